What follows belongs to an exercise in optimizing a design on an open flow for small area; a production flow would make more cautious choices.
RTL that was checked went through simulation tests only; none was proved equivalent to the original.
Order is by start time. A run may have started before the one above it ended, and the first run may already hold edits.
Not every run is shown, and edits may drop behaviour that the tests do not exercise.
No functional check of the RTL was part of run 9.
Power and IR drop assume default switching activity.

File: flow/config.mk
export PLATFORM = sky130hd
export DESIGN_NAME = dither_top
export DESIGN_NICKNAME = dither_top
export VERILOG_FILES = /design/flow/design.v
export SDC_FILE = /design/flow/constraint.sdc
export NUM_CORES = 4
export LEC_CHECK = 0
export CAP_MARGIN = 20
export CORE_MARGIN = 2
export CORE_UTILIZATION = 40
export SLEW_MARGIN = 20
File: flow/constraint.sdc
create_clock -name core_clock -period 7.0 [get_ports {clk}]
set_input_delay 1.4000 -clock core_clock [delete_from_list [all_inputs] [get_ports {clk}]]
set_output_delay 1.4000 -clock core_clock [all_outputs]
set_load 0.01 [all_outputs]
File: flow/design.v
module luma_stage (
    input  logic             clk,
    input  logic             rst,
    input  logic [23:0] din,
    input  logic             hs_in,
    input  logic             vs_in,
    input  logic             de_in,
    output logic signed [9:0] pix_gray,
    output logic [11:0] pix_col,
    output logic             pix_de,
    output logic             pix_hs,
    output logic             pix_vs
);
    logic [7:0]  luma;
    logic signed [9:0]  gray_q;
    logic [11:0]  col_q;
    logic  de_q;
    logic  hs_q;
    logic  vs_q;
    assign luma = (din[23:16] >> 2) + (din[15:8] >> 1) + (din[7:0] >> 2);
    always_ff @(posedge clk) begin
        if (rst) begin
            gray_q <= '0;
            col_q  <= '0;
            de_q   <= 1'b0;
            hs_q   <= 1'b0;
            vs_q   <= 1'b0;
        end else begin
            gray_q <= {2'b00, luma};
            de_q   <= de_in;
            hs_q   <= hs_in;
            vs_q   <= vs_in;
            if (de_in) begin
                col_q <= de_q ? col_q + 12'd1 : '0;
            end
        end
    end
    assign pix_gray = gray_q;
    assign pix_col  = col_q;
    assign pix_de   = de_q;
    assign pix_hs   = hs_q;
    assign pix_vs   = vs_q;
endmodule
module diffusion_taps #(
    parameter int TAPS = 5
) (
    input  logic                  clk,
    input  logic                  rst,
    input  logic signed [9:0]      up_gray,
    input  logic [11:0]      up_col,
    input  logic                  up_de,
    input  logic                  up_hs,
    input  logic                  up_vs,
    input  logic [TAPS*10-1:0]    err,
    output logic signed [9:0]      down_gray,
    output logic [11:0]      down_col,
    output logic                  down_de,
    output logic                  down_hs,
    output logic                  down_vs
);
    logic signed [9:0] gray_in [TAPS];
    logic [11:0] col_in  [TAPS];
    logic de_in   [TAPS];
    logic hs_in   [TAPS];
    logic vs_in   [TAPS];
    logic signed [9:0] err_s   [TAPS];
    logic signed [9:0] sum     [TAPS];
    logic signed [9:0] sat     [TAPS];
    logic signed [9:0] gray_q  [TAPS];
    logic [11:0] col_q   [TAPS];
    logic de_q    [TAPS];
    logic hs_q    [TAPS];
    logic vs_q    [TAPS];
    for (genvar s = 0; s < TAPS; s++) begin : g_stage
        if (s == 0) begin : g_head
            assign gray_in[s] = up_gray;
            assign col_in[s]  = up_col;
            assign de_in[s]   = up_de;
            assign hs_in[s]   = up_hs;
            assign vs_in[s]   = up_vs;
        end else begin : g_link
            assign gray_in[s] = gray_q[s-1];
            assign col_in[s]  = col_q[s-1];
            assign de_in[s]   = de_q[s-1];
            assign hs_in[s]   = hs_q[s-1];
            assign vs_in[s]   = vs_q[s-1];
        end
        assign err_s[s] = err[(TAPS-1-s)*10 +: 10];
        assign sum[s] = gray_in[s] + err_s[s];
        assign sat[s] = (sum[s] < 0) ? '0 :
                        (sum[s] > $signed(10'(255))) ? $signed(10'(255)) : sum[s];
        always_ff @(posedge clk) begin
            if (rst) begin
                gray_q[s] <= '0;
                col_q[s]  <= '0;
                de_q[s]   <= 1'b0;
                hs_q[s]   <= 1'b0;
                vs_q[s]   <= 1'b0;
            end else begin
                gray_q[s] <= sat[s];
                col_q[s]  <= col_in[s];
                de_q[s]   <= de_in[s];
                hs_q[s]   <= hs_in[s];
                vs_q[s]   <= vs_in[s];
            end
        end
    end
    assign down_gray = gray_q[TAPS-1];
    assign down_col  = col_q[TAPS-1];
    assign down_de   = de_q[TAPS-1];
    assign down_hs   = hs_q[TAPS-1];
    assign down_vs   = vs_q[TAPS-1];
endmodule
module line_delay #(
    parameter int DEPTH = 19
) (
    input  logic             clk,
    input  logic             rst,
    input  logic signed [9:0] up_gray,
    input  logic [11:0] up_col,
    input  logic             up_de,
    input  logic             up_hs,
    input  logic             up_vs,
    output logic signed [9:0] down_gray,
    output logic [11:0] down_col,
    output logic             down_de,
    output logic             down_hs,
    output logic             down_vs
);
    logic signed [9:0] gray_sr [DEPTH];
    logic [11:0] col_sr  [DEPTH];
    logic de_sr   [DEPTH];
    logic hs_sr   [DEPTH];
    logic vs_sr   [DEPTH];
    always_ff @(posedge clk) begin
        if (rst) begin
            for (int i = 0; i < DEPTH; i++) begin
                gray_sr[i] <= '0;
                col_sr[i]  <= '0;
                de_sr[i]   <= 1'b0;
                hs_sr[i]   <= 1'b0;
                vs_sr[i]   <= 1'b0;
            end
        end else begin
            gray_sr[0] <= up_gray;
            col_sr[0]  <= up_col;
            de_sr[0]   <= up_de;
            hs_sr[0]   <= up_hs;
            vs_sr[0]   <= up_vs;
            for (int i = 1; i < DEPTH; i++) begin
                gray_sr[i] <= gray_sr[i-1];
                col_sr[i]  <= col_sr[i-1];
                de_sr[i]   <= de_sr[i-1];
                hs_sr[i]   <= hs_sr[i-1];
                vs_sr[i]   <= vs_sr[i-1];
            end
        end
    end
    assign down_gray = gray_sr[DEPTH-1];
    assign down_col  = col_sr[DEPTH-1];
    assign down_de   = de_sr[DEPTH-1];
    assign down_hs   = hs_sr[DEPTH-1];
    assign down_vs   = vs_sr[DEPTH-1];
endmodule
module error_quantizer (
    input  logic                        clk,
    input  logic                        rst,
    input  logic signed [9:0]            pix_gray,
    input  logic [11:0]            pix_col,
    input  logic                        pix_de,
    input  logic                        pix_hs,
    input  logic                        pix_vs,
    output logic [2*10-1:0]    err_row,
    output logic [5*10-1:0]    err_near,
    output logic [5*10-1:0]    err_far,
    output logic [23:0]            dout,
    output logic                        hs_out,
    output logic                        vs_out,
    output logic                        de_out
);
    logic signed [31:0] coli;
    logic ok_m2;
    logic ok_m1;
    logic ok_0;
    logic ok_p1;
    logic ok_p2;
    assign coli  = {20'b0, pix_col};
    assign ok_m2 = pix_de && (coli - 2 >= 0) && (coli - 2 < 16);
    assign ok_m1 = pix_de && (coli - 1 >= 0) && (coli - 1 < 16);
    assign ok_0  = pix_de && (coli < 16);
    assign ok_p1 = pix_de && (coli + 1 < 16);
    assign ok_p2 = pix_de && (coli + 2 < 16);
    logic signed [9:0] level;
    logic signed [9:0] q;
    logic signed [9:0] w7;
    logic signed [9:0] w5;
    logic signed [9:0] w3;
    logic signed [9:0] w1;
    logic [23:0] dout_q;
    logic hs_q;
    logic vs_q;
    logic de_q;
    assign level = (pix_gray >= $signed(10'(128))) ? $signed(10'(255)) : '0;
    assign q = pix_gray - level;
    assign w7 = (q >>> 4) + (q >>> 3) - (q >>> 5);
    assign w5 = (q >>> 3) - (q >>> 6);
    assign w3 = q >>> 4;
    assign w1 = (q >>> 6) + (q >>> 7);
    assign err_row[0*10 +: 10]  = ok_p1 ? w7 : '0;
    assign err_row[1*10 +: 10]  = ok_p2 ? w5 : '0;
    assign err_near[0*10 +: 10] = ok_m2 ? w3 : '0;
    assign err_near[1*10 +: 10] = ok_m1 ? w5 : '0;
    assign err_near[2*10 +: 10] = ok_0  ? w7 : '0;
    assign err_near[3*10 +: 10] = ok_p1 ? w5 : '0;
    assign err_near[4*10 +: 10] = ok_p2 ? w3 : '0;
    assign err_far[0*10 +: 10]  = ok_m2 ? w1 : '0;
    assign err_far[1*10 +: 10]  = ok_m1 ? w3 : '0;
    assign err_far[2*10 +: 10]  = ok_0  ? w5 : '0;
    assign err_far[3*10 +: 10]  = ok_p1 ? w3 : '0;
    assign err_far[4*10 +: 10]  = ok_p2 ? w1 : '0;
    always_ff @(posedge clk) begin
        if (rst) begin
            dout_q <= '0;
            hs_q   <= 1'b0;
            vs_q   <= 1'b0;
            de_q   <= 1'b0;
        end else begin
            dout_q <= {3{level[7:0]}};
            hs_q   <= pix_hs;
            vs_q   <= pix_vs;
            de_q   <= pix_de;
        end
    end
    assign dout   = dout_q;
    assign hs_out = hs_q;
    assign vs_out = vs_q;
    assign de_out = de_q;
endmodule
module dither_top (
    input  logic [23:0] din,
    input  logic        clk,
    input  logic        rst,
    input  logic        hs_in,
    input  logic        vs_in,
    input  logic        de_in,
    output logic [23:0] dout,
    output logic        hs_out,
    output logic        vs_out,
    output logic        de_out
);
    logic [2*10-1:0] err_row;
    logic [5*10-1:0] err_near;
    logic [5*10-1:0] err_far;
    logic signed [9:0] luma_far_gray, far_dly_gray, dly_near_gray, near_dly_gray, dly_row_gray, row_quant_gray;
    logic [11:0] luma_far_col,  far_dly_col,  dly_near_col,  near_dly_col,  dly_row_col,  row_quant_col;
    logic luma_far_de,   far_dly_de,   dly_near_de,   near_dly_de,   dly_row_de,   row_quant_de;
    logic luma_far_hs,   far_dly_hs,   dly_near_hs,   near_dly_hs,   dly_row_hs,   row_quant_hs;
    logic luma_far_vs,   far_dly_vs,   dly_near_vs,   near_dly_vs,   dly_row_vs,   row_quant_vs;
    luma_stage luma_stage_i (
        .clk      (clk),
        .rst      (rst),
        .din      (din),
        .hs_in    (hs_in),
        .vs_in    (vs_in),
        .de_in    (de_in),
        .pix_gray (luma_far_gray),
        .pix_col  (luma_far_col),
        .pix_de   (luma_far_de),
        .pix_hs   (luma_far_hs),
        .pix_vs   (luma_far_vs)
    );
    diffusion_taps #(.TAPS(5)) far_taps_i (
        .clk       (clk),
        .rst       (rst),
        .up_gray   (luma_far_gray),
        .up_col    (luma_far_col),
        .up_de     (luma_far_de),
        .up_hs     (luma_far_hs),
        .up_vs     (luma_far_vs),
        .err       (err_far),
        .down_gray (far_dly_gray),
        .down_col  (far_dly_col),
        .down_de   (far_dly_de),
        .down_hs   (far_dly_hs),
        .down_vs   (far_dly_vs)
    );
    line_delay #(.DEPTH(24 - 5)) far_delay_i (
        .clk       (clk),
        .rst       (rst),
        .up_gray   (far_dly_gray),
        .up_col    (far_dly_col),
        .up_de     (far_dly_de),
        .up_hs     (far_dly_hs),
        .up_vs     (far_dly_vs),
        .down_gray (dly_near_gray),
        .down_col  (dly_near_col),
        .down_de   (dly_near_de),
        .down_hs   (dly_near_hs),
        .down_vs   (dly_near_vs)
    );
    diffusion_taps #(.TAPS(5)) near_taps_i (
        .clk       (clk),
        .rst       (rst),
        .up_gray   (dly_near_gray),
        .up_col    (dly_near_col),
        .up_de     (dly_near_de),
        .up_hs     (dly_near_hs),
        .up_vs     (dly_near_vs),
        .err       (err_near),
        .down_gray (near_dly_gray),
        .down_col  (near_dly_col),
        .down_de   (near_dly_de),
        .down_hs   (near_dly_hs),
        .down_vs   (near_dly_vs)
    );
    line_delay #(.DEPTH(24 - 5)) near_delay_i (
        .clk       (clk),
        .rst       (rst),
        .up_gray   (near_dly_gray),
        .up_col    (near_dly_col),
        .up_de     (near_dly_de),
        .up_hs     (near_dly_hs),
        .up_vs     (near_dly_vs),
        .down_gray (dly_row_gray),
        .down_col  (dly_row_col),
        .down_de   (dly_row_de),
        .down_hs   (dly_row_hs),
        .down_vs   (dly_row_vs)
    );
    diffusion_taps #(.TAPS(2)) row_taps_i (
        .clk       (clk),
        .rst       (rst),
        .up_gray   (dly_row_gray),
        .up_col    (dly_row_col),
        .up_de     (dly_row_de),
        .up_hs     (dly_row_hs),
        .up_vs     (dly_row_vs),
        .err       (err_row),
        .down_gray (row_quant_gray),
        .down_col  (row_quant_col),
        .down_de   (row_quant_de),
        .down_hs   (row_quant_hs),
        .down_vs   (row_quant_vs)
    );
    error_quantizer error_quantizer_i (
        .clk      (clk),
        .rst      (rst),
        .pix_gray (row_quant_gray),
        .pix_col  (row_quant_col),
        .pix_de   (row_quant_de),
        .pix_hs   (row_quant_hs),
        .pix_vs   (row_quant_vs),
        .err_row  (err_row),
        .err_near (err_near),
        .err_far  (err_far),
        .dout     (dout),
        .hs_out   (hs_out),
        .vs_out   (vs_out),
        .de_out   (de_out)
    );
endmodule
File: flow/run.sh
#!/bin/bash
# synth_recipe.tcl (not shown) runs the flow's synth.tcl, then flattens the netlist and writes it again
# the make line also repeats each setting of config.mk as NAME=value (left out here)
make -C /OpenROAD-flow-scripts/flow DESIGN_CONFIG=/design/flow/config.mk WORK_HOME=/design/flow/orfs CLKGATE_MAP_FILE= SYNTH_SCRIPT=/design/flow/synth_recipe.tcl finish
==> results of run 1 <==
==> cell type report <==
| class | count | share of cell area (%) |
|---|---|---|
| clock buffers | 180 | 7.79 |
| clock inverters | 48 | 1.38 |
| multi-input cells | 2185 | 31.0 |
| well taps | 1368 | 3.61 |
| inverters | 78 | 0.618 |
| repair buffers | 81 | 1.69 |
| flip-flops and latches | 1277 | 53.9 |
==> kinds of logic after synthesis <==
logic type / Yosys count / share of synthesized area, %
compound gates: 276 / 4.43
xor+xnor: 123 / 2.78
fa+ha+maj: 164 / 5.44
buf+inv: 259 / 2.58
flops: 1277 / 62.1
mux: 7 / 0.182
other cells: 1 / 0.00911
simple gates: 1591 / 22.5
==> metrics by stage <==
stage	worst slack (ns)	util [%]	std cells	total power, mW	area, um^2
3_5_place_dp	0.422	42.2	4989	8.38	43000
6_report	0.597	46.5	5217	15.0	47400
4_1_cts	0.377	46.5	5217	15.3	47400
2_1_floorplan	0.856	-	3721	8.09	41300
3_3_place_gp	0.426	42.2	4989	8.38	43000
5_1_grt	0.00346	46.5	5217	15.7	47400
==> registers in the layout (all words and copies together) (netlist names), 20 cells and up <==
| name | flops |
|---|---|
| far_delay_i.col_sr | 228 |
| near_delay_i.col_sr | 228 |
| far_delay_i.gray_sr | 190 |
| near_delay_i.gray_sr | 190 |
| far_taps_i.col_q | 60 |
| near_taps_i.col_q | 60 |
| far_taps_i.gray_q | 50 |
| near_taps_i.gray_q | 50 |
| row_taps_i.col_q | 24 |
| row_taps_i.gray_q | 20 |
==> report_power, final <==
part	internal (mW)	switching, mW	leakage, nW	total [mW]
Clock	3.97	2.82	2.12	6.79
Sequential	7.32	0.0208	10.3	7.35
Combinational	0.320	0.549	6.79	0.869
==> repair_timing <==
item	CTS	global route
resized for setup	0	6
hold endpoints to repair	0	0
setup buffers	0	0
endpoints found under the setup margin	0	48
==> per-layer routing <==
metal	vias up	part of all wire (%)	routed length (um)	track usage, %
met5	-	0	0	0
met4	0	2.7	1580	4.66
met3	115	3.9	2270	2.77
met2	241	41	23400	16.3
met1	10136	53	30400	15.7
li1	11805	-	-	-
==> final timing paths <==
| kind | endpoint | slack [ns] | depth (start not counted) |
|---|---|---|---|
| worst max-delay path | far_taps_i.gray_q[2][7]$_SDFF_PP0_ | 0.60 | 25 |
| worst min-delay path | near_delay_i.gray_sr[16][2]$_SDFF_PP0_ | 0.41 | 1 |
| worst max register to register | far_taps_i.gray_q[2][7]$_SDFF_PP0_ | 0.60 | 25 |
| worst min register to register | near_delay_i.gray_sr[16][2]$_SDFF_PP0_ | 0.41 | 1 |
==> critical path, stage by stage (launching register included) <==
cell	delay, ns
dfxtp_1	0.38
o21bai_2	0.32
ha_1	0.26
or3_1	0.37
o22a_1	0.29
a21oi_1	0.25
inv_1	0.06
a21oi_1	0.17
xor2_1	0.25
inv_1	0.10
ha_1	0.32
o21ai_0	0.14
or4b_2	0.61
mux2i_1	0.19
o32ai_2	0.23
xnor2_1	0.19
buf_4	0.19
nor2_1	0.16
ha_1	0.30
nor3_1	0.22
nor2_1	0.08
a31o_2	0.24
a21oi_1	0.18
xor2_1	0.10
xnor2_1	0.52
nor3_1	0.16
==> cells in the final DEF (no fill, tap or decap), drive strengths merged, types with 24 or more instances in the layout <==
cell	count
buf	32
xnor2	70
ha	139
inv	87
conb	24
clkbuf	180
nor3	102
a21oi	78
nor2b	1160
clkinv	29
fa	25
o21a	25
dfxtp	1277
o21ai	59
nand2	38
clkdlybuf4s50	49
a211oi	32
xor2	52
a21o	27
nor2	200
==> qor.csv, run 1 <==
metric,value,unit
status,timing/DRC/antenna clean,
fin_tns_setup,0,ns
worst-path-max-fanout,10,
dr.pass1.iters,5,
die_y,325,um
syn-cell-area,0.0412,mm^2
fin_hold_ws,0.406,ns
slew_viol_final,0,
gp_congestion,0.804,
wirelength,57700,um
arrival,6.95,ns
async_flop_share,0,%
coreArea,0.102,mm^2
drt_iter0_drc,953,
fin_nets,3946,
ir_drop,249,uV
max_slew_margin,23.8,%
max_slew.worst_pin.slew,1.14,ns
hp-start,near_delay_i.gray_sr[15][2]$_SDFF_PP0_,
seqCellArea,0.0256,mm^2
yosysMostFrequentCell,dfxtp_1,
p_leak,19.2,nW
post-dp-hpwl,34000,um
grt_pass1_wl,99400,um
chipWidth,325,um
htree_levels,4,
reg2reg_from,row_taps_i.gray_q[1][9]$_SDFF_PP0_,
fillers,9617,
final-setup-viol-count,0,
cts-root-buf,clkbuf_16,
timing.fmax,156,MHz
clk_pin_slew_worst_paths,0.06,ns
start_kind,register,
fin_worst_skew,0.0456,ns
clk_latency,0.72,ns
hold_buffers,0,
synth.distinct_cells,72,
grt.overflow.total,0,
start_util,40.4,%
powerDensity,317,mW/mm^2
cap_violations,0,
criticalPathCategory,register to register,
hold_viol,0,
ys.flop_type,dfxtp_1,
num_vias,22297,
hold_path_class,register to register,
cp.required,7.55,ns
synth_edf_count,0,
multi_input_area,0.0147,mm^2
clock_sinks,1277,
final_layout_size_suffix_gt1_share,7.17,%
diodes,0,
syn2layout_area_growth,15.1,%
cts_tree,built,
cts_buffer_depth,3,
io_pins,56,
dieArea,0.106,mm^2
synth_top_area_share,62.1,%
num_rows,117,
place.port_buffers,50,
crit_start,row_taps_i.gray_q[1][9]$_SDFF_PP0_,
grt_setup_unrepaired,no,
period_needed,6.40,ns
grt_max_degree,264,
gr-usage-all-layers,11.2,%
avgSynthCellArea,11.1,um^2
drc_errors,0,
via_per_inst,4.27,
final_antenna_net_count,0,
grt_antenna_before_repair,1,
ys_top_cells_by_count,"dfxtp_1, nor2b_1, nor2_1",
synth_cells,3698,
synth_top_area_cell,dfxtp_1,
wire_per_inst,11.1,um
fin_crit_sh,91.5,%
grt_pass1_vias,20657,
numCtsBuffers,130,
synth_warnings,36,
cp-end-kind,register,
synth-seq-area-share,62.1,%
ys_top_cells_by_area,"dfxtp_1, nor2b_1, ha_1, nor2_1, xnor2_1",
synth-seq-cells,1277,
==> run 2, diff against run 1 <==
==> flow/design.v (replaced) <==
module dither_top (
    input  logic [23:0] din,
    input  logic        clk,
    input  logic        rst,
    input  logic        hs_in,
    input  logic        vs_in,
    input  logic        de_in,
    output logic [23:0] dout,
    output logic        hs_out,
    output logic        vs_out,
    output logic        de_out
);
    localparam int NST = 52;
    localparam int NGR = 50;
    logic [NST-1:0] de_sr;
    logic [NST-1:0] hs_sr;
    logic [NST-1:0] vs_sr;
    always_ff @(posedge clk) begin
        de_sr <= {de_sr[NST-2:0], de_in};
        hs_sr <= {hs_sr[NST-2:0], hs_in};
        vs_sr <= {vs_sr[NST-2:0], vs_in};
    end
    logic [5:0] rcnt;
    logic       ok50;    
    logic       ok51;    
    assign ok51 = rcnt[5] & rcnt[4] & rcnt[2];
    assign ok50 = rcnt[5] & rcnt[4] & (rcnt[2] | (rcnt[1] & rcnt[0]));
    always_ff @(posedge clk) begin
        if (rst)
            rcnt <= '0;
        else if (!ok51)
            rcnt <= rcnt + 6'd1;
    end
    logic [4:0] q_hi;    
    logic       q_cy;    
    logic       de_q;
    logic [11:0] col;    
    logic signed [7:0] qs;
    logic signed [7:0] w7, w5, w3, w1;
    assign de_q = de_sr[50] & ok50;
    assign qs = 8'($signed(q_hi + {4'b0, q_cy}));
    assign w3 = qs >>> 1;
    assign w7 = (qs >>> 1) + qs - (qs >>> 2);
    assign w5 = qs - (qs >>> 3);
    assign w1 = (qs >>> 3) + (qs >>> 4);
    always_ff @(posedge clk) begin
        col <= de_q ? col + 12'd1 : 12'd0;
    end
    logic in_line;
    logic ok_m2, ok_m1, ok_0, ok_p1, ok_p2;
    assign in_line = de_q && (col[11:5] == 7'd0);
    assign ok_m2 = in_line && (col[4:0] >= 5'd2) && (col[4:0] < 5'd18);
    assign ok_m1 = in_line && (col[4:0] >= 5'd1) && (col[4:0] < 5'd17);
    assign ok_0  = in_line && (col[4:0] < 5'd16);
    assign ok_p1 = in_line && (col[4:0] < 5'd15);
    assign ok_p2 = in_line && (col[4:0] < 5'd14);
    logic [7:0] gr [NGR];
    logic signed [7:0] term [NGR+1];
    logic [7:0] nv [NGR+1];
    always_comb begin
        for (int k = 0; k <= NGR; k++) term[k] = '0;
        term[1]  = ok_p2 ? w1 : '0;
        term[2]  = ok_p1 ? w3 : '0;
        term[3]  = ok_0  ? w5 : '0;
        term[4]  = ok_m1 ? w3 : '0;
        term[5]  = ok_m2 ? w1 : '0;
        term[25] = ok_p2 ? w3 : '0;
        term[26] = ok_p1 ? w5 : '0;
        term[27] = ok_0  ? w7 : '0;
        term[28] = ok_m1 ? w5 : '0;
        term[29] = ok_m2 ? w3 : '0;
        term[49] = ok_p2 ? w5 : '0;
        term[50] = ok_p1 ? w7 : '0;
    end
    assign nv[0] = (din[23:16] >> 2) + (din[15:8] >> 1) + (din[7:0] >> 2);
    for (genvar k = 1; k <= NGR; k++) begin : g_add
        logic signed [9:0] s;
        assign s = $signed({2'b00, gr[k-1]}) + 10'(term[k]);
        assign nv[k] = s[9] ? 8'd0 : s[8] ? 8'd255 : s[7:0];
    end
    always_ff @(posedge clk) begin
        for (int k = 0; k < NGR; k++) gr[k] <= nv[k];
        q_hi <= nv[NGR][7:3];
        q_cy <= nv[NGR][7] & (&nv[NGR][2:0]);
    end
    logic lvl;
    always_ff @(posedge clk) begin
        lvl <= q_hi[4];
    end
    assign dout   = {24{lvl}};
    assign de_out = de_sr[51] & ok51;
    assign hs_out = hs_sr[51] & ok51;
    assign vs_out = vs_sr[51] & ok51;
endmodule
==> qor.csv, run 2 <==
metric,value,unit
status,timing/DRC/antenna clean,
fin_worst_skew,0.0248,ns
placed_cells,2158,
ys_top_cells_by_count,"dfxtp_1, a21oi_1, ha_1",
worst-r2r-cell-count,17,
wire_per_inst,12.4,um
synth-adder-area-share,10.9,%
htree_levels,2,
synth-seq-area-share,62.9,%
gp_congestion,0.853,
slew_viol_final,0,
powerDensity,378,mW/mm^2
hold_path_class,register to register,
post_cts.repair.setup_buffers,0,
syn-cell-area,0.0185,mm^2
p_leak,9.39,nW
cts_buffer_depth,3,
coreArea,0.0455,mm^2
cts_resized,0,
gr-usage-all-layers,12.2,%
postLayoutCoreUtil,47.3,%
via_per_inst,4.46,
start_kind,register,
synth-xor-area-share,5.58,%
worstPathCellList,ha_1 > ha_1 > nand3_1 > xnor2_2 > buf_4 > ha_1 > xnor2_1 > ha_1 > or2_2 > a21oi_1 > nor2b_1 > ha_1 > o21a_1 > a211o_1 > a21oi_1 > a31oi_1 > o221a_2,
clk_latency,0.61,ns
max_slew.worst_pin.slew,0.910,ns
hold_viol,0,
async_flop_share,0,%
cp_num_buf_inv,1,
cp-end-kind,register,
syn2layout_area_growth,16.3,%
grt_pass1_vias,9997,
synth_comb_area_leader,adder cells,
grtUsageMet2,19.1,%
period_needed,4.96,ns
fin_nets,1793,
avgSynthCellArea,12.1,um^2
slowest_stage,ha_1,
drc_errors,0,
grt_antenna_before_repair,0,
final_antenna_net_count,0,
num_vias,10083,
grt_setup_unrepaired,no,
total_power,8.14,mW
chipWidth,219,um
critical-path-top-delay-family,adder cells,
timing.fmax,202,MHz
drt_iter0_drc,494,
synth_top_area_share,62.9,%
synth-seq-cells,581,
fin_hold_ws,0.316,ns
cp_slowest_stage_delay,0.63,ns
synth_compound_area_share,10.5,%
yosysMostFrequentCell,dfxtp_1,
wirelength,28000,um
pre_cts_ws,2.05,ns
final_layout_size_suffix_gt1_share,7.77,%
synth.distinct_cells,64,
numCtsBuffers,55,
cap_violations,0,
final_cells,2260,
diodes,0,
synth_warnings,4,
cts-root-buf,clkbuf_16,
fin_ws,2.04,ns
dieArea,0.0480,mm^2
ys_top_cells_by_area,"dfxtp_1, ha_1, a21oi_1, xor2_1, nor2_1",
layout.cells.most_common,dfxtp_1,
grt.overflow.total,0,
grt_most_used_layer,met2,
num_rows,78,
synth_cells,1535,
fin_area,0.0215,mm^2
cp_num_cells,17,
grt_max_degree,25,
dr.pass1.iters,4,
synth_edf_count,0,
hold_buffers,0,
start_util,40.7,%
largest_reg_flops,400,
post-dp-hpwl,19300,um
place.port_buffers,50,
critPathMostFrequentCell,ha_1,
worst-path-max-fanout,11,
use_met1,16.3,%
final-setup-viol-count,0,
muxShareOfSynthArea,0.108,%
fin_tns_setup,0,ns
grt_pass1_wl,47300,um
ys.flop_type,dfxtp_1,
ir_drop,232,uV
synth_top_area_cell,dfxtp_1,
arrival,5.46,ns
cts_tree,built,
io_pins,56,
max_slew_margin,39.3,%
criticalPathCategory,register to register,
top_register,gr,
clk_pin_slew_worst_paths,0.06,ns
grt_use_met3,2.76,%
whs_path_depth,0,
synth-simple-area-share,6.74,%
cp.required,7.50,ns
fin_crit_sh,70.8,%
post_dp_cell_area,0.0196,mm^2
clock_sinks,581,
die_y,219,um
final_cell_mix,"dfxtp_1, a21oi_1, ha_1, nor2_1, inv_1",
-- run 2: cell count changes after synthesis, moves of 11 or more --
cell / change
a211oi_1: -19
clkbuf_1: -151
a21oi_1: +59
ha_1: -11
nor2_1: -81
xnor2_1: -18
o21ai_0: -12
nor2b_1: -1142
nor4_1: -12
inv_1: +29
dfxtp_1: -696
nor3_1: -89
-- run 2: final cells by class --
type	count	area, um^2
Clock buffer	74	1530
Clock inverter	28	419
Fill cell	4108	24000
Inverter	107	402
Multi-Input combinational cell	816	6260
Sequential cell	581	11600
Tap cell	600	751
Timing Repair Buffer	54	531
-- run 2: path summary, 6_finish.rpt --
path	from	end	slack [ns]
setup / recovery	q_cy$_DFF_P_	q_hi[3]$_SDFF_PP0_	2.04
hold / removal	gr[44][3]$_DFF_P_	gr[45][3]$_DFF_P_	0.32
setup reg to reg	q_cy$_DFF_P_	q_hi[3]$_SDFF_PP0_	2.04
hold reg to reg	gr[44][3]$_DFF_P_	gr[45][3]$_DFF_P_	0.32
-- run 2: logic make-up (layout without fill, tap and decap cells) --
logic type               count (synthesis)  count (layout)
multiplexers                             2               2
adder cells (fa/ha/maj)                149             149
AO/OA/AOI/OAI                          307             307
flip-flops                             581             581
XOR/XNOR                               111             111
buffers and inverters                  138             263
AND/OR/NAND/NOR                        247             247
-- run 2: report_power, final --
| part | leakage, nW | internal [mW] | total (mW) | switching, mW |
|---|---|---|---|---|
| clock network | 0.947 | 1.84 | 3.07 | 1.23 |
| logic | 3.55 | 0.339 | 0.704 | 0.365 |
| registers | 4.90 | 4.15 | 4.36 | 0.214 |
| total | 9.39 | 6.33 | 8.14 | 1.81 |
-- run 2: metal layers --
layer | wire length (um) | vias up
met3 | 1150 | 55
met2 | 12000 | 122
met5 | 0 | -
met1 | 14000 | 4617
li1 | - | 5289
met4 | 792 | 0
==> run 3, diff against run 2 <==
==> flow/design.v (replaced) <==
module dither_top (
    input  logic [23:0] din,
    input  logic        clk,
    input  logic        rst,
    input  logic        hs_in,
    input  logic        vs_in,
    input  logic        de_in,
    output logic [23:0] dout,
    output logic        hs_out,
    output logic        vs_out,
    output logic        de_out
);
    localparam int NST = 52;
    localparam int NGR = 50;
    logic [NST-1:0] de_sr;
    logic [NST-1:0] hs_sr;
    logic [NST-1:0] vs_sr;
    always_ff @(posedge clk) begin
        de_sr <= {de_sr[NST-2:0], de_in};
        hs_sr <= {hs_sr[NST-2:0], hs_in};
        vs_sr <= {vs_sr[NST-2:0], vs_in};
    end
    logic [5:0] rcnt;
    logic [6:0] rcy;
    logic       ok50;    
    logic       ok51;    
    assign ok51 = rcnt[5] & rcnt[4] & rcnt[2];
    assign ok50 = rcnt[5] & rcnt[4] & (rcnt[2] | (rcnt[1] & rcnt[0]));
    assign rcy[0] = ~ok51;
    for (genvar i = 0; i < 6; i++) begin : g_rcnt
        assign rcy[i+1] = rcy[i] & rcnt[i];
        always_ff @(posedge clk) begin
            rcnt[i] <= ~rst & (rcnt[i] ^ rcy[i]);
        end
    end
    logic [4:0] q_hi;    
    logic       q_cy;    
    logic       de_q;
    logic signed [5:0] w7;
    logic signed [4:0] w5;
    logic signed [3:0] w3;
    logic signed [2:0] w1;
    assign de_q = de_sr[50] & ok50;
    localparam logic [383:0] W7_TAB = 384'b000000111111111111111110111110111100111100111011111011111010111010111001111001110111110111110110110110110101110101110100110100110010110010110001110001110000110000101111101111101101101101101100101100010011010011010010010010010000010000001111001111001110001110001101001101001011001011001010001010001001001001001000001000000110000110000101000101000100000100000011000011000001000001000000;
    localparam logic [319:0] W5_TAB = 320'b00000000000000011111111111111011110111011110111100111001101111011110101101011001110011100111001110001100010111101111011010110101011010110100101001001110011100101001001110011100110101101011000110001011010110101001010010010100101000010000011100111001110011100110001100010100101001000010000011000110001000010000010000100000;
    localparam logic [255:0] W3_TAB = 256'b0000111111111111111111101110111011101101110111011101110011001100110010111011101110111010101010101010100110011001100110001000100010000111011101110111011001100110011001010101010101010100010001000100001100110011001100100010001000100001000100010001000000000000;
    localparam logic [191:0] W1_TAB = 192'b000110110110110110110110110110110110110110110110110101101101101101101101101101101101101101101101101001001001001001001001001001001001001001001001001000000000000000000000000000000000000000000000;
    logic [5:0] widx;
    assign widx = {q_hi, q_cy};
    assign w7 = W7_TAB[widx*6 +: 6];
    assign w5 = W5_TAB[widx*5 +: 5];
    assign w3 = W3_TAB[widx*4 +: 4];
    assign w1 = W1_TAB[widx*3 +: 3];
    logic [11:0] col;
    logic [12:0] ccy;
    assign ccy[0] = 1'b1;
    for (genvar i = 0; i < 12; i++) begin : g_col
        assign ccy[i+1] = ccy[i] & col[i];
        always_ff @(posedge clk) begin
            col[i] <= de_q & (col[i] ^ ccy[i]);
        end
    end
    logic in_line;
    logic ok_m2, ok_m1, ok_0, ok_p1, ok_p2;
    assign in_line = de_q && (col[11:5] == 7'd0);
    assign ok_m2 = in_line && (col[4:0] >= 5'd2) && (col[4:0] < 5'd18);
    assign ok_m1 = in_line && (col[4:0] >= 5'd1) && (col[4:0] < 5'd17);
    assign ok_0  = in_line && (col[4:0] < 5'd16);
    assign ok_p1 = in_line && (col[4:0] < 5'd15);
    assign ok_p2 = in_line && (col[4:0] < 5'd14);
    logic [7:0] gr [NGR];
    logic [7:0] term [NGR+1];    
    logic       tap  [NGR+1];
    logic [7:0] nv [NGR+1];
    always_comb begin
        for (int k = 0; k <= NGR; k++) begin
            term[k] = '0;
            tap[k]  = 1'b0;
        end
        term[1]  = ok_p2 ? 8'(w1) : '0;  tap[1]  = 1'b1;
        term[2]  = ok_p1 ? 8'(w3) : '0;  tap[2]  = 1'b1;
        term[3]  = ok_0  ? 8'(w5) : '0;  tap[3]  = 1'b1;
        term[4]  = ok_m1 ? 8'(w3) : '0;  tap[4]  = 1'b1;
        term[5]  = ok_m2 ? 8'(w1) : '0;  tap[5]  = 1'b1;
        term[25] = ok_p2 ? 8'(w3) : '0;  tap[25] = 1'b1;
        term[26] = ok_p1 ? 8'(w5) : '0;  tap[26] = 1'b1;
        term[27] = ok_0  ? 8'(w7) : '0;  tap[27] = 1'b1;
        term[28] = ok_m1 ? 8'(w5) : '0;  tap[28] = 1'b1;
        term[29] = ok_m2 ? 8'(w3) : '0;  tap[29] = 1'b1;
        term[49] = ok_p2 ? 8'(w5) : '0;  tap[49] = 1'b1;
        term[50] = ok_p1 ? 8'(w7) : '0;  tap[50] = 1'b1;
    end
    logic [5:0] ls, lc;
    logic [7:0] lx, ly;
    logic [8:0] lcy;
    for (genvar i = 0; i < 6; i++) begin : g_csa
        assign ls[i] = din[18+i] ^ din[9+i] ^ din[2+i];
        assign lc[i] = (din[18+i] & din[9+i]) | (din[2+i] & (din[18+i] ^ din[9+i]));
    end
    assign lx = {1'b0, din[15], ls};
    assign ly = {1'b0, lc, 1'b0};
    assign lcy[0] = 1'b0;
    for (genvar i = 0; i < 8; i++) begin : g_luma
        assign nv[0][i] = lx[i] ^ ly[i] ^ lcy[i];
        assign lcy[i+1] = (lx[i] & ly[i]) | (lcy[i] & (lx[i] ^ ly[i]));
    end
    for (genvar k = 1; k <= NGR; k++) begin : g_add
        if (k == 1 || k == 2 || k == 3 || k == 4 || k == 5 || k == 25 || k == 26 || k == 27 ||
            k == 28 || k == 29 || k == 49 || k == 50) begin : g_tap
            logic [7:0] a, b, s;
            logic [8:0] cy;
            assign a = gr[k-1];
            assign b = term[k];
            assign cy[0] = 1'b0;
            for (genvar i = 0; i < 8; i++) begin : g_bit
                assign s[i] = a[i] ^ b[i] ^ cy[i];
                assign cy[i+1] = (a[i] & b[i]) | (cy[i] & (a[i] ^ b[i]));
                assign nv[k][i] = (s[i] & cy[8]) | (s[i] & ~b[7]) | (cy[8] & ~b[7]);
            end
        end else begin : g_pass
            assign nv[k] = gr[k-1];
        end
    end
    always_ff @(posedge clk) begin
        for (int k = 0; k < NGR; k++) gr[k] <= nv[k];
        q_hi <= nv[NGR][7:3];
        q_cy <= nv[NGR][7] & nv[NGR][2] & nv[NGR][1] & nv[NGR][0];
    end
    logic lvl;
    always_ff @(posedge clk) begin
        lvl <= q_hi[4];
    end
    assign dout   = {24{lvl}};
    assign de_out = de_sr[51] & ok51;
    assign hs_out = hs_sr[51] & ok51;
    assign vs_out = vs_sr[51] & ok51;
endmodule
--- a/flow/config.mk
+++ b/flow/config.mk
@@ -7,5 +7,6 @@
 export LEC_CHECK = 0
+export ABC_AREA = 1
 export CAP_MARGIN = 20
 export CORE_MARGIN = 2
-export CORE_UTILIZATION = 40
+export CORE_UTILIZATION = 60
 export SLEW_MARGIN = 20
==> qor.csv, run 3 <==
metric,value,unit
status,timing/DRC/antenna clean,
max_slew_margin,29.5,%
synth_edf_count,0,
gp_congestion,0.817,
gr-usage-all-layers,17.2,%
ys.flop_type,dfxtp_1,
top_register,gr,
synth_top_area_cell,dfxtp_1,
final_layout_size_suffix_gt1_share,9.21,%
syn-cell-area,0.0169,mm^2
cp.required,7.42,ns
htree_levels,2,
async_flop_share,0,%
grt_pass1_vias,8349,
final_antenna_net_count,0,
num_rows,61,
clock_sinks,581,
wl_met3,1210,um
period_needed,5.20,ns
post-dp-hpwl,15600,um
hold_buffers,0,
fin_nets,1528,
multi_input_area,0.00441,mm^2
pre_cts_ws,1.84,ns
diodes,0,
top_layer,met4,
met2WireLength,10700,um
synth.distinct_cells,38,
hp-start,gr[14][5]$_DFF_P_,
fillers,1979,
synth_top_area_share,68.9,%
reg2reg_from,q_hi[3]$_DFF_P_,
arrival,5.62,ns
largest_reg_flops,400,
fin_ws,1.80,ns
grt_pass1_wl,39900,um
synth-seq-cells,581,
powerDensity,391,mW/mm^2
post_dp_cell_area,0.0176,mm^2
timing.fmax,192,MHz
cts-root-buf,clkbuf_16,
fin_crit_sh,74.3,%
num_vias,8177,
wire_per_inst,13.1,um
grt_antenna_before_repair,0,
fin_area,0.0194,mm^2
hold_viol,0,
io_pins,56,
p_comb_share,5.0,%
worst-r2r-cell-count,18,
start_util,60.9,%
final-setup-viol-count,0,
post_cts.repair.setup_buffers,0,
via_per_inst,4.60,
final_cell_mix,"dfxtp_1, inv_1, nand2_1, fa_1, nor2_1",
criticalPathCategory,register to register,
numCtsBuffers,53,
power_frac_seq,57.6,%
hold_path_end,gr[15][5]$_DFF_P_,
fin_tns_setup,0,ns
start_kind,register,
syn2layout_area_growth,14.8,%
clk_pin_slew_worst_paths,0.06,ns
grt_setup_unrepaired,no,
layout.cells.most_common,dfxtp_1,
cts_resized,0,
wirelength,23300,um
max_slew.worst_pin.slew,1.05,ns
grt_max_degree,25,
dr.pass1.iters,5,
dieArea,0.0295,mm^2
coreArea,0.0277,mm^2
synth_cells,1293,
avgSynthCellArea,13.0,um^2
seqCellArea,0.0116,mm^2
grt.overflow.total,0,
worst-path-max-fanout,13,
place.port_buffers,50,
hold_path_class,register to register,
cts_tree,built,
postLayoutCoreUtil,69.9,%
yosysMostFrequentCell,dfxtp_1,
m1WireLength,10800,um
die_y,172,um
drt_iter0_drc,324,
clk_latency,0.57,ns
cap_violations,0,
cts_buffer_depth,3,
ys_top_cells_by_area,"dfxtp_1, fa_1, inv_1, nand2_1, ha_1",
clockPowerShare,37.4,%
power_switching_share,21.5,%
rr_endpoint,gr[1][6]$_DFF_P_,
ys_top_cells_by_count,"dfxtp_1, inv_1, nand2_1",
whs_path_depth,0,
ir_drop,318,uV
reg2reg_slack,1.80,ns
p_leak,8.53,nW
synth_warnings,5,
fin_worst_skew,0.0199,ns
power.switching,1.62,mW
cp-end-kind,register,
drc_errors,0,
synth-seq-area-share,68.9,%
chipWidth,172,um
intPower,5.94,mW
slew_viol_final,0,
==> run 3: cell count changes after synthesis, moves of 44 or more <==
cell	previous run	this run
nand3_1	10	54
nor2_1	118	55
a21oi_1	136	31
fa_1	21	106
xnor2_1	49	2
nand2_1	29	130
ha_1	128	34
xor2_1	54	0
==> run 3: power by group through the flow <==
stage               logic [mW]  registers, mW  clock network [mW]
finish                   0.379           4.36                2.83
global route             0.455           4.45                3.04
CTS                      0.387           4.38                2.90
detailed placement       0.379           4.44                   0
global placement         0.378           4.42                   0
floorplan                0.278           4.34                   0
==> run 3: area by class of cell <==
class	count	area share [%]
clock buffer	72	7.63
clock inverter	25	1.50
inverter	150	2.92
multi-input combinational	522	22.8
sequential	581	60.1
tap	378	2.44
timing repair buffer	51	2.62
==> run 3: logic make-up after synthesis <==
family                   after synthesis  share of synthesized area, %
flip-flops                           581                          68.9
AND/OR/NAND/NOR                      282                          7.77
buffers and inverters                190                          4.89
adder cells (fa/ha/maj)              140                          15.1
XOR/XNOR                               2                         0.104
multiplexers                           1                        0.0593
AO/OA/AOI/OAI                         97                          3.13
==> run 3: per-layer routing <==
metal  global-route usage (%)  vias up
met5                        0        -
met4                     6.60        0
met3                     3.34       55
met2                     27.6      176
met1                     23.2     3860
li1                         -     4086
==> run 3: worst max-delay path, cell delays in order, from the launching register on <==
cell,delay [ns]
dfxtp_1,0.45
inv_1,0.33
o21ai_0,0.18
inv_1,0.11
nor2_1,0.04
a31oi_1,0.41
nor2_1,0.10
ha_1,0.20
inv_1,0.07
fa_1,0.15
inv_1,0.04
fa_1,0.37
fa_1,0.38
fa_1,0.38
fa_1,0.40
fa_1,0.44
fa_1,0.52
o21ai_1,0.35
nand3_1,0.14
==> run 3: worst max path at each step <==
stage / start / endpoint / slack [ns] / depth (start not counted)
finish: q_hi[3]$_DFF_P_ / gr[1][6]$_DFF_P_ / 1.80 / 18
global route: q_hi[3]$_DFF_P_ / gr[1][6]$_DFF_P_ / 1.41 / 18
CTS: q_hi[3]$_DFF_P_ / gr[1][6]$_DFF_P_ / 1.81 / 18
detailed placement: q_hi[3]$_DFF_P_ / gr[1][6]$_DFF_P_ / 1.84 / 18
global placement: q_hi[3]$_DFF_P_ / gr[1][6]$_DFF_P_ / 1.86 / 18
floorplan: q_hi[0]$_DFF_P_ / gr[1][0]$_DFF_P_ / 2.62 / 20
==> run 3: metrics by stage <==
| stage | cells | hold WS, ns | power [mW] |
|---|---|---|---|
| floorplan | 1293 | 0.310 | 4.62 |
| global placement | 1682 | 0.310 | 4.79 |
| detailed placement | 1682 | 0.312 | 4.81 |
| CTS | 1779 | 0.317 | 7.67 |
| global route | 1779 | 0.325 | 7.94 |
| finish | 1779 | 0.320 | 7.56 |
==> run 4, diff against run 3 <==
--- a/flow/config.mk
+++ b/flow/config.mk
@@ -11,2 +11,4 @@
 export CORE_UTILIZATION = 60
+export CTS_BUF_LIST = sky130_fd_sc_hd__clkbuf_4 sky130_fd_sc_hd__clkbuf_8
+export CTS_CLUSTER_SIZE = 30
 export SLEW_MARGIN = 20
==> qor.csv, run 4 <==
metric,value,unit
status,timing/DRC/antenna clean,
top_register,gr,
fin_area,0.0194,mm^2
ys_top_cells_by_area,"dfxtp_1, fa_1, inv_1, nand2_1, ha_1",
start_util,60.9,%
wire_per_inst,12.6,um
num_rows,61,
gp_congestion,0.817,
start_kind,register,
drc_errors,0,
fin_worst_skew,0.0228,ns
chipWidth,172,um
reg2reg_from,q_hi[3]$_DFF_P_,
cts_resized,0,
synth-seq-area-share,68.9,%
via_per_inst,4.53,
period_needed,5.20,ns
cp-end-kind,register,
synth_top_area_share,68.9,%
cts_buffer_depth,3,
ir_drop,276,uV
synth.distinct_cells,38,
grt_antenna_before_repair,0,
synth_edf_count,0,
max_slew_margin,32.3,%
whs_path_depth,0,
postLayoutCoreUtil,70.0,%
die_y,172,um
fin_crit_sh,74.3,%
hold_path_class,register to register,
wirelength,23200,um
hold_buffers,0,
async_flop_share,0,%
final-setup-viol-count,0,
ys.flop_type,dfxtp_1,
clk_latency,0.61,ns
post-dp-hpwl,15600,um
numCtsBuffers,85,
coreArea,0.0277,mm^2
fin_tns_setup,0,ns
dieArea,0.0295,mm^2
clk_pin_slew_worst_paths,0.06,ns
slew_viol_final,0,
largest_reg_flops,400,
worst-path-max-fanout,13,
dr.pass1.iters,5,
syn-cell-area,0.0169,mm^2
yosysMostFrequentCell,dfxtp_1,
synth_top_area_cell,dfxtp_1,
syn2layout_area_growth,15.0,%
worst-r2r-cell-count,18,
place.port_buffers,50,
cts-root-buf,clkbuf_8,
hold_path_end,gr[33][2]$_DFF_P_,
synth_warnings,5,
drt_iter0_drc,335,
final_layout_size_suffix_gt1_share,13.4,%
grt_pass1_wl,39500,um
htree_levels,3,
hold_viol,0,
hp-start,gr[32][2]$_DFF_P_,
synth_cells,1293,
synth-seq-cells,581,
fin_hold_ws,0.304,ns
cts_tree,built,
diodes,0,
post_dp_cell_area,0.0176,mm^2
ys_top_cells_by_count,"dfxtp_1, inv_1, nand2_1",
final_cell_mix,"dfxtp_1, inv_1, nand2_1, fa_1, clkbuf_8",
fin_nets,1560,
criticalPathCategory,register to register,
rr_endpoint,gr[1][6]$_DFF_P_,
arrival,5.66,ns
timing.fmax,192,MHz
final_antenna_net_count,0,
total_power,7.44,mW
clock_sinks,581,
cp.required,7.46,ns
avgSynthCellArea,13.0,um^2
num_vias,8304,
layout.cells.most_common,dfxtp_1,
grt.overflow.total,0,
post_cts.repair.setup_buffers,0,
grt_max_degree,25,
io_pins,56,
powerDensity,384,mW/mm^2
reg2reg_slack,1.80,ns
gr-usage-all-layers,17.1,%
max_slew.worst_pin.slew,1.01,ns
grt_pass1_vias,8456,
cap_violations,0,
p_leak,8.63,nW
grt_setup_unrepaired,no,
==> run 4: logic make-up (layout without fill, tap and decap cells) <==
logic type / count (synthesis) / in the layout / share of synthesized area [%]
flip-flops: 581 / 581 / 68.9
multiplexers: 1 / 1 / 0.0593
buffers and inverters: 190 / 353 / 4.89
adder cells (fa/ha/maj): 140 / 140 / 15.1
XOR/XNOR: 2 / 2 / 0.104
AO/OA/AOI/OAI: 97 / 97 / 3.13
AND/OR/NAND/NOR: 282 / 282 / 7.77
==> run 4: area by class of cell <==
cell class | count | area (um^2)
repair buffers | 51 | 508
clock buffers | 134 | 1670
clock inverters | 18 | 143
fillers | 1990 | 8300
multi-input cells | 522 | 4410
flip-flops and latches | 581 | 11600
well taps | 378 | 473
inverters | 150 | 566
==> run 4: layer usage <==
metal,global-route usage [%],share of wire (%),vias up
li1,-,-,4164
met1,22.8,47,3919
met2,26.5,45,173
met3,4.39,4.7,48
met4,7.92,2.7,0
met5,0,0,-
==> run 4: worst max-delay path by stage <==
stage	startpoint	end	slack, ns	cells after the start
2_1_floorplan	q_hi[0]$_DFF_P_	gr[1][0]$_DFF_P_	2.62	20
3_3_place_gp	q_hi[3]$_DFF_P_	gr[1][6]$_DFF_P_	1.86	18
3_5_place_dp	q_hi[3]$_DFF_P_	gr[1][6]$_DFF_P_	1.84	18
4_1_cts	q_hi[3]$_DFF_P_	gr[1][6]$_DFF_P_	1.83	18
5_1_grt	q_hi[3]$_DFF_P_	gr[1][6]$_DFF_P_	1.43	18
6_report	q_hi[3]$_DFF_P_	gr[1][6]$_DFF_P_	1.80	18
==> run 4: worst max-delay path, cell delays in order (launching register included) <==
cell     delay (ns)
dfxtp_1        0.45
inv_1          0.33
o21ai_0        0.18
inv_1          0.12
nor2_1         0.04
a31oi_1        0.41
nor2_1         0.10
ha_1           0.20
inv_1          0.07
fa_1           0.15
inv_1          0.04
fa_1           0.37
fa_1           0.38
fa_1           0.38
fa_1           0.40
fa_1           0.43
fa_1           0.52
o21ai_1        0.34
nand3_1        0.14
==> run 4: stage by stage <==
| step | worst slack (ns) | std cells |
|---|---|---|
| after floorplan | 2.62 | 1293 |
| after global placement | 1.86 | 1682 |
| after detailed placement | 1.84 | 1682 |
| after CTS | 1.83 | 1834 |
| after global routing | 1.43 | 1834 |
| final | 1.80 | 1834 |
==> run 4: report_power, final <==
group          switching (mW)  leakage, nW  internal (mW)
registers               0.232         4.90           4.12
logic                   0.202         2.77          0.175
clock network            1.18        0.962           1.53
total                    1.62         8.63           5.83
==> run 5, diff against run 4 <==
==> flow/flow/run.sh (new file) <==
#!/bin/bash
# Layout flow: the standard flow (standard.sh, unchanged synthesis), with
#  - clock tree: larger sink clusters on clkbuf_8 leaf buffers and no dummy loads
#  - port buffers: the smallest buffer cell instead of the resizer's pick
# Every tool's full output goes to standard.log here and to ORFS's own per-step logs under orfs/logs.
set -euo pipefail
export CTS_ARGS="-sink_clustering_enable -repair_clock_nets -dont_use_dummy_load -sink_clustering_size 25 -sink_clustering_max_diameter 60 -buf_list sky130_fd_sc_hd__clkbuf_16"
export BUFFER_PORTS_ARGS="-buffer_cell sky130_fd_sc_hd__buf_1"
bash standard.sh finish > standard.log 2>&1
==> flow/standard.sh (new file) <==
#!/bin/bash
# synth_recipe.tcl (not shown) runs the flow's synth.tcl, then flattens the netlist and writes it again
# the make line also repeats each setting of config.mk as NAME=value (left out here)
make -C /OpenROAD-flow-scripts/flow DESIGN_CONFIG=/design/flow/config.mk WORK_HOME=/design/flow/orfs CLKGATE_MAP_FILE= SYNTH_SCRIPT=/design/flow/synth_recipe.tcl "${@:-finish}"
--- a/flow/config.mk
+++ b/flow/config.mk
@@ -11,4 +11,2 @@
 export CORE_UTILIZATION = 60
-export CTS_BUF_LIST = sky130_fd_sc_hd__clkbuf_4 sky130_fd_sc_hd__clkbuf_8
-export CTS_CLUSTER_SIZE = 30
 export SLEW_MARGIN = 20
removed: flow/run.sh
==> qor.csv, run 5 <==
metric,value,unit
status,timing/DRC/antenna clean,
grt_pass1_vias,7977,
final_layout_size_suffix_gt1_share,5.90,%
slowest_stage,fa_1,
rr_endpoint,gr[1][6]$_DFF_P_,
power.switching,1.37,mW
cts-root-buf,clkbuf_16,
max_slew.worst_pin.slew,0.980,ns
gr-usage-all-layers,16.2,%
synth-simple-area-share,7.77,%
timing.fmax,194,MHz
drc_errors,0,
p_leak,7.99,nW
htree_levels,2,
cts_buffer_depth,3,
start_util,60.9,%
ys_top_cells_by_count,"dfxtp_1, inv_1, nand2_1",
synth_edf_count,0,
critical-path-top-delay-family,adder cells,
cts_resized,0,
yosysMostFrequentCell,dfxtp_1,
fin_crit_sh,73.5,%
ys_top_cells_by_area,"dfxtp_1, fa_1, inv_1, nand2_1, ha_1",
fin_tns_setup,0,ns
cp_slowest_stage_delay,0.52,ns
synth-seq-area-share,68.9,%
synth_cells,1293,
slew_viol_final,0,
synth-xor-area-share,0.104,%
worstPathCellList,inv_1 > o21ai_0 > inv_1 > nor2_1 > a31oi_1 > nor2_1 > ha_1 > inv_1 > fa_1 > inv_1 > fa_1 > fa_1 > fa_1 > fa_1 > fa_1 > fa_1 > o21ai_1 > nand3_1,
clk_latency,0.53,ns
post-dp-hpwl,15500,um
clock_sinks,581,
synth_top_area_cell,dfxtp_1,
intPower,5.20,mW
ir_drop,289,uV
ys.flop_type,dfxtp_1,
diodes,0,
worst-r2r-cell-count,18,
powerDensity,361,mW/mm^2
largest_reg_flops,400,
post_cts.repair.setup_buffers,0,
whs_path_depth,0,
p_comb_share,5.7,%
grt_antenna_before_repair,0,
chipWidth,172,um
fin_nets,1511,
reg2reg_slack,1.85,ns
postLayoutCoreUtil,65.6,%
grt_setup_unrepaired,no,
period_needed,5.15,ns
dr.pass1.iters,5,
synth-seq-cells,581,
power_frac_seq,66.2,%
pre_cts_ws,1.89,ns
reg2reg_from,q_hi[3]$_DFF_P_,
start_kind,register,
power_switching_share,20.8,%
fin_hold_ws,0.288,ns
worst-path-max-fanout,13,
num_vias,7969,
coreArea,0.0277,mm^2
synth_comb_area_leader,adder cells,
io_pins,56,
synth_compound_area_share,3.13,%
die_y,172,um
layout.cells.most_common,dfxtp_1,
criticalPathCategory,register to register,
dieArea,0.0295,mm^2
fin_ws,1.85,ns
arrival,5.46,ns
fin_worst_skew,0.0570,ns
wire_per_inst,13.0,um
max_slew_margin,33.9,%
cp-end-kind,register,
cap_violations,0,
synth.distinct_cells,38,
drt_iter0_drc,320,
grt.overflow.total,0,
cp_num_buf_inv,4,
grt_max_degree,26,
wirelength,22300,um
clk_pin_slew_worst_paths,0.08,ns
numCtsBuffers,36,
cts_tree,built,
critPathMostFrequentCell,fa_1,
clockPowerShare,28.1,%
final_cell_mix,"dfxtp_1, inv_1, nand2_1, fa_1, nor2_1",
async_flop_share,0,%
cp.required,7.31,ns
grt_pass1_wl,37700,um
synth_warnings,5,
hold_viol,0,
hp-start,gr[21][3]$_DFF_P_,
final-setup-viol-count,0,
final_antenna_net_count,0,
hold_path_end,gr[22][3]$_DFF_P_,
syn-cell-area,0.0169,mm^2
synth-adder-area-share,15.1,%
hold_path_class,register to register,
hold_buffers,0,
num_rows,61,
synth_top_area_share,68.9,%
muxShareOfSynthArea,0.0593,%
top_register,gr,
avgSynthCellArea,13.0,um^2
gp_congestion,0.842,
via_per_inst,4.64,
place.port_buffers,50,
syn2layout_area_growth,7.77,%
==> run 5: cell counts after synthesis <==
No cell type changed its count.
==> run 5: how the worst max path moves through the flow <==
stage,startpoint,end,slack [ns],depth (start not counted)
after floorplan,q_hi[0]$_DFF_P_,gr[1][0]$_DFF_P_,2.62,20
after global placement,q_hi[3]$_DFF_P_,gr[1][6]$_DFF_P_,1.89,18
after CTS,q_hi[3]$_DFF_P_,gr[1][6]$_DFF_P_,1.88,18
after global routing,q_hi[3]$_DFF_P_,gr[1][6]$_DFF_P_,1.54,18
final,q_hi[3]$_DFF_P_,gr[1][6]$_DFF_P_,1.85,18
after detailed placement,q_hi[4]$_DFF_P_,gr[5][3]$_DFF_P_,1.89,13
==> run 5: layout make-up <==
cell class                 count  area [um^2]
clock buffer                  36          901
fill                        2095         9530
inverter                     150          566
multi-input combinational    522         4410
sequential                   581        11600
tap                          378          473
timing repair buffer          51          195
==> run 5: power groups by stage <==
stage                     sequential (mW)  combinational (mW)  clock [mW]
final                                4.35               0.372        1.85
after floorplan                      4.34               0.278           0
after global placement               4.42               0.370           0
after detailed placement             4.44               0.370           0
after global routing                 4.44               0.446        2.03
after CTS                            4.37               0.378        1.91
==> run 5: cell families (layout without fill, tap and decap cells) <==
kind of cell             count (synthesis)  in the layout
XOR/XNOR                                 2              2
buffers and inverters                  190            237
AND/OR/NAND/NOR                        282            282
adder cells (fa/ha/maj)                140            140
multiplexers                             1              1
flip-flops                             581            581
AO/OA/AOI/OAI                           97             97
==> run 5: stage by stage <==
stage | power [mW] | instances | instance area (um^2)
6_report | 6.57 | 1718 | 18200
5_1_grt | 6.92 | 1718 | 18200
3_5_place_dp | 4.81 | 1682 | 17300
4_1_cts | 6.66 | 1718 | 18200
3_3_place_gp | 4.79 | 1682 | 17300
2_1_floorplan | 4.62 | 1293 | 16900
==> run 5: metal layers <==
metal	track usage (%)	routed length, um	vias to the layer above
li1	-	-	4013
met1	21.9	10600	3794
met2	27.2	10400	128
met3	2.90	851	34
met4	4.35	406	0
met5	0	0	-
==> run 6, diff against run 5 <==
--- a/flow/flow/run.sh
+++ b/flow/flow/run.sh
@@ -6,3 +6,3 @@
 set -euo pipefail
-export CTS_ARGS="-sink_clustering_enable -repair_clock_nets -dont_use_dummy_load -sink_clustering_size 25 -sink_clustering_max_diameter 60 -buf_list sky130_fd_sc_hd__clkbuf_16"
+export CTS_ARGS="-sink_clustering_enable -repair_clock_nets -dont_use_dummy_load -sink_clustering_size 16 -sink_clustering_max_diameter 50 -buf_list sky130_fd_sc_hd__clkbuf_8"
 export BUFFER_PORTS_ARGS="-buffer_cell sky130_fd_sc_hd__buf_1"
==> qor.csv, run 6 <==
metric,value,unit
status,timing/DRC/antenna clean,
hold_buffers,0,
grt_max_degree,25,
post_cts.repair.setup_buffers,0,
cts_buffer_depth,3,
ys.flop_type,dfxtp_1,
grt_setup_unrepaired,no,
ys_top_cells_by_area,"dfxtp_1, fa_1, inv_1, nand2_1, ha_1",
clock_sinks,581,
critical-path-top-delay-family,adder cells,
final_layout_size_suffix_gt1_share,6.66,%
num_rows,61,
cp-end-kind,register,
grt.overflow.total,0,
max_slew.worst_pin.slew,1.00,ns
post_dp_cell_area,0.0173,mm^2
cp_num_buf_inv,3,
diodes,0,
ys_top_cells_by_count,"dfxtp_1, inv_1, nand2_1",
synth_cells,1293,
worst-path-max-fanout,17,
via_per_inst,4.60,
syn2layout_area_growth,6.26,%
fin_area,0.0179,mm^2
largest_reg_flops,400,
syn-cell-area,0.0169,mm^2
synth_top_area_share,68.9,%
synth_warnings,5,
dr.pass1.iters,4,
slew_viol_final,0,
place.port_buffers,50,
grt_pass1_vias,8004,
p_leak,7.88,nW
powerDensity,347,mW/mm^2
num_vias,7950,
total_power,6.22,mW
yosysMostFrequentCell,dfxtp_1,
numCtsBuffers,47,
final-setup-viol-count,0,
layout.cells.most_common,dfxtp_1,
arrival,5.43,ns
cts-root-buf,clkbuf_8,
cp_slowest_stage_delay,0.62,ns
final_antenna_net_count,0,
avgSynthCellArea,13.0,um^2
clk_latency,0.59,ns
slowest_stage,dfxtp_1,
placed_cells,1682,
hold_path_class,register to register,
io_pins,56,
start_util,60.9,%
gr-usage-all-layers,16.2,%
criticalPathCategory,register to register,
cap_violations,0,
htree_levels,2,
dieArea,0.0295,mm^2
die_y,172,um
grt_antenna_before_repair,0,
synth.distinct_cells,38,
synth_edf_count,0,
fin_nets,1522,
worstPathCellList,nand2_2 > inv_2 > nand4_2 > nand2_2 > inv_4 > nand2_2 > nor2_1 > buf_4 > fa_1 > fa_1 > fa_1 > fa_1 > fa_1 > fa_1 > o21ai_1 > nand3_1,
hold_viol,0,
synth-seq-area-share,68.9,%
post-dp-hpwl,15500,um
async_flop_share,0,%
grt_pass1_wl,37700,um
wirelength,22100,um
chipWidth,172,um
cts_tree,built,
cts_resized,0,
max_slew_margin,32.5,%
drc_errors,0,
wire_per_inst,12.8,um
timing.fmax,198,MHz
final_cell_mix,"dfxtp_1, inv_1, nand2_1, fa_1, nor2_1",
synth-seq-cells,581,
fin_worst_skew,0.0778,ns
synth_top_area_cell,dfxtp_1,
top_register,gr,
fin_crit_sh,72.1,%
period_needed,5.05,ns
drt_iter0_drc,304,
final_cells,1729,
ir_drop,302,uV
start_kind,register,
cp.required,7.38,ns
fin_tns_setup,0,ns
coreArea,0.0277,mm^2
gp_congestion,0.842,
clk_pin_slew_worst_paths,0.09,ns
critPathMostFrequentCell,fa_1,
[run 6: cell counts after synthesis]
No cell type changed its count.
[run 6: cell type report]
class	instances	area, um^2
flip-flops and latches	581	11600
fillers	2110	9780
multi-input cells	522	4410
clock buffers	47	647
inverters	150	566
well taps	378	473
repair buffers	51	195
[run 6: worst reg2reg max path: cells and delay by family (launching register included)]
family          cells  cell delay, ns
fa+ha+maj           6            2.53
buf+inv             3            0.41
compound gates      1            0.31
flops               1            0.62
simple gates        6            1.02
[run 6: path summary, 6_finish.rpt]
kind                                         from  cells after the start  slack (ns)           endpoint
worst max-delay path              q_hi[2]$_DFF_P_                     16        1.95   gr[1][0]$_DFF_P_
worst min-delay path            gr[37][1]$_DFF_P_                      0        0.29  gr[38][1]$_DFF_P_
worst max register to register    q_hi[2]$_DFF_P_                     16        1.95   gr[1][0]$_DFF_P_
worst min register to register  gr[37][1]$_DFF_P_                      0        0.29  gr[38][1]$_DFF_P_
[run 6: cells by family (layout without fill, tap and decap cells)]
| kind of cell | Yosys count | in the layout | synth area share [%] |
|---|---|---|---|
| compound gates | 97 | 97 | 3.13 |
| fa+ha+maj | 140 | 140 | 15.1 |
| mux | 1 | 1 | 0.0593 |
| simple gates | 282 | 282 | 7.77 |
| flops | 581 | 581 | 68.9 |
| xor+xnor | 2 | 2 | 0.104 |
| buf+inv | 190 | 248 | 4.89 |
[run 6: where the power goes]
group	internal [mW]	switching, mW	leakage (nW)
Clock	0.600	0.911	0.338
Combinational	0.166	0.201	2.65
Sequential	4.11	0.228	4.90
[run 6: routing by layer]
| metal | track usage, % | wire [um] | up-vias |
|---|---|---|---|
| met3 | 3.41 | 927 | 36 |
| li1 | - | - | 4015 |
| met4 | 4.68 | 425 | 0 |
| met1 | 21.8 | 10600 | 3781 |
| met2 | 26.8 | 10200 | 118 |
| met5 | 0 | 0 | - |
[run 6: stage by stage]
step	hold WS, ns	util, %	setup WS, ns
floorplan	0.310	-	2.62
global placement	0.310	62.4	1.89
detailed placement	0.312	62.4	1.89
CTS	0.277	64.7	1.94
global route	0.285	64.7	1.55
finish	0.289	64.7	1.95
==> run 7, diff against run 6 <==
==> flow/design.v (replaced) <==
module luma_stage (
    input  logic [23:0] din,
    output logic [7:0]  gray
);
    logic [5:0] ls, lc;
    logic [7:0] lx, ly;
    logic [8:0] lcy;
    for (genvar i = 0; i < 6; i++) begin : g_csa
        assign ls[i] = din[18+i] ^ din[9+i] ^ din[2+i];
        assign lc[i] = (din[18+i] & din[9+i]) | (din[18+i] & din[2+i]) | (din[9+i] & din[2+i]);
    end
    assign lx = {1'b0, din[15], ls};
    assign ly = {1'b0, lc, 1'b0};
    assign lcy[0] = 1'b0;
    for (genvar i = 0; i < 8; i++) begin : g_add
        assign gray[i]  = lx[i] ^ ly[i] ^ lcy[i];
        assign lcy[i+1] = (lx[i] & ly[i]) | (lx[i] & lcy[i]) | (ly[i] & lcy[i]);
    end
endmodule
module clamp_add #(
    parameter int W       = 6,
    parameter bit IN_INV  = 1'b0,
    parameter bit OUT_INV = 1'b0
) (
    input  logic [7:0]   a,
    input  logic [W-1:0] t,
    output logic [7:0]   o
);
    logic [7:0] v, b, s, nv;
    logic [7:0] cy;
    logic       sg, hi, lo;
    assign v  = IN_INV ? ~a : a;
    assign sg = t[W-1];
    assign b  = {{(8-W){sg}}, t};
    assign cy[0] = 1'b0;
    for (genvar i = 0; i < 7; i++) begin : g_bit
        assign s[i]    = v[i] ^ b[i] ^ cy[i];
        assign cy[i+1] = (v[i] & b[i]) | (v[i] & cy[i]) | (b[i] & cy[i]);
    end
    assign hi = ~sg & v[7] & cy[7];
    assign lo = sg & ~v[7] & ~cy[7];
    for (genvar i = 0; i < 7; i++) begin : g_sat
        assign nv[i] = (s[i] | hi) & ~lo;
    end
    assign nv[7] = (v[7] & ~sg) | (v[7] & cy[7]) | (~sg & cy[7]);
    assign o = OUT_INV ? ~nv : nv;
endmodule
module error_quantizer (
    input  logic [4:0] q_hi,
    input  logic       q_cy,
    output logic [5:0] w7,
    output logic [4:0] w5,
    output logic [3:0] w3,
    output logic [2:0] w1
);
    logic [4:0] qs;
    logic [5:0] qc;
    assign qc[0] = q_cy;
    for (genvar i = 0; i < 5; i++) begin : g_inc
        assign qs[i]   = q_hi[i] ^ qc[i];
        assign qc[i+1] = q_hi[i] & qc[i];
    end
    assign w3 = qs[4:1];
    assign w1 = {qs[4], qs[4] & qs[3], qs[4] ^ qs[3]};
    logic [4:0] d5;
    logic [5:0] c5;
    assign d5 = {{3{~qs[4] & qs[3]}}, qs[4] ^ qs[3], qs[3]};
    assign c5[0] = 1'b0;
    for (genvar i = 0; i < 5; i++) begin : g_w5
        assign w5[i]   = qs[i] ^ d5[i] ^ c5[i];
        assign c5[i+1] = (qs[i] & d5[i]) | (qs[i] & c5[i]) | (d5[i] & c5[i]);
    end
    logic [3:0] ua, ue, u;
    logic [4:0] cu;
    assign ua = {qs[4], qs[4], qs[3], qs[2]};
    assign ue = {1'b0, qs[1] & qs[0], qs[1] & ~qs[0], qs[1] ^ qs[0]};
    assign cu[0] = 1'b0;
    for (genvar i = 0; i < 4; i++) begin : g_u
        assign u[i]    = ua[i] ^ ue[i] ^ cu[i];
        assign cu[i+1] = (ua[i] & ue[i]) | (ua[i] & cu[i]) | (ue[i] & cu[i]);
    end
    logic [3:0] fa4, fu;
    logic [4:0] c7;
    assign fa4 = {qs[4], qs[4], qs[3], qs[2]};
    assign fu  = {u[3], u[3], u[3], u[2]};
    assign w7[1:0] = u[1:0];
    assign c7[0] = 1'b0;
    for (genvar i = 0; i < 4; i++) begin : g_w7
        assign w7[i+2] = fa4[i+0] ^ fu[i] ^ c7[i];
        assign c7[i+1] = (fa4[i] & fu[i]) | (fa4[i] & c7[i]) | (fu[i] & c7[i]);
    end
endmodule
module dither_top (
    input  logic [23:0] din,
    input  logic        clk,
    input  logic        rst,
    input  logic        hs_in,
    input  logic        vs_in,
    input  logic        de_in,
    output logic [23:0] dout,
    output logic        hs_out,
    output logic        vs_out,
    output logic        de_out
);
    localparam int NST = 52;
    localparam int NGR = 50;
    logic [NST-1:0] de_sr;
    logic [NST-1:0] hs_sr;
    logic [NST-1:0] vs_sr;
    always_ff @(posedge clk) begin
        de_sr <= {de_sr[NST-2:0], de_in};
        hs_sr <= {hs_sr[NST-2:0], hs_in};
        vs_sr <= {vs_sr[NST-2:0], vs_in};
    end
    logic [5:0] rcnt;
    logic [6:0] rcy;
    logic       ok50;    
    logic       ok51;    
    assign ok51 = rcnt[5] & rcnt[4] & rcnt[2];
    assign ok50 = rcnt[5] & rcnt[4] & (rcnt[2] | (rcnt[1] & rcnt[0]));
    assign rcy[0] = ~ok51;
    for (genvar i = 0; i < 6; i++) begin : g_rcnt
        assign rcy[i+1] = rcy[i] & rcnt[i];
        always_ff @(posedge clk) begin
            rcnt[i] <= ~rst & (rcnt[i] ^ rcy[i]);
        end
    end
    logic [4:0] q_hi;    
    logic       q_cy;    
    logic       de_q;
    logic [5:0] w7;
    logic [4:0] w5;
    logic [3:0] w3;
    logic [2:0] w1;
    assign de_q = de_sr[50] & ok50;
    error_quantizer error_quantizer_i (
        .q_hi (q_hi),
        .q_cy (q_cy),
        .w7   (w7),
        .w5   (w5),
        .w3   (w3),
        .w1   (w1)
    );
    logic [11:0] col;
    logic [12:0] ccy;
    assign ccy[0] = 1'b1;
    for (genvar i = 0; i < 12; i++) begin : g_col
        assign ccy[i+1] = ccy[i] & col[i];
        always_ff @(posedge clk) begin
            col[i] <= de_q & (col[i] ^ ccy[i]);
        end
    end
    logic in_line;
    logic ok_m2, ok_m1, ok_0, ok_p1, ok_p2;
    assign in_line = de_q && (col[11:5] == 7'd0);
    assign ok_m2 = in_line && (col[4:0] >= 5'd2) && (col[4:0] < 5'd18);
    assign ok_m1 = in_line && (col[4:0] >= 5'd1) && (col[4:0] < 5'd17);
    assign ok_0  = in_line && (col[4:0] < 5'd16);
    assign ok_p1 = in_line && (col[4:0] < 5'd15);
    assign ok_p2 = in_line && (col[4:0] < 5'd14);
    logic [7:0] gr [NGR];        
    logic [7:0] nv [NGR+1];
    localparam logic [NGR-1:0] INV = 50'b00000000000000000000000000000000000000000000000000;
    luma_stage luma_stage_i (
        .din  (din),
        .gray (nv[0])
    );
    logic [2:0] t1;
    assign t1 = ok_p2 ? w1 : '0;
    clamp_add #(.W(3), .IN_INV(1'b0), .OUT_INV(1'b0)) tap1_i (
        .a (gr[0]),
        .t (t1),
        .o (nv[1])
    );
    logic [3:0] t2;
    assign t2 = ok_p1 ? w3 : '0;
    clamp_add #(.W(4), .IN_INV(1'b0), .OUT_INV(1'b0)) tap2_i (
        .a (gr[1]),
        .t (t2),
        .o (nv[2])
    );
    logic [4:0] t3;
    assign t3 = ok_0 ? w5 : '0;
    clamp_add #(.W(5), .IN_INV(1'b0), .OUT_INV(1'b0)) tap3_i (
        .a (gr[2]),
        .t (t3),
        .o (nv[3])
    );
    logic [3:0] t4;
    assign t4 = ok_m1 ? w3 : '0;
    clamp_add #(.W(4), .IN_INV(1'b0), .OUT_INV(1'b0)) tap4_i (
        .a (gr[3]),
        .t (t4),
        .o (nv[4])
    );
    logic [2:0] t5;
    assign t5 = ok_m2 ? w1 : '0;
    clamp_add #(.W(3), .IN_INV(1'b0), .OUT_INV(1'b0)) tap5_i (
        .a (gr[4]),
        .t (t5),
        .o (nv[5])
    );
    assign nv[6] = gr[5];
    assign nv[7] = gr[6];
    assign nv[8] = gr[7];
    assign nv[9] = gr[8];
    assign nv[10] = gr[9];
    assign nv[11] = gr[10];
    assign nv[12] = gr[11];
    assign nv[13] = gr[12];
    assign nv[14] = gr[13];
    assign nv[15] = gr[14];
    assign nv[16] = gr[15];
    assign nv[17] = gr[16];
    assign nv[18] = gr[17];
    assign nv[19] = gr[18];
    assign nv[20] = gr[19];
    assign nv[21] = gr[20];
    assign nv[22] = gr[21];
    assign nv[23] = gr[22];
    assign nv[24] = gr[23];
    logic [3:0] t25;
    assign t25 = ok_p2 ? w3 : '0;
    clamp_add #(.W(4), .IN_INV(1'b0), .OUT_INV(1'b0)) tap25_i (
        .a (gr[24]),
        .t (t25),
        .o (nv[25])
    );
    logic [4:0] t26;
    assign t26 = ok_p1 ? w5 : '0;
    clamp_add #(.W(5), .IN_INV(1'b0), .OUT_INV(1'b0)) tap26_i (
        .a (gr[25]),
        .t (t26),
        .o (nv[26])
    );
    logic [5:0] t27;
    assign t27 = ok_0 ? w7 : '0;
    clamp_add #(.W(6), .IN_INV(1'b0), .OUT_INV(1'b0)) tap27_i (
        .a (gr[26]),
        .t (t27),
        .o (nv[27])
    );
    logic [4:0] t28;
    assign t28 = ok_m1 ? w5 : '0;
    clamp_add #(.W(5), .IN_INV(1'b0), .OUT_INV(1'b0)) tap28_i (
        .a (gr[27]),
        .t (t28),
        .o (nv[28])
    );
    logic [3:0] t29;
    assign t29 = ok_m2 ? w3 : '0;
    clamp_add #(.W(4), .IN_INV(1'b0), .OUT_INV(1'b0)) tap29_i (
        .a (gr[28]),
        .t (t29),
        .o (nv[29])
    );
    assign nv[30] = gr[29];
    assign nv[31] = gr[30];
    assign nv[32] = gr[31];
    assign nv[33] = gr[32];
    assign nv[34] = gr[33];
    assign nv[35] = gr[34];
    assign nv[36] = gr[35];
    assign nv[37] = gr[36];
    assign nv[38] = gr[37];
    assign nv[39] = gr[38];
    assign nv[40] = gr[39];
    assign nv[41] = gr[40];
    assign nv[42] = gr[41];
    assign nv[43] = gr[42];
    assign nv[44] = gr[43];
    assign nv[45] = gr[44];
    assign nv[46] = gr[45];
    assign nv[47] = gr[46];
    assign nv[48] = gr[47];
    logic [4:0] t49;
    assign t49 = ok_p2 ? w5 : '0;
    clamp_add #(.W(5), .IN_INV(1'b0), .OUT_INV(1'b0)) tap49_i (
        .a (gr[48]),
        .t (t49),
        .o (nv[49])
    );
    logic [5:0] t50;
    assign t50 = ok_p1 ? w7 : '0;
    clamp_add #(.W(6), .IN_INV(1'b0), .OUT_INV(1'b0)) tap50_i (
        .a (gr[49]),
        .t (t50),
        .o (nv[50])
    );
    always_ff @(posedge clk) begin
        for (int k = 0; k < NGR; k++) gr[k] <= nv[k];
        q_hi <= nv[NGR][7:3];
        q_cy <= nv[NGR][7] & nv[NGR][2] & nv[NGR][1] & nv[NGR][0];
    end
    logic lvl;
    always_ff @(posedge clk) begin
        lvl <= q_hi[4];
    end
    assign dout   = {24{lvl}};
    assign de_out = de_sr[51] & ok51;
    assign hs_out = hs_sr[51] & ok51;
    assign vs_out = vs_sr[51] & ok51;
endmodule
==> qor.csv, run 7 <==
metric,value,unit
coreArea,0.0268,mm^2
io_pins,56,
met2WireLength,8550,um
start_kind,register,
final_antenna_net_count,0,
clk_pin_slew_worst_paths,0.09,ns
fin_tns_setup,0,ns
reg2reg_from,q_cy$_DFF_P_,
worst-path-max-fanout,9,
place.port_buffers,50,
chipWidth,169,um
fin_nets,1449,
syn2layout_area_growth,6.56,%
num_vias,7302,
via_per_inst,4.49,
cp-end-kind,register,
die_y,169,um
ir_drop,248,uV
wirelength,20000,um
syn-cell-area,0.0163,mm^2
arrival,6.06,ns
powerDensity,355,mW/mm^2
cts-root-buf,clkbuf_8,
hold_path_class,register to register,
synth_warnings,5,
cp.required,7.39,ns
grt.overflow.total,0,
post_cts.repair.setup_buffers,0,
largest_reg_flops,400,
synth_cells,1216,
hp-start,gr[8][1]$_DFF_P_,
synth_compound_area_share,1.63,%
final_cells,1628,
max_slew.worst_pin.slew,0.594,ns
top_register,gr,
gp_congestion,0.803,
htree_levels,2,
grt_pass1_wl,34600,um
final_layout_size_suffix_gt1_share,7.15,%
cts_resized,0,
synth-simple-area-share,8.11,%
fin_crit_sh,80.9,%
cts_tree,built,
cts_buffer_depth,3,
grt_antenna_before_repair,0,
whs_path_depth,0,
total_power,6.16,mW
top_layer,met4,
drt_iter0_drc,325,
grt_setup_unrepaired,no,
avgSynthCellArea,13.4,um^2
cap_violations,0,
synth-seq-cells,581,
post-dp-hpwl,14200,um
drc_errors,0,
reg2reg_slack,1.33,ns
period_needed,5.67,ns
gr-usage-all-layers,15.3,%
yosysMostFrequentCell,dfxtp_1,
clk_latency,0.57,ns
diodes,0,
max_slew_margin,60.3,%
ys.flop_type,dfxtp_1,
start_util,60.8,%
pre_cts_ws,1.33,ns
numCtsBuffers,46,
ys_top_cells_by_count,"dfxtp_1, nand2_1, inv_1",
wire_per_inst,12.3,um
status,timing/DRC/antenna clean,
layout.cells.most_common,dfxtp_1,
final_cell_mix,"dfxtp_1, nand2_1, inv_1, fa_1, nor2_1",
synth_comb_area_leader,adder cells,
synth-xor-area-share,0.422,%
slew_viol_final,0,
synth_top_area_share,71.4,%
num_rows,60,
p_leak,7.83,nW
dr.pass1.iters,4,
final-setup-viol-count,0,
criticalPathCategory,register to register,
worst-r2r-cell-count,20,
rr_endpoint,gr[49][0]$_DFF_P_,
hold_buffers,0,
synth-adder-area-share,14.1,%
synth.distinct_cells,27,
muxShareOfSynthArea,0,%
synth_edf_count,0,
hold_viol,0,
clock_sinks,581,
placed_cells,1582,
grt_max_degree,25,
wl_met3,1010,um
grt_pass1_vias,7298,
async_flop_share,0,%
dieArea,0.0285,mm^2
hold_path_end,gr[9][1]$_DFF_P_,
timing.fmax,177,MHz
synth_top_area_cell,dfxtp_1,
synth-seq-area-share,71.4,%
fin_worst_skew,0.0550,ns
ys_top_cells_by_area,"dfxtp_1, fa_1, ha_1, nand2_1, inv_1",
fin_ws,1.33,ns
m1WireLength,10000,um
run 7: cell families after synthesis:
logic type               Yosys count
flip-flops                       581
AND/OR/NAND/NOR                  281
buffers and inverters            163
adder cells (fa/ha/maj)          131
AO/OA/AOI/OAI                     53
XOR/XNOR                           7
run 7: report_power, final:
group	internal, mW	switching, mW
Clock	0.589	0.896
Combinational	0.150	0.166
Sequential	4.11	0.241
Total	4.85	1.30
run 7: worst max-delay path by stage:
stage,cells past startpoint,slack [ns],to,from
after floorplan,21,1.64,gr[26][0]$_DFF_P_,q_cy$_DFF_P_
after global placement,20,1.37,gr[49][0]$_DFF_P_,q_cy$_DFF_P_
after detailed placement,22,1.33,gr[28][5]$_DFF_P_,q_cy$_DFF_P_
after CTS,20,1.32,gr[49][0]$_DFF_P_,q_cy$_DFF_P_
after global routing,20,1.01,gr[49][0]$_DFF_P_,q_cy$_DFF_P_
final,20,1.33,gr[49][0]$_DFF_P_,q_cy$_DFF_P_
run 7: per-stage QoR:
stage,hold slack [ns],cell area [um^2],utilization [%]
floorplan,0.310,16300,-
global placement,0.310,16700,62.4
detailed placement,0.312,16700,62.4
CTS,0.314,17400,64.8
global route,0.322,17400,64.8
finish,0.306,17400,64.8
run 7: metal layers:
layer  vias up  global-route usage [%]
met3        32                    3.48
li1       3781                       -
met1      3364                    22.1
met5         -                       0
met2       125                    23.2
met4         0                    4.80
run 7: critical path: stages, from the launching register on:
cell and delay, ns:
dfxtp_1 0.30, ha_1 0.19, ha_1 0.19, ha_1 0.19, ha_1 0.21, inv_1 0.05, nand2_1 0.04, nand2_1 0.34
inv_1 0.12, ha_1 0.35, fa_1 0.43, fa_1 0.44, inv_1 0.17, nor3_1 0.11, fa_1 0.42, fa_1 0.43
fa_1 0.40, fa_1 0.38, fa_1 0.44, nor2_2 0.28, a21oi_1 0.06
run 7: area by class of cell:
cell class / count / area, um^2
clock buffer: 46 / 633
tap: 341 / 427
sequential: 581 / 11600
timing repair buffer: 52 / 203
fill: 2034 / 9440
multi-input combinational: 472 / 3960
inverter: 136 / 510
==> run 8, diff against run 7 <==
--- a/flow/flow/run.sh
+++ b/flow/flow/run.sh
@@ -6,3 +6,3 @@
 set -euo pipefail
-export CTS_ARGS="-sink_clustering_enable -repair_clock_nets -dont_use_dummy_load -sink_clustering_size 16 -sink_clustering_max_diameter 50 -buf_list sky130_fd_sc_hd__clkbuf_8"
+export CTS_ARGS="-sink_clustering_enable -repair_clock_nets -dont_use_dummy_load -sink_clustering_size 22 -sink_clustering_max_diameter 60 -buf_list sky130_fd_sc_hd__clkbuf_8"
 export BUFFER_PORTS_ARGS="-buffer_cell sky130_fd_sc_hd__buf_1"
==> qor.csv, run 8 <==
metric,value,unit
synth.distinct_cells,27,
crit_start,q_cy$_DFF_P_,
drc_errors,0,
reg2reg_from,q_cy$_DFF_P_,
drt_iter0_drc,386,
gp_congestion,0.803,
status,timing/DRC/antenna clean,
fin_crit_sh,80.4,%
synth_top_area_share,71.4,%
crit_end,gr[49][0]$_DFF_P_,
num_vias,7247,
grt_antenna_before_repair,0,
max_slew.worst_pin.slew,0.595,ns
wirelength,20000,um
avgSynthCellArea,13.4,um^2
period_needed,5.63,ns
io_pins,56,
critical-path-top-delay-family,adder cells,
die_y,169,um
htree_levels,2,
dr.pass1.iters,4,
fin_tns_setup,0,ns
reg2reg_slack,1.37,ns
synth-seq-area-share,71.4,%
powerDensity,349,mW/mm^2
numCtsBuffers,37,
synth_cells,1216,
cts_resized,0,
cap_violations,0,
cts_tree,built,
clk_latency,0.56,ns
synth-seq-cells,581,
layout.cells.most_common,dfxtp_1,
gr-usage-all-layers,15.2,%
worst-path-max-fanout,9,
yosysMostFrequentCell,dfxtp_1,
dieArea,0.0285,mm^2
hold_buffers,0,
criticalPathCategory,register to register,
start_kind,register,
num_rows,60,
grt_max_degree,25,
cp.required,7.41,ns
clk_pin_slew_worst_paths,0.11,ns
seqCellArea,0.0116,mm^2
cp-end-kind,register,
ys_top_cells_by_area,"dfxtp_1, fa_1, ha_1, nand2_1, inv_1",
cp_num_cells,20,
hold_viol,0,
fillers,2057,
slowest_stage,fa_1,
ir_drop,245,uV
rr_endpoint,gr[49][0]$_DFF_P_,
final_layout_size_suffix_gt1_share,6.49,%
grt.overflow.total,0,
diodes,0,
slew_viol_final,0,
post-dp-hpwl,14200,um
final_cell_mix,"dfxtp_1, nand2_1, inv_1, fa_1, nor2_1",
critPathMostFrequentCell,fa_1,
timing.fmax,178,MHz
cts-root-buf,clkbuf_8,
cp_slowest_stage_delay,0.45,ns
largest_reg_flops,400,
syn2layout_area_growth,5.80,%
post_cts.repair.setup_buffers,0,
start_util,60.8,%
chipWidth,169,um
top_register,gr,
max_slew_margin,60.2,%
synth_top_area_cell,dfxtp_1,
synth_edf_count,0,
worst-r2r-cell-count,20,
ys.flop_type,dfxtp_1,
hold_path_class,register to register,
multi_input_area,0.00396,mm^2
grt_pass1_wl,34200,um
clock_sinks,581,
synth_warnings,5,
final-setup-viol-count,0,
grt_setup_unrepaired,no,
place.port_buffers,50,
ys_top_cells_by_count,"dfxtp_1, nand2_1, inv_1",
cts_buffer_depth,3,
fin_ws,1.37,ns
coreArea,0.0268,mm^2
fin_worst_skew,0.0495,ns
syn-cell-area,0.0163,mm^2
arrival,6.04,ns
worstPathCellList,ha_1 > ha_1 > ha_1 > ha_1 > inv_1 > nand2_1 > nand2_1 > inv_1 > ha_1 > fa_1 > inv_1 > nor3_1 > fa_1 > fa_1 > fa_1 > fa_1 > fa_1 > fa_1 > nand3_1 > a21oi_1,
final_antenna_net_count,0,
pre_cts_ws,1.33,ns
async_flop_share,0,%
via_per_inst,4.48,
wire_per_inst,12.3,um
grt_pass1_vias,7199,
p_leak,7.76,nW
fin_nets,1440,
cp_num_buf_inv,3,
## run 8: cell counts after synthesis
Identical to the previous run, type by type.
## run 8: power breakdown
group	total, mW	switching (mW)	internal [mW]
sequential	4.36	0.243	4.11
clock	1.35	0.872	0.479
combinational	0.315	0.165	0.150
## run 8: worst register-to-register path: stages (launching register included)
cell     delay, ns
dfxtp_1       0.30
ha_1          0.19
ha_1          0.19
ha_1          0.19
ha_1          0.21
inv_1         0.05
nand2_1       0.04
nand2_1       0.34
inv_1         0.12
ha_1          0.35
fa_1          0.45
inv_1         0.20
nor3_1        0.11
fa_1          0.41
fa_1          0.39
fa_1          0.43
fa_1          0.39
fa_1          0.38
fa_1          0.43
nand3_1       0.24
a21oi_1       0.10
## run 8: metrics by stage
stage          instances  power (mW)  hold slack, ns  area [um^2]  utilization (%)
2_1_floorplan       1216        4.59           0.310        16300                -
3_3_place_gp        1582        4.75           0.310        16700             62.4
3_5_place_dp        1582        4.76           0.312        16700             62.4
4_1_cts             1619        6.13           0.292        17200             64.3
5_1_grt             1619        6.38           0.283        17200             64.3
6_report            1619        6.02           0.292        17200             64.3
## run 8: cell families (layout without fill, tap and decap cells)
| group | count (synthesis) | in the layout | share of synthesized area, % |
|---|---|---|---|
| xor+xnor | 7 | 7 | 0.422 |
| fa+ha+maj | 131 | 131 | 14.1 |
| buf+inv | 163 | 225 | 4.32 |
| compound gates | 53 | 53 | 1.63 |
| flops | 581 | 581 | 71.4 |
| simple gates | 281 | 281 | 8.11 |
## run 8: how the worst min path moves through the flow
stage          slack [ns]                end  depth (start not counted)              start
2_1_floorplan        0.31  de_sr[10]$_DFF_P_                          0   de_sr[9]$_DFF_P_
3_3_place_gp         0.31  gr[40][4]$_DFF_P_                          0  gr[39][4]$_DFF_P_
3_5_place_dp         0.31  de_sr[13]$_DFF_P_                          0  de_sr[12]$_DFF_P_
4_1_cts              0.29  gr[48][7]$_DFF_P_                          0  gr[47][7]$_DFF_P_
5_1_grt              0.28  gr[48][7]$_DFF_P_                          0  gr[47][7]$_DFF_P_
6_report             0.29  gr[22][1]$_DFF_P_                          0  gr[21][1]$_DFF_P_
## run 8: routing by layer
| layer | routed length [um] | track usage, % | part of all wire [%] |
|---|---|---|---|
| met1 | 10100 | 22.0 | 51 |
| met2 | 8440 | 23.1 | 42 |
| met3 | 916 | 3.13 | 4.6 |
| met4 | 499 | 4.80 | 2.5 |
| met5 | 0 | 0 | 0 |
## run 8: layout make-up
cell class                 instances  share of cell area [%]
sequential                       581                    67.5
tap                              341                    2.48
multi-input combinational        472                    22.9
timing repair buffer              52                    1.18
inverter                         136                    2.96
clock buffer                      37                    2.95
==> run 9, diff against run 8 <==
--- a/flow/design.v
+++ b/flow/design.v
@@ -28,19 +28,29 @@
 );
-    logic [7:0] v, b, s, nv;
+    logic [7:0] b, s, nv;
     logic [7:0] cy;
     logic       sg, hi, lo;
-    assign v  = IN_INV ? ~a : a;
     assign sg = t[W-1];
-    assign b  = {{(8-W){sg}}, t};
-    assign cy[0] = 1'b0;
-    for (genvar i = 0; i < 7; i++) begin : g_bit
-        assign s[i]    = v[i] ^ b[i] ^ cy[i];
-        assign cy[i+1] = (v[i] & b[i]) | (v[i] & cy[i]) | (b[i] & cy[i]);
+    if (IN_INV) begin : g_inv
+        assign b = ~{{(8-W){sg}}, t};
+        assign cy[0] = 1'b1;
+        assign hi = ~(sg | a[7] | cy[7]);
+        assign lo = sg & a[7] & cy[7];
+        for (genvar i = 0; i < 7; i++) begin : g_sat
+            assign nv[i] = (~s[i] | hi) & ~lo;
+        end
+        assign nv[7] = ~((a[7] & sg) | (a[7] & cy[7]) | (sg & cy[7]));
+    end else begin : g_pos
+        assign b = {{(8-W){sg}}, t};
+        assign cy[0] = 1'b0;
+        assign hi = ~sg & a[7] & cy[7];
+        assign lo = sg & ~a[7] & ~cy[7];
+        for (genvar i = 0; i < 7; i++) begin : g_sat
+            assign nv[i] = (s[i] | hi) & ~lo;
+        end
+        assign nv[7] = (a[7] & ~sg) | (a[7] & cy[7]) | (~sg & cy[7]);
     end
-    assign hi = ~sg & v[7] & cy[7];
-    assign lo = sg & ~v[7] & ~cy[7];
-    for (genvar i = 0; i < 7; i++) begin : g_sat
-        assign nv[i] = (s[i] | hi) & ~lo;
+    for (genvar i = 0; i < 7; i++) begin : g_bit
+        assign s[i]    = a[i] ^ b[i] ^ cy[i];
+        assign cy[i+1] = (a[i] & b[i]) | (a[i] & cy[i]) | (b[i] & cy[i]);
     end
-    assign nv[7] = (v[7] & ~sg) | (v[7] & cy[7]) | (~sg & cy[7]);
     assign o = OUT_INV ? ~nv : nv;
@@ -162,3 +172,3 @@
     logic [7:0] nv [NGR+1];
-    localparam logic [NGR-1:0] INV = 50'b00000000000000000000000000000000000000000000000000;
+    localparam logic [NGR-1:0] INV = 50'b10000000000000000000010101111111111111111111101010;
     luma_stage luma_stage_i (
@@ -169,3 +179,3 @@
     assign t1 = ok_p2 ? w1 : '0;
-    clamp_add #(.W(3), .IN_INV(1'b0), .OUT_INV(1'b0)) tap1_i (
+    clamp_add #(.W(3), .IN_INV(1'b0), .OUT_INV(1'b1)) tap1_i (
         .a (gr[0]),
@@ -176,3 +186,3 @@
     assign t2 = ok_p1 ? w3 : '0;
-    clamp_add #(.W(4), .IN_INV(1'b0), .OUT_INV(1'b0)) tap2_i (
+    clamp_add #(.W(4), .IN_INV(1'b1), .OUT_INV(1'b0)) tap2_i (
         .a (gr[1]),
@@ -183,3 +193,3 @@
     assign t3 = ok_0 ? w5 : '0;
-    clamp_add #(.W(5), .IN_INV(1'b0), .OUT_INV(1'b0)) tap3_i (
+    clamp_add #(.W(5), .IN_INV(1'b0), .OUT_INV(1'b1)) tap3_i (
         .a (gr[2]),
@@ -190,3 +200,3 @@
     assign t4 = ok_m1 ? w3 : '0;
-    clamp_add #(.W(4), .IN_INV(1'b0), .OUT_INV(1'b0)) tap4_i (
+    clamp_add #(.W(4), .IN_INV(1'b1), .OUT_INV(1'b0)) tap4_i (
         .a (gr[3]),
@@ -197,3 +207,3 @@
     assign t5 = ok_m2 ? w1 : '0;
-    clamp_add #(.W(3), .IN_INV(1'b0), .OUT_INV(1'b0)) tap5_i (
+    clamp_add #(.W(3), .IN_INV(1'b0), .OUT_INV(1'b1)) tap5_i (
         .a (gr[4]),
@@ -223,3 +233,3 @@
     assign t25 = ok_p2 ? w3 : '0;
-    clamp_add #(.W(4), .IN_INV(1'b0), .OUT_INV(1'b0)) tap25_i (
+    clamp_add #(.W(4), .IN_INV(1'b1), .OUT_INV(1'b0)) tap25_i (
         .a (gr[24]),
@@ -230,3 +240,3 @@
     assign t26 = ok_p1 ? w5 : '0;
-    clamp_add #(.W(5), .IN_INV(1'b0), .OUT_INV(1'b0)) tap26_i (
+    clamp_add #(.W(5), .IN_INV(1'b0), .OUT_INV(1'b1)) tap26_i (
         .a (gr[25]),
@@ -237,3 +247,3 @@
     assign t27 = ok_0 ? w7 : '0;
-    clamp_add #(.W(6), .IN_INV(1'b0), .OUT_INV(1'b0)) tap27_i (
+    clamp_add #(.W(6), .IN_INV(1'b1), .OUT_INV(1'b0)) tap27_i (
         .a (gr[26]),
@@ -244,3 +254,3 @@
     assign t28 = ok_m1 ? w5 : '0;
-    clamp_add #(.W(5), .IN_INV(1'b0), .OUT_INV(1'b0)) tap28_i (
+    clamp_add #(.W(5), .IN_INV(1'b0), .OUT_INV(1'b1)) tap28_i (
         .a (gr[27]),
@@ -251,3 +261,3 @@
     assign t29 = ok_m2 ? w3 : '0;
-    clamp_add #(.W(4), .IN_INV(1'b0), .OUT_INV(1'b0)) tap29_i (
+    clamp_add #(.W(4), .IN_INV(1'b1), .OUT_INV(1'b0)) tap29_i (
         .a (gr[28]),
@@ -277,3 +287,3 @@
     assign t49 = ok_p2 ? w5 : '0;
-    clamp_add #(.W(5), .IN_INV(1'b0), .OUT_INV(1'b0)) tap49_i (
+    clamp_add #(.W(5), .IN_INV(1'b0), .OUT_INV(1'b1)) tap49_i (
         .a (gr[48]),
@@ -284,3 +294,3 @@
     assign t50 = ok_p1 ? w7 : '0;
-    clamp_add #(.W(6), .IN_INV(1'b0), .OUT_INV(1'b0)) tap50_i (
+    clamp_add #(.W(6), .IN_INV(1'b1), .OUT_INV(1'b0)) tap50_i (
         .a (gr[49]),
==> qor.csv, run 9 <==
metric,value,unit
fillers,2081,
coreArea,0.0267,mm^2
status,timing/DRC/antenna clean,
worst-path-max-fanout,11,
layout.cells.most_common,dfxtp_1,
cts_resized,0,
grt_antenna_before_repair,0,
final_cell_mix,"dfxtp_1, nand2_1, inv_1, fa_1, nor2_1",
post-dp-hpwl,14500,um
ys_top_cells_by_area,"dfxtp_1, fa_1, ha_1, nand2_1, inv_1",
clock_sinks,581,
async_flop_share,0,%
hold_viol,0,
slew_viol_final,0,
hold_buffers,0,
dieArea,0.0283,mm^2
grt.overflow.total,0,
largest_reg_flops,400,
chipWidth,168,um
synth_warnings,5,
ir_drop,253,uV
io_pins,56,
start_kind,register,
cts-root-buf,clkbuf_8,
diodes,0,
cp.required,7.44,ns
num_rows,60,
fin_crit_sh,78.9,%
drt_iter0_drc,342,
avgSynthCellArea,13.4,um^2
drc_errors,0,
cap_violations,0,
via_per_inst,4.52,
synth.distinct_cells,33,
start_util,60.6,%
max_slew_margin,62.2,%
place.port_buffers,50,
wirelength,20300,um
synth-seq-area-share,71.8,%
num_vias,7258,
synth_top_area_cell,dfxtp_1,
fin_worst_skew,0.0950,ns
total_power,6.01,mW
synth-simple-area-share,7.34,%
muxShareOfSynthArea,0,%
cp-end-kind,register,
clk_latency,0.55,ns
period_needed,5.52,ns
synth-seq-cells,581,
grt_max_degree,25,
grt_pass1_wl,34000,um
synth_compound_area_share,1.80,%
hold_path_class,register to register,
numCtsBuffers,35,
fin_tns_setup,0,ns
timing.fmax,181,MHz
final-setup-viol-count,0,
synth_cells,1207,
arrival,5.97,ns
cts_buffer_depth,3,
grt_setup_unrepaired,no,
fin_nets,1426,
cts_tree,built,
synth_comb_area_leader,adder cells,
p_leak,7.61,nW
ys_top_cells_by_count,"dfxtp_1, nand2_1, inv_1",
gr-usage-all-layers,15.2,%
post_cts.repair.setup_buffers,0,
synth-xor-area-share,0.325,%
syn2layout_area_growth,5.55,%
ys.flop_type,dfxtp_1,
max_slew.worst_pin.slew,0.566,ns
syn-cell-area,0.0162,mm^2
final_antenna_net_count,0,
criticalPathCategory,register to register,
clk_pin_slew_worst_paths,0.12,ns
synth_top_area_share,71.8,%
yosysMostFrequentCell,dfxtp_1,
top_register,gr,
powerDensity,351,mW/mm^2
die_y,168,um
synth-adder-area-share,14.3,%
final_layout_size_suffix_gt1_share,5.46,%
wire_per_inst,12.7,um
htree_levels,2,
gp_congestion,0.834,
synth_edf_count,0,
dr.pass1.iters,5,
grt_pass1_vias,7036,
run 9: final timing paths:
check	startpoint	endpoint	slack (ns)	depth (start not counted)
worst max-delay path	q_cy$_DFF_P_	q_cy$_DFF_P_	1.48	20
worst min-delay path	gr[47][7]$_DFF_P_	gr[48][7]$_DFF_P_	0.23	0
worst max register to register	q_cy$_DFF_P_	q_cy$_DFF_P_	1.48	20
worst min register to register	gr[47][7]$_DFF_P_	gr[48][7]$_DFF_P_	0.23	0
run 9: final cells by class:
cell class	count	area, um^2	share of cell area, %
Tap cell	341	427	2.50
Inverter	139	522	3.05
Sequential cell	581	11600	68.1
Timing Repair Buffer	50	188	1.10
Clock buffer	35	482	2.82
Multi-Input combinational cell	459	3840	22.5
run 9: cells by family after synthesis:
| family | count (synthesis) |
|---|---|
| DFF | 581 |
| and+or+nand+nor | 264 |
| buffers and inverters | 167 |
| adders and majority gates | 132 |
| AOI/OAI and AO/OA | 57 |
| xor gates and xnor gates | 6 |
run 9: where the power goes:
part	switching, mW	leakage [nW]	internal (mW)
logic	0.180	2.46	0.147
clock network	0.872	0.252	0.454
registers	0.240	4.89	4.11
total	1.29	7.61	4.72
run 9: routing by layer:
layer,up-vias,global-route usage [%],share of wire [%]
li1,3730,-,-
met3,44,2.91,4.1
met4,0,5.55,3.2
met1,3352,21.6,50
met5,-,0,0
met2,132,23.5,43
run 9: worst max-delay path, stage by stage (launching register included):
cell and delay (ns):
dfxtp_1 0.32, ha_1 0.19, ha_1 0.20, ha_1 0.20, ha_1 0.55, inv_1 0.16
fa_1 0.44, inv_1 0.08, fa_1 0.41, ha_1 0.31, nand3_1 0.11, fa_1 0.43
fa_1 0.42, fa_1 0.40, fa_1 0.39, fa_1 0.39, inv_1 0.09, nand3_1 0.16
nand2_1 0.10, inv_1 0.04, nor2_1 0.08
run 9: through the flow:
step	instances	hold WS, ns	instance area (um^2)	setup slack [ns]	util [%]
floorplan	1207	0.310	16200	1.83	-
global placement	1570	0.310	16600	1.61	62.1
detailed placement	1570	0.312	16600	1.54	62.1
CTS	1605	0.234	17100	1.51	64.0
global route	1605	0.218	17100	1.17	64.0
finish	1605	0.231	17100	1.48	64.0
==> run 10, diff against run 9 <==
--- a/flow/design.v
+++ b/flow/design.v
@@ -124,15 +124,2 @@
     end
-    logic [5:0] rcnt;
-    logic [6:0] rcy;
-    logic       ok50;    
-    logic       ok51;    
-    assign ok51 = rcnt[5] & rcnt[4] & rcnt[2];
-    assign ok50 = rcnt[5] & rcnt[4] & (rcnt[2] | (rcnt[1] & rcnt[0]));
-    assign rcy[0] = ~ok51;
-    for (genvar i = 0; i < 6; i++) begin : g_rcnt
-        assign rcy[i+1] = rcy[i] & rcnt[i];
-        always_ff @(posedge clk) begin
-            rcnt[i] <= ~rst & (rcnt[i] ^ rcy[i]);
-        end
-    end
     logic [4:0] q_hi;    
@@ -144,3 +131,14 @@
     logic [2:0] w1;
+    localparam logic [11:0] COL_RST = 12'd4045;
+    logic       all_ok;      
+    logic       col_zero;
+    logic       ok50;        
+    logic       ok51;        
+    logic       col_en;
+    assign ok50 = all_ok | col_zero;
+    assign ok51 = all_ok;
     assign de_q = de_sr[50] & ok50;
+    always_ff @(posedge clk) begin
+        all_ok <= ~rst & ok50;
+    end
     error_quantizer error_quantizer_i (
@@ -155,2 +153,4 @@
     logic [12:0] ccy;
+    assign col_zero = (col == 12'd0);
+    assign col_en = (~ok50) | de_q;
     assign ccy[0] = 1'b1;
@@ -159,3 +159,3 @@
         always_ff @(posedge clk) begin
-            col[i] <= de_q & (col[i] ^ ccy[i]);
+            col[i] <= rst ? COL_RST[i] : (col_en & (col[i] ^ ccy[i]));
         end
==> qor.csv, run 10 <==
metric,value,unit
num_vias,7541,
cap_violations,0,
grt_setup_unrepaired,no,
final-setup-viol-count,0,
cts_tree,built,
place.port_buffers,50,
drt_iter0_drc,371,
cp.required,7.46,ns
worst-path-max-fanout,10,
yosysMostFrequentCell,dfxtp_1,
grt_pass1_wl,34800,um
slew_viol_final,0,
final_antenna_net_count,0,
synth-seq-cells,576,
syn-cell-area,0.0163,mm^2
cts_buffer_depth,3,
avgSynthCellArea,12.8,um^2
clock_sinks,576,
slowest_stage,ha_1,
num_rows,60,
synth-seq-area-share,70.8,%
hold_buffers,0,
cts_resized,0,
synth.distinct_cells,29,
crit_end,gr[49][0]$_DFF_P_,
diodes,0,
ys_top_cells_by_area,"dfxtp_1, fa_1, nand2_1, inv_1, ha_1",
status,timing/DRC/antenna clean,
powerDensity,354,mW/mm^2
grt_max_degree,25,
timing.fmax,177,MHz
top_register,gr,
wirelength,20700,um
synth_cells,1273,
crit_start,q_cy$_DFF_P_,
htree_levels,2,
criticalPathCategory,register to register,
hold_path_class,register to register,
worst-r2r-cell-count,23,
rr_endpoint,gr[49][0]$_DFF_P_,
chipWidth,169,um
hold_viol,0,
fin_hold_ws,0.266,ns
ys_top_cells_by_count,"dfxtp_1, nand2_1, inv_1",
dr.pass1.iters,8,
max_slew.worst_pin.slew,0.729,ns
start_util,60.8,%
syn2layout_area_growth,5.75,%
fin_nets,1491,
clk_pin_slew_worst_paths,0.11,ns
dieArea,0.0285,mm^2
fin_crit_sh,80.8,%
drc_errors,0,
numCtsBuffers,38,
grt_pass1_vias,7373,
post-dp-hpwl,14600,um
ir_drop,269,uV
gr-usage-all-layers,15.6,%
start_kind,register,
via_per_inst,4.50,
max_slew_margin,51.3,%
fin_worst_skew,0.0826,ns
die_y,169,um
post_cts.repair.setup_buffers,0,
cp-end-kind,register,
reg2reg_slack,1.35,ns
clk_latency,0.57,ns
grt_antenna_before_repair,0,
cp_slowest_stage_delay,0.44,ns
layout.cells.most_common,dfxtp_1,
worstPathCellList,ha_1 > ha_1 > ha_1 > ha_1 > nand2_1 > nand2_1 > ha_1 > inv_1 > fa_1 > inv_1 > fa_1 > inv_1 > nor2_1 > nand2_1 > fa_1 > inv_1 > fa_1 > fa_1 > fa_1 > fa_1 > inv_1 > nand4_1 > nand2_1,
fin_tns_setup,0,ns
reg2reg_from,q_cy$_DFF_P_,
grt.overflow.total,0,
arrival,6.12,ns
synth_top_area_cell,dfxtp_1,
wire_per_inst,12.4,um
final_layout_size_suffix_gt1_share,4.95,%
synth_warnings,5,
synth_top_area_share,70.8,%
ys.flop_type,dfxtp_1,
final_cell_mix,"dfxtp_1, nand2_1, inv_1, fa_1, buf_1",
p_leak,8.03,nW
synth_edf_count,0,
largest_reg_flops,400,
io_pins,56,
period_needed,5.65,ns
fillers,2130,
coreArea,0.0268,mm^2
cts-root-buf,clkbuf_8,
critPathMostFrequentCell,fa_1,
async_flop_share,0,%
gp_congestion,0.850,
## run 10: power by group
part           leakage [nW]  switching, mW  internal (mW)  total [mW]
Clock                 0.273          0.882          0.492        1.37
Sequential             4.86          0.232           4.09        4.32
Combinational          2.90          0.240          0.167       0.407
Total                  8.03           1.35           4.75        6.10
## run 10: worst min-delay path by stage
stage,to,cells after the start,from
after floorplan,de_sr[10]$_DFF_P_,0,de_sr[9]$_DFF_P_
after global placement,gr[21][1]$_DFF_P_,0,gr[20][1]$_DFF_P_
after detailed placement,gr[7][0]$_DFF_P_,0,gr[6][0]$_DFF_P_
after CTS,gr[14][3]$_DFF_P_,0,gr[13][3]$_DFF_P_
after global routing,gr[13][7]$_DFF_P_,0,gr[12][7]$_DFF_P_
final,gr[14][3]$_DFF_P_,0,gr[13][3]$_DFF_P_
## run 10: through the flow
step | util, % | area [um^2] | total power [mW] | cells | setup WS (ns)
after floorplan | - | 16300 | 4.63 | 1273 | 1.97
final | 64.3 | 17200 | 6.10 | 1674 | 1.35
after global placement | 62.3 | 16700 | 4.79 | 1636 | 1.42
after CTS | 64.3 | 17200 | 6.19 | 1674 | 1.37
after detailed placement | 62.3 | 16700 | 4.82 | 1636 | 1.36
after global routing | 64.3 | 17200 | 6.47 | 1674 | 0.998
## run 10: worst max-delay path, delay by kind of cell (launching register included)
kind,cells,cell delay [ns]
flops,1,0.30
buf+inv,5,0.39
fa+ha+maj,12,3.82
simple gates,6,1.09
## run 10: final cells by class
type / instances / area [um^2] / area share (%)
Sequential cell: 576 / 11500 / 66.9
Multi-Input combinational cell: 493 / 3900 / 22.6
Inverter: 176 / 661 / 3.83
Clock buffer: 38 / 523 / 3.04
Tap cell: 341 / 427 / 2.48
Timing Repair Buffer: 50 / 188 / 1.09
## run 10: logic make-up after synthesis
| kind of cell | synth area share (%) |
|---|---|
| adder cells (fa/ha/maj) | 13.8 |
| AND/OR/NAND/NOR | 9.19 |
| XOR/XNOR | 0.215 |
| AO/OA/AOI/OAI | 0.714 |
| flip-flops | 70.8 |
| buffers and inverters | 5.28 |
## run 10: layer usage
metal,GRT usage (%),wire length (um),vias up
li1,-,-,3865
met1,21.9,10400,3508
met2,24.7,9000,125
met3,3.16,815,43
met4,4.69,479,0
met5,0,0,-
==> run 11, diff against run 10 <==
==> flow/flow/run.sh (replaced) <==
#!/bin/bash
# Layout flow: the standard flow (standard.sh) with three changes:
#  - after the standard synthesis, its combinational cells (all but the flip-flops and the
#    full/half-adder cells, which keep their instances and names) are mapped again by ABC with an
#    area-only script (flow/remap.ys); the flow then goes on from that netlist
#  - clock tree: larger sink clusters on clkbuf_8 leaf buffers and no dummy loads
#  - port buffers: the smallest buffer cell instead of the resizer's pick
# Logs here: standard_synth.log, remap.log, standard.log; ORFS's per-step logs under orfs/logs.
set -euo pipefail
export CTS_ARGS="-sink_clustering_enable -repair_clock_nets -dont_use_dummy_load -sink_clustering_size 20 -sink_clustering_max_diameter 55 -buf_list sky130_fd_sc_hd__clkbuf_8"
export BUFFER_PORTS_ARGS="-buffer_cell sky130_fd_sc_hd__buf_1"
R=$PWD/orfs/results/${FLOW_PLATFORM}/dither_top/base
LIB=$FLOW_HOME/platforms/${FLOW_PLATFORM}/lib/sky130_fd_sc_hd__tt_025C_1v80.lib
YOSYS=$FLOW_HOME/../tools/install/yosys/bin/yosys

bash standard.sh synth > standard_synth.log 2>&1
cp "$R/1_2_yosys.v" "$R/1_2_yosys_standard.v"
sed -e "s#LIBFILE#$LIB#g" -e "s#IN_NETLIST#$R/1_2_yosys_standard.v#" -e "s#OUT_NETLIST#$R/1_2_yosys.v#" \
    flow/remap.ys > remap_run.ys
"$YOSYS" -s remap_run.ys > remap.log 2>&1
rm -f "$R/1_synth.odb" "$R/1_synth.sdc"
bash standard.sh finish > standard.log 2>&1
==> flow/flow/remap.ys (new file) <==
# Re-map the standard synthesis's combinational logic for area.
# Flip-flops and adder cells stay as the standard synthesis placed them (same instances and names);
# every other cell is turned back into logic and mapped again by ABC with an area-only script.
read_liberty -ignore_miss_func LIBFILE
read_verilog IN_NETLIST
hierarchy -top dither_top
setattr -mod -set keep_hierarchy 1 sky130_fd_sc_hd__dfxtp_1 sky130_fd_sc_hd__fa_1 sky130_fd_sc_hd__ha_1 sky130_fd_sc_hd__conb_1
flatten dither_top
read_liberty -lib -overwrite -ignore_miss_func LIBFILE
opt_clean
tee -o remap_before.txt stat -liberty LIBFILE dither_top
abc -liberty LIBFILE -dont_use sky130_fd_sc_hd__lpflow_bleeder_1 -dont_use sky130_fd_sc_hd__lpflow_clkbufkapwr_1 -dont_use sky130_fd_sc_hd__lpflow_clkbufkapwr_16 -dont_use sky130_fd_sc_hd__lpflow_clkbufkapwr_2 -dont_use sky130_fd_sc_hd__lpflow_clkbufkapwr_4 -dont_use sky130_fd_sc_hd__lpflow_clkbufkapwr_8 -dont_use sky130_fd_sc_hd__lpflow_clkinvkapwr_1 -dont_use sky130_fd_sc_hd__lpflow_clkinvkapwr_16 -dont_use sky130_fd_sc_hd__lpflow_clkinvkapwr_2 -dont_use sky130_fd_sc_hd__lpflow_clkinvkapwr_4 -dont_use sky130_fd_sc_hd__lpflow_clkinvkapwr_8 -dont_use sky130_fd_sc_hd__lpflow_decapkapwr_12 -dont_use sky130_fd_sc_hd__lpflow_decapkapwr_3 -dont_use sky130_fd_sc_hd__lpflow_decapkapwr_4 -dont_use sky130_fd_sc_hd__lpflow_decapkapwr_6 -dont_use sky130_fd_sc_hd__lpflow_decapkapwr_8 -dont_use sky130_fd_sc_hd__lpflow_inputiso0n_1 -dont_use sky130_fd_sc_hd__lpflow_inputiso0p_1 -dont_use sky130_fd_sc_hd__lpflow_inputiso1n_1 -dont_use sky130_fd_sc_hd__lpflow_inputiso1p_1 -dont_use sky130_fd_sc_hd__lpflow_inputisolatch_1 -dont_use sky130_fd_sc_hd__lpflow_isobufsrc_1 -dont_use sky130_fd_sc_hd__lpflow_isobufsrc_16 -dont_use sky130_fd_sc_hd__lpflow_isobufsrc_2 -dont_use sky130_fd_sc_hd__lpflow_isobufsrc_4 -dont_use sky130_fd_sc_hd__lpflow_isobufsrc_8 -dont_use sky130_fd_sc_hd__lpflow_isobufsrckapwr_16 -dont_use sky130_fd_sc_hd__lpflow_lsbuf_lh_hl_isowell_tap_1 -dont_use sky130_fd_sc_hd__lpflow_lsbuf_lh_hl_isowell_tap_2 -dont_use sky130_fd_sc_hd__lpflow_lsbuf_lh_hl_isowell_tap_4 -dont_use sky130_fd_sc_hd__lpflow_lsbuf_lh_isowell_4 -dont_use sky130_fd_sc_hd__lpflow_lsbuf_lh_isowell_tap_1 -dont_use sky130_fd_sc_hd__lpflow_lsbuf_lh_isowell_tap_2 -dont_use sky130_fd_sc_hd__lpflow_lsbuf_lh_isowell_tap_4 -dont_use sky130_fd_sc_hd__probe_p_8 -dont_use sky130_fd_sc_hd__probec_p_8  -script +strash;dch,-f;amap;strash;dch,-f;amap;topo dither_top
opt_clean -purge
hilomap -singleton -hicell sky130_fd_sc_hd__conb_1 HI -locell sky130_fd_sc_hd__conb_1 LO dither_top
insbuf -buf sky130_fd_sc_hd__buf_4 A X dither_top
splitnets dither_top
opt_clean -purge
tee -o remap_after.txt stat -liberty LIBFILE dither_top
check -assert dither_top
select dither_top
write_verilog -noattr -nohex -nodec -selected OUT_NETLIST
==> qor.csv, run 11 <==
metric,value,unit
htree_levels,2,
start_kind,register,
cts-root-buf,clkbuf_8,
dieArea,0.0272,mm^2
clock_sinks,576,
placed_cells,1439,
cap_violations,0,
avgSynthCellArea,14.4,um^2
hold_path_end,gr[14][4]$_DFF_P_,
drt_iter0_drc,345,
synth_warnings,5,
final-setup-viol-count,0,
cts_buffer_depth,3,
whs_path_depth,0,
post_cts.repair.setup_buffers,0,
grt_pass1_vias,6495,
final_layout_size_suffix_gt1_share,3.66,%
fin_worst_skew,0.0756,ns
hold_viol,0,
num_rows,58,
diodes,0,
num_vias,6732,
arrival,6.20,ns
power_switching_share,21.1,%
place.port_buffers,50,
grt_pass1_wl,30600,um
syn-cell-area,0.0156,mm^2
top_register,gr,
coreArea,0.0253,mm^2
reg2reg_from,col[9]$_SDFF_PP1_,
postLayoutCoreUtil,65.3,%
clk_latency,0.56,ns
clockPowerShare,22.7,%
worst-path-max-fanout,19,
post_dp_cell_area,0.0160,mm^2
grt.overflow.total,0,
largest_reg_flops,400,
cp.required,7.41,ns
io_pins,56,
criticalPathCategory,register to register,
final_cells,1477,
fillers,1880,
fin_nets,1305,
wire_per_inst,12.5,um
clk_pin_slew_worst_paths,0.10,ns
status,timing/DRC/antenna clean,
dr.pass1.iters,5,
drc_errors,0,
pre_cts_ws,1.27,ns
start_util,61.5,%
cts_tree,built,
numCtsBuffers,38,
cts_resized,0,
layout.cells.most_common,dfxtp_1,
fin_crit_sh,82.7,%
seqCellArea,0.0115,mm^2
hold_path_class,register to register,
via_per_inst,4.56,
wirelength,18500,um
rr_endpoint,gr[25][1]$_DFF_P_,
power_frac_seq,72.5,%
ir_drop,281,uV
slew_viol_final,0,
reg2reg_slack,1.21,ns
hold_buffers,0,
chipWidth,165,um
gr-usage-all-layers,14.4,%
max_slew.worst_pin.slew,0.709,ns
power.switching,1.26,mW
fin_ws,1.21,ns
hp-start,gr[13][4]$_DFF_P_,
die_y,165,um
synth_cells,1079,
final_antenna_net_count,0,
grt_antenna_before_repair,0,
grt_max_degree,25,
fin_area,0.0165,mm^2
cp-end-kind,register,
worst-r2r-cell-count,18,
intPower,4.71,mW
max_slew_margin,52.6,%
gp_congestion,0.791,
final_cell_mix,"dfxtp_1, clkinv_1, fa_1, o21ai_0, nor2_1",
period_needed,5.79,ns
post-dp-hpwl,12800,um
multi_input_area,0.00347,mm^2
grt_setup_unrepaired,no,
powerDensity,361,mW/mm^2
timing.fmax,173,MHz
fin_tns_setup,0,ns
p_comb_share,4.8,%
syn2layout_area_growth,6.25,%
p_leak,6.70,nW
-- run 11: cell types whose count changed in the layout (fill, tap and decap cells not counted), moves of 7 or more --
cell	delta
clkinv_1	+100
inv_1	-173
nand2_1	-217
nand3_1	-11
nand3_2	-10
nand4_1	-7
nor2_1	+35
nor2b_1	+9
o21ai_0	+66
or2_0	+10
or3_1	+12
-- run 11: final cells by class --
cell class / count / share of cell area [%]
flip-flops and latches: 576 / 69.7
multi-input cells: 377 / 21.0
clock buffers: 38 / 3.16
well taps: 330 / 2.50
inverters: 102 / 2.32
repair buffers: 54 / 1.32
-- run 11: worst max-delay path: stages, from the launching register on --
cell and delay (ns):
dfxtp_1 0.33, nor4_1 0.39, a41oi_1 0.23, nand4b_1 0.29
nor2_1 0.34, clkinv_1 0.51, or2_0 0.49, nor2_1 0.14
ha_1 0.15, clkinv_1 0.07, fa_1 0.38, fa_1 0.40
fa_1 0.40, fa_1 0.40, fa_1 0.39, fa_1 0.40
clkinv_1 0.08, nand3_1 0.16, o21ai_0 0.12
-- run 11: worst max path at each step --
stage,to,slack (ns),cells after the start,from
6_report,gr[25][1]$_DFF_P_,1.21,18,col[9]$_SDFF_PP1_
5_1_grt,gr[25][1]$_DFF_P_,0.73,18,col[9]$_SDFF_PP1_
3_3_place_gp,gr[26][3]$_DFF_P_,1.38,22,q_cy$_DFF_P_
4_1_cts,gr[25][1]$_DFF_P_,1.21,18,col[9]$_SDFF_PP1_
3_5_place_dp,gr[2][2]$_DFF_P_,1.27,18,col[9]$_SDFF_PP1_
2_1_floorplan,q_cy$_DFF_P_,1.92,18,q_cy$_DFF_P_
-- run 11: through the flow --
stage | power [mW] | hold WS (ns)
final | 5.97 | 0.300
after global routing | 6.30 | 0.305
after CTS | 6.07 | 0.306
after detailed placement | 4.71 | 0.312
after global placement | 4.69 | 0.310
after floorplan | 4.52 | 0.310
-- run 11: per-layer routing --
metal / part of all wire [%] / up-vias / track usage (%)
met3: 4.8 / 41 / 3.12
met1: 50 / 3128 / 20.2
met5: 0 / - / 0
li1: - / 3444 / -
met2: 43 / 119 / 22.3
met4: 2.7 / 0 / 5.30
-- run 11: power groups by stage --
| stage | sequential (mW) | clock, mW | combinational (mW) |
|---|---|---|---|
| final | 4.33 | 1.36 | 0.285 |
| after global routing | 4.42 | 1.53 | 0.347 |
| after CTS | 4.36 | 1.42 | 0.295 |
| after detailed placement | 4.42 | 0 | 0.287 |
| after global placement | 4.40 | 0 | 0.287 |
| after floorplan | 4.33 | 0 | 0.195 |
==> run 12, diff against run 11 <==
--- a/flow/config.mk
+++ b/flow/config.mk
@@ -10,3 +10,3 @@
 export CORE_MARGIN = 2
-export CORE_UTILIZATION = 60
+export CORE_UTILIZATION = 80
 export SLEW_MARGIN = 20
==> qor.csv, run 12 <==
metric,value,unit
clk_pin_slew_worst_paths,0.10,ns
power_switching_share,23.4,%
final_layout_size_suffix_gt1_share,3.58,%
post_cts.repair.setup_buffers,0,
die_y,143,um
start_util,80.8,%
criticalPathCategory,register to register,
start_kind,register,
fin_worst_skew,0.0848,ns
syn-cell-area,0.0156,mm^2
coreArea,0.0193,mm^2
num_rows,51,
num_vias,7743,
max_slew_margin,38.5,%
p_comb_share,6.1,%
powerDensity,375,mW/mm^2
final-setup-viol-count,0,
fillers,809,
fin_hold_ws,0.289,ns
grt.overflow.total,0,
arrival,6.84,ns
largest_reg_flops,400,
cp.required,7.46,ns
timing.fmax,157,MHz
dr.pass1.iters,5,
max_slew.worst_pin.slew,0.916,ns
avgSynthCellArea,14.4,um^2
io_pins,56,
wire_per_inst,20.9,um
fin_crit_sh,91.1,%
via_per_inst,5.49,
status,timing/DRC/antenna clean,
place.port_buffers,50,
synth_warnings,5,
final_cells,1411,
numCtsBuffers,36,
hold_path_class,register to register,
cts-root-buf,clkbuf_8,
diodes,0,
wirelength,29500,um
clock_sinks,576,
cts_resized,0,
worst-path-max-fanout,19,
gp_congestion,0.879,
chipWidth,143,um
grt_max_degree,25,
cts_buffer_depth,3,
ir_drop,309,uV
grt_antenna_before_repair,1,
reg2reg_slack,0.62,ns
clk_latency,0.58,ns
hold_buffers,0,
clockPowerShare,22.3,%
post-dp-hpwl,18600,um
layout.cells.most_common,dfxtp_1,
dieArea,0.0206,mm^2
intPower,4.72,mW
top_register,gr,
htree_levels,2,
power.switching,1.44,mW
grt_setup_unrepaired,no,
fin_nets,1304,
p_leak,6.70,nW
cap_violations,0,
synth_cells,1079,
drt_iter0_drc,578,
syn2layout_area_growth,5.60,%
cp-end-kind,register,
period_needed,6.38,ns
grt_pass1_vias,8555,
drc_errors,0,
fin_tns_setup,0,ns
hold_viol,0,
power_frac_seq,71.6,%
final_cell_mix,"dfxtp_1, clkinv_1, fa_1, o21ai_0, nor2_1",
gr-usage-all-layers,30.7,%
grt_pass1_wl,46100,um
final_antenna_net_count,0,
placed_cells,1375,
slew_viol_final,0,
cts_tree,built,
==> run 12: final timing paths <==
kind,startpoint,depth (start not counted),endpoint
worst max-delay path,col[9]$_SDFF_PP1_,18,gr[2][3]$_DFF_P_
worst min-delay path,gr[41][3]$_DFF_P_,0,gr[42][3]$_DFF_P_
worst max register to register,col[9]$_SDFF_PP1_,18,gr[2][3]$_DFF_P_
worst min register to register,gr[41][3]$_DFF_P_,0,gr[42][3]$_DFF_P_
==> run 12: routing by layer <==
metal  share of wire (%)  GRT usage (%)  wire (um)
met4                 7.3           19.4       2170
met1                  34           32.4      10000
met2                  52           55.0      15200
met3                 7.0           7.43       2070
met5                   0              0          0
==> run 12: power groups by stage <==
stage | Clock [mW] | Combinational (mW) | Sequential, mW
3_3_place_gp | 0 | 0.283 | 4.39
6_report | 1.37 | 0.375 | 4.41
3_5_place_dp | 0 | 0.328 | 4.47
2_1_floorplan | 0 | 0.195 | 4.33
5_1_grt | 1.50 | 0.411 | 4.47
4_1_cts | 1.40 | 0.366 | 4.42
==> run 12: critical path: stages (launching register included) <==
cell	delay [ns]
dfxtp_1	0.32
nor4_1	0.44
a41oi_1	0.27
nand4b_1	0.29
nor2_1	0.36
clkinv_1	0.55
or2_0	0.53
nor2_1	0.21
ha_1	0.20
clkinv_1	0.10
fa_1	0.40
fa_1	0.40
fa_1	0.42
fa_1	0.42
fa_1	0.42
fa_1	0.42
clkinv_1	0.10
nand3_1	0.27
o21ai_0	0.20
==> run 12: cell type report <==
type	count	area (um^2)	area share, %
Clock buffer	36	495	3.01
Inverter	102	383	2.33
Multi-Input combinational cell	377	3470	21.1
Sequential cell	576	11500	70.2
Tap cell	265	332	2.02
Timing Repair Buffer	55	225	1.37
==> run 12: through the flow <==
stage               utilization, %  instance area, um^2  setup WS (ns)  power, mW
detailed placement            82.7                15900          0.966       4.80
finish                        85.3                16400          0.622       6.16
global placement              82.7                15900           1.42       4.67
CTS                           85.3                16400          0.856       6.19
floorplan                        -                15600           1.92       4.52
global route                  85.3                16400          0.387       6.39
==> run 13, diff against run 12 <==
==> flow/flow/run.sh (replaced) <==
#!/bin/bash
# Layout flow: the standard flow (standard.sh) with three changes:
#  - after the standard synthesis, its logic is mapped again for area: flip-flops and full-adder
#    cells keep their instances and names; each full adder may be flipped to its dual (all pins
#    inverted, the same function) where that saves inverters (fapol.py); then ABC maps all other
#    logic with an area-only script (remap1.ys, remap2.ys). The flow goes on from that netlist.
#  - clock tree: larger sink clusters on clkbuf_8 leaf buffers and no dummy loads
#  - port buffers: the smallest buffer cell instead of the resizer's pick
# Logs here: standard_synth.log, remap1.log, fapol.log, remap2.log, standard.log; ORFS's per-step
# logs under orfs/logs.
set -euo pipefail
export CTS_ARGS="-sink_clustering_enable -repair_clock_nets -dont_use_dummy_load -sink_clustering_size 20 -sink_clustering_max_diameter 55 -buf_list sky130_fd_sc_hd__clkbuf_8"
export BUFFER_PORTS_ARGS="-buffer_cell sky130_fd_sc_hd__buf_1"
R=$PWD/orfs/results/${FLOW_PLATFORM}/dither_top/base
LIB=$FLOW_HOME/platforms/${FLOW_PLATFORM}/lib/sky130_fd_sc_hd__tt_025C_1v80.lib
YOSYS=$FLOW_HOME/../tools/install/yosys/bin/yosys

bash standard.sh synth > standard_synth.log 2>&1
cp "$R/1_2_yosys.v" "$R/1_2_yosys_standard.v"
sed -e "s#LIBFILE#$LIB#g" -e "s#IN_NETLIST#$R/1_2_yosys_standard.v#" flow/remap1.ys > remap1_run.ys
"$YOSYS" -s remap1_run.ys > remap1.log 2>&1
python3 flow/fapol.py remap_pre.json remap_post.json > fapol.log 2>&1
sed -e "s#LIBFILE#$LIB#g" -e "s#OUT_NETLIST#$R/1_2_yosys.v#" flow/remap2.ys > remap2_run.ys
"$YOSYS" -s remap2_run.ys > remap2.log 2>&1
rm -f "$R/1_synth.odb" "$R/1_synth.sdc"
bash standard.sh finish > standard.log 2>&1
==> flow/flow/fapol.py (new file) <==
#!/usr/bin/env python3
"""Choose the polarity of each full-adder cell to cut inverters between fixed cells.

A full adder is self-dual: inverting A, B and CIN inverts SUM and COUT. So any fa_1 can be
replaced by the same cell with inverters on all five pins, which is the same logic. Where the
standard synthesis left an inverter between a flip-flop, half adder or full adder and a full
adder, flipping the full adder can remove it; inverters on pins that face other logic are
absorbed when ABC maps that logic again. Reads and writes yosys JSON (module dither_top).
"""
import json, sys, random

src, dst = sys.argv[1], sys.argv[2]
d = json.load(open(src))
m = d["modules"]["dither_top"]
cells = m["cells"]
FIXED = ("sky130_fd_sc_hd__dfxtp_1", "sky130_fd_sc_hd__fa_1", "sky130_fd_sc_hd__ha_1")

drv = {}    # bit -> (cell, pin)
loads = {}  # bit -> [(cell, pin)]
for n, c in cells.items():
    for p, bits in c["connections"].items():
        dirn = c.get("port_directions", {}).get(p)
        for b in bits:
            if not isinstance(b, int):
                continue
            if dirn == "output":
                drv[b] = (n, p)
            else:
                loads.setdefault(b, []).append((n, p))

def src_of(bit):
    """follow NOT gates back from bit: (fixed cell or None, parity)"""
    par = 0
    seen = 0
    while True:
        if bit not in drv:
            return None, par
        n, p = drv[bit]
        t = cells[n]["type"]
        if t == "$_NOT_":
            bit = cells[n]["connections"]["A"][0]
            par ^= 1
            seen += 1
            if seen > 50 or not isinstance(bit, int):
                return None, par
            continue
        if t in FIXED:
            return n, par
        return None, par

fas = [n for n, c in cells.items() if c["type"] == "sky130_fd_sc_hd__fa_1"]
faset = set(fas)
# hard edges: (source cell, target cell, parity) between fixed cells through NOT gates only
edges = []
for n, c in cells.items():
    if c["type"] not in FIXED:
        continue
    for p, bits in c["connections"].items():
        if c["port_directions"][p] != "input":
            continue
        s, par = src_of(bits[0]) if isinstance(bits[0], int) else (None, 0)
        if s is not None and (s in faset or n in faset):
            edges.append((s, n, par))

x = {f: 0 for f in fas}
def cost():
    return sum(par ^ x.get(s, 0) ^ x.get(t, 0) for s, t, par in edges)
adj = {f: [] for f in fas}
for i, (s, t, par) in enumerate(edges):
    if s in adj: adj[s].append(i)
    if t in adj and t != s: adj[t].append(i)
def gain(f):
    g = 0
    for i in adj[f]:
        s, t, par = edges[i]
        cur = par ^ x.get(s, 0) ^ x.get(t, 0)
        g += 1 if cur else -1
    return g

best = dict(x); bestc = cost()
rng = random.Random(1)
for restart in range(200):
    if restart:
        x = {f: rng.randint(0, 1) if rng.random() < 0.3 else best[f] for f in fas}
    improved = True
    while improved:
        improved = False
        for f in fas:
            if gain(f) > 0:
                x[f] ^= 1
                improved = True
    c = cost()
    if c < bestc:
        best, bestc = dict(x), c
x = best
print(f"fapol: {len(fas)} full adders, {len(edges)} fixed-to-fixed links, odd links {sum(p for _,_,p in edges)} -> {bestc}, flipped {sum(x.values())}", file=sys.stderr)

# apply: put a NOT on every pin of each flipped full adder
nxt = [max([b for c in cells.values() for bits in c["connections"].values() for b in bits if isinstance(b, int)]) + 1]
def newbit():
    nxt[0] += 1
    return nxt[0] - 1
k = 0
for f in fas:
    if not x[f]:
        continue
    c = cells[f]
    for p in ("A", "B", "CIN"):
        b = c["connections"][p][0]
        nb = newbit()
        cells[f"$fapol${k}"] = {"hide_name": 1, "type": "$_NOT_", "parameters": {}, "attributes": {},
                                "port_directions": {"A": "input", "Y": "output"},
                                "connections": {"A": [b], "Y": [nb]}}
        k += 1
        c["connections"][p] = [nb]
    for p in ("SUM", "COUT"):
        b = c["connections"][p][0]
        nb = newbit()
        c["connections"][p] = [nb]
        cells[f"$fapol${k}"] = {"hide_name": 1, "type": "$_NOT_", "parameters": {}, "attributes": {},
                                "port_directions": {"A": "input", "Y": "output"},
                                "connections": {"A": [nb], "Y": [b]}}
        k += 1

# remove NOT-NOT pairs so that no fixed-to-fixed link is left as a bare wire through logic
portbits = set()
for nm, p in m["ports"].items():
    if p["direction"] == "output":
        portbits.update(b for b in p["bits"] if isinstance(b, int))
drv2 = {}
for n, c in cells.items():
    for p, bits in c["connections"].items():
        if c.get("port_directions", {}).get(p) == "output":
            for b in bits:
                drv2[b] = n
changed = True
while changed:
    changed = False
    repl = {}
    for n, c in cells.items():
        if c["type"] != "$_NOT_":
            continue
        a = c["connections"]["A"][0]
        d1 = drv2.get(a)
        if d1 is not None and cells[d1]["type"] == "$_NOT_":
            y = c["connections"]["Y"][0]
            if y not in portbits:
                repl[y] = cells[d1]["connections"]["A"][0]
    if repl:
        for n, c in cells.items():
            for p, bits in c["connections"].items():
                if c.get("port_directions", {}).get(p) == "input":
                    nb = [repl.get(b, b) if isinstance(b, int) else b for b in bits]
                    if nb != bits:
                        c["connections"][p] = nb
                        changed = True
json.dump(d, open(dst, "w"))
==> flow/flow/remap1.ys (new file) <==
# Step 1 of the area re-map of the standard synthesis's netlist: flip-flops and full-adder cells
# stay as they are (same instances and names); every other cell is turned back into logic.
read_liberty -ignore_miss_func LIBFILE
read_verilog IN_NETLIST
hierarchy -top dither_top
setattr -mod -set keep_hierarchy 1 sky130_fd_sc_hd__dfxtp_1 sky130_fd_sc_hd__fa_1
flatten dither_top
read_liberty -lib -overwrite -ignore_miss_func LIBFILE
opt_clean
tee -o remap_before.txt stat -liberty LIBFILE dither_top
select dither_top
write_json -selected remap_pre.json
==> flow/flow/remap2.ys (new file) <==
# Step 2: after fapol.py has chosen each full adder's polarity, ABC maps all logic between the
# flip-flops and full adders again, for area only.
read_liberty -lib -ignore_miss_func LIBFILE
read_json remap_post.json
hierarchy -top dither_top
abc -liberty LIBFILE -dont_use sky130_fd_sc_hd__lpflow_bleeder_1 -dont_use sky130_fd_sc_hd__lpflow_clkbufkapwr_1 -dont_use sky130_fd_sc_hd__lpflow_clkbufkapwr_16 -dont_use sky130_fd_sc_hd__lpflow_clkbufkapwr_2 -dont_use sky130_fd_sc_hd__lpflow_clkbufkapwr_4 -dont_use sky130_fd_sc_hd__lpflow_clkbufkapwr_8 -dont_use sky130_fd_sc_hd__lpflow_clkinvkapwr_1 -dont_use sky130_fd_sc_hd__lpflow_clkinvkapwr_16 -dont_use sky130_fd_sc_hd__lpflow_clkinvkapwr_2 -dont_use sky130_fd_sc_hd__lpflow_clkinvkapwr_4 -dont_use sky130_fd_sc_hd__lpflow_clkinvkapwr_8 -dont_use sky130_fd_sc_hd__lpflow_decapkapwr_12 -dont_use sky130_fd_sc_hd__lpflow_decapkapwr_3 -dont_use sky130_fd_sc_hd__lpflow_decapkapwr_4 -dont_use sky130_fd_sc_hd__lpflow_decapkapwr_6 -dont_use sky130_fd_sc_hd__lpflow_decapkapwr_8 -dont_use sky130_fd_sc_hd__lpflow_inputiso0n_1 -dont_use sky130_fd_sc_hd__lpflow_inputiso0p_1 -dont_use sky130_fd_sc_hd__lpflow_inputiso1n_1 -dont_use sky130_fd_sc_hd__lpflow_inputiso1p_1 -dont_use sky130_fd_sc_hd__lpflow_inputisolatch_1 -dont_use sky130_fd_sc_hd__lpflow_isobufsrc_1 -dont_use sky130_fd_sc_hd__lpflow_isobufsrc_16 -dont_use sky130_fd_sc_hd__lpflow_isobufsrc_2 -dont_use sky130_fd_sc_hd__lpflow_isobufsrc_4 -dont_use sky130_fd_sc_hd__lpflow_isobufsrc_8 -dont_use sky130_fd_sc_hd__lpflow_isobufsrckapwr_16 -dont_use sky130_fd_sc_hd__lpflow_lsbuf_lh_hl_isowell_tap_1 -dont_use sky130_fd_sc_hd__lpflow_lsbuf_lh_hl_isowell_tap_2 -dont_use sky130_fd_sc_hd__lpflow_lsbuf_lh_hl_isowell_tap_4 -dont_use sky130_fd_sc_hd__lpflow_lsbuf_lh_isowell_4 -dont_use sky130_fd_sc_hd__lpflow_lsbuf_lh_isowell_tap_1 -dont_use sky130_fd_sc_hd__lpflow_lsbuf_lh_isowell_tap_2 -dont_use sky130_fd_sc_hd__lpflow_lsbuf_lh_isowell_tap_4 -dont_use sky130_fd_sc_hd__probe_p_8 -dont_use sky130_fd_sc_hd__probec_p_8  -script +strash;dch,-f;amap;strash;dch,-f;amap;topo dither_top
opt_clean -purge
hilomap -singleton -hicell sky130_fd_sc_hd__conb_1 HI -locell sky130_fd_sc_hd__conb_1 LO dither_top
insbuf -buf sky130_fd_sc_hd__buf_4 A X dither_top
splitnets dither_top
opt_clean -purge
tee -o remap_after.txt stat -liberty LIBFILE dither_top
check -assert dither_top
select dither_top
write_verilog -noattr -nohex -nodec -selected OUT_NETLIST
--- a/flow/config.mk
+++ b/flow/config.mk
@@ -10,3 +10,3 @@
 export CORE_MARGIN = 2
-export CORE_UTILIZATION = 80
+export CORE_UTILIZATION = 60
 export SLEW_MARGIN = 20
removed: flow/flow/remap.ys
==> qor.csv, run 13 <==
metric,value,unit
max_slew_margin,52.5,%
hold_buffers,0,
timing.fmax,175,MHz
wire_per_inst,13.1,um
status,timing/DRC/antenna clean,
final_cell_mix,"dfxtp_1, fa_1, o21ai_0, nor2_1, buf_1",
fin_tns_setup,0,ns
num_rows,58,
grt_antenna_before_repair,0,
numCtsBuffers,37,
cp-end-kind,register,
start_util,60.6,%
powerDensity,367,mW/mm^2
clk_pin_slew_worst_paths,0.11,ns
syn-cell-area,0.0151,mm^2
cts_resized,0,
post_cts.repair.setup_buffers,0,
chipWidth,163,um
cp.required,7.46,ns
reg2reg_from,col[1]$_SDFF_PP0_,
fin_hold_ws,0.264,ns
die_y,163,um
drc_errors,0,
num_vias,6615,
clk_latency,0.56,ns
final_antenna_net_count,0,
hold_path_class,register to register,
io_pins,56,
coreArea,0.0250,mm^2
final_layout_size_suffix_gt1_share,4.00,%
max_slew.worst_pin.slew,0.712,ns
cap_violations,0,
worst-path-max-fanout,15,
via_per_inst,4.63,
fin_ws,1.28,ns
place.port_buffers,50,
cts_tree,built,
grt_setup_unrepaired,no,
hold_viol,0,
layout.cells.most_common,dfxtp_1,
pre_cts_ws,1.27,ns
syn2layout_area_growth,6.39,%
dieArea,0.0265,mm^2
cts_buffer_depth,3,
cts-root-buf,clkbuf_8,
criticalPathCategory,register to register,
wirelength,18800,um
largest_reg_flops,400,
gr-usage-all-layers,15.3,%
grt_pass1_vias,6708,
grt_pass1_wl,31900,um
dr.pass1.iters,4,
period_needed,5.72,ns
p_leak,6.49,nW
synth_cells,1034,
grt_max_degree,25,
fin_nets,1219,
fin_crit_sh,81.7,%
crit_start,col[1]$_SDFF_PP0_,
post-dp-hpwl,12900,um
htree_levels,2,
start_kind,register,
diodes,0,
fin_worst_skew,0.0747,ns
synth_warnings,5,
drt_iter0_drc,388,
final-setup-viol-count,0,
arrival,6.18,ns
top_register,gr,
grt.overflow.total,0,
slew_viol_final,0,
gp_congestion,0.899,
ir_drop,234,uV
avgSynthCellArea,14.6,um^2
hp-start,gr[10][5]$_DFF_P_,
clock_sinks,576,
==> run 13: metrics by stage <==
step	cells	total power, mW	utilization (%)	cell area (um^2)
detailed placement	1393	4.65	62.5	15600
CTS	1430	6.02	64.5	16100
finish	1430	5.91	64.5	16100
global route	1430	6.24	64.5	16100
floorplan	1034	4.48	-	15100
global placement	1393	4.63	62.5	15600
==> run 13: worst max-delay path, stage by stage (launching register included) <==
cell      delay, ns
dfxtp_1        0.34
nor3_1         0.26
clkinv_1       0.13
nor2_1         0.14
nand2_1        0.09
nor2_1         0.09
nor2_1         0.07
nor2_1         0.13
nand2_1        0.10
nor2_1         0.11
buf_4          0.18
clkinv_1       0.34
or2_0          0.45
nor2_1         0.17
nand2_1        0.09
fa_1           0.38
fa_1           0.39
fa_1           0.39
fa_1           0.39
fa_1           0.39
fa_1           0.42
or3_1          0.47
a21oi_1        0.16
==> run 13: metal layers <==
| layer | up-vias | wire length [um] | track usage, % |
|---|---|---|---|
| met3 | 44 | 805 | 3.46 |
| li1 | 3378 | - | - |
| met1 | 3093 | 9150 | 21.0 |
| met5 | - | 0 | 0 |
| met4 | 0 | 562 | 5.99 |
| met2 | 100 | 8260 | 23.8 |
==> run 13: layout make-up <==
| cell class | instances | area, um^2 |
|---|---|---|
| inverters | 43 | 161 |
| repair buffers | 57 | 240 |
| flip-flops and latches | 576 | 11500 |
| multi-input cells | 387 | 3250 |
| clock buffers | 37 | 509 |
| well taps | 330 | 413 |
| fillers | 1899 | 8860 |
==> run 13: path summary, 6_finish.rpt <==
kind / endpoint / slack, ns / cells after the start
max: gr[25][1]$_DFF_P_ / 1.28 / 22
min: gr[11][5]$_DFF_P_ / 0.26 / 0
max reg2reg: gr[25][1]$_DFF_P_ / 1.28 / 22
min reg2reg: gr[11][5]$_DFF_P_ / 0.26 / 0
==> run 13: power breakdown <==
group	internal, mW	switching (mW)
Sequential	4.07	0.250
Clock	0.479	0.872
Combinational	0.117	0.119
Total	4.67	1.24
==> run 14, diff against run 13 <==
--- a/flow/config.mk
+++ b/flow/config.mk
@@ -8,5 +8,5 @@
 export ABC_AREA = 1
-export CAP_MARGIN = 20
+export CAP_MARGIN = 5
 export CORE_MARGIN = 2
 export CORE_UTILIZATION = 60
-export SLEW_MARGIN = 20
+export SLEW_MARGIN = 5
==> qor.csv, run 14 <==
metric,value,unit
worst-path-max-fanout,15,
power_frac_seq,73.1,%
start_util,60.6,%
cts_buffer_depth,3,
fin_ws,1.28,ns
reg2reg_slack,1.28,ns
drc_errors,0,
power_switching_share,21.0,%
io_pins,56,
place.port_buffers,50,
criticalPathCategory,register to register,
p_comb_share,4.0,%
fin_nets,1219,
wire_per_inst,13.1,um
wirelength,18800,um
reg2reg_from,col[1]$_SDFF_PP0_,
intPower,4.67,mW
num_vias,6615,
fin_crit_sh,81.7,%
final-setup-viol-count,0,
clk_latency,0.56,ns
grt_antenna_before_repair,0,
diodes,0,
largest_reg_flops,400,
rr_endpoint,gr[25][1]$_DFF_P_,
grt_pass1_vias,6708,
final_layout_size_suffix_gt1_share,4.00,%
clk_pin_slew_worst_paths,0.11,ns
post-dp-hpwl,12900,um
powerDensity,367,mW/mm^2
status,timing/DRC/antenna clean,
grt_setup_unrepaired,no,
whs_path_depth,0,
clock_sinks,576,
total_power,5.91,mW
fin_hold_ws,0.264,ns
gp_congestion,0.899,
hold_path_class,register to register,
pre_cts_ws,1.27,ns
start_kind,register,
layout.cells.most_common,dfxtp_1,
num_rows,58,
coreArea,0.0250,mm^2
timing.fmax,175,MHz
power.switching,1.24,mW
die_y,163,um
post_cts.repair.setup_buffers,0,
avgSynthCellArea,14.6,um^2
worst-r2r-cell-count,22,
clockPowerShare,22.9,%
fin_worst_skew,0.0747,ns
hold_path_end,gr[11][5]$_DFF_P_,
syn-cell-area,0.0151,mm^2
fin_tns_setup,0,ns
cts-root-buf,clkbuf_8,
cts_tree,built,
hp-start,gr[10][5]$_DFF_P_,
p_leak,6.49,nW
final_antenna_net_count,0,
dieArea,0.0265,mm^2
via_per_inst,4.63,
syn2layout_area_growth,6.39,%
top_register,gr,
chipWidth,163,um
grt.overflow.total,0,
cts_resized,0,
htree_levels,2,
numCtsBuffers,37,
hold_buffers,0,
grt_max_degree,25,
ir_drop,234,uV
arrival,6.18,ns
dr.pass1.iters,4,
max_slew_margin,52.5,%
cp.required,7.46,ns
synth_cells,1034,
synth_warnings,5,
gr-usage-all-layers,15.3,%
drt_iter0_drc,388,
placed_cells,1393,
final_cells,1430,
period_needed,5.72,ns
cap_violations,0,
slew_viol_final,0,
hold_viol,0,
grt_pass1_wl,31900,um
cp-end-kind,register,
final_cell_mix,"dfxtp_1, fa_1, o21ai_0, nor2_1, buf_1",
max_slew.worst_pin.slew,0.712,ns
run 14: per-stage QoR:
| step | cell area (um^2) | utilization, % |
|---|---|---|
| final | 16100 | 64.5 |
| after global routing | 16100 | 64.5 |
| after CTS | 16100 | 64.5 |
| after detailed placement | 15600 | 62.5 |
| after global placement | 15600 | 62.5 |
| after floorplan | 15100 | - |
run 14: metal layers:
metal  part of all wire (%)  global-route usage [%]
met1                     49                    21.0
met4                    3.0                    5.99
met2                     44                    23.8
met3                    4.3                    3.46
met5                      0                       0
run 14: critical path, stage by stage, from the launching register on:
cell and delay, ns:
dfxtp_1 0.34, nor3_1 0.26, clkinv_1 0.13, nor2_1 0.14, nand2_1 0.09, nor2_1 0.09, nor2_1 0.07, nor2_1 0.13
nand2_1 0.10, nor2_1 0.11, buf_4 0.18, clkinv_1 0.34, or2_0 0.45, nor2_1 0.17, nand2_1 0.09, fa_1 0.38
fa_1 0.39, fa_1 0.39, fa_1 0.39, fa_1 0.39, fa_1 0.42, or3_1 0.47, a21oi_1 0.16
run 14: cell type report:
class / instances / area [um^2]
Timing Repair Buffer: 57 / 240
Fill cell: 1899 / 8860
Sequential cell: 576 / 11500
Clock buffer: 37 / 509
Multi-Input combinational cell: 387 / 3250
Inverter: 43 / 161
Tap cell: 330 / 413
run 14: power groups by stage:
stage | clock (mW) | combinational (mW) | sequential, mW
after global placement | 0 | 0.237 | 4.40
after floorplan | 0 | 0.165 | 4.31
after global routing | 1.53 | 0.292 | 4.42
after CTS | 1.42 | 0.245 | 4.35
after detailed placement | 0 | 0.237 | 4.41
final | 1.35 | 0.236 | 4.32
run 14: worst max path at each step:
| stage | from | to | slack (ns) | cells past startpoint |
|---|---|---|---|---|
| after global placement | col[1]$_SDFF_PP0_ | gr[25][6]$_DFF_P_ | 1.40 | 22 |
| final | col[1]$_SDFF_PP0_ | gr[25][1]$_DFF_P_ | 1.28 | 22 |
| after CTS | col[1]$_SDFF_PP0_ | gr[25][1]$_DFF_P_ | 1.29 | 22 |
| after floorplan | col[1]$_SDFF_PP0_ | gr[25][1]$_DFF_P_ | 1.47 | 19 |
| after global routing | col[1]$_SDFF_PP0_ | gr[25][1]$_DFF_P_ | 0.77 | 22 |
| after detailed placement | col[1]$_SDFF_PP0_ | gr[25][1]$_DFF_P_ | 1.27 | 22 |
==> run 15, diff against run 14 <==
--- a/flow/config.mk
+++ b/flow/config.mk
@@ -8,5 +8,6 @@
 export ABC_AREA = 1
-export CAP_MARGIN = 5
+export CAP_MARGIN = 20
 export CORE_MARGIN = 2
 export CORE_UTILIZATION = 60
-export SLEW_MARGIN = 5
+export GPL_TIMING_DRIVEN = 0
+export SLEW_MARGIN = 20
==> qor.csv, run 15 <==
metric,value,unit
layout.cells.most_common,dfxtp_1,
via_per_inst,4.65,
p_leak,6.59,nW
ir_drop,290,uV
numCtsBuffers,38,
fin_nets,1241,
start_kind,register,
hold_path_class,register to register,
clock_sinks,576,
fin_ws,0.728,ns
dieArea,0.0265,mm^2
reg2reg_slack,0.73,ns
criticalPathCategory,register to register,
gp_congestion,0.882,
grt.overflow.total,0,
hp-start,gr[6][5]$_DFF_P_,
cp.required,7.39,ns
post-dp-hpwl,12900,um
fin_tns_setup,0,ns
fillers,1868,
crit_start,q_cy$_DFF_P_,
io_pins,56,
diodes,0,
num_rows,58,
die_y,163,um
cap_violations,0,
synth_cells,1034,
slowest_stage,o21ai_0,
cp_slowest_stage_delay,0.80,ns
hold_path_end,gr[7][5]$_DFF_P_,
htree_levels,2,
worst-r2r-cell-count,19,
final_layout_size_suffix_gt1_share,5.70,%
pre_cts_ws,0.263,ns
wire_per_inst,12.9,um
dr.pass1.iters,5,
cp-end-kind,register,
avgSynthCellArea,14.6,um^2
fin_worst_skew,0.0861,ns
max_slew_margin,30.9,%
final_antenna_net_count,0,
clk_latency,0.55,ns
max_slew.worst_pin.slew,1.03,ns
multi_input_area,0.00326,mm^2
whs_path_depth,0,
grt_max_degree,25,
worst-path-max-fanout,7,
powerDensity,364,mW/mm^2
post_dp_cell_area,0.0157,mm^2
grt_pass1_vias,6658,
slew_viol_final,0,
drc_errors,0,
gr-usage-all-layers,15.3,%
cts_tree,built,
num_vias,6751,
cts_buffer_depth,3,
status,timing/DRC/antenna clean,
seqCellArea,0.0115,mm^2
cts-root-buf,clkbuf_8,
chipWidth,163,um
syn-cell-area,0.0151,mm^2
final_cell_mix,"dfxtp_1, fa_1, o21ai_0, nor2_1, buf_1",
largest_reg_flops,400,
critPathMostFrequentCell,fa_1,
synth_warnings,5,
rr_endpoint,gr[49][3]$_DFF_P_,
fin_area,0.0163,mm^2
syn2layout_area_growth,7.45,%
arrival,6.66,ns
coreArea,0.0250,mm^2
top_register,gr,
drt_iter0_drc,349,
start_util,60.6,%
clk_pin_slew_worst_paths,0.11,ns
period_needed,6.27,ns
worstPathCellList,nand2_1 > nor2_1 > nand2_1 > clkinv_1 > nand2_1 > o21ai_0 > clkinv_1 > o21ai_0 > fa_1 > nor2_1 > fa_1 > fa_1 > fa_1 > fa_1 > fa_1 > fa_1 > nor2_1 > nand2_1 > a21oi_1,
placed_cells,1414,
hold_viol,0,
grt_antenna_before_repair,0,
total_power,5.92,mW
grt_pass1_wl,31900,um
postLayoutCoreUtil,65.2,%
fin_crit_sh,89.6,%
timing.fmax,159,MHz
final_cells,1452,
fin_hold_ws,0.297,ns
final-setup-viol-count,0,
wirelength,18800,um
reg2reg_from,q_cy$_DFF_P_,
grt_setup_unrepaired,no,
place.port_buffers,50,
==> run 15: per-layer routing <==
metal  vias to the layer above  routed length [um]  GRT usage, %
met2                       117                8450          24.1
met1                      3184                9020          21.3
met3                        31                 875          3.08
met5                         -                   0             0
li1                       3419                   -             -
met4                         0                 461          5.31
==> run 15: where the power goes <==
part	total, mW	internal [mW]	switching [mW]	leakage [nW]
clock	1.36	0.491	0.865	0.273
combinational	0.235	0.117	0.118	1.46
sequential	4.32	4.07	0.253	4.85
==> run 15: final cells by class <==
type | count | area share, %
repair buffers | 50 | 1.15
plain buffers | 28 | 1.20
inverters | 43 | 0.992
clock buffers | 38 | 3.21
multi-input cells | 387 | 20.0
well taps | 330 | 2.54
flip-flops and latches | 576 | 70.9
==> run 15: how the worst max path moves through the flow <==
stage	depth (start not counted)	to	slack (ns)
after detailed placement	19	gr[25][6]$_DFF_P_	0.26
after CTS	19	gr[25][6]$_DFF_P_	0.22
final	19	gr[49][3]$_DFF_P_	0.73
after floorplan	19	gr[25][1]$_DFF_P_	1.47
after global placement	19	gr[25][6]$_DFF_P_	0.31
after global routing	19	gr[49][3]$_DFF_P_	0.07
==> run 15: worst max-delay path: cells and delay by family, from the launching register on <==
kind            cells  cell delay (ns)
fa+ha+maj           7             2.80
compound gates      3             1.61
simple gates        7             0.83
buf+inv             2             0.54
flops               1             0.35
==> run 15: repair_timing <==
| item | 4_1_cts | 5_1_grt |
|---|---|---|
| hold buffers | 0 | 0 |
| setup buffers | 0 | 0 |
| hold endpoints to repair | 0 | 0 |
| resized for setup | 0 | 2 |
| endpoints found under the setup margin | 0 | 8 |
==> run 16, diff against run 15 <==
--- a/flow/flow/run.sh
+++ b/flow/flow/run.sh
@@ -11,3 +11,3 @@
 set -euo pipefail
-export CTS_ARGS="-sink_clustering_enable -repair_clock_nets -dont_use_dummy_load -sink_clustering_size 20 -sink_clustering_max_diameter 55 -buf_list sky130_fd_sc_hd__clkbuf_8"
+export CTS_ARGS="-sink_clustering_enable -repair_clock_nets -dont_use_dummy_load -sink_clustering_size 20 -sink_clustering_max_diameter 40 -buf_list sky130_fd_sc_hd__clkbuf_8"
 export BUFFER_PORTS_ARGS="-buffer_cell sky130_fd_sc_hd__buf_1"
--- a/flow/config.mk
+++ b/flow/config.mk
@@ -11,3 +11,2 @@
 export CORE_UTILIZATION = 60
-export GPL_TIMING_DRIVEN = 0
 export SLEW_MARGIN = 20
==> qor.csv, run 16 <==
metric,value,unit
syn-cell-area,0.0151,mm^2
synth_cells,1034,
final-setup-viol-count,0,
start_kind,register,
reg2reg_from,col[1]$_SDFF_PP0_,
post_cts.repair.setup_buffers,0,
status,timing/DRC/antenna clean,
via_per_inst,4.64,
cp-end-kind,register,
grt_setup_unrepaired,no,
cts_buffer_depth,3,
clk_latency,0.58,ns
crit_end,gr[25][1]$_DFF_P_,
htree_levels,2,
rr_endpoint,gr[25][1]$_DFF_P_,
powerDensity,372,mW/mm^2
numCtsBuffers,46,
final_layout_size_suffix_gt1_share,4.78,%
hold_path_class,register to register,
hold_viol,0,
place.port_buffers,50,
synth_warnings,5,
worst-r2r-cell-count,22,
drc_errors,0,
gr-usage-all-layers,15.3,%
clock_sinks,576,
final_antenna_net_count,0,
start_util,60.6,%
worst-path-max-fanout,15,
gp_congestion,0.899,
diodes,0,
grt_pass1_vias,6766,
cts-root-buf,clkbuf_8,
crit_start,col[1]$_SDFF_PP0_,
io_pins,56,
cts_tree,built,
coreArea,0.0250,mm^2
grt_max_degree,25,
grt.overflow.total,0,
slew_viol_final,0,
wire_per_inst,13.0,um
post-dp-hpwl,12900,um
syn2layout_area_growth,7.21,%
period_needed,5.77,ns
post_dp_cell_area,0.0156,mm^2
wirelength,18700,um
cp.required,7.45,ns
timing.fmax,173,MHz
fin_nets,1228,
num_rows,58,
avgSynthCellArea,14.6,um^2
largest_reg_flops,400,
criticalPathCategory,register to register,
ir_drop,259,uV
drt_iter0_drc,395,
arrival,6.21,ns
fin_crit_sh,82.4,%
fin_hold_ws,0.276,ns
chipWidth,163,um
top_register,gr,
reg2reg_slack,1.23,ns
hold_buffers,0,
fin_tns_setup,0,ns
cts_resized,0,
fin_area,0.0162,mm^2
layout.cells.most_common,dfxtp_1,
p_leak,6.55,nW
final_cell_mix,"dfxtp_1, fa_1, o21ai_0, nor2_1, buf_1",
fin_worst_skew,0.0857,ns
num_vias,6676,
max_slew.worst_pin.slew,0.722,ns
grt_antenna_before_repair,0,
total_power,6.03,mW
die_y,163,um
clk_pin_slew_worst_paths,0.11,ns
grt_pass1_wl,32100,um
dieArea,0.0265,mm^2
dr.pass1.iters,4,
cap_violations,0,
max_slew_margin,51.8,%
-- run 16: power by group --
part / switching (mW) / internal, mW / leakage (nW)
Clock: 0.884 / 0.588 / 0.331
Combinational: 0.120 / 0.117 / 1.37
Sequential: 0.250 / 4.07 / 4.85
-- run 16: metrics by stage --
step / worst slack, ns / utilization (%) / cells
after floorplan: 1.47 / - / 1034
final: 1.23 / 65.0 / 1439
after detailed placement: 1.27 / 62.5 / 1393
after global routing: 0.700 / 65.0 / 1439
after CTS: 1.21 / 65.0 / 1439
after global placement: 1.40 / 62.5 / 1393
-- run 16: metal layers --
metal  vias up  global-route usage, %  wire (um)
met5         -                      0          0
met4         0                   6.15        626
met3        54                   3.82        860
met2       107                   23.8       8250
met1      3117                   21.0       8960
li1       3398                      -          -
-- run 16: how the worst min path moves through the flow --
stage,from,endpoint,slack [ns],cells after the start
floorplan,de_sr[9]$_DFF_P_,de_sr[10]$_DFF_P_,0.31,0
global placement,gr[23][6]$_DFF_P_,gr[24][6]$_DFF_P_,0.31,0
detailed placement,gr[41][4]$_DFF_P_,gr[42][4]$_DFF_P_,0.31,0
CTS,gr[20][7]$_DFF_P_,gr[21][7]$_DFF_P_,0.28,0
global route,gr[32][0]$_DFF_P_,gr[33][0]$_DFF_P_,0.27,0
finish,gr[32][0]$_DFF_P_,gr[33][0]$_DFF_P_,0.28,0
-- run 16: critical path, cell delays in order (launching register included) --
cell      delay [ns]
dfxtp_1         0.34
nor3_1          0.26
clkinv_1        0.13
nor2_1          0.14
nand2_1         0.09
nor2_1          0.09
nor2_1          0.07
nor2_1          0.13
nand2_1         0.10
nor2_1          0.11
buf_4           0.18
clkinv_1        0.33
or2_0           0.44
nor2_1          0.17
nand2_1         0.09
fa_1            0.38
fa_1            0.39
fa_1            0.39
fa_1            0.39
fa_1            0.39
fa_1            0.42
or3_1           0.48
a21oi_1         0.17
-- run 16: cell type report --
type                       count  area, um^2
clock buffer                  46         633
fill                        1880        8730
inverter                      43         161
multi-input combinational    387        3250
sequential                   576       11500
tap                          330         413
timing repair buffer          57         240
==> run 17, diff against run 16 <==
--- a/flow/flow/run.sh
+++ b/flow/flow/run.sh
@@ -11,3 +11,3 @@
 set -euo pipefail
-export CTS_ARGS="-sink_clustering_enable -repair_clock_nets -dont_use_dummy_load -sink_clustering_size 20 -sink_clustering_max_diameter 40 -buf_list sky130_fd_sc_hd__clkbuf_8"
+export CTS_ARGS="-sink_clustering_enable -repair_clock_nets -dont_use_dummy_load -sink_clustering_size 24 -sink_clustering_max_diameter 40 -buf_list sky130_fd_sc_hd__clkbuf_8"
 export BUFFER_PORTS_ARGS="-buffer_cell sky130_fd_sc_hd__buf_1"
==> qor.csv, run 17 <==
metric,value,unit
syn2layout_area_growth,7.12,%
cp.required,7.44,ns
post_cts.repair.setup_buffers,0,
worst-path-max-fanout,15,
grt.overflow.total,0,
timing.fmax,173,MHz
fin_nets,1227,
syn-cell-area,0.0151,mm^2
largest_reg_flops,400,
via_per_inst,4.63,
hold_path_class,register to register,
coreArea,0.0250,mm^2
whs_path_depth,0,
wire_per_inst,13.0,um
cp_num_buf_inv,3,
cp-end-kind,register,
final_cell_mix,"dfxtp_1, fa_1, o21ai_0, nor2_1, buf_1",
place.port_buffers,50,
final_antenna_net_count,0,
chipWidth,163,um
fin_worst_skew,0.0704,ns
layout.cells.most_common,dfxtp_1,
clk_pin_slew_worst_paths,0.10,ns
arrival,6.22,ns
grt_pass1_vias,6767,
hold_buffers,0,
worst-r2r-cell-count,22,
drt_iter0_drc,343,
slew_viol_final,0,
start_kind,register,
grt_antenna_before_repair,0,
worstPathCellList,nor3_1 > clkinv_1 > nor2_1 > nand2_1 > nor2_1 > nor2_1 > nor2_1 > nand2_1 > nor2_1 > buf_4 > clkinv_1 > or2_0 > nor2_1 > nand2_1 > fa_1 > fa_1 > fa_1 > fa_1 > fa_1 > fa_1 > or3_1 > a21oi_1,
clk_latency,0.56,ns
wirelength,18700,um
final-setup-viol-count,0,
multi_input_area,0.00325,mm^2
seqCellArea,0.0115,mm^2
cap_violations,0,
cts_buffer_depth,3,
grt_max_degree,25,
io_pins,56,
critical-path-top-delay-family,adder cells,
numCtsBuffers,45,
synth_warnings,5,
max_slew.worst_pin.slew,0.713,ns
ir_drop,250,uV
fin_hold_ws,0.277,ns
top_register,gr,
period_needed,5.78,ns
num_vias,6653,
hold_viol,0,
gp_congestion,0.899,
htree_levels,2,
drc_errors,0,
status,timing/DRC/antenna clean,
slowest_stage,or3_1,
grt_pass1_wl,32100,um
grt_setup_unrepaired,no,
clock_sinks,576,
cts_tree,built,
dr.pass1.iters,4,
fin_tns_setup,0,ns
diodes,0,
cts_resized,0,
fillers,1883,
fin_crit_sh,82.5,%
criticalPathCategory,register to register,
die_y,163,um
start_util,60.6,%
num_rows,58,
post-dp-hpwl,12900,um
synth_cells,1034,
powerDensity,371,mW/mm^2
p_leak,6.54,nW
cts-root-buf,clkbuf_8,
final_layout_size_suffix_gt1_share,4.69,%
avgSynthCellArea,14.6,um^2
cp_slowest_stage_delay,0.48,ns
cp_num_cells,22,
max_slew_margin,52.4,%
gr-usage-all-layers,15.3,%
dieArea,0.0265,mm^2
==> run 17: final timing paths <==
check                     from           endpoint  slack, ns
max          col[1]$_SDFF_PP0_  gr[25][1]$_DFF_P_       1.22
min          gr[32][0]$_DFF_P_  gr[33][0]$_DFF_P_       0.28
max reg2reg  col[1]$_SDFF_PP0_  gr[25][1]$_DFF_P_       1.22
min reg2reg  gr[32][0]$_DFF_P_  gr[33][0]$_DFF_P_       0.28
==> run 17: area by class of cell <==
| type | count | share of cell area, % |
|---|---|---|
| Clock buffer | 45 | 3.82 |
| Timing Repair Buffer | 57 | 1.48 |
| Multi-Input combinational cell | 387 | 20.1 |
| Inverter | 43 | 0.995 |
| Sequential cell | 576 | 71.1 |
| Tap cell | 330 | 2.55 |
==> run 17: report_power, final <==
group	switching (mW)	internal [mW]
combinational	0.119	0.117
clock	0.881	0.576
sequential	0.250	4.07
total	1.25	4.77
==> run 17: routing by layer <==
metal	global-route usage [%]	part of all wire (%)	up-vias
li1	-	-	3398
met3	3.59	4.4	49
met5	0	0	-
met1	21.1	48	3100
met2	23.6	44	106
met4	6.15	3.3	0
==> run 17: worst reg2reg max path: stages (launching register included) <==
cell and delay (ns):
dfxtp_1 0.34, nor3_1 0.26, clkinv_1 0.13, nor2_1 0.14, nand2_1 0.09, nor2_1 0.09, nor2_1 0.07, nor2_1 0.13
nand2_1 0.10, nor2_1 0.11, buf_4 0.18, clkinv_1 0.34, or2_0 0.45, nor2_1 0.17, nand2_1 0.09, fa_1 0.39
fa_1 0.39, fa_1 0.39, fa_1 0.39, fa_1 0.39, fa_1 0.42, or3_1 0.48, a21oi_1 0.17
==> run 17: through the flow <==
stage / util, % / area [um^2] / cells / power [mW] / worst slack [ns]
2_1_floorplan: - / 15100 / 1034 / 4.48 / 1.47
3_3_place_gp: 62.5 / 15600 / 1393 / 4.63 / 1.40
3_5_place_dp: 62.5 / 15600 / 1393 / 4.65 / 1.27
4_1_cts: 65.0 / 16200 / 1438 / 6.13 / 1.22
5_1_grt: 65.0 / 16200 / 1438 / 6.37 / 0.702
6_report: 65.0 / 16200 / 1438 / 6.02 / 1.22

[separate check: timing with driven ports]
How much do the figures lean on ideal ports? The routed layouts below were timed once more, with nothing changed but the port constraints. Step 1 (the two cells are an assumption about what drives the block):
set clk [get_ports {clk}]
set_driving_cell -lib_cell sky130_fd_sc_hd__clkbuf_16 $clk
set_driving_cell -lib_cell sky130_fd_sc_hd__buf_2 [delete_from_list [all_inputs] $clk]
Step 2 also shifts input and output timing later by t, the mid clock arrival at the registers, as if the neighbouring blocks saw the same clock. a / b / c = no drivers / after step 1 / after step 2; a / b = the first two.
run | t (ns) | setup WS [ns] | hold WS [ns] | worst setup path at the end
run 1 | 0.766 | 0.597 / 0.597 / 0.597 | 0.406 / 0.406 / 0.406 | register to register
run 2 | 0.647 | 2.043 / 2.043 / 2.043 | 0.316 / 0.316 / 0.316 | register to register
run 3 | 0.607 | 1.797 / 1.797 / 1.797 | 0.320 / 0.320 / 0.320 | register to register
run 4 | 0.641 | 1.797 / 1.797 / 1.797 | 0.304 / 0.304 / 0.304 | register to register
run 5 | 0.546 | 1.853 / 1.853 / 1.853 | 0.288 / 0.288 / 0.288 | register to register
run 6 | 0.598 | 1.952 / 1.952 / 1.952 | 0.289 / 0.289 / 0.289 | register to register
run 7 | 0.583 | 1.335 / 1.335 / 1.335 | 0.306 / 0.306 / 0.306 | register to register
run 8 | 0.579 | 1.370 / 1.370 / 1.370 | 0.292 / 0.292 / 0.292 | register to register
run 9 | 0.553 | 1.476 / 1.476 / 1.476 | 0.231 / 0.231 / 0.231 | register to register
run 10 | 0.572 | 1.347 / 1.347 / 1.347 | 0.266 / 0.266 / 0.266 | register to register
run 11 | 0.566 | 1.212 / 1.212 / 1.212 | 0.300 / 0.300 / 0.300 | register to register
run 12 | 0.584 | 0.622 / 0.622 / 0.622 | 0.289 / 0.289 / 0.289 | register to register
run 13 | 0.568 | 1.279 / 1.279 / 1.279 | 0.264 / 0.264 / 0.264 | register to register
run 14 | 0.568 | 1.279 / 1.279 / 1.279 | 0.264 / 0.264 / 0.264 | register to register
run 15 | 0.554 | 0.728 / 0.728 / 0.728 | 0.297 / 0.297 / 0.297 | register to register
run 16 | 0.584 | 1.233 / 1.233 / 1.233 | 0.276 / 0.276 / 0.276 | register to register
run 17 | 0.578 | 1.224 / 1.224 / 1.224 | 0.277 / 0.277 / 0.277 | register to register
After both steps every run listed still meets setup and hold.
